Context: an optimization exercise on an open-source flow, tuned for small area, a short achievable clock period and few clock cycles. The choices shown serve that exercise and are no tape-out recipe. Only simulation tests tie the RTL to the original design; equivalence was not proved. Runs are listed by start time; runs that overlapped did not see each other's results, and the first one shown may already differ from the original design. Some runs may be left out. An edit can pass the tests and still lose a function that they never use. Power figures rest on the tool's default switching activity, not on a simulated workload.

[design/flow/design.v]
`timescale 1ns/100ps
`default_nettype none
package attn_pkg;
    localparam int D_W        = 8;           
    localparam int TILE       = 4;           
    localparam int N_QO_TILES = 2;           
    localparam int N_KV_TILES = 2;           
    localparam int N_COL      = 2;           
    localparam int MAX_TILES = (N_QO_TILES > N_KV_TILES) ? N_QO_TILES : N_KV_TILES;
    localparam int LINE_W    = (MAX_TILES > 1) ? $clog2(MAX_TILES) : 1;
    localparam int COL_W     = (N_COL > 1) ? $clog2(N_COL) : 1;
    localparam logic [D_W-1:0] SCALE_DK = 8'd3;
    typedef logic [TILE*TILE*D_W-1:0] tile_t;
    typedef enum logic [1:0] {
        MAT_Q = 2'd0,
        MAT_K = 2'd1,
        MAT_V = 2'd2,
        MAT_O = 2'd3
    } mat_sel_e;
    typedef enum logic [2:0] {
        STEP_IDLE   = 3'd0,
        STEP_LOAD_K = 3'd1,
        STEP_TRANS  = 3'd2,
        STEP_LOAD_Q = 3'd3,      
        STEP_SCALE  = 3'd4,
        STEP_PV     = 3'd5,
        STEP_O_UPD  = 3'd6       
    } seq_step_e;
endpackage
`default_nettype wire
`timescale 1ns/100ps
`default_nettype none
import attn_pkg::*;
module attn_tile_seq (
    input  wire logic                I_CLK,
    input  wire logic                I_RST_N,
    input  wire logic                i_attn_start,
    input  wire logic                i_sa_vld,
    output logic                     o_sa_start,
    output attn_pkg::seq_step_e      o_step,
    output logic                     o_data_vld,
    output logic                     mem_req_rd,
    output logic                     mem_req_wr,
    output attn_pkg::mat_sel_e       mem_mat_sel,
    output logic [attn_pkg::LINE_W-1:0] mem_line,
    output logic [attn_pkg::COL_W-1:0]  mem_col,
    input  wire logic                mem_done
);
    typedef enum logic [4:0] {
        S_IDLE,
        S_RD_K,    S_WAIT_K,  S_TRANS,
        S_RD_Q,    S_WAIT_Q,  S_GO_QK,   S_SA_QK,
        S_SC_LOAD, S_GO_SC,   S_SA_SC,
        S_RD_V,    S_WAIT_V,  S_GO_PV,   S_SA_PV,
        S_RD_O,    S_WAIT_O,  S_WR,      S_WAIT_WR
    } state_e;
    state_e            state;
    logic [LINE_W-1:0] kv_cnt;
    logic [LINE_W-1:0] qo_cnt;
    logic [COL_W-1:0]  col_cnt;
    logic              last_col;
    logic              last_qo;
    logic              last_kv;
    assign last_col = (col_cnt == COL_W'(N_COL - 1));
    assign last_qo  = (qo_cnt == LINE_W'(N_QO_TILES - 1));
    assign last_kv  = (kv_cnt == LINE_W'(N_KV_TILES - 1));
    always_ff @(posedge I_CLK or negedge I_RST_N) begin
        if (!I_RST_N) begin
            state   <= S_IDLE;
            kv_cnt  <= '0;
            qo_cnt  <= '0;
            col_cnt <= '0;
        end else begin
            case (state)
                S_IDLE: begin
                    if (i_attn_start) begin
                        state   <= S_RD_K;
                        kv_cnt  <= '0;
                        qo_cnt  <= '0;
                        col_cnt <= '0;
                    end
                end
                S_RD_K:    state <= S_WAIT_K;
                S_WAIT_K:  if (mem_done) state <= S_TRANS;
                S_TRANS:   state <= S_RD_Q;
                S_RD_Q:    state <= S_WAIT_Q;
                S_WAIT_Q:  if (mem_done) state <= S_GO_QK;
                S_GO_QK:   state <= S_SA_QK;         
                S_SA_QK: begin
                    if (i_sa_vld) begin
                        if (last_col) begin
                            col_cnt <= '0;
                            state   <= S_SC_LOAD;
                        end else begin
                            col_cnt <= col_cnt + 1'b1;
                            state   <= S_RD_K;
                        end
                    end
                end
                S_SC_LOAD: state <= S_GO_SC;         
                S_GO_SC:   state <= S_SA_SC;
                S_SA_SC:   if (i_sa_vld) state <= S_RD_V;
                S_RD_V:    state <= S_WAIT_V;
                S_WAIT_V:  if (mem_done) state <= S_GO_PV;
                S_GO_PV:   state <= S_SA_PV;
                S_SA_PV:   if (i_sa_vld) state <= S_RD_O;
                S_RD_O:    state <= S_WAIT_O;
                S_WAIT_O:  if (mem_done) state <= S_WR;
                S_WR:      state <= S_WAIT_WR;
                S_WAIT_WR: begin
                    if (mem_done) begin
                        if (!last_col) begin
                            col_cnt <= col_cnt + 1'b1;
                            state   <= S_RD_V;   
                        end else begin
                            col_cnt <= '0;
                            state   <= S_RD_K;
                            if (!last_qo) begin
                                qo_cnt <= qo_cnt + 1'b1;
                            end else begin
                                qo_cnt <= '0;
                                if (!last_kv) begin
                                    kv_cnt <= kv_cnt + 1'b1;
                                end else begin
                                    kv_cnt <= '0;    
                                    state  <= S_IDLE;
                                end
                            end
                        end
                    end
                end
                default:   state <= S_IDLE;
            endcase
        end
    end
    always_ff @(posedge I_CLK or negedge I_RST_N) begin
        if (!I_RST_N) begin
            o_sa_start <= 1'b0;
        end else begin
            o_sa_start <= (state == S_GO_QK) || (state == S_GO_SC) || (state == S_GO_PV);
        end
    end
    assign o_data_vld = (state == S_WAIT_WR) && mem_done && last_col && last_qo && last_kv;
    always_comb begin
        case (state)
            S_RD_K, S_WAIT_K:                     o_step = STEP_LOAD_K;
            S_TRANS:                              o_step = STEP_TRANS;
            S_RD_Q, S_WAIT_Q, S_GO_QK, S_SA_QK:   o_step = STEP_LOAD_Q;
            S_SC_LOAD, S_GO_SC, S_SA_SC:          o_step = STEP_SCALE;
            S_RD_V, S_WAIT_V, S_GO_PV, S_SA_PV:   o_step = STEP_PV;
            S_RD_O, S_WAIT_O, S_WR, S_WAIT_WR:    o_step = STEP_O_UPD;
            default:                              o_step = STEP_IDLE;
        endcase
    end
    assign mem_req_rd = (state == S_RD_K) || (state == S_RD_Q) ||
                        (state == S_RD_V) || (state == S_RD_O);
    assign mem_req_wr = (state == S_WR);
    assign mem_col    = col_cnt;
    always_comb begin
        mem_mat_sel = MAT_O;
        mem_line    = qo_cnt;            
        case (state)
            S_RD_K: begin
                mem_mat_sel = MAT_K;
                mem_line    = kv_cnt;
            end
            S_RD_Q: mem_mat_sel = MAT_Q;
            S_RD_V: begin
                mem_mat_sel = MAT_V;
                mem_line    = kv_cnt;
            end
            default: ;
        endcase
    end
endmodule
`default_nettype wire
`timescale 1ns/100ps
`default_nettype none
import attn_pkg::*;
module tile_mem_access (
    input  wire logic                   I_CLK,
    input  wire logic                   I_RST_N,
    input  wire logic                   mem_req_rd,
    input  wire logic                   mem_req_wr,
    input  wire attn_pkg::mat_sel_e     mem_mat_sel,
    input  wire logic [attn_pkg::LINE_W-1:0] mem_line,
    input  wire logic [attn_pkg::COL_W-1:0]  mem_col,
    output logic                        mem_done,
    output attn_pkg::tile_t             mem_rd_tile,
    input  wire logic                   i_bram_rd_vld,
    input  wire attn_pkg::tile_t        i_bram_rd_mat,
    input  wire logic                   i_bram_wr_done,
    output logic                        o_rd_ena,
    output logic                        o_wr_ena,
    output attn_pkg::mat_sel_e          o_bram_sel_mat,
    output logic [attn_pkg::LINE_W-1:0] o_bram_sel_line,
    output logic [attn_pkg::COL_W-1:0]  o_bram_sel_col
);
    always_ff @(posedge I_CLK or negedge I_RST_N) begin
        if (!I_RST_N) begin
            o_rd_ena        <= 1'b0;
            o_wr_ena        <= 1'b0;
            o_bram_sel_mat  <= MAT_Q;
            o_bram_sel_line <= '0;
            o_bram_sel_col  <= '0;
            mem_done        <= 1'b0;
        end else begin
            mem_done <= 1'b0;
            if (mem_req_rd || mem_req_wr) begin
                o_rd_ena        <= mem_req_rd;
                o_wr_ena        <= mem_req_wr;
                o_bram_sel_mat  <= mem_mat_sel;      
                o_bram_sel_line <= mem_line;
                o_bram_sel_col  <= mem_col;
            end else if (o_rd_ena && i_bram_rd_vld) begin
                o_rd_ena <= 1'b0;
                mem_done <= 1'b1;
            end else if (o_wr_ena && i_bram_wr_done) begin
                o_wr_ena <= 1'b0;
                mem_done <= 1'b1;
            end
        end
    end
    always_ff @(posedge I_CLK) begin
        if (o_rd_ena && i_bram_rd_vld) begin
            mem_rd_tile <= i_bram_rd_mat;
        end
    end
endmodule
`default_nettype wire
`timescale 1ns/100ps
`default_nettype none
import attn_pkg::*;
module sa_operand_regs (
    input  wire logic                I_CLK,
    input  wire logic                I_RST_N,
    input  wire attn_pkg::seq_step_e i_step,
    input  wire attn_pkg::tile_t     i_rd_tile,
    input  wire logic                i_rd_done,
    input  wire logic                i_sa_vld,
    input  wire attn_pkg::tile_t     i_sa_result,
    output attn_pkg::tile_t          o_mat_1,
    output attn_pkg::tile_t          o_mat_2,
    output attn_pkg::tile_t          o_data_load,
    output attn_pkg::tile_t          o_pv_result
);
    attn_pkg::seq_step_e step_q;
    logic      scale_entry;
    attn_pkg::tile_t     k_trans;
    attn_pkg::tile_t     scale_diag;
    for (genvar r = 0; r < TILE; r++) begin : g_row
        for (genvar c = 0; c < TILE; c++) begin : g_col
            assign k_trans[(c*TILE+r)*D_W +: D_W]    = o_mat_1[(r*TILE+c)*D_W +: D_W];
            assign scale_diag[(r*TILE+c)*D_W +: D_W] = (r == c) ? SCALE_DK : '0;
        end
    end
    assign scale_entry = (i_step == STEP_SCALE) && (step_q != STEP_SCALE);
    always_ff @(posedge I_CLK or negedge I_RST_N) begin
        if (!I_RST_N) begin
            step_q      <= STEP_IDLE;
            o_mat_1     <= '0;
            o_mat_2     <= '0;
            o_data_load <= '0;
            o_pv_result <= '0;
        end else begin
            step_q <= i_step;
            case (i_step)
                STEP_LOAD_K: begin
                    if (i_rd_done) o_mat_1 <= i_rd_tile;
                end
                STEP_TRANS: o_mat_2 <= k_trans;
                STEP_LOAD_Q: begin
                    if (i_rd_done) o_mat_1 <= i_rd_tile;
                    if (i_sa_vld) o_data_load <= i_sa_result;    
                end
                STEP_SCALE: begin
                    if (scale_entry) begin
                        o_mat_1     <= o_data_load;              
                        o_mat_2     <= scale_diag;
                        o_data_load <= '0;   
                    end else if (i_sa_vld) begin
                        o_mat_1 <= i_sa_result;                  
                    end
                end
                STEP_PV: begin
                    if (i_rd_done) o_mat_2 <= i_rd_tile;         
                    if (i_sa_vld) o_pv_result <= i_sa_result;
                end
                default: ;
            endcase
        end
    end
endmodule
`default_nettype wire
`timescale 1ns/100ps
`default_nettype none
import attn_pkg::*;
module o_tile_accum (
    input  wire logic            I_CLK,
    input  wire logic            I_RST_N,
    input  wire attn_pkg::tile_t i_o_tile,
    input  wire logic            i_o_load,
    input  wire attn_pkg::tile_t i_pv_result,
    output attn_pkg::tile_t      o_att_data
);
    attn_pkg::tile_t o_sum;
    for (genvar e = 0; e < TILE*TILE; e++) begin : g_add
        assign o_sum[e*D_W +: D_W] = i_o_tile[e*D_W +: D_W] + i_pv_result[e*D_W +: D_W];
    end
    always_ff @(posedge I_CLK or negedge I_RST_N) begin
        if (!I_RST_N) begin
            o_att_data <= '0;
        end else if (i_o_load) begin
            o_att_data <= o_sum;                 
        end
    end
endmodule
`default_nettype wire
`timescale 1ns/100ps
`default_nettype none
import attn_pkg::*;
module attn_top (
    input  wire logic         I_CLK,
    input  wire logic         I_RST_N,
    input  wire logic         i_attn_start,
    input  wire logic         i_sa_vld,
    input  wire logic [127:0] i_sa_result,
    output logic              o_sa_start,
    output logic [127:0]      o_mat_1,
    output logic [127:0]      o_mat_2,
    output logic [127:0]      o_data_load,
    output logic              o_data_vld,
    output logic [127:0]      o_att_data,
    input  wire logic         i_bram_rd_vld,
    input  wire logic [127:0] i_bram_rd_mat,
    input  wire logic         i_bram_wr_done,
    output logic              o_rd_ena,
    output logic              o_wr_ena,
    output logic [1:0]        o_bram_sel_mat,
    output logic [0:0]        o_bram_sel_line,
    output logic [0:0]        o_bram_sel_col
);
    logic              mem_req_rd;
    logic              mem_req_wr;
    attn_pkg::mat_sel_e          mem_mat_sel;
    logic [LINE_W-1:0] mem_line;
    logic [COL_W-1:0]  mem_col;
    logic              mem_done;
    attn_pkg::tile_t             mem_rd_tile;
    attn_pkg::seq_step_e step;
    attn_pkg::tile_t     pv_result;
    attn_pkg::tile_t     mat_1;
    attn_pkg::tile_t     mat_2;
    attn_pkg::tile_t     data_load;
    attn_pkg::tile_t     att_data;
    attn_pkg::mat_sel_e  sel_mat;
    logic      o_load;
    assign o_mat_1        = mat_1;
    assign o_mat_2        = mat_2;
    assign o_data_load    = data_load;
    assign o_att_data     = att_data;
    assign o_bram_sel_mat = sel_mat;
    assign o_load = o_rd_ena && i_bram_rd_vld && (sel_mat == MAT_O);    
    attn_tile_seq attn_tile_seq_i (
        .I_CLK        (I_CLK),
        .I_RST_N      (I_RST_N),
        .i_attn_start (i_attn_start),
        .i_sa_vld     (i_sa_vld),
        .o_sa_start   (o_sa_start),
        .o_step       (step),
        .o_data_vld   (o_data_vld),
        .mem_req_rd   (mem_req_rd),
        .mem_req_wr   (mem_req_wr),
        .mem_mat_sel  (mem_mat_sel),
        .mem_line     (mem_line),
        .mem_col      (mem_col),
        .mem_done     (mem_done)
    );
    tile_mem_access tile_mem_access_i (
        .I_CLK           (I_CLK),
        .I_RST_N         (I_RST_N),
        .mem_req_rd      (mem_req_rd),
        .mem_req_wr      (mem_req_wr),
        .mem_mat_sel     (mem_mat_sel),
        .mem_line        (mem_line),
        .mem_col         (mem_col),
        .mem_done        (mem_done),
        .mem_rd_tile     (mem_rd_tile),
        .i_bram_rd_vld   (i_bram_rd_vld),
        .i_bram_rd_mat   (i_bram_rd_mat),
        .i_bram_wr_done  (i_bram_wr_done),
        .o_rd_ena        (o_rd_ena),
        .o_wr_ena        (o_wr_ena),
        .o_bram_sel_mat  (sel_mat),
        .o_bram_sel_line (o_bram_sel_line),
        .o_bram_sel_col  (o_bram_sel_col)
    );
    sa_operand_regs sa_operand_regs_i (
        .I_CLK       (I_CLK),
        .I_RST_N     (I_RST_N),
        .i_step      (step),
        .i_rd_tile   (mem_rd_tile),
        .i_rd_done   (mem_done),
        .i_sa_vld    (i_sa_vld),
        .i_sa_result (i_sa_result),
        .o_mat_1     (mat_1),
        .o_mat_2     (mat_2),
        .o_data_load (data_load),
        .o_pv_result (pv_result)
    );
    o_tile_accum o_tile_accum_i (
        .I_CLK       (I_CLK),
        .I_RST_N     (I_RST_N),
        .i_o_tile    (i_bram_rd_mat),
        .i_o_load    (o_load),
        .i_pv_result (pv_result),
        .o_att_data  (att_data)
    );
endmodule
`default_nettype wire
[design/flow/run.sh]
#!/bin/bash
# synth_recipe.tcl (not shown) runs the flow's synth.tcl, then flattens the netlist and writes it again
# the make line also repeats each setting of config.mk as NAME=value (left out here)
make -C /OpenROAD-flow-scripts/flow DESIGN_CONFIG=/design/flow/config.mk WORK_HOME=/design/flow/orfs CLKGATE_MAP_FILE= SYNTH_SCRIPT=/design/flow/synth_recipe.tcl finish
[design/flow/config.mk]
export PLATFORM = sky130hd
export DESIGN_NAME = attn_top
export DESIGN_NICKNAME = attn_top
export VERILOG_FILES = /design/flow/design.v
export SDC_FILE = /design/flow/constraint.sdc
export NUM_CORES = 4
export LEC_CHECK = 0
export CAP_MARGIN = 20
export CORE_MARGIN = 2
export CORE_UTILIZATION = 40
export SLEW_MARGIN = 20
[design/flow/constraint.sdc]
create_clock -name core_clock -period 4.0 [get_ports {I_CLK}]
set_input_delay 0.8000 -clock core_clock [delete_from_list [all_inputs] [get_ports {I_CLK}]]
set_output_delay 0.8000 -clock core_clock [all_outputs]
set_load 0.01 [all_outputs]
==> impl_metrics.toml, run 1 <==
[yosys]
synthMuxAreaShare = 0.157
synth_simple_gate_area_share = 0.0589
yosysUniqueCellTypes = 55
ys_seq_area_frac = 0.544
synth_xor_area_frac = 0.0258
synthCells = 3272
synthFlopType = "dfrtp_1"
syn_area_um2 = 37400
yosys_warnings = 4
ys_seq_elements = 787
synth_top_area_cell = "dfrtp_1"
synth-adder-area-share = 0.0480
synth_comb_area_leader = "multiplexers"
synth_area_leaders = "dfrtp_1 44%, edfxtp_1 10%, mux2_2 8.4%"
async_reset_ff_frac = 0.837
syn_avg_cell_area_um2 = 11.4
synth_compound_area_frac = 0.127
synth-edff-count = 128
syn-num-nets = 3667
yosysTopAreaCellShare = 0.441

[timing]
setup_viol = 0
skew_ns = 0.0378
fin_crit_ns = 3.79
rsz0062_at_grt = "false"
final_max_slew_viol_count = 0
fmax_mhz = 264
finalSetupTns_ns = 0
worstMarginPinSlew_ns = 1.15
worst_slack_ns = 0.211
slew_headroom = 0.235
hold_viol = 0
period_share = 0.947

[placed_design]
place_area_um2 = 46900
port_buffers = 781
dp.cells = 5186
hpwl_um = 96400
place_congestion = 0.898
place_ws_ns = 0.887

[hold_path]
hp-class = "in2async"

[die]
start_util = 0.402
core_um2 = 92900
rows = 112
die_area_um2 = 95900
io_pins = 782
dieWidth_um = 310
dieHeight_um = 310

[pwr]
peakVddDrop_mv = 0.642
power-per-cell-area_nw_per_um2 = 874
total_power_uw = 43500
leakagePower_uw = 0.0215

[global_route]
antenna_found_initial = 17
grt_max_degree = 135
grt_usage = 0.274
grt_overflow_total = 0
grt_pass1_wl_um = 193000
grt_pass1_vias = 28126

[setup_path]
end_kind = "output port"
start_kind = "flip-flop"
reg2reg_depth = 5
required_ns = 3.20
critPathArrivalTime_ns = 2.99
crit_type = "reg2out"
critPathMaxFanout = 8

[final_layout]
design_area_um2 = 49800
syn2layout_area_growth_pct = 33.2
nets = 4419
final_cell_mix = "780 x clkdlybuf4s50_1, 659 x dfrtp_1, 389 x nand2_1, 272 x mux2_2, 268 x mux2i_1"
drive_gt1_frac = 0.122
layout_commonest_cell = "clkdlybuf4s50_1"
stdcell_count = 5360

[clocking]
hold_buffers = 0
cts.sinks = 787
cts_tree = "done"
cts_max_path_buffers = 3
clock_latency_ns = 0.68
cts-buffers-inserted = 90
post_cts_buffers = 0
h-tree-depth = 3
ctsResizeCount = 0
cts-root-buf = "clkbuf_16"
clkTransAtPathRegs_ns = 0.06

[drt]
routed_wl_um = 134000
firstDrtPassIters = 5
num_vias = 28211
drt-vias-per-instance = 5.26
wl_per_cell_um = 24.9
drt_iter0_markers = 1950
drc_errors = 0
ant_nets = 0

[run_status]
status = "complete, no violations"

[job]
cap_violations = 0
where the power goes:
| group | switching (uW) | internal, uW | total [uW] |
|---|---|---|---|
| clock | 3510 | 4680 | 8200 |
| sequential | 2680 | 11600 | 14300 |
| combinational | 10700 | 10400 | 21000 |
| total | 16800 | 26700 | 43500 |
flip-flops by register name, summed over array words and instances, names as in the netlist:
register and cells:
attn_tile_seq_i.qo_cnt 1, tile_mem_access_i.o_wr_ena 1, attn_tile_seq_i.o_sa_start 1, tile_mem_access_i.mem_done 1, sa_operand_regs_i.o_mat_1 128, sa_operand_regs_i.step_q 3
o_tile_accum_i.o_att_data 128, tile_mem_access_i.o_rd_ena 1, attn_tile_seq_i.col_cnt 1, attn_tile_seq_i.state 5, tile_mem_access_i.mem_rd_tile 128, attn_tile_seq_i.kv_cnt 1
tile_mem_access_i.o_bram_sel_line 1, sa_operand_regs_i.o_pv_result 128, tile_mem_access_i.o_bram_sel_col 1, sa_operand_regs_i.o_mat_2 128, sa_operand_regs_i.o_data_load 128, tile_mem_access_i.o_bram_sel_mat 2
routing by layer:
layer  vias up  part of all wire  global-route usage
li1      13024                 -                   -
met3       202             0.070              0.0682
met2       869              0.49               0.459
met4        14             0.038               0.107
met1     14102              0.41               0.341
met5         -           0.00069                   0
worst paths after layout:
path	to	slack, ns	from
min	sa_operand_regs_i.o_pv_result[45]	0.20	I_RST_N
max	o_data_vld	0.21	attn_tile_seq_i.state[0]
max reg2reg	sa_operand_regs_i.o_mat_1[87]	1.03	attn_tile_seq_i.state[4]
min reg2reg	o_tile_accum_i.o_att_data[6]	0.48	o_tile_accum_i.o_att_data[6]
min in group core_clock	o_tile_accum_i.o_att_data[6]	0.48	o_tile_accum_i.o_att_data[6]
max in group asynchronous	sa_operand_regs_i.o_data_load[96]	2.87	I_RST_N
worst max-delay path, stage by stage, from the launching register on:
cell             delay [ns]
dfrtp_1                0.41
inv_1                  0.12
ha_1                   0.32
nand2_1                0.15
nor3_1                 0.36
nand2_1                0.17
nor2_1                 0.14
clkdlybuf4s50_1        0.68
kinds of logic after synthesis:
group,after synthesis
AND/OR/NAND/NOR,567
multiplexers,549
XOR/XNOR,110
buffers and inverters,353
AO/OA/AOI/OAI,772
flip-flops,787
adder cells (fa/ha/maj),134
through the flow:
| step | hold slack (ns) | util |
|---|---|---|
| finish | 0.200 | 0.536 |
| global route | 0.233 | 0.536 |
| CTS | 0.208 | 0.536 |
| detailed placement | 0.470 | 0.504 |
| global placement | 0.462 | 0.504 |
| floorplan | 0.484 | - |
synth_stat cells, types with 5 or more instances:
cell type and n:
xnor2_1 77, buf_4 14, a22o_1 120, a211oi_1 20, nor2_1 144, xor2_1 33
edfxtp_1 128, fa_1 16, inv_1 164, a21oi_1 221, ha_1 117, buf_6 7
mux2i_1 268, mux2_2 280, o21a_1 35, buf_1 8, dfrtp_1 659, nand3_1 5
o21bai_1 31, a211o_1 15, o21ai_1 39, a21o_1 23, nand2_1 391, o22ai_1 25
nor3_1 8, nor2b_1 8, buf_2 40, clkbuf_1 120, o21ai_0 226
cell type report:
class / instances / area (um^2)
fill: 8188 / 43100
sequential: 787 / 20300
multi-input combinational: 2132 / 15700
timing repair buffer: 849 / 8670
clock buffer: 139 / 2670
tap: 1254 / 1570
inverter: 164 / 619
clock inverter: 28 / 229
antenna: 7 / 17.5
Testbench counts, summed over its fixed seeds: cycles 23,872.
==> run 2: changes to the inputs <==
==> design/flow/design.v (replaced) <==
`timescale 1ns/100ps
`default_nettype none
module attn_top (
    input  wire logic         I_CLK,
    input  wire logic         I_RST_N,
    input  wire logic         i_attn_start,
    input  wire logic         i_sa_vld,
    input  wire logic [127:0] i_sa_result,
    output logic              o_sa_start,
    output logic [127:0]      o_mat_1,
    output logic [127:0]      o_mat_2,
    output logic [127:0]      o_data_load,
    output logic              o_data_vld,
    output logic [127:0]      o_att_data,
    input  wire logic         i_bram_rd_vld,
    input  wire logic [127:0] i_bram_rd_mat,
    input  wire logic         i_bram_wr_done,
    output logic              o_rd_ena,
    output logic              o_wr_ena,
    output logic [1:0]        o_bram_sel_mat,
    output logic [0:0]        o_bram_sel_line,
    output logic [0:0]        o_bram_sel_col
);
    localparam int N_MEM = 36;
    localparam int N_SA  = 16;
    localparam logic [1:0] DST_A  = 2'd0;
    localparam logic [1:0] DST_B  = 2'd1;
    localparam logic [1:0] DST_BT = 2'd2;    
    localparam logic [1:0] DST_D  = 2'd3;
    localparam logic [1:0] RES_D  = 2'd0;
    localparam logic [1:0] RES_A3 = 2'd1;    
    localparam logic [1:0] RES_W  = 2'd2;
    logic [127:0] a_q, b_q, d_q, w_q;
    logic         running;
    logic [5:0]   mpc;           
    logic [4:0]   spc;           
    logic         mem_busy;
    logic         mem_wr;
    logic [1:0]   mem_dst;
    logic         sa_busy;
    logic [3:0]   sa_op;         
    logic       m_wr;
    logic [1:0] m_mat;
    logic       m_line;
    logic       m_col;
    logic [1:0] m_dst;
    logic       m_cap;           
    logic       m_nodep;
    logic [3:0] m_dep;
    always_comb begin
        m_wr = 1'b0; m_mat = 2'd0; m_line = 1'b0; m_col = 1'b0;
        m_dst = DST_A; m_cap = 1'b0; m_nodep = 1'b0; m_dep = 4'd0;
        case (mpc)
            6'd0:  begin m_mat = 2'd0; m_line = 0; m_col = 0; m_dst = DST_A;  m_nodep = 1'b1; end
            6'd1:  begin m_mat = 2'd1; m_line = 0; m_col = 0; m_dst = DST_BT; m_nodep = 1'b1; end
            6'd2:  begin m_mat = 2'd0; m_line = 0; m_col = 1; m_dst = DST_A;  m_dep = 4'd0; end
            6'd3:  begin m_mat = 2'd1; m_line = 0; m_col = 1; m_dst = DST_BT; m_dep = 4'd0; end
            6'd4:  begin m_mat = 2'd2; m_line = 0; m_col = 0; m_dst = DST_B;  m_dep = 4'd1; end
            6'd5:  begin m_mat = 2'd3; m_line = 0; m_col = 0; m_dst = DST_D;  m_dep = 4'd1; end
            6'd6:  begin m_mat = 2'd2; m_line = 0; m_col = 1; m_dst = DST_B;  m_dep = 4'd2; end
            6'd7:  begin m_mat = 2'd3; m_line = 0; m_col = 1; m_dst = DST_D;  m_dep = 4'd2; end
            6'd8:  begin m_wr = 1'b1; m_mat = 2'd3; m_line = 0; m_col = 0; m_cap = 1'b1; m_dep = 4'd2; end
            6'd9:  begin m_mat = 2'd0; m_line = 0; m_col = 0; m_dst = DST_A;  m_dep = 4'd3; end
            6'd10: begin m_mat = 2'd1; m_line = 1; m_col = 0; m_dst = DST_BT; m_dep = 4'd3; end
            6'd11: begin m_mat = 2'd0; m_line = 0; m_col = 1; m_dst = DST_A;  m_dep = 4'd4; end
            6'd12: begin m_mat = 2'd1; m_line = 1; m_col = 1; m_dst = DST_BT; m_dep = 4'd4; end
            6'd13: begin m_mat = 2'd2; m_line = 1; m_col = 1; m_dst = DST_B;  m_dep = 4'd5; end
            6'd14: begin m_mat = 2'd2; m_line = 1; m_col = 0; m_dst = DST_B;  m_dep = 4'd6; end
            6'd15: begin m_mat = 2'd3; m_line = 0; m_col = 0; m_dst = DST_D;  m_dep = 4'd6; end
            6'd16: begin m_wr = 1'b1; m_mat = 2'd3; m_line = 0; m_col = 1; m_cap = 1'b1; m_dep = 4'd6; end
            6'd17: begin m_mat = 2'd0; m_line = 1; m_col = 0; m_dst = DST_A;  m_dep = 4'd7; end
            6'd18: begin m_mat = 2'd1; m_line = 0; m_col = 0; m_dst = DST_BT; m_dep = 4'd7; end
            6'd19: begin m_mat = 2'd0; m_line = 1; m_col = 1; m_dst = DST_A;  m_dep = 4'd8; end
            6'd20: begin m_mat = 2'd1; m_line = 0; m_col = 1; m_dst = DST_BT; m_dep = 4'd8; end
            6'd21: begin m_wr = 1'b1; m_mat = 2'd3; m_line = 0; m_col = 0; m_cap = 1'b1; m_dep = 4'd7; end
            6'd22: begin m_mat = 2'd2; m_line = 0; m_col = 0; m_dst = DST_B;  m_dep = 4'd9; end
            6'd23: begin m_mat = 2'd3; m_line = 1; m_col = 0; m_dst = DST_D;  m_dep = 4'd9; end
            6'd24: begin m_mat = 2'd2; m_line = 0; m_col = 1; m_dst = DST_B;  m_dep = 4'd10; end
            6'd25: begin m_mat = 2'd3; m_line = 1; m_col = 1; m_dst = DST_D;  m_dep = 4'd10; end
            6'd26: begin m_wr = 1'b1; m_mat = 2'd3; m_line = 1; m_col = 0; m_cap = 1'b1; m_dep = 4'd10; end
            6'd27: begin m_mat = 2'd0; m_line = 1; m_col = 0; m_dst = DST_A;  m_dep = 4'd11; end
            6'd28: begin m_mat = 2'd1; m_line = 1; m_col = 0; m_dst = DST_BT; m_dep = 4'd11; end
            6'd29: begin m_mat = 2'd0; m_line = 1; m_col = 1; m_dst = DST_A;  m_dep = 4'd12; end
            6'd30: begin m_mat = 2'd1; m_line = 1; m_col = 1; m_dst = DST_BT; m_dep = 4'd12; end
            6'd31: begin m_mat = 2'd2; m_line = 1; m_col = 1; m_dst = DST_B;  m_dep = 4'd13; end
            6'd32: begin m_mat = 2'd2; m_line = 1; m_col = 0; m_dst = DST_B;  m_dep = 4'd14; end
            6'd33: begin m_mat = 2'd3; m_line = 1; m_col = 0; m_dst = DST_D;  m_dep = 4'd14; end
            6'd34: begin m_wr = 1'b1; m_mat = 2'd3; m_line = 1; m_col = 1; m_cap = 1'b1; m_dep = 4'd14; end
            6'd35: begin m_wr = 1'b1; m_mat = 2'd3; m_line = 1; m_col = 0; m_cap = 1'b1; m_dep = 4'd15; end
            default: ;
        endcase
    end
    logic [5:0] s_need;
    always_comb begin
        case (spc[3:0])
            4'd0:  s_need = 6'd1;
            4'd1:  s_need = 6'd3;
            4'd2:  s_need = 6'd5;
            4'd3:  s_need = 6'd8;
            4'd4:  s_need = 6'd10;
            4'd5:  s_need = 6'd12;
            4'd6:  s_need = 6'd13;
            4'd7:  s_need = 6'd16;
            4'd8:  s_need = 6'd18;
            4'd9:  s_need = 6'd20;
            4'd10: s_need = 6'd23;
            4'd11: s_need = 6'd26;
            4'd12: s_need = 6'd28;
            4'd13: s_need = 6'd30;
            4'd14: s_need = 6'd31;
            default: s_need = 6'd34;
        endcase
    end
    logic [1:0] sa_dst;
    always_comb begin
        case (sa_op[2:0])
            3'd0, 3'd4: sa_dst = RES_D;
            3'd1, 3'd5: sa_dst = RES_A3;
            default:    sa_dst = RES_W;
        endcase
    end
    logic mem_ans;
    logic mem_free;
    logic sa_free;
    logic active;
    logic mem_go;
    logic sa_go;
    logic dep_ok;
    logic need_ok;
    logic last_done;
    assign mem_ans  = mem_busy && (mem_wr ? i_bram_wr_done : i_bram_rd_vld);
    assign mem_free = !mem_busy || mem_ans;
    assign sa_free  = !sa_busy || i_sa_vld;
    assign active   = running || i_attn_start;
    always_comb begin
        if (m_nodep)
            dep_ok = 1'b1;
        else if (m_cap)
            dep_ok = ({1'b0, m_dep} + 5'd1 < spc) ||
                     (({1'b0, m_dep} + 5'd1 == spc) && sa_free);
        else
            dep_ok = ({1'b0, m_dep} < spc);
    end
    assign need_ok = (s_need + 6'd1 < mpc) || ((s_need + 6'd1 == mpc) && mem_free);
    assign mem_go    = active && mem_free && (mpc < 6'(N_MEM)) && dep_ok;
    assign sa_go     = active && sa_free && (spc < 5'(N_SA)) && need_ok;
    assign last_done = (mpc == 6'(N_MEM)) && mem_ans;
    always_ff @(posedge I_CLK or negedge I_RST_N) begin
        if (!I_RST_N) begin
            running         <= 1'b0;
            mpc             <= '0;
            spc             <= '0;
            mem_busy        <= 1'b0;
            mem_wr          <= 1'b0;
            mem_dst         <= DST_A;
            o_rd_ena        <= 1'b0;
            o_wr_ena        <= 1'b0;
            o_bram_sel_mat  <= 2'd0;
            o_bram_sel_line <= 1'b0;
            o_bram_sel_col  <= 1'b0;
            sa_busy         <= 1'b0;
            sa_op           <= '0;
            o_sa_start      <= 1'b0;
            o_data_vld      <= 1'b0;
        end else begin
            o_data_vld <= last_done;
            if (i_attn_start) running <= 1'b1;
            if (last_done) begin
                running  <= 1'b0;
                mpc      <= '0;
                spc      <= '0;
                mem_busy <= 1'b0;
                o_rd_ena <= 1'b0;
                o_wr_ena <= 1'b0;
            end else if (mem_go) begin
                mpc             <= mpc + 6'd1;
                mem_busy        <= 1'b1;
                mem_wr          <= m_wr;
                mem_dst         <= m_dst;
                o_rd_ena        <= !m_wr;
                o_wr_ena        <= m_wr;
                o_bram_sel_mat  <= m_mat;
                o_bram_sel_line <= m_line;
                o_bram_sel_col  <= m_col;
            end else if (mem_ans) begin
                mem_busy <= 1'b0;
                o_rd_ena <= 1'b0;
                o_wr_ena <= 1'b0;
            end
            o_sa_start <= sa_go;
            if (sa_go) begin
                spc     <= spc + 5'd1;
                sa_busy <= 1'b1;
                sa_op   <= spc[3:0];
            end else if (i_sa_vld) begin
                sa_busy <= 1'b0;
            end
        end
    end
    logic rd_pend;
    logic [127:0] rd_t;
    logic [127:0] res3;
    assign rd_pend = mem_busy && !mem_wr;
    for (genvar r = 0; r < 4; r++) begin : g_r
        for (genvar c = 0; c < 4; c++) begin : g_c
            assign rd_t[(c*4+r)*8 +: 8] = i_bram_rd_mat[(r*4+c)*8 +: 8];
        end
    end
    for (genvar e = 0; e < 16; e++) begin : g_x3
        assign res3[e*8 +: 8] = i_sa_result[e*8 +: 8] + {i_sa_result[e*8 +: 7], 1'b0};
    end
    always_ff @(posedge I_CLK) begin
        if (rd_pend && mem_dst == DST_A)
            a_q <= i_bram_rd_mat;
        else if (sa_busy && sa_dst == RES_A3)
            a_q <= res3;
        if (rd_pend && mem_dst == DST_B)
            b_q <= i_bram_rd_mat;
        else if (rd_pend && mem_dst == DST_BT)
            b_q <= rd_t;
        if (!running)
            d_q <= '0;
        else if (rd_pend && mem_dst == DST_D)
            d_q <= i_bram_rd_mat;
        else if (sa_busy && sa_dst == RES_D)
            d_q <= i_sa_result;
        else if (o_sa_start && sa_op[2:0] == 3'd5)
            d_q <= w_q;                        
        else if (o_sa_start && sa_op[1:0] == 2'd3)
            d_q <= '0;                         
        if (sa_busy && sa_dst == RES_W)
            w_q <= i_sa_result;
    end
    assign o_mat_1     = a_q;
    assign o_mat_2     = b_q;
    assign o_data_load = d_q;
    assign o_att_data  = w_q;
endmodule
`default_nettype wire
==> run 2 against run 1 <==
  * Sequential share of layout area is 0.93 points lower
  * Critical endpoint is now sa_op[0]
  * Highest routed layer unchanged
  * Synthesized area is 30% lower
  * Sequential power is 36% lower
  * Register-to-register slack worse by 0.81 ns
  * Design area is 26% lower
==> impl_metrics.toml, run 2 <==
[run_status]
status = "complete, no violations"

[drt]
firstDrtPassIters = 10
num_vias = 21623
wl_per_cell_um = 28.6
drt-vias-per-instance = 5.68
ant_nets = 0
routed_wl_um = 109000
drc_errors = 0
drt_iter0_markers = 2317

[setup_path]
critPathArrivalTime_ns = 4.28
required_ns = 4.50
start_kind = "flip-flop"
r2r-start = "spc[1]"
path_cells = "inv_1 -> ha_1 -> inv_1 -> mux4_2 -> and2_1 -> o2111ai_1 -> xor2_1 -> o22ai_1 -> ha_1 -> nand3_1 -> o32a_1 -> a2111oi_4 -> buf_4 -> mux2_2"
cp_slowest_stage_delay_ns = 0.49
crit_type = "reg2reg"
end_kind = "flip-flop"
critPathLaunch = "spc[1]"
cp_slowest_cell = "mux4_2"
critPathMaxFanout = 14

[clocking]
cts_tree = "done"
cts-root-buf = "clkbuf_16"
h-tree-depth = 2
cts-buffers-inserted = 60
cts_max_path_buffers = 3
cts.sinks = 540
clkTransAtPathRegs_ns = 0.06
post_cts_buffers = 0
clock_latency_ns = 0.64

[yosys]
syn_avg_cell_area_um2 = 12.2
synth_top_area_cell = "edfxtp_1"
synth_area_leaders = "edfxtp_1 44%, dfxtp_1 9.8%, ha_1 6.4%"
ys_seq_elements = 540
synthFlopType = "edfxtp_1"
async_reset_ff_frac = 0.0519
synthCells = 2137
yosysTopAreaCellShare = 0.442
synth-edff-count = 384
ys_seq_area_frac = 0.567
synthTopCellsByCount = "384 x edfxtp_1, 284 x nand2_1, 140 x a21oi_1"
synth.most_common_cell = "edfxtp_1"
syn_area_um2 = 26100
yosys_warnings = 1
yosysUniqueCellTypes = 65
syn-num-nets = 2548

[global_route]
grt_overflow_total = 0
grt_usage = 0.312
grt_pass1_wl_um = 153000
antenna_found_initial = 18
grt_max_degree = 131
grt_pass1_vias = 21312

[timing]
rsz0062_at_grt = "false"
slew_headroom = 0.285
skew_ns = 0.0321
worstMarginPinSlew_ns = 1.07
finalSetupTns_ns = 0
final_max_slew_viol_count = 0
period_share = 0.944
hold_viol = 0
fmax_mhz = 265
fin_crit_ns = 3.78
worst_slack_ns = 0.223
setup_viol = 0

[job]
cap_violations = 0

[pwr]
leakagePower_uw = 0.0153
power-per-cell-area_nw_per_um2 = 723
peakVddDrop_mv = 0.443

[hold_path]
hold_start = "o_bram_sel_col"
hp-class = "reg2reg"

[final_layout]
layout_commonest_cell = "clkdlybuf4s50_1"
drive_gt1_frac = 0.0920
final_cell_mix = "781 x clkdlybuf4s50_1, 384 x edfxtp_1, 283 x nand2_1, 139 x a21oi_1, 133 x ha_1"
syn2layout_area_growth_pct = 42.0
nets = 3293
design_area_um2 = 37100

[die]
io_pins = 782
core_um2 = 64500
rows = 93
dieHeight_um = 259
start_util = 0.405
die_area_um2 = 67300
dieWidth_um = 259

[placed_design]
place_ws_ns = 0.174
place_area_um2 = 34900
port_buffers = 781
place_congestion = 0.917
hpwl_um = 78500
run 2: where the power goes:
group          total [uW]  switching, uW  internal, uW
logic               11900           6470          5400
registers            9100            831          8260
clock network        5850           2390          3460
total               26800           9690         17100
run 2: worst max-delay path: cells and delay by family (launching register included):
family	cells	cell delay, ns
adders and majority gates	2	0.49
muxes	2	0.84
and+or+nand+nor	2	0.25
xor gates and xnor gates	1	0.17
DFF	1	0.47
buffers and inverters	3	0.53
AOI/OAI and AO/OA	4	0.90
run 2: worst paths after layout:
path                            slack [ns]                 to  depth (start not counted)
worst max-delay path                  0.22           sa_op[0]                         14
worst min-delay path                  0.50     o_bram_sel_col                          1
worst max register to register        0.22           sa_op[0]                         14
worst min register to register        0.50     o_bram_sel_col                          1
max in group asynchronous             2.75  o_bram_sel_mat[1]                          2
min in group asynchronous             0.58            running                          1
run 2: stage by stage:
stage                     cells  power, uW  hold slack (ns)   util
final                      3805      26800            0.501  0.575
after global routing       3803      28100            0.526  0.575
after CTS                  3789      26900            0.504  0.574
after detailed placement   3675      21000            0.485  0.542
after global placement     3675      20900            0.478  0.542
after floorplan            2137      15000            0.487      -
run 2: final cells by class:
cell class / instances / area, um^2
clock inverters: 32 / 364
inverters: 100 / 375
clock buffers: 82 / 1720
flip-flops and latches: 540 / 14800
repair buffers: 819 / 8240
diodes: 16 / 40.0
fillers: 5316 / 27400
multi-input cells: 1361 / 10500
well taps: 855 / 1070
run 2: logic make-up after synthesis:
| kind of cell | after synthesis | synth area share |
|---|---|---|
| simple gates | 454 | 0.0714 |
| buf+inv | 236 | 0.0350 |
| fa+ha+maj | 149 | 0.0760 |
| compound gates | 534 | 0.163 |
| xor+xnor | 105 | 0.0352 |
| flops | 540 | 0.567 |
| mux | 119 | 0.0524 |
run 2: repair_timing:
action                                  CTS  global route
resized for setup                         0             3
endpoints found under the setup margin    0             9
hold buffers                              0             0
run 2: layer usage:
layer / up-vias / global-route usage / part of all wire
met3: 184 / 0.0908 / 0.095
met4: 6 / 0.126 / 0.042
met1: 10741 / 0.366 / 0.37
met5: - / 0 / 0.00026
met2: 1107 / 0.537 / 0.49
li1: 9585 / - / -
Testbench counts for the RTL of run 2, summed over its fixed seeds: cycles 8,768.
==> run 3: changes to the inputs <==
--- a/design/flow/design.v
+++ b/design/flow/design.v
@@ -38,5 +38,3 @@
     logic         mem_wr;
-    logic [1:0]   mem_dst;
     logic         sa_busy;
-    logic [3:0]   sa_op;         
     logic       m_wr;
@@ -113,10 +111,27 @@
     end
-    logic [1:0] sa_dst;
-    always_comb begin
-        case (sa_op[2:0])
-            3'd0, 3'd4: sa_dst = RES_D;
-            3'd1, 3'd5: sa_dst = RES_A3;
-            default:    sa_dst = RES_W;
-        endcase
-    end
+    logic       mc_wr;
+    logic [1:0] mc_mat;
+    logic       mc_line;
+    logic       mc_col;
+    logic [1:0] mc_dst;
+    logic       mc_cap;
+    logic       mc_nodep;
+    logic [4:0] mc_dep;          
+    logic [4:0] mc_depm;         
+    logic [5:0] sc_need;         
+    logic [5:0] sc_needm;        
+    logic [1:0] sc_dst;          
+    logic       sc_copy;         
+    logic       sc_zero;         
+    logic       m_end;
+    logic       s_end;
+    logic [1:0] m_age;           
+    logic [1:0] s_age;           
+    logic [4:0] ccap;            
+    logic [5:0] mdone;           
+    logic       f_st;            
+    logic       f_capa;          
+    logic       f_capb;          
+    logic       f_na;            
+    logic       f_nb;            
     logic mem_ans;
@@ -124,2 +139,3 @@
     logic sa_free;
+    logic sa_ans;
     logic active;
@@ -132,17 +148,60 @@
     assign mem_free = !mem_busy || mem_ans;
+    assign sa_ans   = sa_busy && i_sa_vld;
     assign sa_free  = !sa_busy || i_sa_vld;
     assign active   = running || i_attn_start;
-    always_comb begin
-        if (m_nodep)
-            dep_ok = 1'b1;
-        else if (m_cap)
-            dep_ok = ({1'b0, m_dep} + 5'd1 < spc) ||
-                     (({1'b0, m_dep} + 5'd1 == spc) && sa_free);
-        else
-            dep_ok = ({1'b0, m_dep} < spc);
-    end
-    assign need_ok = (s_need + 6'd1 < mpc) || ((s_need + 6'd1 == mpc) && mem_free);
-    assign mem_go    = active && mem_free && (mpc < 6'(N_MEM)) && dep_ok;
-    assign sa_go     = active && sa_free && (spc < 5'(N_SA)) && need_ok;
-    assign last_done = (mpc == 6'(N_MEM)) && mem_ans;
+    assign dep_ok    = mc_nodep || (mc_cap ? (f_capa || (i_sa_vld && f_capb)) : f_st);
+    assign need_ok   = f_na || (mem_ans && f_nb);
+    assign mem_go    = active && mem_free && m_age[1] && !m_end && dep_ok;
+    assign sa_go     = active && sa_free && s_age[1] && !s_end && need_ok;
+    assign last_done = m_end && mem_ans;
+    always_ff @(posedge I_CLK) begin
+        mc_wr    <= m_wr;
+        mc_mat   <= m_mat;
+        mc_line  <= m_line;
+        mc_col   <= m_col;
+        mc_dst   <= m_dst;
+        mc_cap   <= m_cap;
+        mc_nodep <= m_nodep;
+        mc_dep   <= {1'b0, m_dep};
+        mc_depm  <= {1'b0, m_dep} - 5'd1;
+        sc_need  <= s_need;
+        sc_needm <= s_need - 6'd1;
+        m_end    <= (mpc == 6'(N_MEM));
+        s_end    <= (spc == 5'(N_SA));
+        case (spc[2:0])
+            3'd0, 3'd4: sc_dst <= RES_D;
+            3'd1, 3'd5: sc_dst <= RES_A3;
+            default:    sc_dst <= RES_W;
+        endcase
+        sc_copy  <= (spc[2:0] == 3'd5);
+        sc_zero  <= (spc[1:0] == 2'd3);
+        f_st   <= sa_go   ? (spc >= mc_dep)    : (spc > mc_dep);
+        f_capa <= sa_ans  ? (ccap >= mc_dep)   : (ccap > mc_dep);
+        f_capb <= sa_ans  ? (ccap == mc_depm)  : (ccap == mc_dep);
+        f_na   <= mem_ans ? (mdone >= sc_need) : (mdone > sc_need);
+        f_nb   <= mem_ans ? (mdone == sc_needm) : (mdone == sc_need);
+    end
+    always_ff @(posedge I_CLK or negedge I_RST_N) begin
+        if (!I_RST_N) begin
+            ccap  <= '0;
+            mdone <= '0;
+            m_age <= 2'd2;
+            s_age <= 2'd2;
+        end else begin
+            if (last_done) begin
+                ccap  <= '0;
+                mdone <= '0;
+            end else begin
+                if (sa_ans)  ccap  <= ccap + 5'd1;
+                if (mem_ans) mdone <= mdone + 6'd1;
+            end
+            if (mem_go)              m_age <= '0;
+            else if (!m_age[1])      m_age <= m_age + 2'd1;
+            if (sa_go)               s_age <= '0;
+            else if (!s_age[1])      s_age <= s_age + 2'd1;
+        end
+    end
+    logic ld_a, ld_b, ld_bt, ld_d;           
+    logic rs_d, rs_a3, rs_w;                 
+    logic do_copy, do_zero;
     always_ff @(posedge I_CLK or negedge I_RST_N) begin
@@ -154,3 +213,2 @@
             mem_wr          <= 1'b0;
-            mem_dst         <= DST_A;
             o_rd_ena        <= 1'b0;
@@ -161,5 +219,13 @@
             sa_busy         <= 1'b0;
-            sa_op           <= '0;
             o_sa_start      <= 1'b0;
             o_data_vld      <= 1'b0;
+            ld_a            <= 1'b0;
+            ld_b            <= 1'b0;
+            ld_bt           <= 1'b0;
+            ld_d            <= 1'b0;
+            rs_d            <= 1'b0;
+            rs_a3           <= 1'b0;
+            rs_w            <= 1'b0;
+            do_copy         <= 1'b0;
+            do_zero         <= 1'b1;
         end else begin
@@ -177,9 +243,8 @@
                 mem_busy        <= 1'b1;
-                mem_wr          <= m_wr;
-                mem_dst         <= m_dst;
-                o_rd_ena        <= !m_wr;
-                o_wr_ena        <= m_wr;
-                o_bram_sel_mat  <= m_mat;
-                o_bram_sel_line <= m_line;
-                o_bram_sel_col  <= m_col;
+                mem_wr          <= mc_wr;
+                o_rd_ena        <= !mc_wr;
+                o_wr_ena        <= mc_wr;
+                o_bram_sel_mat  <= mc_mat;
+                o_bram_sel_line <= mc_line;
+                o_bram_sel_col  <= mc_col;
             end else if (mem_ans) begin
@@ -189,3 +254,16 @@
             end
+            if (mem_go) begin
+                ld_a  <= !mc_wr && (mc_dst == DST_A);
+                ld_b  <= !mc_wr && (mc_dst == DST_B);
+                ld_bt <= !mc_wr && (mc_dst == DST_BT);
+                ld_d  <= !mc_wr && (mc_dst == DST_D);
+            end else if (mem_ans) begin
+                ld_a  <= 1'b0;
+                ld_b  <= 1'b0;
+                ld_bt <= 1'b0;
+                ld_d  <= 1'b0;
+            end
             o_sa_start <= sa_go;
+            do_copy    <= sa_go && sc_copy;
+            do_zero    <= (sa_go && sc_zero) || !running || last_done;
             if (sa_go) begin
@@ -193,5 +271,10 @@
                 sa_busy <= 1'b1;
-                sa_op   <= spc[3:0];
+                rs_d    <= (sc_dst == RES_D);
+                rs_a3   <= (sc_dst == RES_A3);
+                rs_w    <= (sc_dst == RES_W);
             end else if (i_sa_vld) begin
                 sa_busy <= 1'b0;
+                rs_d    <= 1'b0;
+                rs_a3   <= 1'b0;
+                rs_w    <= 1'b0;
             end
@@ -199,6 +282,4 @@
     end
-    logic rd_pend;
     logic [127:0] rd_t;
     logic [127:0] res3;
-    assign rd_pend = mem_busy && !mem_wr;
     for (genvar r = 0; r < 4; r++) begin : g_r
@@ -212,21 +293,19 @@
     always_ff @(posedge I_CLK) begin
-        if (rd_pend && mem_dst == DST_A)
+        if (ld_a)
             a_q <= i_bram_rd_mat;
-        else if (sa_busy && sa_dst == RES_A3)
+        else if (rs_a3)
             a_q <= res3;
-        if (rd_pend && mem_dst == DST_B)
+        if (ld_b)
             b_q <= i_bram_rd_mat;
-        else if (rd_pend && mem_dst == DST_BT)
+        else if (ld_bt)
             b_q <= rd_t;
-        if (!running)
-            d_q <= '0;
-        else if (rd_pend && mem_dst == DST_D)
+        if (do_zero)
+            d_q <= '0;                         
+        else if (ld_d)
             d_q <= i_bram_rd_mat;
-        else if (sa_busy && sa_dst == RES_D)
+        else if (rs_d)
             d_q <= i_sa_result;
-        else if (o_sa_start && sa_op[2:0] == 3'd5)
+        else if (do_copy)
             d_q <= w_q;                        
-        else if (o_sa_start && sa_op[1:0] == 2'd3)
-            d_q <= '0;                         
-        if (sa_busy && sa_dst == RES_W)
+        if (rs_w)
             w_q <= i_sa_result;
==> design/flow/flow/run.sh (new file) <==
#!/bin/bash
# Standard ORFS layout; the only change is the cell used for the port
# buffers (buf_2 instead of the default pick), so each port still gets
# its own buffer.
set -euo pipefail
export BUFFER_PORTS_ARGS="-buffer_cell sky130_fd_sc_hd__buf_2"
bash standard.sh > standard_flow.log 2>&1
==> design/flow/standard.sh (new file) <==
#!/bin/bash
# synth_recipe.tcl (not shown) runs the flow's synth.tcl, then flattens the netlist and writes it again
# the make line also repeats each setting of config.mk as NAME=value (left out here)
make -C /OpenROAD-flow-scripts/flow DESIGN_CONFIG=/design/flow/config.mk WORK_HOME=/design/flow/orfs CLKGATE_MAP_FILE= SYNTH_SCRIPT=/design/flow/synth_recipe.tcl "${@:-finish}"
--- a/design/flow/config.mk
+++ b/design/flow/config.mk
@@ -10,2 +10,3 @@
 export CORE_UTILIZATION = 40
+export SETUP_SLACK_MARGIN = 2.0
 export SLEW_MARGIN = 20
removed: design/flow/run.sh
==> run 3 against run 2 <==
  * Combinational power rose by 4%
  * Cell count rose by 12%
  * Power increased by 10%
  * Still clean
  * Register-to-register slack improved by 1.7 ns
==> impl_metrics.toml, run 3 <==
[timing]
fmax_mhz = 474
slew_headroom = 0.420
finalSetupTns_ns = 0
hold_viol = 0
skew_ns = 0.0257
rsz0062_at_grt = "true"
final_max_slew_viol_count = 0
period_share = 0.527
worstMarginPinSlew_ns = 0.871
fin_crit_ns = 2.11
setup_viol = 0

[placed_design]
port_buffers = 781
hpwl_um = 80000
place_congestion = 0.936

[clocking]
cts_max_path_buffers = 3
clkTransAtPathRegs_ns = 0.06
clock_latency_ns = 0.61
h-tree-depth = 3
cts-root-buf = "clkbuf_16"
cts.sinks = 599
cts_tree = "done"
cts-buffers-inserted = 69

[yosys]
synth-edff-count = 384
synth_area_leaders = "edfxtp_1 40%, dfxtp_1 12%, mux2_2 7.8%"
synthCells = 2449
synth.most_common_cell = "edfxtp_1"
ys_seq_elements = 599
async_reset_ff_frac = 0.0785
yosysTopAreaCellShare = 0.399
synthFlopType = "edfxtp_1"
yosys_warnings = 1
syn-num-nets = 2860
yosysUniqueCellTypes = 61
syn_area_um2 = 28900
syn_avg_cell_area_um2 = 11.8
synthTopCellsByCount = "384 x edfxtp_1, 199 x mux2_2, 189 x nor2_1"
ys_seq_area_frac = 0.557
synth_top_area_cell = "edfxtp_1"

[pwr]
peakVddDrop_mv = 0.608
leakagePower_uw = 0.0156
total_power_uw = 29600
power-per-cell-area_nw_per_um2 = 788

[final_layout]
drive_gt1_frac = 0.389
fillerInstances = 6325
layout_commonest_cell = "buf_2"
final_cell_mix = "738 x buf_2, 384 x edfxtp_1, 198 x mux2_2, 187 x nor2_1, 185 x nand2_1"
syn2layout_area_growth_pct = 30.0
nets = 3664

[job]
cap_violations = 0

[drt]
firstDrtPassIters = 6
ant_nets = 0
drt-vias-per-instance = 5.79
drc_errors = 0
wl_per_cell_um = 27.1
routed_wl_um = 116000
num_vias = 24781
drt_iter0_markers = 2631

[global_route]
grt_max_degree = 129
grt_pass1_wl_um = 162000
grt_overflow_total = 0
grt_pass1_vias = 23793
grt_usage = 0.295
antenna_found_initial = 24

[die]
core_um2 = 71500
die_area_um2 = 74400
dieHeight_um = 273
io_pins = 782
dieWidth_um = 273
start_util = 0.404
rows = 98

[setup_path]
r2r_setup_slack_ns = 1.89
required_ns = 4.47
crit_type = "reg2reg"
start_kind = "flip-flop"
path_cells = "clkinvlp_4 -> ha_4 -> mux2_4 -> a221oi_2 -> a311o_1 -> o2111ai_1 -> mux2_2"
end_kind = "flip-flop"
r2r-start = "mpc[0]"
path_delay_family = "multiplexers"
critPathArrivalTime_ns = 2.58
critPathLaunch = "mpc[0]"
crit_buf_inv = 1
cp_slowest_cell = "dfrtp_2"
critPathMaxFanout = 6
cp_slowest_stage_delay_ns = 0.42

[hold_path]
hp-class = "in2async"

[run_status]
status = "complete, no violations"
## run 3: cell types whose count changed in the layout (fill, tap and decap cells not counted), moves of 73 or more
cell / before / now
clkdlybuf4s50_1: 781 / 0
buf_2: 0 / 738
o211a_1: 128 / 0
nand2_1: 283 / 185
mux2_2: 101 / 198
nand3b_1: 1 / 74
## run 3: worst paths after layout
kind / to / depth (start not counted)
min reg2reg: do_zero / 1
max reg2reg: mc_depm[3] / 7
max in group asynchronous: mpc[2] / 2
min in group core_clock: b_q[121] / 1
max: mc_depm[3] / 7
min: mdone[0] / 1
## run 3: stage by stage
step | std cells | setup slack [ns] | util | cell area [um^2] | hold WS (ns)
after global placement | 4054 | 1.38 | 0.476 | 34000 | 0.418
after CTS | 4218 | 1.88 | 0.516 | 36900 | 0.295
after detailed placement | 4054 | 1.30 | 0.476 | 34000 | 0.415
after global routing | 4273 | 1.82 | 0.525 | 37500 | 0.335
after floorplan | 2449 | 1.84 | - | 29200 | 0.391
final | 4279 | 1.89 | 0.525 | 37500 | 0.296
## run 3: logic make-up (layout without fill, tap and decap cells)
kind of cell    Yosys count  after routing  share of synthesized area
xor+xnor                 86             86                     0.0261
buf+inv                 264           1123                     0.0358
simple gates            598            598                     0.0992
other cells               0             20                          0
fa+ha+maj               149            149                     0.0687
compound gates          539            540                      0.130
mux                     214            214                     0.0837
flops                   599            599                      0.557
## run 3: repair_timing
item	4_1_cts	5_1_grt
setup buffers	35	39
endpoints found under the hold margin	0	0
hold buffers	0	0
pin swaps	1	3
gates cloned	2	2
endpoints found under the setup margin	359	216
gates resized for setup	57	71
## run 3: metal layers
metal / vias up / part of all wire / GRT usage
li1: 10806 / - / -
met3: 284 / 0.087 / 0.0697
met1: 12354 / 0.39 / 0.371
met2: 1335 / 0.47 / 0.476
met5: - / 0.000086 / 0
met4: 2 / 0.052 / 0.144
## run 3: final cells by class
cell class | count | area (um^2) | share of cell area
Clock buffer | 89 | 1860 | 0.0497
Sequential cell | 599 | 16100 | 0.429
Clock inverter | 38 | 428 | 0.0114
Tap cell | 950 | 1190 | 0.0317
Antenna cell | 20 | 50.0 | 0.00133
Inverter | 113 | 434 | 0.0116
Multi-Input combinational cell | 1587 | 12100 | 0.323
Timing Repair Buffer | 883 | 5310 | 0.142
## run 3: report_power, final
part	switching, uW	internal (uW)	total (uW)
clock	2650	3830	6480
combinational	7450	4920	12400
sequential	1330	9400	10700
total	11400	18200	29600
Testbench counts for the RTL of run 3, summed over its fixed seeds: cycles 8,768.
==> run 4: changes to the inputs <==
--- a/design/flow/design.v
+++ b/design/flow/design.v
@@ -47,5 +47,6 @@
     logic [3:0] m_dep;
+    logic [4:0] m_depm;
     always_comb begin
         m_wr = 1'b0; m_mat = 2'd0; m_line = 1'b0; m_col = 1'b0;
-        m_dst = DST_A; m_cap = 1'b0; m_nodep = 1'b0; m_dep = 4'd0;
+        m_dst = DST_A; m_cap = 1'b0; m_nodep = 1'b0; m_dep = 4'd0; m_depm = 5'd31;
         case (mpc)
@@ -53,36 +54,36 @@
             6'd1:  begin m_mat = 2'd1; m_line = 0; m_col = 0; m_dst = DST_BT; m_nodep = 1'b1; end
-            6'd2:  begin m_mat = 2'd0; m_line = 0; m_col = 1; m_dst = DST_A;  m_dep = 4'd0; end
-            6'd3:  begin m_mat = 2'd1; m_line = 0; m_col = 1; m_dst = DST_BT; m_dep = 4'd0; end
-            6'd4:  begin m_mat = 2'd2; m_line = 0; m_col = 0; m_dst = DST_B;  m_dep = 4'd1; end
-            6'd5:  begin m_mat = 2'd3; m_line = 0; m_col = 0; m_dst = DST_D;  m_dep = 4'd1; end
-            6'd6:  begin m_mat = 2'd2; m_line = 0; m_col = 1; m_dst = DST_B;  m_dep = 4'd2; end
-            6'd7:  begin m_mat = 2'd3; m_line = 0; m_col = 1; m_dst = DST_D;  m_dep = 4'd2; end
-            6'd8:  begin m_wr = 1'b1; m_mat = 2'd3; m_line = 0; m_col = 0; m_cap = 1'b1; m_dep = 4'd2; end
-            6'd9:  begin m_mat = 2'd0; m_line = 0; m_col = 0; m_dst = DST_A;  m_dep = 4'd3; end
-            6'd10: begin m_mat = 2'd1; m_line = 1; m_col = 0; m_dst = DST_BT; m_dep = 4'd3; end
-            6'd11: begin m_mat = 2'd0; m_line = 0; m_col = 1; m_dst = DST_A;  m_dep = 4'd4; end
-            6'd12: begin m_mat = 2'd1; m_line = 1; m_col = 1; m_dst = DST_BT; m_dep = 4'd4; end
-            6'd13: begin m_mat = 2'd2; m_line = 1; m_col = 1; m_dst = DST_B;  m_dep = 4'd5; end
-            6'd14: begin m_mat = 2'd2; m_line = 1; m_col = 0; m_dst = DST_B;  m_dep = 4'd6; end
-            6'd15: begin m_mat = 2'd3; m_line = 0; m_col = 0; m_dst = DST_D;  m_dep = 4'd6; end
-            6'd16: begin m_wr = 1'b1; m_mat = 2'd3; m_line = 0; m_col = 1; m_cap = 1'b1; m_dep = 4'd6; end
-            6'd17: begin m_mat = 2'd0; m_line = 1; m_col = 0; m_dst = DST_A;  m_dep = 4'd7; end
-            6'd18: begin m_mat = 2'd1; m_line = 0; m_col = 0; m_dst = DST_BT; m_dep = 4'd7; end
-            6'd19: begin m_mat = 2'd0; m_line = 1; m_col = 1; m_dst = DST_A;  m_dep = 4'd8; end
-            6'd20: begin m_mat = 2'd1; m_line = 0; m_col = 1; m_dst = DST_BT; m_dep = 4'd8; end
-            6'd21: begin m_wr = 1'b1; m_mat = 2'd3; m_line = 0; m_col = 0; m_cap = 1'b1; m_dep = 4'd7; end
-            6'd22: begin m_mat = 2'd2; m_line = 0; m_col = 0; m_dst = DST_B;  m_dep = 4'd9; end
-            6'd23: begin m_mat = 2'd3; m_line = 1; m_col = 0; m_dst = DST_D;  m_dep = 4'd9; end
-            6'd24: begin m_mat = 2'd2; m_line = 0; m_col = 1; m_dst = DST_B;  m_dep = 4'd10; end
-            6'd25: begin m_mat = 2'd3; m_line = 1; m_col = 1; m_dst = DST_D;  m_dep = 4'd10; end
-            6'd26: begin m_wr = 1'b1; m_mat = 2'd3; m_line = 1; m_col = 0; m_cap = 1'b1; m_dep = 4'd10; end
-            6'd27: begin m_mat = 2'd0; m_line = 1; m_col = 0; m_dst = DST_A;  m_dep = 4'd11; end
-            6'd28: begin m_mat = 2'd1; m_line = 1; m_col = 0; m_dst = DST_BT; m_dep = 4'd11; end
-            6'd29: begin m_mat = 2'd0; m_line = 1; m_col = 1; m_dst = DST_A;  m_dep = 4'd12; end
-            6'd30: begin m_mat = 2'd1; m_line = 1; m_col = 1; m_dst = DST_BT; m_dep = 4'd12; end
-            6'd31: begin m_mat = 2'd2; m_line = 1; m_col = 1; m_dst = DST_B;  m_dep = 4'd13; end
-            6'd32: begin m_mat = 2'd2; m_line = 1; m_col = 0; m_dst = DST_B;  m_dep = 4'd14; end
-            6'd33: begin m_mat = 2'd3; m_line = 1; m_col = 0; m_dst = DST_D;  m_dep = 4'd14; end
-            6'd34: begin m_wr = 1'b1; m_mat = 2'd3; m_line = 1; m_col = 1; m_cap = 1'b1; m_dep = 4'd14; end
-            6'd35: begin m_wr = 1'b1; m_mat = 2'd3; m_line = 1; m_col = 0; m_cap = 1'b1; m_dep = 4'd15; end
+            6'd2:  begin m_mat = 2'd0; m_line = 0; m_col = 1; m_dst = DST_A;  m_dep = 4'd0; m_depm = 5'd31; end
+            6'd3:  begin m_mat = 2'd1; m_line = 0; m_col = 1; m_dst = DST_BT; m_dep = 4'd0; m_depm = 5'd31; end
+            6'd4:  begin m_mat = 2'd2; m_line = 0; m_col = 0; m_dst = DST_B;  m_dep = 4'd1; m_depm = 5'd0; end
+            6'd5:  begin m_mat = 2'd3; m_line = 0; m_col = 0; m_dst = DST_D;  m_dep = 4'd1; m_depm = 5'd0; end
+            6'd6:  begin m_mat = 2'd2; m_line = 0; m_col = 1; m_dst = DST_B;  m_dep = 4'd2; m_depm = 5'd1; end
+            6'd7:  begin m_mat = 2'd3; m_line = 0; m_col = 1; m_dst = DST_D;  m_dep = 4'd2; m_depm = 5'd1; end
+            6'd8:  begin m_wr = 1'b1; m_mat = 2'd3; m_line = 0; m_col = 0; m_cap = 1'b1; m_dep = 4'd2; m_depm = 5'd1; end
+            6'd9:  begin m_mat = 2'd0; m_line = 0; m_col = 0; m_dst = DST_A;  m_dep = 4'd3; m_depm = 5'd2; end
+            6'd10: begin m_mat = 2'd1; m_line = 1; m_col = 0; m_dst = DST_BT; m_dep = 4'd3; m_depm = 5'd2; end
+            6'd11: begin m_mat = 2'd0; m_line = 0; m_col = 1; m_dst = DST_A;  m_dep = 4'd4; m_depm = 5'd3; end
+            6'd12: begin m_mat = 2'd1; m_line = 1; m_col = 1; m_dst = DST_BT; m_dep = 4'd4; m_depm = 5'd3; end
+            6'd13: begin m_mat = 2'd2; m_line = 1; m_col = 1; m_dst = DST_B;  m_dep = 4'd5; m_depm = 5'd4; end
+            6'd14: begin m_mat = 2'd2; m_line = 1; m_col = 0; m_dst = DST_B;  m_dep = 4'd6; m_depm = 5'd5; end
+            6'd15: begin m_mat = 2'd3; m_line = 0; m_col = 0; m_dst = DST_D;  m_dep = 4'd6; m_depm = 5'd5; end
+            6'd16: begin m_wr = 1'b1; m_mat = 2'd3; m_line = 0; m_col = 1; m_cap = 1'b1; m_dep = 4'd6; m_depm = 5'd5; end
+            6'd17: begin m_mat = 2'd0; m_line = 1; m_col = 0; m_dst = DST_A;  m_dep = 4'd7; m_depm = 5'd6; end
+            6'd18: begin m_mat = 2'd1; m_line = 0; m_col = 0; m_dst = DST_BT; m_dep = 4'd7; m_depm = 5'd6; end
+            6'd19: begin m_mat = 2'd0; m_line = 1; m_col = 1; m_dst = DST_A;  m_dep = 4'd8; m_depm = 5'd7; end
+            6'd20: begin m_mat = 2'd1; m_line = 0; m_col = 1; m_dst = DST_BT; m_dep = 4'd8; m_depm = 5'd7; end
+            6'd21: begin m_wr = 1'b1; m_mat = 2'd3; m_line = 0; m_col = 0; m_cap = 1'b1; m_dep = 4'd7; m_depm = 5'd6; end
+            6'd22: begin m_mat = 2'd2; m_line = 0; m_col = 0; m_dst = DST_B;  m_dep = 4'd9; m_depm = 5'd8; end
+            6'd23: begin m_mat = 2'd3; m_line = 1; m_col = 0; m_dst = DST_D;  m_dep = 4'd9; m_depm = 5'd8; end
+            6'd24: begin m_mat = 2'd2; m_line = 0; m_col = 1; m_dst = DST_B;  m_dep = 4'd10; m_depm = 5'd9; end
+            6'd25: begin m_mat = 2'd3; m_line = 1; m_col = 1; m_dst = DST_D;  m_dep = 4'd10; m_depm = 5'd9; end
+            6'd26: begin m_wr = 1'b1; m_mat = 2'd3; m_line = 1; m_col = 0; m_cap = 1'b1; m_dep = 4'd10; m_depm = 5'd9; end
+            6'd27: begin m_mat = 2'd0; m_line = 1; m_col = 0; m_dst = DST_A;  m_dep = 4'd11; m_depm = 5'd10; end
+            6'd28: begin m_mat = 2'd1; m_line = 1; m_col = 0; m_dst = DST_BT; m_dep = 4'd11; m_depm = 5'd10; end
+            6'd29: begin m_mat = 2'd0; m_line = 1; m_col = 1; m_dst = DST_A;  m_dep = 4'd12; m_depm = 5'd11; end
+            6'd30: begin m_mat = 2'd1; m_line = 1; m_col = 1; m_dst = DST_BT; m_dep = 4'd12; m_depm = 5'd11; end
+            6'd31: begin m_mat = 2'd2; m_line = 1; m_col = 1; m_dst = DST_B;  m_dep = 4'd13; m_depm = 5'd12; end
+            6'd32: begin m_mat = 2'd2; m_line = 1; m_col = 0; m_dst = DST_B;  m_dep = 4'd14; m_depm = 5'd13; end
+            6'd33: begin m_mat = 2'd3; m_line = 1; m_col = 0; m_dst = DST_D;  m_dep = 4'd14; m_depm = 5'd13; end
+            6'd34: begin m_wr = 1'b1; m_mat = 2'd3; m_line = 1; m_col = 1; m_cap = 1'b1; m_dep = 4'd14; m_depm = 5'd13; end
+            6'd35: begin m_wr = 1'b1; m_mat = 2'd3; m_line = 1; m_col = 0; m_cap = 1'b1; m_dep = 4'd15; m_depm = 5'd14; end
             default: ;
@@ -91,20 +92,21 @@
     logic [5:0] s_need;
+    logic [5:0] s_needm;
     always_comb begin
         case (spc[3:0])
-            4'd0:  s_need = 6'd1;
-            4'd1:  s_need = 6'd3;
-            4'd2:  s_need = 6'd5;
-            4'd3:  s_need = 6'd8;
-            4'd4:  s_need = 6'd10;
-            4'd5:  s_need = 6'd12;
-            4'd6:  s_need = 6'd13;
-            4'd7:  s_need = 6'd16;
-            4'd8:  s_need = 6'd18;
-            4'd9:  s_need = 6'd20;
-            4'd10: s_need = 6'd23;
-            4'd11: s_need = 6'd26;
-            4'd12: s_need = 6'd28;
-            4'd13: s_need = 6'd30;
-            4'd14: s_need = 6'd31;
-            default: s_need = 6'd34;
+            4'd0:  begin s_need = 6'd1; s_needm = 6'd0; end
+            4'd1:  begin s_need = 6'd3; s_needm = 6'd2; end
+            4'd2:  begin s_need = 6'd5; s_needm = 6'd4; end
+            4'd3:  begin s_need = 6'd8; s_needm = 6'd7; end
+            4'd4:  begin s_need = 6'd10; s_needm = 6'd9; end
+            4'd5:  begin s_need = 6'd12; s_needm = 6'd11; end
+            4'd6:  begin s_need = 6'd13; s_needm = 6'd12; end
+            4'd7:  begin s_need = 6'd16; s_needm = 6'd15; end
+            4'd8:  begin s_need = 6'd18; s_needm = 6'd17; end
+            4'd9:  begin s_need = 6'd20; s_needm = 6'd19; end
+            4'd10: begin s_need = 6'd23; s_needm = 6'd22; end
+            4'd11: begin s_need = 6'd26; s_needm = 6'd25; end
+            4'd12: begin s_need = 6'd28; s_needm = 6'd27; end
+            4'd13: begin s_need = 6'd30; s_needm = 6'd29; end
+            4'd14: begin s_need = 6'd31; s_needm = 6'd30; end
+            default: begin s_need = 6'd34; s_needm = 6'd33; end
         endcase
@@ -132,2 +134,3 @@
     logic       f_st;            
+    logic       f_stb;           
     logic       f_capa;          
@@ -151,3 +154,3 @@
     assign active   = running || i_attn_start;
-    assign dep_ok    = mc_nodep || (mc_cap ? (f_capa || (i_sa_vld && f_capb)) : f_st);
+    assign dep_ok    = mc_nodep || (mc_cap ? (f_capa || (i_sa_vld && f_capb)) : (f_st || (sa_go && f_stb)));
     assign need_ok   = f_na || (mem_ans && f_nb);
@@ -165,5 +168,5 @@
         mc_dep   <= {1'b0, m_dep};
-        mc_depm  <= {1'b0, m_dep} - 5'd1;
+        mc_depm  <= m_depm;
         sc_need  <= s_need;
-        sc_needm <= s_need - 6'd1;
+        sc_needm <= s_needm;
         m_end    <= (mpc == 6'(N_MEM));
@@ -178,2 +181,3 @@
         f_st   <= sa_go   ? (spc >= mc_dep)    : (spc > mc_dep);
+        f_stb  <= sa_go   ? (spc == mc_depm)   : (spc == mc_dep);
         f_capa <= sa_ans  ? (ccap >= mc_dep)   : (ccap > mc_dep);
==> run 4 against run 3 <==
  * Still clean
  * Synthesized cell count rose by 2.5%
  * Die area grew 0.85%
  * Synthesized area up 0.86%
  * Utilization up 0.13 points
  * Setup slack better by 0.0030 ns
  * Clock-buffer cell count up 15
  * Critical path depth fell by 6
  * Sequential share of layout area shrank 0.26 points
  * Power increased by 2.0%
  * Design area grew 0.60%
  * Wire length is 1.8% higher
  * Critical endpoint is now o_att_data[2]
==> impl_metrics.toml, run 4 <==
[timing]
whs_ns = 0.325
period_share = 0.526
hold_viol = 0
fmax_mhz = 475
slew_headroom = 0.352
skew_ns = 0.0151
setup_viol = 0
fin_crit_ns = 2.10
final_max_slew_viol_count = 0
finalSetupTns_ns = 0
rsz0062_at_grt = "true"
worstMarginPinSlew_ns = 0.972

[setup_path]
crit_type = "reg2out"
path_cells = "buf_2"
crit_buf_inv = 1
end_kind = "output port"
required_ns = 3.20
path_delay_family = "flip-flops"
critPathMaxFanout = 2
cp.depth = 1
reg2reg_depth = 7
critPathArrivalTime_ns = 1.30
start_kind = "flip-flop"
cp_slowest_cell = "edfxtp_1"
cp_slowest_stage_delay_ns = 0.50

[die]
start_util = 0.406
die_area_um2 = 75000
dieWidth_um = 274
rows = 98
io_pins = 782
dieHeight_um = 274
core_um2 = 71700

[yosys]
yosysTopAreaCellShare = 0.396
syn-num-nets = 2920
yosys_warnings = 1
synth_area_leaders = "edfxtp_1 40%, dfxtp_1 12%, mux2_2 7.0%"
synthTopCellsByCount = "384 x edfxtp_1, 200 x nand2_1, 195 x nor2_1"
synthCells = 2510
synth_top_area_cell = "edfxtp_1"
synth-edff-count = 384
syn_avg_cell_area_um2 = 11.6
ys_seq_elements = 599
async_reset_ff_frac = 0.0785
synth.most_common_cell = "edfxtp_1"
yosysUniqueCellTypes = 64
syn_area_um2 = 29100
synthFlopType = "edfxtp_1"
ys_seq_area_frac = 0.552

[drt]
routed_wl_um = 118000
num_vias = 25059
ant_nets = 0
drc_errors = 0
drt-vias-per-instance = 5.80
firstDrtPassIters = 7
wl_per_cell_um = 27.3
drt_iter0_markers = 2586

[global_route]
grt_overflow_total = 0
grt_max_degree = 139
grt_pass1_wl_um = 165000
grt_pass1_vias = 24033
grt_usage = 0.300
antenna_found_initial = 17

[placed_design]
place_congestion = 0.936
port_buffers = 781
hpwl_um = 80700

[clocking]
cts.sinks = 599
cts-buffers-inserted = 69
cts-root-buf = "clkbuf_16"
cts_tree = "done"
h-tree-depth = 3
cts_max_path_buffers = 3
clock_latency_ns = 0.62
clkTransAtPathRegs_ns = 0.06

[pwr]
peakVddDrop_mv = 0.595
power-per-cell-area_nw_per_um2 = 799
internal_power_uw = 18300
switching_power_uw = 11900
clockPowerShare = 0.213
p_seq_frac = 0.369
leakagePower_uw = 0.0156
combPwrFrac = 0.418
p_sw_frac = 0.393

[final_layout]
multi_input_area_um2 = 12500
fillerInstances = 6320
final_cell_mix = "736 x buf_2, 384 x edfxtp_1, 198 x nand2_1, 191 x nor2_1, 179 x mux2_2"
syn2layout_area_growth_pct = 29.6
layout_commonest_cell = "buf_2"
drive_gt1_frac = 0.380
layout.area.seq_um2 = 16100
nets = 3715

[run_status]
status = "complete, no violations"

[hold_path]
hp-class = "in2async"

[job]
cap_violations = 0
-- run 4: cell count changes after synthesis, sizes merged, moves of 6 or more --
cell and change:
nand2 +15, mux2i +7, nand4 -6, buf -13, mux2 -15, nor3 +7, nand3b +12, clkbuf +19
a221oi +12, xnor2 -6, a222oi -11, a21oi +23, nor2 +6
-- run 4: final timing paths --
| path | startpoint | end | slack, ns |
|---|---|---|---|
| worst max-delay path | w_q[2] | o_att_data[2] | 1.90 |
| worst min-delay path | I_RST_N | mpc[1] | 0.33 |
| worst max register to register | mem_wr | mpc[1] | 1.96 |
| worst min register to register | sc_zero | do_zero | 0.42 |
| max in group asynchronous | I_RST_N | mdone[5] | 2.97 |
| min in group core_clock | i_bram_rd_mat[41] | b_q[41] | 0.38 |
-- run 4: cell type report --
cell class | instances | area share
antenna | 12 | 0.000795
clock buffer | 104 | 0.0552
clock inverter | 22 | 0.00540
inverter | 114 | 0.0114
multi-input combinational | 1644 | 0.330
sequential | 599 | 0.427
tap | 950 | 0.0315
timing repair buffer | 877 | 0.139
-- run 4: logic make-up (layout without fill, tap and decap cells) --
kind of cell / Yosys count / in the layout / share of synthesized area
xor+xnor: 84 / 84 / 0.0253
fa+ha+maj: 148 / 148 / 0.0677
mux: 206 / 206 / 0.0797
simple gates: 631 / 635 / 0.104
buf+inv: 271 / 1117 / 0.0357
compound gates: 571 / 571 / 0.136
flops: 599 / 599 / 0.552
other cells: 0 / 12 / 0
-- run 4: timing repair --
action / CTS / global route
gates resized for setup: 85 / 73
setup endpoints to repair: 597 / 156
gates cloned: 5 / 2
endpoints found under the hold margin: 0 / 0
pin swaps: 4 / 8
hold buffers: 0 / 0
setup buffers: 38 / 28
-- run 4: per-stage QoR --
| stage | util | setup WS [ns] | power (uW) | instances | instance area, um^2 |
|---|---|---|---|---|---|
| 2_1_floorplan | - | 1.64 | 17600 | 2510 | 29500 |
| 3_3_place_gp | 0.478 | 1.05 | 22300 | 4111 | 34300 |
| 3_5_place_dp | 0.478 | 1.01 | 22700 | 4111 | 34300 |
| 4_1_cts | 0.519 | 1.88 | 29900 | 4280 | 37200 |
| 5_1_grt | 0.526 | 1.87 | 31600 | 4316 | 37700 |
| 6_report | 0.526 | 1.90 | 30200 | 4322 | 37800 |
-- run 4: per-layer routing --
metal,vias to the layer above,part of all wire,GRT usage
met2,1376,0.47,0.489
met3,300,0.095,0.0710
li1,11005,-,-
met4,16,0.052,0.152
met5,-,0.00086,0
met1,12362,0.38,0.371
-- run 4: power by group through the flow --
stage          combinational, uW  sequential, uW  clock, uW
6_report                   12600           11100       6430
2_1_floorplan               5950           11700          0
3_3_place_gp               11100           11200          0
3_5_place_dp               11400           11300          0
5_1_grt                    13500           11300       6770
4_1_cts                    12300           11100       6530
Testbench counts for the RTL of run 4, summed over its fixed seeds: cycles 8,704.
==> run 5: changes to the inputs <==
--- a/design/flow/design.v
+++ b/design/flow/design.v
@@ -145,3 +145,10 @@
     logic mem_go;
-    logic sa_go;
+    logic start_go;              
+    logic sa_go;                 
+    logic sa_go_r;               
+    logic sa_go_c;               
+    logic comb_rdy;
+    logic rd_q, wr_q, st_q;
+    logic last_wr;               
+    logic sc_comb;               
     logic dep_ok;
@@ -153,3 +160,4 @@
     assign sa_free  = !sa_busy || i_sa_vld;
-    assign active   = running || i_attn_start;
+    assign active   = running;
+    assign start_go = i_attn_start && !running;
     assign dep_ok    = mc_nodep || (mc_cap ? (f_capa || (i_sa_vld && f_capb)) : (f_st || (sa_go && f_stb)));
@@ -157,3 +165,5 @@
     assign mem_go    = active && mem_free && m_age[1] && !m_end && dep_ok;
-    assign sa_go     = active && sa_free && s_age[1] && !s_end && need_ok;
+    assign sa_go_c   = i_sa_vld && comb_rdy;
+    assign sa_go_r   = active && sa_free && s_age[1] && !s_end && need_ok && !sa_go_c;
+    assign sa_go     = sa_go_r || sa_go_c;
     assign last_done = m_end && mem_ans;
@@ -180,2 +190,8 @@
         sc_zero  <= (spc[1:0] == 2'd3);
+        sc_comb  <= (spc[1:0] == 2'd0);
+        comb_rdy <= (running || start_go) && !last_done &&
+                    (sa_go || (sa_busy && !i_sa_vld)) &&
+                    (spc[1:0] == 2'd0) && (spc != 5'(N_SA)) &&
+                    !sa_go && (s_age != 2'd0) &&
+                    (mem_ans ? (mdone >= sc_need) : (mdone > sc_need));
         f_st   <= sa_go   ? (spc >= mc_dep)    : (spc > mc_dep);
@@ -202,2 +218,3 @@
             if (mem_go)              m_age <= '0;
+            else if (start_go)       m_age <= 2'd1;
             else if (!m_age[1])      m_age <= m_age + 2'd1;
@@ -217,4 +234,4 @@
             mem_wr          <= 1'b0;
-            o_rd_ena        <= 1'b0;
-            o_wr_ena        <= 1'b0;
+            rd_q            <= 1'b0;
+            wr_q            <= 1'b0;
             o_bram_sel_mat  <= 2'd0;
@@ -223,4 +240,4 @@
             sa_busy         <= 1'b0;
-            o_sa_start      <= 1'b0;
-            o_data_vld      <= 1'b0;
+            st_q            <= 1'b0;
+            last_wr         <= 1'b0;
             ld_a            <= 1'b0;
@@ -235,4 +252,3 @@
         end else begin
-            o_data_vld <= last_done;
-            if (i_attn_start) running <= 1'b1;
+            if (start_go) running <= 1'b1;
             if (last_done) begin
@@ -241,5 +257,13 @@
                 spc      <= '0;
-                mem_busy <= 1'b0;
-                o_rd_ena <= 1'b0;
-                o_wr_ena <= 1'b0;
+                mem_busy        <= 1'b0;
+                rd_q            <= 1'b0;
+                wr_q            <= 1'b0;
+                o_bram_sel_mat  <= 2'd0;     
+                o_bram_sel_line <= 1'b0;
+                o_bram_sel_col  <= 1'b0;
+            end else if (start_go) begin
+                mpc             <= 6'd1;
+                mem_busy        <= 1'b1;
+                mem_wr          <= 1'b0;
+                rd_q            <= 1'b1;
             end else if (mem_go) begin
@@ -248,4 +272,4 @@
                 mem_wr          <= mc_wr;
-                o_rd_ena        <= !mc_wr;
-                o_wr_ena        <= mc_wr;
+                rd_q            <= !mc_wr;
+                wr_q            <= mc_wr;
                 o_bram_sel_mat  <= mc_mat;
@@ -255,6 +279,8 @@
                 mem_busy <= 1'b0;
-                o_rd_ena <= 1'b0;
-                o_wr_ena <= 1'b0;
+                rd_q     <= 1'b0;
+                wr_q     <= 1'b0;
             end
-            if (mem_go) begin
+            if (start_go) begin
+                ld_a  <= 1'b1;
+            end else if (mem_go) begin
                 ld_a  <= !mc_wr && (mc_dst == DST_A);
@@ -269,5 +295,9 @@
             end
-            o_sa_start <= sa_go;
-            do_copy    <= sa_go && sc_copy;
-            do_zero    <= (sa_go && sc_zero) || !running || last_done;
+            st_q       <= sa_go_r;
+            if (last_done)
+                last_wr <= 1'b0;
+            else if (mem_go && mpc == 6'(N_MEM - 1))
+                last_wr <= 1'b1;
+            do_copy    <= sa_go_r && sc_copy;
+            do_zero    <= (sa_go_r && sc_zero) || !running || last_done;
             if (sa_go) begin
@@ -316,2 +346,6 @@
     end
+    assign o_rd_ena    = rd_q || start_go;
+    assign o_wr_ena    = wr_q;
+    assign o_sa_start  = st_q || sa_go_c;
+    assign o_data_vld  = last_wr && i_bram_wr_done;
     assign o_mat_1     = a_q;
==> run 5 against run 4 <==
  * Clock-buffer cell count decreased by 4
  * Sequential share of layout area fell by 0.68 points
  * Register-to-register slack lost 0.10 ns
  * Fmax decreased by 2.3%
  * Synthesized area shrank 1.2%
  * Clock power is 3% higher
  * Non-clock buffer count grew 40
==> impl_metrics.toml, run 5 <==
[yosys]
syn_avg_cell_area_um2 = 11.2
yosys_warnings = 1
yosysTopAreaCellShare = 0.401
synth.most_common_cell = "edfxtp_1"
yosysUniqueCellTypes = 65
syn_area_um2 = 28800
synthFlopType = "edfxtp_1"
synthCells = 2577
synth-edff-count = 384
synthTopCellsByCount = "384 x edfxtp_1, 332 x nor2_1, 228 x nand2_1"
async_reset_ff_frac = 0.0783
ys_seq_area_frac = 0.560
ys_seq_elements = 600
synth_top_area_cell = "edfxtp_1"
synth_area_leaders = "edfxtp_1 40%, dfxtp_1 12%, mux2_2 7.2%"
syn-num-nets = 2987

[drt]
ant_nets = 0
wl_per_cell_um = 26.7
firstDrtPassIters = 6
routed_wl_um = 118000
num_vias = 25041
drt_iter0_markers = 2632
drt-vias-per-instance = 5.65
drc_errors = 0

[clocking]
cts_max_path_buffers = 3
clkTransAtPathRegs_ns = 0.06
clock_latency_ns = 0.61
cts-root-buf = "clkbuf_16"
cts.sinks = 600
cts-buffers-inserted = 68
cts_tree = "done"
hold_buffers = 0
h-tree-depth = 3

[timing]
fin_crit_ns = 2.15
hold_viol = 0
fmax_mhz = 464
worstMarginPinSlew_ns = 1.00
skew_ns = 0.0250
final_max_slew_viol_count = 0
finalSetupTns_ns = 0
setup_viol = 0
rsz0062_at_grt = "true"
slew_headroom = 0.334
period_share = 0.538

[final_layout]
syn2layout_area_growth_pct = 33.5
final_cell_mix = "705 x buf_2, 384 x edfxtp_1, 329 x nor2_1, 225 x nand2_1, 183 x mux2_2"
stdcell_count = 4429
layout_commonest_cell = "buf_2"
nets = 3818
drive_gt1_frac = 0.407

[setup_path]
crit_top_cell = "nand2b_4"
start_kind = "flip-flop"
path_delay_family = "flip-flops"
crit_buf_inv = 1
required_ns = 3.20
path_cells = "nand2b_4 -> nand2b_4 -> buf_6"
rr_endpoint = "ld_b"
end_kind = "output port"
crit_type = "reg2out"
critPathMaxFanout = 2
r2r_setup_slack_ns = 1.86
reg2reg_depth = 7
cp_slowest_cell = "dfrtp_1"
cp_slowest_stage_delay_ns = 0.40
critPathArrivalTime_ns = 1.35
r2r-start = "mem_wr"

[pwr]
power-per-cell-area_nw_per_um2 = 807
leakagePower_uw = 0.0162
peakVddDrop_mv = 0.547

[placed_design]
hpwl_um = 82100
port_buffers = 781
place_congestion = 0.955
dp.cells = 4179

[job]
cap_violations = 0

[die]
rows = 98
die_area_um2 = 74100
dieWidth_um = 272
io_pins = 782
dieHeight_um = 272
start_util = 0.403
core_um2 = 71400

[run_status]
status = "complete, no violations"

[global_route]
grt_usage = 0.303
grt_overflow_total = 0
antenna_found_initial = 17
grt_max_degree = 129
grt_pass1_vias = 24038
grt_pass1_wl_um = 166000

[hold_path]
hp-class = "in2async"
==> run 5: changes by cell type in the layout (fill, tap and decap cells not counted), moves of 20 or more <==
cell and change:
nor2_1 +138, nand3b_1 -83, buf_4 +57, a21oi_1 -35, buf_2 -31, o21ai_1 +31
nand2_1 +27, o21ai_2 +24, o21bai_1 -22, ha_4 +21, nor3_1 -21, inv_1 +20
==> run 5: how the worst max path moves through the flow <==
stage,from,endpoint,slack [ns],depth (start not counted)
after floorplan,i_sa_result[56],a_q[63],1.65,9
after global placement,i_bram_wr_done,ld_a,1.05,6
after detailed placement,i_bram_wr_done,ld_a,1.0,6
after CTS,running,o_rd_ena,1.81,3
after global routing,mem_wr,mpc[5],1.80,7
final,running,o_rd_ena,1.85,3
==> run 5: routing by layer <==
| metal | global-route usage | part of all wire | vias to the layer above |
|---|---|---|---|
| met1 | 0.371 | 0.38 | 12333 |
| met5 | 0 | 0.00069 | - |
| li1 | - | - | 11054 |
| met4 | 0.140 | 0.049 | 8 |
| met3 | 0.0763 | 0.096 | 277 |
| met2 | 0.503 | 0.48 | 1369 |
==> run 5: final cells by class <==
| class | count | area [um^2] |
|---|---|---|
| Inverter | 133 | 503 |
| Timing Repair Buffer | 917 | 5570 |
| Multi-Input combinational cell | 1688 | 12600 |
| Fill cell | 6324 | 33000 |
| Clock inverter | 25 | 360 |
| Sequential cell | 600 | 16100 |
| Tap cell | 950 | 1190 |
| Antenna cell | 16 | 40.0 |
| Clock buffer | 100 | 2010 |
==> run 5: report_power, final <==
group          internal [uW]  leakage [uW]  total [uW]  switching, uW
Sequential              9640       0.00556       11100           1460
Clock                   4010       0.00117        6630           2620
Combinational           5110       0.00950       13200           8120
Total                  18800        0.0162       31000          12200
==> run 5: kinds of logic (layout without fill, tap and decap cells) <==
family                   count (synthesis)  after routing  synth area share
AO/OA/AOI/OAI                          567            568             0.131
AND/OR/NAND/NOR                        688            690             0.100
multiplexers                           193            193            0.0756
other                                    0             16                 0
flip-flops                             600            600             0.560
buffers and inverters                  292           1175            0.0385
XOR/XNOR                                89             89            0.0271
adder cells (fa/ha/maj)                148            148            0.0686
==> run 5: stage by stage <==
step	power [uW]	util	hold WS, ns	area, um^2	setup WS (ns)
final	31000	0.538	0.274	38400	1.85
after global placement	22900	0.479	0.425	34200	1.05
after floorplan	17500	-	0.397	29400	1.65
after CTS	30500	0.525	0.251	37500	1.81
after detailed placement	23200	0.479	0.422	34200	0.999
after global routing	32400	0.538	0.310	38400	1.80
==> run 5: repair_timing <==
action,in CTS,in global routing
endpoints found under the setup margin,388,155
endpoints found under the hold margin,0,0
pin swaps,28,46
gates cloned,2,1
setup buffers,65,41
gates resized for setup,105,147
Testbench counts for the RTL of run 5, summed over its fixed seeds: cycles 8,448.
==> run 6: changes to the inputs <==
--- a/design/flow/config.mk
+++ b/design/flow/config.mk
@@ -10,2 +10,4 @@
 export CORE_UTILIZATION = 40
+export CTS_CLUSTER_DIAMETER = 100
+export CTS_CLUSTER_SIZE = 30
 export SETUP_SLACK_MARGIN = 2.0
==> run 6 against run 5 <==
  * Global-route usage is 0.64 points lower
  * Clock power fell by about 40%
  * Via count down 0.74%
  * Non-clock buffer count rose by 9
  * First-iteration DRC count rose by 3.5%
  * Register-to-register slack gained 0.03 ns
  * Hold slack lost 0.045 ns
  * Power down 7.3%
==> impl_metrics.toml, run 6 <==
[run_status]
status = "complete, no violations"

[pwr]
power-per-cell-area_nw_per_um2 = 766
total_power_uw = 28700
peakVddDrop_mv = 0.544
leakagePower_uw = 0.0157

[clocking]
cts-root-buf = "clkbuf_16"
clkTransAtPathRegs_ns = 0.12
cts_max_path_buffers = 3
h-tree-depth = 1
hold_buffers = 0
cts_tree = "done"
cts-buffers-inserted = 30
clock_latency_ns = 0.64
cts.sinks = 600

[timing]
rsz0062_at_grt = "true"
final_max_slew_viol_count = 0
finalSetupTns_ns = 0
skew_ns = 0.0342
fin_crit_ns = 2.24
fmax_mhz = 447
setup_viol = 0
hold_viol = 0
slew_headroom = 0.472
worstMarginPinSlew_ns = 0.792
period_share = 0.560
worst_slack_ns = 1.76

[final_layout]
layout.area.seq_um2 = 16200
nets = 3789
fin_util = 0.526
syn2layout_area_growth_pct = 30.4
design_area_um2 = 37500
final_cell_mix = "634 x buf_2, 384 x edfxtp_1, 330 x nor2_1, 226 x nand2_1, 183 x mux2_2"
fillerInstances = 6375
layout_commonest_cell = "buf_2"
multi_input_area_um2 = 12500
drive_gt1_frac = 0.398

[die]
io_pins = 782
rows = 98
die_area_um2 = 74100
start_util = 0.403
core_um2 = 71400
dieHeight_um = 272
dieWidth_um = 272

[setup_path]
crit_buf_inv = 1
start_kind = "flip-flop"
critPathMaxFanout = 3
end_kind = "output port"
critPathArrivalTime_ns = 1.44
path_cells = "nand2b_4 -> nand2b_4 -> buf_6"
cp_slowest_stage_delay_ns = 0.43
crit_top_cell = "nand2b_4"
cp_slowest_cell = "dfrtp_1"
crit_type = "reg2out"
required_ns = 3.20
path_delay_family = "flip-flops"

[yosys]
synthTopCellsByCount = "384 x edfxtp_1, 332 x nor2_1, 228 x nand2_1"
synth_top_area_cell = "edfxtp_1"
synth-adder-area-share = 0.0686
synth_compound_area_frac = 0.131
synthMuxAreaShare = 0.0756
synth.most_common_cell = "edfxtp_1"
async_reset_ff_frac = 0.0783
yosysUniqueCellTypes = 65
synthCells = 2577
yosysTopAreaCellShare = 0.401
ys_seq_area_frac = 0.560
syn_area_um2 = 28800
synth-edff-count = 384
synth_comb_area_leader = "compound AO/OA/AOI/OAI gates"
synth_simple_gate_area_share = 0.100
synth_area_leaders = "edfxtp_1 40%, dfxtp_1 12%, mux2_2 7.2%"
yosys_warnings = 1
syn_avg_cell_area_um2 = 11.2
ys_seq_elements = 600
synthFlopType = "edfxtp_1"
syn-num-nets = 2987
synth_xor_area_frac = 0.0271

[placed_design]
port_buffers = 781
place_area_um2 = 34200
place_congestion = 0.955
place_ws_ns = 0.999
hpwl_um = 82100

[global_route]
grt_overflow_total = 0
grt_pass1_vias = 23402
grt_pass1_wl_um = 163000
antenna_found_initial = 14
grt_usage = 0.297
grt_max_degree = 129

[drt]
drt-vias-per-instance = 5.70
firstDrtPassIters = 7
routed_wl_um = 118000
num_vias = 24856
drt_iter0_markers = 2723
drc_errors = 0
wl_per_cell_um = 27.1
ant_nets = 0

[hold_path]
hp-class = "in2async"

[job]
cap_violations = 0
[run 6: cell counts after synthesis]
Identical to the previous run, type by type.
[run 6: path summary, 6_finish.rpt]
check                                   start                 to  slack (ns)  cells after the start
setup reg to reg                       mem_wr             mpc[5]        1.89                      5
min in group core_clock    i_bram_rd_mat[127]           b_q[127]        0.36                      1
hold reg to reg                       sc_zero            do_zero        0.44                      2
setup / recovery                      running           o_rd_ena        1.76                      3
hold / removal                        I_RST_N  o_bram_sel_mat[0]        0.23                      1
max in group asynchronous             I_RST_N           s_age[1]        2.96                      2
[run 6: kinds of logic after synthesis]
group                      after synthesis
DFF                                    600
buffers and inverters                  292
adders and majority gates              148
AOI/OAI and AO/OA                      567
and+or+nand+nor                        688
muxes                                  193
xor gates and xnor gates                89
[run 6: area by class of cell]
class                           count  area share
Sequential cell                   600       0.431
Multi-Input combinational cell   1688       0.332
Timing Repair Buffer              926       0.162
Tap cell                          950      0.0317
Clock buffer                       37      0.0216
Inverter                          133      0.0134
Clock inverter                     19     0.00761
Antenna cell                        9    0.000601
[run 6: timing repair]
item | 4_1_cts | 5_1_grt
gates resized for setup | 169 | 194
pin swaps | 11 | 36
setup buffers | 60 | 54
gates cloned | 2 | 2
endpoints found under the setup margin | 652 | 526
[run 6: power breakdown]
group          leakage, uW  internal, uW  switching (uW)
registers          0.00557          9640            1490
logic              0.00965          5400            8180
clock network     0.000532          1710            2300
[run 6: per-stage QoR]
step                      hold WS (ns)  instances
after floorplan                  0.397       2577
after global placement           0.425       4179
after detailed placement         0.422       4179
after CTS                        0.200       4297
after global routing             0.236       4358
final                            0.229       4362
[run 6: layer usage]
metal	routed length (um)	track usage
met3	10700	0.0552
met5	34	0
met1	45800	0.380
met4	5360	0.116
met2	56300	0.497
==> run 7: changes to the inputs <==
==> design/flow/flow/run.sh (replaced) <==
#!/bin/bash
# Standard ORFS layout; the only change is the cell used for the port
# buffers (buf_1 instead of the default pick), so each port still gets
# its own buffer.
set -euo pipefail
export BUFFER_PORTS_ARGS="-buffer_cell sky130_fd_sc_hd__buf_1"
bash standard.sh > standard_flow.log 2>&1
--- a/design/flow/config.mk
+++ b/design/flow/config.mk
@@ -10,4 +10,2 @@
 export CORE_UTILIZATION = 40
-export CTS_CLUSTER_DIAMETER = 100
-export CTS_CLUSTER_SIZE = 30
 export SETUP_SLACK_MARGIN = 2.0
==> run 7 against run 6 <==
  * Power rose by 5.8%
  * Sequential cell count unchanged
  * Global-route usage fell by 0.87 points
  * Still clean on timing, DRC and antenna
  * Via count is 0.51% lower
  * Combinational power decreased by 8%
  * Clock skew fell by 0.0032 ns
  * Die area unchanged
  * Critical path type is now reg2reg
  * Clock-buffer cell count up 60
  * Fmax up 0.95%
  * Clock power is 68% higher
==> impl_metrics.toml, run 7 <==
[run_status]
status = "complete, no violations"

[die]
die_area_um2 = 74100
start_util = 0.403
dieWidth_um = 272
rows = 98
core_um2 = 71400
dieHeight_um = 272
io_pins = 782

[pwr]
power-per-cell-area_nw_per_um2 = 813
peakVddDrop_mv = 0.704
leakagePower_uw = 0.0144
total_power_uw = 30400

[placed_design]
place_congestion = 0.904
port_buffers = 781
hpwl_um = 78500
place_ws_ns = 0.906

[clocking]
hold_buffers = 0
cts.sinks = 600
h-tree-depth = 3
cts_max_path_buffers = 3
clock_latency_ns = 0.60
cts-root-buf = "clkbuf_16"
cts-buffers-inserted = 70
cts_tree = "done"
clkTransAtPathRegs_ns = 0.06

[timing]
worstMarginPinSlew_ns = 0.898
fmax_mhz = 451
period_share = 0.554
worst_slack_ns = 1.78
finalSetupTns_ns = 0
hold_viol = 0
setup_viol = 0
skew_ns = 0.0310
rsz0062_at_grt = "true"
fin_crit_ns = 2.22
slew_headroom = 0.401
whs_ns = 0.322
final_max_slew_viol_count = 0

[setup_path]
critPathMaxFanout = 6
r2r_setup_slack_ns = 1.78
rr_endpoint = "mpc[5]"
crit_type = "reg2reg"
start_kind = "flip-flop"
r2r-start = "mem_wr"
critPathArrivalTime_ns = 2.75
reg2reg_depth = 5
critPathLaunch = "mem_wr"
end_kind = "flip-flop"
endpoint = "mpc[5]"
required_ns = 4.53

[drt]
num_vias = 24730
drt-vias-per-instance = 5.62
firstDrtPassIters = 9
routed_wl_um = 113000
drc_errors = 0
drt_iter0_markers = 2436
wl_per_cell_um = 25.7
ant_nets = 0

[final_layout]
syn2layout_area_growth_pct = 29.9
nets = 3796
final_cell_mix = "592 x buf_1, 384 x edfxtp_1, 329 x nor2_1, 226 x nand2_1, 183 x mux2_2"
layout_commonest_cell = "buf_1"
drive_gt1_frac = 0.226

[global_route]
antenna_found_initial = 10
grt_pass1_vias = 22708
grt_overflow_total = 0
grt_usage = 0.288
grt_max_degree = 122
grt_pass1_wl_um = 157000

[yosys]
synthCells = 2577
yosys_warnings = 1
synth_top_area_cell = "edfxtp_1"
synthTopCellsByCount = "384 x edfxtp_1, 332 x nor2_1, 228 x nand2_1"
syn_avg_cell_area_um2 = 11.2
synth.most_common_cell = "edfxtp_1"
yosysTopAreaCellShare = 0.401
async_reset_ff_frac = 0.0783
yosysUniqueCellTypes = 65
syn_area_um2 = 28800
syn-num-nets = 2987
synth-edff-count = 384
ys_seq_elements = 600
synthFlopType = "edfxtp_1"
synth_area_leaders = "edfxtp_1 40%, dfxtp_1 12%, mux2_2 7.2%"
ys_seq_area_frac = 0.560

[job]
cap_violations = 0

[hold_path]
hp-class = "in2async"
-- run 7: cell types whose count changed in the layout (fill, tap and decap cells not counted), moves of 22 or more --
cell       previous run  this run
clkbuf_2              0        58
buf_6               120        45
dfxtp_1             146       168
buf_2               634        69
clkbuf_16            32        75
buf_1                 0       592
buf_4               140       100
-- run 7: layer usage --
layer  GRT usage  part of all wire  wire [um]
met1       0.370              0.39      44600
met2       0.461              0.47      52800
met3      0.0632             0.089      10100
met4       0.138             0.052       5850
met5           0           0.00026         30
-- run 7: worst min-delay path by stage --
stage,cells after the start,endpoint,start,slack [ns]
after floorplan,2,do_zero,sc_zero,0.40
after global placement,2,do_zero,sc_zero,0.42
after detailed placement,2,do_zero,sc_zero,0.42
after CTS,1,mem_busy,I_RST_N,0.30
after global routing,1,o_bram_sel_mat[1],I_RST_N,0.36
final,1,o_bram_sel_col,I_RST_N,0.32
-- run 7: what timing repair did --
item | 4_1_cts | 5_1_grt
resized for setup | 212 | 196
pin swaps | 17 | 43
setup buffers | 46 | 31
cloned | 2 | 2
endpoints found under the setup margin | 477 | 203
-- run 7: kinds of logic after synthesis --
family | synth area share
adders and majority gates | 0.0686
and+or+nand+nor | 0.100
buffers and inverters | 0.0385
muxes | 0.0756
AOI/OAI and AO/OA | 0.131
xor gates and xnor gates | 0.0271
DFF | 0.560
-- run 7: critical path, cell delays in order (launching register included) --
cell and delay (ns):
dfrtp_2 0.45, mux2i_4 0.23, a211o_1 0.33, o41a_1 0.56, or4b_1 0.51, nand2_1 0.07
-- run 7: stage by stage --
step,util,cells,cell area [um^2]
final,0.524,4400,37400
after global routing,0.524,4397,37400
after floorplan,-,2577,29400
after CTS,0.513,4361,36600
after detailed placement,0.467,4183,33300
after global placement,0.467,4183,33300
-- run 7: final cells by class --
class,count,area [um^2]
diodes,6,15.0
clock buffers,97,2030
clock inverters,33,370
fillers,6449,34000
inverters,133,507
multi-input cells,1686,12500
flip-flops and latches,600,16100
well taps,950,1190
repair buffers,895,4680
-- run 7: power by group --
group | switching, uW | internal, uW | total (uW)
combinational | 7850 | 4640 | 12500
clock | 2700 | 4020 | 6720
sequential | 1540 | 9640 | 11200
==> run 8: changes to the inputs <==
--- a/design/flow/design.v
+++ b/design/flow/design.v
@@ -156,3 +156,3 @@
     logic last_done;
-    assign mem_ans  = mem_busy && (mem_wr ? i_bram_wr_done : i_bram_rd_vld);
+    assign mem_ans  = (rd_q && i_bram_rd_vld) || (wr_q && i_bram_wr_done);
     assign mem_free = !mem_busy || mem_ans;
==> design/flow/flow/run.sh (replaced) <==
#!/bin/bash
# Standard ORFS layout; the only change is the cell used for the port
# buffers (buf_2 instead of the default pick), so each port still gets
# its own buffer.
set -euo pipefail
export BUFFER_PORTS_ARGS="-buffer_cell sky130_fd_sc_hd__buf_2"
bash standard.sh > standard_flow.log 2>&1
==> run 8 against run 7 <==
  * Clock power rose by 0.7%
  * Clock skew rose by 0.0030 ns
  * Synthesized cell count fell by 1.5%
  * Synthesized area rose by 1.9%
  * Still clean
  * Global-route usage rose by 1.7 points
  * Sequential cell count fell by 1
  * Non-clock buffer count rose by 10
  * Fmax rose by 0.52%
  * Highest routed layer unchanged
  * Power rose by 2.2%
  * Setup slack improved by 0.011 ns
  * Wire length rose by 8.1%
  * Largest cell class unchanged
==> impl_metrics.toml, run 8 <==
[run_status]
status = "complete, no violations"

[timing]
period_share = 0.552
worstMarginPinSlew_ns = 0.902
fmax_mhz = 453
setup_viol = 0
hold_viol = 0
worst_slack_ns = 1.79
finalSetupTns_ns = 0
slew_headroom = 0.398
rsz0062_at_grt = "true"
final_max_slew_viol_count = 0
skew_ns = 0.0340
fin_crit_ns = 2.21

[clocking]
cts-root-buf = "clkbuf_16"
cts_tree = "done"
clkTransAtPathRegs_ns = 0.06
clock_latency_ns = 0.64
hold_buffers = 0
cts-buffers-inserted = 71
cts.sinks = 599
h-tree-depth = 3
cts_max_path_buffers = 3

[final_layout]
nets = 3765
final_cell_mix = "726 x buf_2, 384 x edfxtp_1, 202 x nor2_1, 200 x nand2_1, 181 x mux2_2"
fillerInstances = 6321
multi_input_area_um2 = 12600
syn2layout_area_growth_pct = 31.1
layout.area.seq_um2 = 16100
drive_gt1_frac = 0.383
design_area_um2 = 38400
layout_commonest_cell = "buf_2"
stdcell_count = 4385

[setup_path]
crit_type = "reg2out"
path_cells = "buf_2"
endpoint = "o_mat_2[74]"
required_ns = 3.20
path_delay_family = "flip-flops"
crit_buf_inv = 1
reg2reg_depth = 3
start_kind = "flip-flop"
cp_slowest_cell = "edfxtp_1"
r2r_setup_slack_ns = 1.98
cp.depth = 1
critPathMaxFanout = 1
r2r-start = "ld_a"
end_kind = "output port"
critPathLaunch = "b_q[74]"
rr_endpoint = "a_q[122]"
critPathArrivalTime_ns = 1.41
cp_slowest_stage_delay_ns = 0.55

[yosys]
async_reset_ff_frac = 0.0768
synth-edff-count = 384
syn_avg_cell_area_um2 = 11.5
syn-num-nets = 2948
yosysUniqueCellTypes = 74
syn_area_um2 = 29300
synthFlopType = "edfxtp_1"
ys_seq_elements = 599
synthTopCellsByCount = "384 x edfxtp_1, 203 x nor2_1, 202 x nand2_1"
yosys_warnings = 1
yosysTopAreaCellShare = 0.393
synth_area_leaders = "edfxtp_1 39%, dfxtp_1 12%, mux2_2 7.0%"
ys_seq_area_frac = 0.548
synth_top_area_cell = "edfxtp_1"
synthCells = 2538
synth.most_common_cell = "edfxtp_1"

[global_route]
grt_max_degree = 87
grt_overflow_total = 0
grt_pass1_vias = 24430
grt_pass1_wl_um = 169000
grt_usage = 0.305
antenna_found_initial = 19

[drt]
ant_nets = 0
wl_per_cell_um = 27.9
routed_wl_um = 122000
drt-vias-per-instance = 5.87
drc_errors = 0
num_vias = 25725
firstDrtPassIters = 7
drt_iter0_markers = 2702

[die]
dieWidth_um = 275
core_um2 = 72700
start_util = 0.403
dieHeight_um = 275
io_pins = 782
rows = 99
die_area_um2 = 75500

[pwr]
total_power_uw = 31100
peakVddDrop_mv = 0.521
combPwrFrac = 0.423
clockPowerShare = 0.218
leakagePower_uw = 0.0159
p_sw_frac = 0.394
power-per-cell-area_nw_per_um2 = 808
switching_power_uw = 12200
internal_power_uw = 18800
p_seq_frac = 0.359

[placed_design]
place_congestion = 0.914
place_ws_ns = 1.37
port_buffers = 781
dp.cells = 4140
hpwl_um = 82300
place_area_um2 = 34400

[hold_path]
hp-class = "in2async"

[job]
cap_violations = 0
## run 8: cell count changes in the layout (fill, tap and decap cells not counted), moves of 19 or more
cell      change
nor2_1      -127
inv_1        -26
clkbuf_2     -58
a21oi_1      +36
o21ai_2      -21
nor3_1       +19
buf_2       +657
o21bai_1     +27
nand3b_1     +77
nand2_1      -26
o21ai_1      -35
buf_1       -592
## run 8: final cells by class
class,instances,share of cell area
flip-flops and latches,599,0.419
multi-input cells,1669,0.328
repair buffers,905,0.146
clock buffers,101,0.0548
well taps,959,0.0312
inverters,109,0.0109
clock inverters,30,0.00911
diodes,13,0.000846
## run 8: worst reg2reg max path: cells and delay by family, from the launching register on
| family | cells | cell delay, ns |
|---|---|---|
| flops | 1 | 0.55 |
| simple gates | 1 | 0.35 |
| buf+inv | 2 | 0.62 |
## run 8: how the worst min path moves through the flow
stage,startpoint,to,slack [ns]
final,I_RST_N,o_bram_sel_line,0.32
after global routing,I_RST_N,o_bram_sel_line,0.36
after CTS,I_RST_N,o_bram_sel_line,0.30
after detailed placement,mc_mat[0],o_bram_sel_mat[0],0.41
after global placement,mc_line,o_bram_sel_line,0.41
after floorplan,sc_zero,do_zero,0.40
## run 8: what timing repair did
action / in CTS / in global routing
setup buffers: 48 / 49
resized for setup: 93 / 61
pin swaps: 5 / 4
endpoints found under the setup margin: 501 / 301
gates cloned: 3 / 1
## run 8: cell families after synthesis
family | after synthesis | synth area share
multiplexers | 192 | 0.0737
XOR/XNOR | 88 | 0.0263
flip-flops | 599 | 0.548
buffers and inverters | 271 | 0.0366
AO/OA/AOI/OAI | 593 | 0.142
AND/OR/NAND/NOR | 647 | 0.106
adder cells (fa/ha/maj) | 148 | 0.0673
## run 8: power groups by stage
stage          Clock (uW)  Combinational, uW  Sequential [uW]
2_1_floorplan           0               5970            11700
4_1_cts              6870              12400            11200
3_3_place_gp            0              11000            11400
3_5_place_dp            0              11300            11500
5_1_grt              7100              14000            11400
6_report             6770              13100            11200
## run 8: metal layers
| metal | part of all wire | up-vias | GRT usage |
|---|---|---|---|
| li1 | - | 11189 | - |
| met1 | 0.38 | 12723 | 0.387 |
| met2 | 0.46 | 1490 | 0.480 |
| met3 | 0.10 | 311 | 0.0777 |
| met4 | 0.057 | 12 | 0.163 |
| met5 | 0.00061 | - | 0 |
## run 8: metrics by stage
stage               hold slack [ns]   util
floorplan                     0.397      -
global placement              0.414  0.473
detailed placement            0.414  0.473
CTS                           0.301  0.519
global route                  0.364  0.529
finish                        0.320  0.529
Testbench counts for the RTL of run 8, summed over its fixed seeds: cycles 8,448.
==> run 9: changes to the inputs <==
--- a/design/flow/design.v
+++ b/design/flow/design.v
@@ -147,8 +147,4 @@
     logic sa_go;                 
-    logic sa_go_r;               
-    logic sa_go_c;               
-    logic comb_rdy;
     logic rd_q, wr_q, st_q;
-    logic last_wr;               
-    logic sc_comb;               
+    logic dv_q;                  
     logic dep_ok;
@@ -165,5 +161,3 @@
     assign mem_go    = active && mem_free && m_age[1] && !m_end && dep_ok;
-    assign sa_go_c   = i_sa_vld && comb_rdy;
-    assign sa_go_r   = active && sa_free && s_age[1] && !s_end && need_ok && !sa_go_c;
-    assign sa_go     = sa_go_r || sa_go_c;
+    assign sa_go     = active && sa_free && s_age[1] && !s_end && need_ok;
     assign last_done = m_end && mem_ans;
@@ -190,8 +184,2 @@
         sc_zero  <= (spc[1:0] == 2'd3);
-        sc_comb  <= (spc[1:0] == 2'd0);
-        comb_rdy <= (running || start_go) && !last_done &&
-                    (sa_go || (sa_busy && !i_sa_vld)) &&
-                    (spc[1:0] == 2'd0) && (spc != 5'(N_SA)) &&
-                    !sa_go && (s_age != 2'd0) &&
-                    (mem_ans ? (mdone >= sc_need) : (mdone > sc_need));
         f_st   <= sa_go   ? (spc >= mc_dep)    : (spc > mc_dep);
@@ -241,3 +229,3 @@
             st_q            <= 1'b0;
-            last_wr         <= 1'b0;
+            dv_q            <= 1'b0;
             ld_a            <= 1'b0;
@@ -295,9 +283,6 @@
             end
-            st_q       <= sa_go_r;
-            if (last_done)
-                last_wr <= 1'b0;
-            else if (mem_go && mpc == 6'(N_MEM - 1))
-                last_wr <= 1'b1;
-            do_copy    <= sa_go_r && sc_copy;
-            do_zero    <= (sa_go_r && sc_zero) || !running || last_done;
+            st_q       <= sa_go;
+            dv_q       <= last_done;
+            do_copy    <= sa_go && sc_copy;
+            do_zero    <= (sa_go && sc_zero) || !running || last_done;
             if (sa_go) begin
@@ -346,6 +331,6 @@
     end
-    assign o_rd_ena    = rd_q || start_go;
+    assign o_rd_ena    = rd_q;
     assign o_wr_ena    = wr_q;
-    assign o_sa_start  = st_q || sa_go_c;
-    assign o_data_vld  = last_wr && i_bram_wr_done;
+    assign o_sa_start  = st_q;
+    assign o_data_vld  = dv_q;
     assign o_mat_1     = a_q;
==> design/flow/flow/run.sh (replaced) <==
#!/bin/bash
# Standard ORFS layout with two placement tweaks:
#  - port buffers use buf_2 (each port still gets its own buffer);
#  - after global placement, each output port's buffer is moved next to the
#    cell that drives it (outbuf_near.tcl), so the register drives a short
#    wire and the buffer drives the long one; detailed placement then
#    legalizes as usual.
set -euo pipefail
export BUFFER_PORTS_ARGS="-buffer_cell sky130_fd_sc_hd__buf_2"
export POST_GLOBAL_PLACE_TCL="$PWD/flow/outbuf_near.tcl"
bash standard.sh > standard_flow.log 2>&1
==> design/flow/flow/outbuf_near.tcl (new file) <==
# Move each output port's buffer next to the cell that drives it, so the
# driving register sees a short wire and the buffer drives the long one.
set n 0
foreach bt [[ord::get_db_block] getBTerms] {
  if {[$bt getIoType] != "OUTPUT"} continue
  set net [$bt getNet]
  set buf ""
  foreach it [$net getITerms] { if {[$it isOutputSignal]} { set buf [$it getInst] } }
  if {$buf == ""} continue
  set drv ""
  foreach it [$buf getITerms] {
    if {[$it isInputSignal]} {
      set n2 [$it getNet]
      if {$n2 == "NULL"} continue
      foreach it2 [$n2 getITerms] { if {[$it2 isOutputSignal]} { set drv [$it2 getInst] } }
    }
  }
  if {$drv == ""} continue
  set loc [$drv getLocation]
  $buf setLocation [lindex $loc 0] [lindex $loc 1]
  incr n
}
puts "moved $n output buffers next to their drivers"
==> run 9 against run 8 <==
  * Global-route usage grew 0.28 points
  * Sequential cell count decreased by 1
  * Utilization is 0.43 points lower
  * Clock skew shrank 0.0095 ns
  * Non-clock buffer count decreased by 28
  * Still clean on timing, DRC and antenna
  * Wire length up 1.0%
  * Largest power group unchanged
  * Design area decreased by 2.1%
  * Hold slack worse by 0.029 ns
  * Cell count fell by 2.3%
==> impl_metrics.toml, run 9 <==
[run_status]
status = "complete, no violations"

[setup_path]
rr_endpoint = "a_q[7]"
start_kind = "flip-flop"
end_kind = "flip-flop"
cp_slowest_cell = "or4_1"
crit_type = "reg2reg"
critPathArrivalTime_ns = 2.35
required_ns = 4.33
r2r-start = "ld_a"
cp_slowest_stage_delay_ns = 0.54
critPathMaxFanout = 6
path_cells = "buf_12 -> buf_16 -> buf_4 -> or4_1 -> a21oi_1 -> a311oi_1"
r2r_setup_slack_ns = 1.99
reg2reg_depth = 6

[clocking]
cts.sinks = 598
clkTransAtPathRegs_ns = 0.06
cts-buffers-inserted = 70
h-tree-depth = 3
clock_latency_ns = 0.62
cts_max_path_buffers = 3
cts_tree = "done"
cts-root-buf = "clkbuf_16"
hold_buffers = 0

[yosys]
synth-edff-count = 384
ys_seq_area_frac = 0.552
yosys_warnings = 1
syn_avg_cell_area_um2 = 11.8
synthCells = 2471
synthTopCellsByCount = "384 x edfxtp_1, 200 x mux2_2, 189 x nor2_1"
synthFlopType = "edfxtp_1"
syn-num-nets = 2881
yosysUniqueCellTypes = 69
syn_area_um2 = 29100
async_reset_ff_frac = 0.0769
yosysTopAreaCellShare = 0.397
ys_seq_elements = 598
synth.most_common_cell = "edfxtp_1"
synth_top_area_cell = "edfxtp_1"
synth_area_leaders = "edfxtp_1 40%, dfxtp_1 12%, mux2_2 7.7%"

[timing]
worstMarginPinSlew_ns = 0.813
period_share = 0.503
skew_ns = 0.0245
setup_viol = 0
hold_viol = 0
fin_crit_ns = 2.01
fmax_mhz = 497
final_max_slew_viol_count = 0
rsz0062_at_grt = "true"
finalSetupTns_ns = 0
whs_ns = 0.291
slew_headroom = 0.458

[placed_design]
port_buffers = 781
place_area_um2 = 34300
hpwl_um = 85800

[global_route]
antenna_found_initial = 18
grt_usage = 0.308
grt_overflow_total = 0
grt_pass1_vias = 23902
grt_max_degree = 129
grt_pass1_wl_um = 169000

[final_layout]
design_area_um2 = 37600
fillerInstances = 6324
nets = 3676
layout_commonest_cell = "buf_2"
final_cell_mix = "738 x buf_2, 384 x edfxtp_1, 199 x mux2_2, 187 x nor2_1, 168 x dfxtp_1"
fin_util = 0.524
syn2layout_area_growth_pct = 29.4
drive_gt1_frac = 0.385

[hold_path]
hp-class = "in2async"

[die]
dieWidth_um = 274
start_util = 0.405
core_um2 = 71700
rows = 98
dieHeight_um = 274
io_pins = 782
die_area_um2 = 74900

[drt]
firstDrtPassIters = 8
ant_nets = 0
routed_wl_um = 124000
drt-vias-per-instance = 5.93
drc_errors = 0
drt_iter0_markers = 2847
wl_per_cell_um = 28.9
num_vias = 25405

[pwr]
power-per-cell-area_nw_per_um2 = 791
peakVddDrop_mv = 0.454
leakagePower_uw = 0.0155

[job]
cap_violations = 0
## run 9: cell count changes after synthesis, moves of 11 or more
cell / previous run / this run
buf_2: 33 / 6
nand2_1: 202 / 167
a21oi_1: 170 / 131
o211ai_1: 4 / 16
nor3_1: 28 / 40
nand3b_1: 80 / 65
clkbuf_1: 116 / 135
nor2_1: 203 / 189
xnor2_1: 44 / 32
nor2b_1: 25 / 36
a222oi_1: 64 / 78
a221oi_1: 85 / 65
mux2_2: 181 / 200
## run 9: layout make-up
class / instances / area [um^2] / area share
Multi-Input combinational cell: 1619 / 12400 / 0.331
Timing Repair Buffer: 877 / 5280 / 0.140
Tap cell: 950 / 1190 / 0.0316
Antenna cell: 11 / 27.5 / 0.000732
Sequential cell: 598 / 16100 / 0.428
Inverter: 100 / 388 / 0.0103
Clock buffer: 105 / 2040 / 0.0542
Clock inverter: 22 / 159 / 0.00423
## run 9: power by group
group | total, uW | switching (uW) | internal, uW
Clock | 6260 | 2660 | 3600
Combinational | 12800 | 7880 | 4920
Sequential | 10700 | 1290 | 9420
## run 9: repair_timing
action                     in CTS  in global routing
gates cloned                    4                  4
pin swaps                       4                  4
setup buffers                  24                 33
gates resized for setup        68                 55
setup endpoints to repair     382                215
hold endpoints to repair        0                  0
## run 9: worst max path at each step
| stage | startpoint | end | slack [ns] |
|---|---|---|---|
| after floorplan | i_bram_rd_vld | wr_q | 1.73 |
| after global placement | i_bram_rd_vld | ld_a | 1.08 |
| after detailed placement | i_bram_rd_vld | ld_a | 1.03 |
| after CTS | ld_d | d_q[21] | 1.88 |
| after global routing | s_age[1] | ld_a | 1.94 |
| final | ld_a | a_q[7] | 1.99 |
## run 9: critical path, delay by kind of cell (launching register included)
kind	cells	cell delay, ns
AO/OA/AOI/OAI	2	0.23
buffers and inverters	3	0.49
flip-flops	1	0.49
AND/OR/NAND/NOR	1	0.54
## run 9: per-stage QoR
stage	instances	power, uW	setup WS (ns)
5_1_grt	4278	31100	1.94
3_5_place_dp	4079	22400	1.03
4_1_cts	4234	29300	1.88
6_report	4282	29800	1.99
2_1_floorplan	2471	17400	1.73
3_3_place_gp	4079	22100	1.08
## run 9: kinds of logic (layout without fill, tap and decap cells)
logic type	after synthesis	in the layout	synth area share
and+or+nand+nor	613	615	0.103
DFF	598	598	0.552
AOI/OAI and AO/OA	559	559	0.135
buffers and inverters	256	1104	0.0338
muxes	216	216	0.0838
adders and majority gates	148	148	0.0678
xor gates and xnor gates	81	81	0.0244
other	0	11	0
## run 9: metal layers
metal / track usage / share of wire
met1: 0.387 / 0.38
met2: 0.486 / 0.46
met3: 0.0846 / 0.10
met4: 0.156 / 0.052
met5: 0 / 0.0013
Testbench counts for the RTL of run 9, summed over its fixed seeds: cycles 8,704.
==> run 10: changes to the inputs <==
--- a/design/flow/config.mk
+++ b/design/flow/config.mk
@@ -10,3 +10,3 @@
 export CORE_UTILIZATION = 40
-export SETUP_SLACK_MARGIN = 2.0
+export SETUP_SLACK_MARGIN = 2.1
 export SLEW_MARGIN = 20
==> run 10 against run 9 <==
  * Via count barely moved
  * Clock power rose by 0.8%
  * Combinational power rose by 7%
  * Hold slack worse by 0.073 ns
  * Synthesized area is the same
  * Critical path depth down 5
  * Fmax increased by 1.2%
  * First-iteration DRC count hardly changed
  * Wire length is 0.47% higher
  * Clock skew up 0.00095 ns
  * Sequential cell count stayed put
  * Largest power group unchanged
  * Highest routed layer unchanged
==> impl_metrics.toml, run 10 <==
[run_status]
status = "complete, no violations"

[timing]
whs_ns = 0.218
slew_headroom = 0.377
period_share = 0.497
worstMarginPinSlew_ns = 0.935
fmax_mhz = 503
final_max_slew_viol_count = 0
rsz0062_at_grt = "true"
skew_ns = 0.0255
fin_crit_ns = 1.99
setup_viol = 0
finalSetupTns_ns = 0
hold_viol = 0

[yosys]
synth_area_leaders = "edfxtp_1 40%, dfxtp_1 12%, mux2_2 7.7%"
yosys_warnings = 1
syn_avg_cell_area_um2 = 11.8
syn-num-nets = 2881
synthCells = 2471
yosysUniqueCellTypes = 69
syn_area_um2 = 29100
async_reset_ff_frac = 0.0769
ys_seq_area_frac = 0.552
synthFlopType = "edfxtp_1"
synthTopCellsByCount = "384 x edfxtp_1, 200 x mux2_2, 189 x nor2_1"
synth-edff-count = 384
synth.most_common_cell = "edfxtp_1"
yosysTopAreaCellShare = 0.397
synth_top_area_cell = "edfxtp_1"
ys_seq_elements = 598

[setup_path]
path_cells = "buf_6"
path_delay_family = "flip-flops"
crit_type = "reg2out"
crit_buf_inv = 1
critPathLaunch = "w_q[109]"
end_kind = "output port"
critPathArrivalTime_ns = 1.19
cp_slowest_cell = "edfxtp_1"
r2r_setup_slack_ns = 2.04
r2r-start = "rd_q"
critPathMaxFanout = 2
start_kind = "flip-flop"
cp.depth = 1
required_ns = 3.20
reg2reg_depth = 7
cp_slowest_stage_delay_ns = 0.42

[global_route]
grt_pass1_wl_um = 170000
grt_max_degree = 99
grt_overflow_total = 0
grt_pass1_vias = 23876
antenna_found_initial = 15
grt_usage = 0.310

[placed_design]
hpwl_um = 85600
port_buffers = 781

[clocking]
cts-root-buf = "clkbuf_16"
cts_tree = "done"
cts_max_path_buffers = 3
clkTransAtPathRegs_ns = 0.07
clock_latency_ns = 0.61
h-tree-depth = 3
cts-buffers-inserted = 69
cts.sinks = 598
hold_buffers = 0

[hold_path]
hp-class = "in2async"

[drt]
wl_per_cell_um = 28.7
ant_nets = 0
drc_errors = 0
drt_iter0_markers = 2845
routed_wl_um = 124000
firstDrtPassIters = 9
num_vias = 25400
drt-vias-per-instance = 5.87

[die]
io_pins = 782
core_um2 = 71700
start_util = 0.405
rows = 98
dieHeight_um = 274
die_area_um2 = 74900
dieWidth_um = 274

[pwr]
leakagePower_uw = 0.0161
power-per-cell-area_nw_per_um2 = 787
peakVddDrop_mv = 0.543

[final_layout]
syn2layout_area_growth_pct = 35.3
layout_commonest_cell = "buf_2"
final_cell_mix = "586 x buf_2, 384 x edfxtp_1, 199 x mux2_2, 191 x buf_6, 187 x nor2_1"
drive_gt1_frac = 0.436
nets = 3722
fillerInstances = 6208

[job]
cap_violations = 0
## run 10: cell counts after synthesis
No cell type changed its count.
## run 10: area by class of cell
type,count,area (um^2),area share
diodes,10,25.0,0.000636
clock buffers,106,2070,0.0526
clock inverters,21,155,0.00395
inverters,100,385,0.00980
multi-input cells,1617,12600,0.321
flip-flops and latches,598,16200,0.412
well taps,950,1190,0.0302
repair buffers,926,6680,0.170
## run 10: path summary, 6_finish.rpt
kind                              endpoint
setup reg to reg                      wr_q
max in group asynchronous             rs_d
hold reg to reg                    do_copy
min in group core_clock            b_q[40]
setup / recovery           o_att_data[109]
hold / removal                    mdone[0]
## run 10: kinds of logic after synthesis
logic type                 count (synthesis)  share of synthesized area
muxes                                    216                     0.0838
buffers and inverters                    256                     0.0338
xor gates and xnor gates                  81                     0.0244
adders and majority gates                148                     0.0678
DFF                                      598                      0.552
AOI/OAI and AO/OA                        559                      0.135
and+or+nand+nor                          613                      0.103
## run 10: report_power, final
part / total, uW / internal, uW / switching (uW)
Combinational: 13700 / 5700 / 8010
Sequential: 10900 / 9540 / 1390
Clock: 6310 / 3650 / 2670
## run 10: layer usage
layer | vias to the layer above | routed length (um) | track usage
met2 | 1448 | 58700 | 0.499
met4 | 4 | 5710 | 0.144
met5 | - | 23 | 0
met3 | 274 | 11600 | 0.0741
li1 | 11027 | - | -
met1 | 12647 | 48200 | 0.394
## run 10: timing repair
item                                    4_1_cts  5_1_grt
endpoints found under the setup margin      889      538
gates resized for setup                     381      147
pin swaps                                     6       10
setup buffers                                58       45
gates cloned                                  2        5
## run 10: stage by stage
stage          setup slack [ns]  area (um^2)  instances  total power (uW)  utilization
2_1_floorplan              1.73        29500       2471             17400            -
3_3_place_gp               1.10        34400       4081             22100        0.479
3_5_place_dp               1.03        34400       4081             22400        0.479
4_1_cts                    1.98        38300       4268             30300        0.534
5_1_grt                    1.98        39300       4327             32300        0.548
6_report                   2.01        39300       4328             31000        0.548
==> run 11: changes to the inputs <==
--- a/design/flow/config.mk
+++ b/design/flow/config.mk
@@ -10,3 +10,5 @@
 export CORE_UTILIZATION = 40
-export SETUP_SLACK_MARGIN = 2.1
+export CTS_CLUSTER_DIAMETER = 60
+export CTS_CLUSTER_SIZE = 20
+export SETUP_SLACK_MARGIN = 2.0
 export SLEW_MARGIN = 20
==> run 11 against run 10 <==
  * Power fell by 4.3%
  * Clock power fell by 5.2%
  * Synthesized area is the same
  * Largest power group unchanged
  * Fmax shrank 2.8%
  * Still clean on timing, DRC and antenna
  * Clock-buffer cell count fell by 43
  * Wire length decreased by 1.3%
==> impl_metrics.toml, run 11 <==
[timing]
hold_viol = 0
final_max_slew_viol_count = 0
setup_viol = 0
fmax_mhz = 489
rsz0062_at_grt = "true"
worst_slack_ns = 1.95
skew_ns = 0.0259
period_share = 0.512
whs_ns = 0.258
fin_crit_ns = 2.05
worstMarginPinSlew_ns = 0.795
finalSetupTns_ns = 0
slew_headroom = 0.470

[final_layout]
syn2layout_area_growth_pct = 30.8
layout_commonest_cell = "buf_2"
fin_util = 0.530
final_cell_mix = "674 x buf_2, 384 x edfxtp_1, 199 x mux2_2, 187 x nor2_1, 168 x dfxtp_1"
drive_gt1_frac = 0.394
nets = 3698

[drt]
drc_errors = 0
drt_iter0_markers = 2849
firstDrtPassIters = 10
ant_nets = 0
routed_wl_um = 123000
wl_per_cell_um = 28.6
num_vias = 25338
drt-vias-per-instance = 5.90

[setup_path]
required_ns = 4.35
reg2reg_depth = 5
end_kind = "flip-flop"
crit_type = "reg2reg"
critPathMaxFanout = 13
start_kind = "flip-flop"
critPathArrivalTime_ns = 2.40

[global_route]
grt_max_degree = 129
grt_use_met1 = 0.386
grt_pass1_wl_um = 169000
grt_pass1_vias = 23739
grt_overflow_total = 0
grt_usage = 0.309
grt_use_met3 = 0.0885
antenna_found_initial = 22
busiest_layer = "met2"
use_met2 = 0.490

[die]
rows = 98
start_util = 0.405
io_pins = 782
die_area_um2 = 74900
core_um2 = 71700
dieHeight_um = 274
dieWidth_um = 274

[yosys]
synthCells = 2471
synthTopCellsByCount = "384 x edfxtp_1, 200 x mux2_2, 189 x nor2_1"
synth_top_area_cell = "edfxtp_1"
ys_seq_elements = 598
async_reset_ff_frac = 0.0769
synth_area_leaders = "edfxtp_1 40%, dfxtp_1 12%, mux2_2 7.7%"
synthFlopType = "edfxtp_1"
ys_seq_area_frac = 0.552
syn_avg_cell_area_um2 = 11.8
syn-num-nets = 2881
yosysUniqueCellTypes = 69
synth.most_common_cell = "edfxtp_1"
syn_area_um2 = 29100
yosys_warnings = 1
synth-edff-count = 384
yosysTopAreaCellShare = 0.397

[clocking]
cts_tree = "done"
h-tree-depth = 2
cts-buffers-inserted = 54
cts_max_path_buffers = 3
clock_latency_ns = 0.63
clkTransAtPathRegs_ns = 0.08
hold_buffers = 0
cts-root-buf = "clkbuf_16"
cts.sinks = 598

[job]
cap_violations = 0

[hold_path]
hp-class = "in2async"

[placed_design]
place_ws_ns = 1.03
hpwl_um = 85800
port_buffers = 781

[pwr]
peakVddDrop_mv = 0.426
power-per-cell-area_nw_per_um2 = 779
leakagePower_uw = 0.0157
total_power_uw = 29600

[run_status]
status = "complete, no violations"
[run 11: logic make-up (layout without fill, tap and decap cells)]
kind of cell | count (synthesis) | count (layout) | synth area share
and+or+nand+nor | 613 | 614 | 0.103
DFF | 598 | 598 | 0.552
AOI/OAI and AO/OA | 559 | 559 | 0.135
buffers and inverters | 256 | 1118 | 0.0338
muxes | 216 | 216 | 0.0838
adders and majority gates | 148 | 148 | 0.0678
xor gates and xnor gates | 81 | 81 | 0.0244
other | 0 | 11 | 0
[run 11: final timing paths]
| check | end | slack, ns | start |
|---|---|---|---|
| max reg2reg | a_q[7] | 1.95 | ld_a |
| max in group asynchronous | mpc[4] | 3.04 | I_RST_N |
| min in group core_clock | b_q[0] | 0.38 | i_bram_rd_mat[0] |
| min reg2reg | do_zero | 0.44 | sc_zero |
| max | a_q[7] | 1.95 | ld_a |
| min | running | 0.26 | I_RST_N |
[run 11: power by group]
part	internal [uW]	total [uW]	leakage, uW	switching [uW]
Combinational	5100	12900	0.00920	7780
Sequential	9410	10800	0.00552	1360
Clock	3200	5980	0.000993	2780
Total	17700	29600	0.0157	11900
[run 11: cell type report]
cell class	count	area (um^2)
timing repair buffer	916	5900
clock inverter	39	562
sequential	598	16100
multi-input combinational	1618	12400
inverter	100	382
fill	6262	33700
clock buffer	63	1490
tap	950	1190
antenna	11	27.5
[run 11: through the flow]
step,cell area (um^2),std cells
2_1_floorplan,29500,2471
3_3_place_gp,34300,4079
3_5_place_dp,34300,4079
4_1_cts,37300,4235
5_1_grt,38000,4290
6_report,38000,4295
[run 11: what timing repair did]
action                                  CTS  global route
gates cloned                              4             1
resized for setup                       154            80
pin swaps                                 4             5
endpoints found under the setup margin  525           350
setup buffers                            50            48
hold endpoints to repair                  0             0
[run 11: critical path, stage by stage (launching register included)]
cell	delay, ns
dfrtp_4	0.60
buf_16	0.21
buf_4	0.17
or4_1	0.54
a21oi_1	0.18
a311oi_1	0.07
[run 11: layer usage]
layer / vias up / part of all wire / routed length [um]
li1: 10975 / - / -
met1: 12597 / 0.38 / 46400
met2: 1454 / 0.46 / 56800
met3: 308 / 0.11 / 13000
met4: 4 / 0.053 / 6490
met5: - / 0.00022 / 27
==> run 12: changes to the inputs <==
--- a/design/flow/config.mk
+++ b/design/flow/config.mk
@@ -10,5 +10,3 @@
 export CORE_UTILIZATION = 40
-export CTS_CLUSTER_DIAMETER = 60
-export CTS_CLUSTER_SIZE = 20
-export SETUP_SLACK_MARGIN = 2.0
+export SETUP_SLACK_MARGIN = 1.9
 export SLEW_MARGIN = 20
==> run 12 against run 11 <==
  * Still clean on timing, DRC and antenna
  * Cell count fell by 1.1%
  * Clock power rose by 8.0%
  * Non-clock buffer count fell by 76
  * Global-route usage rose by 0.24 points
  * Hold slack got worse by 0.047 ns
  * Clock skew rose by 0.00096 ns
  * Utilization fell by 1.4 points
  * Die area did not move
  * Clock-buffer cell count rose by 40
  * Critical path type unchanged
  * Largest cell class unchanged
  * Largest power group unchanged
==> impl_metrics.toml, run 12 <==
[global_route]
grt_overflow_total = 0
antenna_found_initial = 22
grt_pass1_wl_um = 170000
grt_max_degree = 115
grt_usage = 0.311
grt_pass1_vias = 23556

[final_layout]
design_area_um2 = 37000
final_cell_mix = "780 x buf_2, 384 x edfxtp_1, 199 x mux2_2, 187 x nor2_1, 168 x dfxtp_1"
nets = 3638
layout_commonest_cell = "buf_2"
drive_gt1_frac = 0.373
stdcell_count = 4249
syn2layout_area_growth_pct = 27.4

[clocking]
cts_tree = "done"
cts_max_path_buffers = 3
cts-root-buf = "clkbuf_16"
cts-buffers-inserted = 70
clkTransAtPathRegs_ns = 0.06
h-tree-depth = 3
clock_latency_ns = 0.63
cts.sinks = 598

[yosys]
yosysTopAreaCellShare = 0.397
syn_avg_cell_area_um2 = 11.8
synth_area_leaders = "edfxtp_1 40%, dfxtp_1 12%, mux2_2 7.7%"
synth_top_area_cell = "edfxtp_1"
ys_seq_elements = 598
synthCells = 2471
synthTopCellsByCount = "384 x edfxtp_1, 200 x mux2_2, 189 x nor2_1"
synth-edff-count = 384
synth.most_common_cell = "edfxtp_1"
yosysUniqueCellTypes = 69
syn_area_um2 = 29100
ys_seq_area_frac = 0.552
async_reset_ff_frac = 0.0769
syn-num-nets = 2881
synthFlopType = "edfxtp_1"
yosys_warnings = 1

[die]
rows = 98
io_pins = 782
core_um2 = 71700
dieHeight_um = 274
dieWidth_um = 274
die_area_um2 = 74900
start_util = 0.405

[timing]
worstMarginPinSlew_ns = 0.973
finalSetupTns_ns = 0
fmax_mhz = 482
final_max_slew_viol_count = 0
skew_ns = 0.0269
whs_ns = 0.212
rsz0062_at_grt = "true"
setup_viol = 0
slew_headroom = 0.351
fin_crit_ns = 2.07
hold_viol = 0
worst_slack_ns = 1.93
period_share = 0.518

[pwr]
power-per-cell-area_nw_per_um2 = 798
leakagePower_uw = 0.0152
clockPowerShare = 0.219
peakVddDrop_mv = 0.507
p_sw_frac = 0.399
internal_power_uw = 17700
switching_power_uw = 11800
p_seq_frac = 0.363
combPwrFrac = 0.418

[drt]
num_vias = 25151
routed_wl_um = 123000
drc_errors = 0
wl_per_cell_um = 29.0
firstDrtPassIters = 9
drt_iter0_markers = 2631
ant_nets = 0
drt-vias-per-instance = 5.92

[setup_path]
r2r_setup_slack_ns = 1.93
critPathArrivalTime_ns = 2.54
required_ns = 4.47
cp_slowest_cell = "dfrtp_4"
rr_endpoint = "d_q[48]"
critPathMaxFanout = 63
reg2reg_depth = 4
end_kind = "flip-flop"
crit_type = "reg2reg"
path_cells = "buf_12 -> mux2_2 -> a222oi_1 -> nor2_1"
start_kind = "flip-flop"
r2r-start = "rs_d"
cp_slowest_stage_delay_ns = 0.64

[run_status]
status = "complete, no violations"

[placed_design]
place_area_um2 = 34300
port_buffers = 781
place_ws_ns = 1.07
hpwl_um = 86700
dp.cells = 4074

[job]
cap_violations = 0

[hold_path]
hp-class = "in2async"
[run 12: changes by cell type in the layout (fill, tap and decap cells not counted), sizes merged, moves of 2 or more]
cell,previous run,this run
bufbuf,2,0
buf,913,838
clkbuf,64,105
bufinv,6,2
diode,11,13
inv,109,102
[run 12: layout make-up]
cell class                      instances  area, um^2
Clock buffer                          103        2060
Tap cell                              950        1190
Antenna cell                           13        32.5
Fill cell                            6419       34700
Sequential cell                       598       16100
Timing Repair Buffer                  840        4690
Clock inverter                         27         241
Inverter                              100         388
Multi-Input combinational cell       1618       12400
[run 12: cell families after synthesis]
logic type                 Yosys count  synth area share
and+or+nand+nor                    613             0.103
DFF                                598             0.552
AOI/OAI and AO/OA                  559             0.135
buffers and inverters              256            0.0338
muxes                              216            0.0838
adders and majority gates          148            0.0678
xor gates and xnor gates            81            0.0244
[run 12: power by group through the flow]
stage	registers [uW]	logic, uW	clock network, uW
after global placement	11000	11200	0
after global routing	11000	13200	6780
after floorplan	11400	5960	0
final	10700	12400	6460
after CTS	10700	12000	6550
after detailed placement	10900	11700	0
[run 12: layer usage]
layer  wire length, um  vias up  track usage
li1                  -    10863            -
met1             47100    12535        0.393
met2             56900     1449        0.493
met3             13600      288       0.0937
met4              5600       16        0.134
met5               103        -            0
[run 12: worst max-delay path by stage]
| stage | start | to | cells past startpoint |
|---|---|---|---|
| 2_1_floorplan | i_bram_rd_vld | wr_q | 6 |
| 3_3_place_gp | i_bram_rd_vld | wr_q | 7 |
| 3_5_place_dp | i_bram_rd_vld | wr_q | 7 |
| 4_1_cts | rd_q | wr_q | 6 |
| 5_1_grt | mpc[0] | mc_mat[1] | 8 |
| 6_report | rs_d | d_q[48] | 4 |
[run 12: timing repair]
action                                  4_1_cts  5_1_grt
gates resized for setup                       9       14
endpoints found under the setup margin      169       90
setup buffers                                 8       20
hold endpoints to repair                      0        0
gates cloned                                  1        3
pin swaps                                     2        3
hold buffers                                  0        0
[run 12: stage by stage]
step / power, uW / utilization
after global routing: 30900 / 0.516
after detailed placement: 22500 / 0.478
after global placement: 22200 / 0.478
after CTS: 29300 / 0.512
final: 29500 / 0.516
after floorplan: 17300 / -
[run 12: critical path, delay by kind of cell, from the launching register on]
| kind | cells | cell delay, ns |
|---|---|---|
| buffers and inverters | 1 | 0.37 |
| and+or+nand+nor | 1 | 0.07 |
| DFF | 1 | 0.64 |
| muxes | 1 | 0.39 |
| AOI/OAI and AO/OA | 1 | 0.37 |
==> run 13: changes to the inputs <==
--- a/design/flow/config.mk
+++ b/design/flow/config.mk
@@ -9,4 +9,5 @@
 export CORE_MARGIN = 2
-export CORE_UTILIZATION = 40
-export SETUP_SLACK_MARGIN = 1.9
+export CORE_UTILIZATION = 55
+export PLACE_DENSITY = 0.7
+export SETUP_SLACK_MARGIN = 2.0
 export SLEW_MARGIN = 20
==> run 13 against run 12 <==
  * Register-to-register slack gained 0.04 ns
  * Wire length decreased by 5.1%
  * Largest cell class unchanged
  * Design area increased by 0.77%
  * Die area is 27% lower
  * Critical path depth unchanged
  * Via count grew 2.1%
  * Setup slack improved by 0.043 ns
  * Global-route usage rose by 9.3 points
  * Clock power fell by 4.3%
  * Sequential share of layout area fell by 0.32 points
  * Clock skew shrank 0.0054 ns
  * Critical endpoint is now a_q[87]
==> impl_metrics.toml, run 13 <==
[run_status]
status = "complete, no violations"

[die]
core_um2 = 52400
start_util = 0.554
rows = 84
dieHeight_um = 234
die_area_um2 = 54700
io_pins = 782
dieWidth_um = 234

[yosys]
ys_seq_elements = 598
yosysTopAreaCellShare = 0.397
synth_top_area_cell = "edfxtp_1"
synth.most_common_cell = "edfxtp_1"
synthTopCellsByCount = "384 x edfxtp_1, 200 x mux2_2, 189 x nor2_1"
synth_area_leaders = "edfxtp_1 40%, dfxtp_1 12%, mux2_2 7.7%"
yosysUniqueCellTypes = 69
yosys_warnings = 1
synth-edff-count = 384
synthCells = 2471
syn-num-nets = 2881
syn_area_um2 = 29100
ys_seq_area_frac = 0.552
syn_avg_cell_area_um2 = 11.8
synthFlopType = "edfxtp_1"
async_reset_ff_frac = 0.0769

[setup_path]
cp_slowest_stage_delay_ns = 0.57
critPathMaxFanout = 55
end_kind = "flip-flop"
reg2reg_depth = 4
critPathArrivalTime_ns = 2.38
r2r_setup_slack_ns = 1.97
rr_endpoint = "a_q[87]"
crit_buf_inv = 2
start_kind = "flip-flop"
path_delay_family = "flip-flops"
path_cells = "buf_4 -> buf_12 -> or4_1 -> o211a_1"
required_ns = 4.35
r2r-start = "ld_a"
cp_slowest_cell = "dfrtp_4"
crit_type = "reg2reg"
critPathLaunch = "ld_a"

[global_route]
antenna_found_initial = 14
grt_usage = 0.404
grt_max_degree = 88
grt_overflow_total = 0
grt_pass1_wl_um = 161000
grt_pass1_vias = 23658

[placed_design]
port_buffers = 781
hpwl_um = 81800
place_ws_ns = 1.00

[clocking]
cts-root-buf = "clkbuf_16"
cts_tree = "done"
cts-buffers-inserted = 67
clock_latency_ns = 0.61
cts.sinks = 598
cts_max_path_buffers = 3
h-tree-depth = 3
clkTransAtPathRegs_ns = 0.06

[timing]
finalSetupTns_ns = 0
period_share = 0.508
worstMarginPinSlew_ns = 0.981
skew_ns = 0.0215
fin_crit_ns = 2.03
setup_viol = 0
worst_slack_ns = 1.97
final_max_slew_viol_count = 0
rsz0062_at_grt = "true"
slew_headroom = 0.346
hold_viol = 0
fmax_mhz = 492

[pwr]
power-per-cell-area_nw_per_um2 = 790
total_power_uw = 29500
peakVddDrop_mv = 0.859
leakagePower_uw = 0.0155

[drt]
ant_nets = 0
num_vias = 25675
firstDrtPassIters = 10
wl_per_cell_um = 29.1
drt_iter0_markers = 2935
drc_errors = 0
drt-vias-per-instance = 6.39
routed_wl_um = 117000

[final_layout]
layout_commonest_cell = "buf_2"
syn2layout_area_growth_pct = 28.4
nets = 3673
fillerInstances = 3802
fin_util = 0.712
final_cell_mix = "719 x buf_2, 384 x edfxtp_1, 199 x mux2_2, 188 x nor2_1, 167 x dfxtp_1"
drive_gt1_frac = 0.386

[job]
cap_violations = 0

[hold_path]
hp-class = "in2async"
[run 13: worst max-delay path by stage]
stage | depth (start not counted) | slack [ns] | end
after floorplan | 6 | 1.73 | wr_q
after detailed placement | 7 | 1.00 | wr_q
after CTS | 6 | 1.96 | wr_q
final | 4 | 1.97 | a_q[87]
after global placement | 7 | 1.07 | wr_q
after global routing | 7 | 1.91 | mpc[1]
[run 13: cell type report]
cell class              instances  area, um^2  area share
flip-flops and latches        598       16100       0.431
multi-input cells            1617       12400       0.333
repair buffers                879        5360       0.143
clock buffers                 101        1980      0.0530
well taps                     688         861      0.0231
inverters                     100         385      0.0103
clock inverters                22         204     0.00546
diodes                         13        32.5    0.000872
[run 13: cells by family after synthesis]
kind of cell             Yosys count  synth area share
AND/OR/NAND/NOR                  613             0.103
buffers and inverters            256            0.0338
flip-flops                       598             0.552
XOR/XNOR                          81            0.0244
multiplexers                     216            0.0838
AO/OA/AOI/OAI                    559             0.135
adder cells (fa/ha/maj)          148            0.0678
[run 13: what timing repair did]
item | in CTS | in global routing
hold buffers | 0 | 0
endpoints found under the setup margin | 412 | 159
gates resized for setup | 34 | 132
pin swaps | 4 | 4
gates cloned | 0 | 3
setup buffers | 31 | 33
[run 13: metrics by stage]
step	std cells	hold slack (ns)	cell area [um^2]
floorplan	2471	0.397	29500
global placement	3815	0.429	33900
detailed placement	3815	0.439	33900
CTS	3969	0.375	36600
global route	4012	0.239	37300
finish	4018	0.210	37300
[run 13: report_power, final]
group / total (uW) / internal, uW / switching, uW
Clock: 6180 / 3580 / 2600
Sequential: 10800 / 9440 / 1350
Combinational: 12500 / 4830 / 7690
[run 13: metal layers]
layer  part of all wire  global-route usage
met1               0.36               0.519
met2               0.44               0.609
met3               0.14               0.142
met4              0.061               0.201
met5            0.00062                   0
[run 13: worst register-to-register path, cell delays in order (launching register included)]
cell and delay [ns]:
dfrtp_4 0.57, buf_4 0.23, buf_12 0.21, or4_1 0.56, o211a_1 0.21
==> run 14: changes to the inputs <==
--- a/design/flow/config.mk
+++ b/design/flow/config.mk
@@ -9,4 +9,4 @@
 export CORE_MARGIN = 2
-export CORE_UTILIZATION = 55
-export PLACE_DENSITY = 0.7
+export CORE_UTILIZATION = 40
+export GPL_ROUTABILITY_DRIVEN = 0
 export SETUP_SLACK_MARGIN = 2.0
==> run 14 against run 13 <==
  * Hold slack improved by 0.0023 ns
  * Die area increased by 37%
  * Clock skew grew 0.0087 ns
  * Non-clock buffer count is 13 higher
  * Critical path depth down 3
  * Utilization fell by 19 points
  * Register-to-register slack better by 0.06 ns
  * Global-route usage shrank 9.8 points
  * Largest power group unchanged
==> impl_metrics.toml, run 14 <==
[run_status]
status = "complete, no violations"

[drt]
wl_met1_um = 47400
met3_length_um = 12600
drc_errors = 0
wl_met2_um = 56600
firstDrtPassIters = 8
top_layer_used = "met5"
drt_iter0_markers = 2842
drt-vias-per-instance = 5.89
wl_per_cell_um = 28.4
num_vias = 25310
routed_wl_um = 122000
ant_nets = 0

[setup_path]
crit_type = "reg2out"
critPathArrivalTime_ns = 1.21
start_kind = "flip-flop"
path_delay_family = "flip-flops"
critPathMaxFanout = 1
required_ns = 3.20
path_cells = "buf_6"
end_kind = "output port"
cp_slowest_stage_delay_ns = 0.42
crit_buf_inv = 1
cp_slowest_cell = "edfxtp_1"

[yosys]
ys_seq_elements = 598
synth_area_leaders = "edfxtp_1 40%, dfxtp_1 12%, mux2_2 7.7%"
synth-edff-count = 384
synthFlopType = "edfxtp_1"
synth_top_area_cell = "edfxtp_1"
synthCells = 2471
synthTopCellsByCount = "384 x edfxtp_1, 200 x mux2_2, 189 x nor2_1"
ys_seq_area_frac = 0.552
yosys_warnings = 1
syn-num-nets = 2881
async_reset_ff_frac = 0.0769
yosysUniqueCellTypes = 69
synth.most_common_cell = "edfxtp_1"
yosysTopAreaCellShare = 0.397
syn_avg_cell_area_um2 = 11.8
syn_area_um2 = 29100

[final_layout]
layout_commonest_cell = "buf_2"
drive_gt1_frac = 0.389
fillerInstances = 6320
final_cell_mix = "725 x buf_2, 384 x edfxtp_1, 199 x mux2_2, 186 x nor2_1, 168 x dfxtp_1"
syn2layout_area_growth_pct = 29.9
nets = 3690
fin_util = 0.526

[timing]
finalSetupTns_ns = 0
worst_slack_ns = 1.99
period_share = 0.503
setup_viol = 0
fmax_mhz = 497
skew_ns = 0.0302
rsz0062_at_grt = "true"
final_max_slew_viol_count = 0
worstMarginPinSlew_ns = 0.922
fin_crit_ns = 2.01
slew_headroom = 0.385
hold_viol = 0

[die]
start_util = 0.405
dieWidth_um = 274
io_pins = 782
core_um2 = 71700
dieHeight_um = 274
die_area_um2 = 74900
rows = 98

[global_route]
grt_overflow_total = 0
grt_pass1_wl_um = 168000
grt_usage = 0.306
grt_pass1_vias = 23746
antenna_found_initial = 15
grt_max_degree = 129

[pwr]
leakagePower_uw = 0.0156
power-per-cell-area_nw_per_um2 = 788
peakVddDrop_mv = 0.435

[clocking]
cts_tree = "done"
h-tree-depth = 3
cts.sinks = 598
clock_latency_ns = 0.62
cts-root-buf = "clkbuf_16"
clkTransAtPathRegs_ns = 0.06
cts_max_path_buffers = 3
cts-buffers-inserted = 69

[placed_design]
hpwl_um = 84400
port_buffers = 781
place_ws_ns = 1.05

[job]
cap_violations = 0

[hold_path]
hp-class = "in2async"
## run 14: through the flow
stage	instance area, um^2	power [uW]	hold slack [ns]	cells
after floorplan	29500	17400	0.397	2471
after global placement	34300	21900	0.428	4071
after detailed placement	34300	22300	0.423	4071
after CTS	37200	29400	0.364	4251
after global routing	37800	31100	0.239	4291
final	37800	29800	0.213	4297
## run 14: cell families (layout without fill, tap and decap cells)
family,Yosys count,after routing,synth area share
AO/OA/AOI/OAI,559,559,0.135
XOR/XNOR,81,81,0.0244
adder cells (fa/ha/maj),148,148,0.0678
buffers and inverters,256,1120,0.0338
flip-flops,598,598,0.552
multiplexers,216,216,0.0838
other,0,10,0
AND/OR/NAND/NOR,613,615,0.103
## run 14: layout make-up
class | count | area, um^2 | area share
flip-flops and latches | 598 | 16100 | 0.426
diodes | 10 | 25.0 | 0.000663
inverters | 100 | 389 | 0.0103
well taps | 950 | 1190 | 0.0315
clock inverters | 25 | 213 | 0.00563
clock buffers | 103 | 2070 | 0.0548
multi-input cells | 1619 | 12400 | 0.329
repair buffers | 892 | 5380 | 0.142
## run 14: worst paths after layout
path                                         start                end  cells after the start  slack (ns)
worst max-delay path                       b_q[82]        o_mat_2[82]                      1        1.99
worst min-delay path                       I_RST_N  o_bram_sel_mat[1]                      1        0.21
worst max register to register                ld_a             a_q[6]                      4        2.03
worst min register to register             mc_line    o_bram_sel_line                      2        0.44
max in group asynchronous                  I_RST_N               rs_d                      1        3.32
min in group core_clock         i_bram_rd_mat[122]           b_q[122]                      1        0.40
## run 14: timing repair
item                                   in CTS  in global routing
hold buffers                                0                  0
pin swaps                                   5                  1
endpoints found under the hold margin       0                  0
gates cloned                                3                  3
resized for setup                          66                 69
setup buffers                              49                 33
setup endpoints to repair                 428                220
## run 14: power by group
part	internal (uW)	switching, uW	leakage (uW)	total, uW
clock	3690	2730	0.00113	6420
combinational	4820	7770	0.00897	12600
sequential	9430	1340	0.00551	10800
## run 14: layer usage
layer,vias up,GRT usage
met5,-,0
met4,4,0.138
met3,278,0.0796
met2,1550,0.489
met1,12519,0.389
li1,10959,-
==> run 15: changes to the inputs <==
--- a/design/flow/design.v
+++ b/design/flow/design.v
@@ -320,10 +320,6 @@
             b_q <= rd_t;
-        if (do_zero)
-            d_q <= '0;                         
-        else if (ld_d)
-            d_q <= i_bram_rd_mat;
-        else if (rs_d)
-            d_q <= i_sa_result;
-        else if (do_copy)
-            d_q <= w_q;                        
+        if (do_zero || ld_d || rs_d || do_copy)
+            d_q <= ({128{ld_d}} & i_bram_rd_mat) |
+                   ({128{rs_d}} & i_sa_result) |
+                   ({128{do_copy}} & w_q);
         if (rs_w)
--- a/design/flow/config.mk
+++ b/design/flow/config.mk
@@ -10,3 +10,2 @@
 export CORE_UTILIZATION = 40
-export GPL_ROUTABILITY_DRIVEN = 0
 export SETUP_SLACK_MARGIN = 2.0
==> run 15 against run 14 <==
  * Still clean on timing, DRC and antenna
  * Clock power decreased by 5.1%
  * Synthesized area decreased by 1.9%
  * Hold slack got worse by 0.016 ns
  * Critical path depth increased by 4
  * Critical path type is now reg2reg
==> impl_metrics.toml, run 15 <==
[run_status]
status = "complete, no violations"

[yosys]
synth-edff-count = 512
yosys_warnings = 1
synth_area_leaders = "edfxtp_1 54%, ha_1 5.8%, mux2_2 5.1%"
synth_top_area_cell = "edfxtp_1"
syn_avg_cell_area_um2 = 13.1
synth.most_common_cell = "edfxtp_1"
syn-num-nets = 2590
synthFlopType = "edfxtp_1"
synthCells = 2180
syn_area_um2 = 28500
async_reset_ff_frac = 0.0769
ys_seq_area_frac = 0.608
synthTopCellsByCount = "512 x edfxtp_1, 219 x inv_1, 137 x a222oi_1"
yosysUniqueCellTypes = 74
ys_seq_elements = 598
yosysTopAreaCellShare = 0.539

[timing]
period_share = 0.504
hold_viol = 0
whs_ns = 0.196
rsz0062_at_grt = "true"
finalSetupTns_ns = 0
setup_viol = 0
fin_crit_ns = 2.01
slew_headroom = 0.379
fmax_mhz = 496
final_max_slew_viol_count = 0
worstMarginPinSlew_ns = 0.931
skew_ns = 0.0278

[global_route]
antenna_found_initial = 14
use_met2 = 0.480
grt_pass1_vias = 22198
grt_usage = 0.296
grt_use_met3 = 0.0795
grt_pass1_wl_um = 160000
busiest_layer = "met2"
grt_max_degree = 98
grt_use_met1 = 0.378
grt_overflow_total = 0

[pwr]
combPwrFrac = 0.391
leakagePower_uw = 0.0158
switching_power_uw = 10900
power-per-cell-area_nw_per_um2 = 766
peakVddDrop_mv = 0.434
internal_power_uw = 17400
p_sw_frac = 0.384
clockPowerShare = 0.215
p_seq_frac = 0.394

[setup_path]
crit_buf_inv = 0
critPathMaxFanout = 5
crit_type = "reg2reg"
required_ns = 4.53
r2r-start = "m_age[1]"
rr_endpoint = "mpc[5]"
endpoint = "mpc[5]"
cp.depth = 5
cp_slowest_stage_delay_ns = 0.55
path_cells = "nand2_1 -> a211o_1 -> or3_4 -> or4_4 -> a21oi_4"
end_kind = "flip-flop"
path_delay_family = "simple AND/OR/NAND/NOR gates"
start_kind = "flip-flop"
critPathLaunch = "m_age[1]"
cp_slowest_cell = "dfstp_2"
reg2reg_depth = 5
critPathArrivalTime_ns = 2.54
r2r_setup_slack_ns = 1.99

[die]
start_util = 0.406
rows = 97
dieHeight_um = 271
core_um2 = 70300
io_pins = 782
dieWidth_um = 271
die_area_um2 = 73400

[clocking]
cts.sinks = 598
clock_latency_ns = 0.62
cts-buffers-inserted = 69
cts_tree = "done"
h-tree-depth = 3
cts-root-buf = "clkbuf_16"
clkTransAtPathRegs_ns = 0.06
cts_max_path_buffers = 3

[final_layout]
stdcell_count = 4016
final_cell_mix = "740 x buf_2, 512 x edfxtp_1, 201 x inv_1, 137 x a222oi_1, 130 x mux2_2"
drive_gt1_frac = 0.392
syn2layout_area_growth_pct = 29.6
layout_commonest_cell = "buf_2"
fillerInstances = 6100
nets = 3429

[drt]
routed_wl_um = 114000
drt_iter0_markers = 3173
num_vias = 23300
wl_per_cell_um = 28.3
ant_nets = 0
drt-vias-per-instance = 5.80
firstDrtPassIters = 12
drc_errors = 0

[hold_path]
hp-class = "in2async"

[job]
cap_violations = 0

[placed_design]
hpwl_um = 80000
port_buffers = 781
dp.cells = 3808
==> run 15: final cells by class <==
class | instances | area [um^2] | share of cell area
clock inverters | 35 | 280 | 0.00758
flip-flops and latches | 598 | 17400 | 0.470
clock buffers | 88 | 1830 | 0.0495
inverters | 221 | 840 | 0.0227
diodes | 5 | 12.5 | 0.000339
repair buffers | 879 | 5170 | 0.140
well taps | 940 | 1180 | 0.0318
multi-input cells | 1250 | 10300 | 0.278
==> run 15: routing by layer <==
| metal | up-vias | wire [um] |
|---|---|---|
| met3 | 240 | 12100 |
| met5 | - | 35 |
| li1 | 10044 | - |
| met1 | 11568 | 43300 |
| met4 | 6 | 4970 |
| met2 | 1442 | 53400 |
==> run 15: timing repair <==
item	4_1_cts	5_1_grt
endpoints found under the hold margin	0	0
hold buffers	0	0
pin swaps	7	5
gates resized for setup	49	55
setup endpoints to repair	395	108
setup buffers	47	28
gates cloned	4	1
==> run 15: stage by stage <==
stage                util  instance area (um^2)  power [uW]  setup WS (ns)
floorplan               -                 28900       16700           1.76
finish              0.526                 37000       28300           1.99
global placement    0.480                 33700       21100           1.20
detailed placement  0.480                 33700       21400           1.12
global route        0.526                 37000       29500           1.93
CTS                 0.520                 36500       28100           1.97
==> run 15: power by group through the flow <==
| stage | combinational, uW | clock, uW | sequential, uW |
|---|---|---|---|
| after global routing | 11800 | 6380 | 11400 |
| final | 11100 | 6090 | 11100 |
| after floorplan | 4710 | 0 | 12000 |
| after global placement | 9700 | 0 | 11400 |
| after detailed placement | 10100 | 0 | 11300 |
| after CTS | 10800 | 6160 | 11100 |
==> run 15: kinds of logic after synthesis <==
kind of cell / synth area share
AOI/OAI and AO/OA: 0.131
xor gates and xnor gates: 0.0252
adders and majority gates: 0.0691
buffers and inverters: 0.0443
DFF: 0.608
muxes: 0.0572
and+or+nand+nor: 0.0657
==> run 15: worst reg2reg max path, stage by stage (launching register included) <==
cell     delay, ns
dfstp_2       0.55
nand2_1       0.08
a211o_1       0.32
or3_4         0.38
or4_4         0.45
a21oi_4       0.15
==> run 15: worst min-delay path by stage <==
stage          endpoint     from  slack [ns]  depth (start not counted)
2_1_floorplan   do_zero  sc_zero        0.40                          2
3_3_place_gp    do_zero  sc_zero        0.43                          2
3_5_place_dp    do_copy  sc_copy        0.42                          1
4_1_cts            dv_q  I_RST_N        0.38                          1
5_1_grt            dv_q  I_RST_N        0.24                          1
6_report           dv_q  I_RST_N        0.20                          1
Testbench counts for the RTL of run 15, summed over its fixed seeds: cycles 8,704.
==> run 16: changes to the inputs <==
--- a/design/flow/config.mk
+++ b/design/flow/config.mk
@@ -10,2 +10,3 @@
 export CORE_UTILIZATION = 40
+export GPL_ROUTABILITY_DRIVEN = 0
 export SETUP_SLACK_MARGIN = 2.0
==> run 16 against run 15 <==
  * Sequential cell count did not move
  * Combinational power barely moved
  * Register-to-register slack improved by 0.02 ns
  * Clock-buffer cell count fell by 1
  * Die area did not move
  * Synthesized area did not move
  * Utilization fell by 0.094 points
  * Largest cell class unchanged
  * Largest power group unchanged
  * Highest routed layer unchanged
==> impl_metrics.toml, run 16 <==
[run_status]
status = "complete, no violations"

[yosys]
synth_top_area_cell = "edfxtp_1"
synthFlopType = "edfxtp_1"
synthCells = 2180
ys_seq_elements = 598
synth-edff-count = 512
syn_area_um2 = 28500
async_reset_ff_frac = 0.0769
ys_seq_area_frac = 0.608
syn-num-nets = 2590
synth.most_common_cell = "edfxtp_1"
yosysUniqueCellTypes = 74
yosysTopAreaCellShare = 0.539
synthTopCellsByCount = "512 x edfxtp_1, 219 x inv_1, 137 x a222oi_1"
yosys_warnings = 1
synth_area_leaders = "edfxtp_1 54%, ha_1 5.8%, mux2_2 5.1%"
syn_avg_cell_area_um2 = 13.1

[placed_design]
place_ws_ns = 1.16
hpwl_um = 79000
port_buffers = 781

[final_layout]
drive_gt1_frac = 0.392
syn2layout_area_growth_pct = 29.4
fin_util = 0.525
nets = 3418
final_cell_mix = "744 x buf_2, 512 x edfxtp_1, 201 x inv_1, 137 x a222oi_1, 130 x mux2_2"
layout_commonest_cell = "buf_2"

[timing]
setup_viol = 0
hold_viol = 0
final_max_slew_viol_count = 0
fmax_mhz = 495
period_share = 0.505
slew_headroom = 0.358
skew_ns = 0.0366
worstMarginPinSlew_ns = 0.963
rsz0062_at_grt = "true"
worst_slack_ns = 1.98
finalSetupTns_ns = 0
fin_crit_ns = 2.02

[global_route]
grt_overflow_total = 0
grt_pass1_vias = 22027
grt_usage = 0.295
antenna_found_initial = 9
grt_max_degree = 130
grt_pass1_wl_um = 159000

[setup_path]
cp.depth = 1
critPathLaunch = "b_q[81]"
rr_endpoint = "mpc[5]"
crit_type = "reg2out"
r2r_setup_slack_ns = 2.01
r2r-start = "m_age[1]"
endpoint = "o_mat_2[81]"
critPathMaxFanout = 1
critPathArrivalTime_ns = 1.22
path_delay_family = "flip-flops"
end_kind = "output port"
start_kind = "flip-flop"
crit_buf_inv = 1
path_cells = "buf_6"
cp_slowest_cell = "edfxtp_1"
cp_slowest_stage_delay_ns = 0.44
reg2reg_depth = 5
required_ns = 3.20

[die]
die_area_um2 = 73400
dieHeight_um = 271
rows = 97
start_util = 0.406
dieWidth_um = 271
io_pins = 782
core_um2 = 70300

[pwr]
peakVddDrop_mv = 0.450
power-per-cell-area_nw_per_um2 = 766
total_power_uw = 28200
leakagePower_uw = 0.0157

[hold_path]
hp-class = "in2async"

[drt]
ant_nets = 0
drt-vias-per-instance = 5.79
drt_iter0_markers = 3110
wl_per_cell_um = 28.3
drc_errors = 0
num_vias = 23180
firstDrtPassIters = 10
routed_wl_um = 113000

[clocking]
cts.sinks = 598
cts-buffers-inserted = 68
cts_max_path_buffers = 3
h-tree-depth = 3
clock_latency_ns = 0.62
clkTransAtPathRegs_ns = 0.06
cts_tree = "done"
cts-root-buf = "clkbuf_16"

[job]
cap_violations = 0
==> run 16: cell count changes in the layout (fill, tap and decap cells not counted), sizes merged <==
cell / delta
clkinvlp: +4
bufbuf: -1
clkinv: -7
or4: -1
or2: +2
diode: +1
buf: -9
clkbuf: -3
inv: +2
a311o: +1
==> run 16: worst min-delay path by stage <==
stage / slack [ns] / to / from
4_1_cts: 0.30 / ld_b / I_RST_N
3_5_place_dp: 0.42 / do_copy / sc_copy
6_report: 0.30 / ld_d / I_RST_N
2_1_floorplan: 0.40 / do_zero / sc_zero
5_1_grt: 0.34 / s_age[0] / I_RST_N
3_3_place_gp: 0.43 / do_copy / sc_copy
==> run 16: routing by layer <==
| layer | track usage | vias to the layer above | wire, um | share of wire |
|---|---|---|---|---|
| met3 | 0.0824 | 249 | 12500 | 0.11 |
| met5 | 0 | - | 8 | 0.000071 |
| li1 | - | 10029 | - | - |
| met4 | 0.102 | 2 | 4480 | 0.039 |
| met1 | 0.383 | 11474 | 43600 | 0.38 |
| met2 | 0.475 | 1426 | 52700 | 0.47 |
==> run 16: layout make-up <==
class                   count  area, um^2
clock buffers              87        1820
fillers                  6096       33400
well taps                 940        1180
multi-input cells        1252       10300
flip-flops and latches    598       17400
inverters                 221         843
repair buffers            867        5090
clock inverters            34         287
diodes                      6        15.0
==> run 16: repair_timing <==
action / 4_1_cts / 5_1_grt
gates resized for setup: 40 / 62
pin swaps: 11 / 6
gates cloned: 4 / 1
setup buffers: 46 / 20
hold buffers: 0 / 0
endpoints found under the setup margin: 648 / 117
==> run 16: through the flow <==
step	cells	hold WS [ns]	area [um^2]
5_1_grt	4004	0.345	36900
3_5_place_dp	3807	0.424	33700
4_1_cts	3978	0.296	36500
6_report	4005	0.296	36900
3_3_place_gp	3807	0.431	33700
2_1_floorplan	2180	0.397	28900
==> run 16: report_power, final <==
part	internal, uW	switching, uW
logic	4020	7060
registers	9980	1150
clock network	3440	2600
total	17400	10800
==> run 16: cells by family (layout without fill, tap and decap cells) <==
logic type | count (synthesis) | count (layout) | share of synthesized area
other | 0 | 6 | 0
buffers and inverters | 334 | 1209 | 0.0443
AOI/OAI and AO/OA | 502 | 503 | 0.131
DFF | 598 | 598 | 0.608
and+or+nand+nor | 372 | 375 | 0.0657
xor gates and xnor gates | 82 | 82 | 0.0252
muxes | 144 | 144 | 0.0572
adders and majority gates | 148 | 148 | 0.0691
==> run 17: changes to the inputs <==
--- a/design/flow/design.v
+++ b/design/flow/design.v
@@ -131,3 +131,2 @@
     logic [1:0] s_age;           
-    logic [4:0] ccap;            
     logic [5:0] mdone;           
@@ -135,6 +134,7 @@
     logic       f_stb;           
-    logic       f_capa;          
-    logic       f_capb;          
     logic       f_na;            
     logic       f_nb;            
+    logic ld_a, ld_b, ld_bt, ld_d;           
+    logic rs_d, rs_a3, rs_w;                 
+    logic do_copy, do_zero;
     logic mem_ans;
@@ -142,3 +142,2 @@
     logic sa_free;
-    logic sa_ans;
     logic active;
@@ -154,3 +153,2 @@
     assign mem_free = !mem_busy || mem_ans;
-    assign sa_ans   = sa_busy && i_sa_vld;
     assign sa_free  = !sa_busy || i_sa_vld;
@@ -158,3 +156,3 @@
     assign start_go = i_attn_start && !running;
-    assign dep_ok    = mc_nodep || (mc_cap ? (f_capa || (i_sa_vld && f_capb)) : (f_st || (sa_go && f_stb)));
+    assign dep_ok    = mc_nodep || (mc_cap ? (f_st && !(rs_w && !i_sa_vld)) : (f_st || (sa_go && f_stb)));
     assign need_ok   = f_na || (mem_ans && f_nb);
@@ -186,4 +184,2 @@
         f_stb  <= sa_go   ? (spc == mc_depm)   : (spc == mc_dep);
-        f_capa <= sa_ans  ? (ccap >= mc_dep)   : (ccap > mc_dep);
-        f_capb <= sa_ans  ? (ccap == mc_depm)  : (ccap == mc_dep);
         f_na   <= mem_ans ? (mdone >= sc_need) : (mdone > sc_need);
@@ -193,3 +189,2 @@
         if (!I_RST_N) begin
-            ccap  <= '0;
             mdone <= '0;
@@ -199,6 +194,4 @@
             if (last_done) begin
-                ccap  <= '0;
                 mdone <= '0;
             end else begin
-                if (sa_ans)  ccap  <= ccap + 5'd1;
                 if (mem_ans) mdone <= mdone + 6'd1;
@@ -212,5 +205,2 @@
     end
-    logic ld_a, ld_b, ld_bt, ld_d;           
-    logic rs_d, rs_a3, rs_w;                 
-    logic do_copy, do_zero;
     always_ff @(posedge I_CLK or negedge I_RST_N) begin
==> run 17 against run 16 <==
  * Synthesized cell count shrank 2.0%
  * Setup slack lost 0.0035 ns
  * Sequential share of layout area shrank 0.40 points
  * Die area shrank 1.1%
  * Synthesized area shrank 1.1%
  * Hold slack gained 0.054 ns
  * Clock power grew 3%
  * Critical endpoint is now o_mat_2[82]
  * Largest cell class unchanged
  * Utilization grew 0.21 points
==> impl_metrics.toml, run 17 <==
[placed_design]
hpwl_um = 77800
port_buffers = 781
dp.cells = 3766

[timing]
fmax_mhz = 494
rsz0062_at_grt = "true"
hold_viol = 0
period_share = 0.506
finalSetupTns_ns = 0
worstMarginPinSlew_ns = 1.25
setup_viol = 0
final_max_slew_viol_count = 0
fin_crit_ns = 2.02
whs_ns = 0.350
slew_headroom = 0.166
skew_ns = 0.0325

[yosys]
synth.most_common_cell = "edfxtp_1"
synthFlopType = "edfxtp_1"
synth_area_leaders = "edfxtp_1 55%, ha_1 5.6%, mux2_2 5.2%"
synthCells = 2136
synthTopCellsByCount = "512 x edfxtp_1, 222 x inv_1, 138 x a222oi_1"
synth_top_area_cell = "edfxtp_1"
syn-num-nets = 2541
synth-edff-count = 512
syn_avg_cell_area_um2 = 13.2
async_reset_ff_frac = 0.0694
yosysUniqueCellTypes = 81
syn_area_um2 = 28200
ys_seq_area_frac = 0.609
yosysTopAreaCellShare = 0.545
yosys_warnings = 1
ys_seq_elements = 591

[setup_path]
critPathMaxFanout = 1
cp_slowest_cell = "edfxtp_1"
path_delay_family = "flip-flops"
crit_type = "reg2out"
path_cells = "buf_6"
crit_buf_inv = 1
required_ns = 3.20
start_kind = "flip-flop"
end_kind = "output port"
critPathArrivalTime_ns = 1.22
cp_slowest_stage_delay_ns = 0.44

[die]
rows = 97
io_pins = 782
start_util = 0.403
die_area_um2 = 72700
core_um2 = 69900
dieWidth_um = 270
dieHeight_um = 270

[drt]
firstDrtPassIters = 8
drc_errors = 0
drt-vias-per-instance = 5.69
routed_wl_um = 110000
num_vias = 22710
drt_iter0_markers = 2830
ant_nets = 0
wl_per_cell_um = 27.7

[final_layout]
nets = 3394
stdcell_count = 3990
syn2layout_area_growth_pct = 30.6
final_cell_mix = "713 x buf_2, 512 x edfxtp_1, 203 x inv_1, 138 x a222oi_1, 131 x mux2_2"
layout_commonest_cell = "buf_2"
drive_gt1_frac = 0.402

[clocking]
h-tree-depth = 3
cts-buffers-inserted = 68
hold_buffers = 0
cts.sinks = 591
clock_latency_ns = 0.61
cts_max_path_buffers = 3
cts_tree = "done"
cts-root-buf = "clkbuf_16"
clkTransAtPathRegs_ns = 0.06

[pwr]
total_power_uw = 29300
internal_power_uw = 18000
peakVddDrop_mv = 0.452
combPwrFrac = 0.403
p_sw_frac = 0.384
switching_power_uw = 11200
p_seq_frac = 0.384
clockPowerShare = 0.213
leakagePower_uw = 0.0157
power-per-cell-area_nw_per_um2 = 794

[global_route]
grt_max_degree = 130
grt_overflow_total = 0
grt_pass1_wl_um = 155000
antenna_found_initial = 20
grt_pass1_vias = 21839
grt_usage = 0.290

[run_status]
status = "complete, no violations"

[job]
cap_violations = 0

[hold_path]
hp-class = "in2async"
[run 17: changes by cell type after synthesis, moves of 6 or more]
cell      previous run  this run
buf_2                1        30
clkbuf_1           100        71
o21ai_0            110       100
nor2_1              61        52
o311ai_0            10         3
o311ai_1             0         7
xor2_1              49        42
buf_1               11         5
nand3_1             40        34
[run 17: repair_timing]
action / in CTS / in global routing
setup buffers: 39 / 48
gates cloned: 4 / 2
endpoints found under the setup margin: 430 / 288
pin swaps: 4 / 1
gates resized for setup: 64 / 92
[run 17: final timing paths]
kind / from / end / slack (ns) / cells past startpoint
max: b_q[82] / o_mat_2[82] / 1.98 / 1
min: I_RST_N / mpc[4] / 0.35 / 1
max reg2reg: ld_d / d_q[99] / 1.99 / 2
min reg2reg: sc_zero / do_zero / 0.45 / 2
max in group asynchronous: I_RST_N / rs_d / 2.94 / 1
min in group core_clock: i_bram_rd_mat[6] / b_q[6] / 0.41 / 1
[run 17: logic make-up (layout without fill, tap and decap cells)]
kind of cell               after synthesis  after routing  synth area share
DFF                                    591            591             0.609
AOI/OAI and AO/OA                      502            502             0.134
and+or+nand+nor                        350            354            0.0631
buffers and inverters                  335           1235            0.0469
adders and majority gates              143            143            0.0677
muxes                                  142            142            0.0566
xor gates and xnor gates                73             73            0.0227
other                                    0             10                 0
[run 17: power by group through the flow]
stage	Clock, uW	Sequential, uW	Combinational, uW
4_1_cts	6330	11300	11300
5_1_grt	6570	11500	12500
6_report	6220	11200	11800
2_1_floorplan	0	12200	4920
3_3_place_gp	0	11500	10300
3_5_place_dp	0	11400	10700
[run 17: routing by layer]
metal | share of wire | GRT usage
met5 | 0.00050 | 0
met4 | 0.050 | 0.126
met3 | 0.12 | 0.103
met2 | 0.46 | 0.466
met1 | 0.37 | 0.353
[run 17: cell type report]
class                           instances  area, um^2
Clock inverter                         35         363
Sequential cell                       591       17200
Multi-Input combinational cell       1214       10000
Tap cell                              940        1180
Fill cell                            6068       33100
Timing Repair Buffer                  889        5370
Antenna cell                           10        25.0
Clock buffer                           86        1810
Inverter                              225         862
[run 17: per-stage QoR]
step | util | setup WS [ns] | area [um^2]
detailed placement | 0.477 | 1.44 | 33400
floorplan | - | 1.62 | 28500
finish | 0.527 | 1.98 | 36800
global route | 0.527 | 1.94 | 36800
global placement | 0.477 | 1.48 | 33400
CTS | 0.516 | 1.93 | 36100
Testbench counts for the RTL of run 17, summed over its fixed seeds: cycles 8,704.
==> run 18: changes to the inputs <==
--- a/design/flow/design.v
+++ b/design/flow/design.v
@@ -131,2 +131,3 @@
     logic [1:0] s_age;           
+    logic [4:0] ccap;            
     logic [5:0] mdone;           
@@ -134,7 +135,6 @@
     logic       f_stb;           
+    logic       f_capa;          
+    logic       f_capb;          
     logic       f_na;            
     logic       f_nb;            
-    logic ld_a, ld_b, ld_bt, ld_d;           
-    logic rs_d, rs_a3, rs_w;                 
-    logic do_copy, do_zero;
     logic mem_ans;
@@ -142,2 +142,3 @@
     logic sa_free;
+    logic sa_ans;
     logic active;
@@ -153,2 +154,3 @@
     assign mem_free = !mem_busy || mem_ans;
+    assign sa_ans   = sa_busy && i_sa_vld;
     assign sa_free  = !sa_busy || i_sa_vld;
@@ -156,3 +158,3 @@
     assign start_go = i_attn_start && !running;
-    assign dep_ok    = mc_nodep || (mc_cap ? (f_st && !(rs_w && !i_sa_vld)) : (f_st || (sa_go && f_stb)));
+    assign dep_ok    = mc_nodep || (mc_cap ? (f_capa || (i_sa_vld && f_capb)) : (f_st || (sa_go && f_stb)));
     assign need_ok   = f_na || (mem_ans && f_nb);
@@ -184,2 +186,4 @@
         f_stb  <= sa_go   ? (spc == mc_depm)   : (spc == mc_dep);
+        f_capa <= sa_ans  ? (ccap >= mc_dep)   : (ccap > mc_dep);
+        f_capb <= sa_ans  ? (ccap == mc_depm)  : (ccap == mc_dep);
         f_na   <= mem_ans ? (mdone >= sc_need) : (mdone > sc_need);
@@ -189,2 +193,3 @@
         if (!I_RST_N) begin
+            ccap  <= '0;
             mdone <= '0;
@@ -194,4 +199,6 @@
             if (last_done) begin
+                ccap  <= '0;
                 mdone <= '0;
             end else begin
+                if (sa_ans)  ccap  <= ccap + 5'd1;
                 if (mem_ans) mdone <= mdone + 6'd1;
@@ -205,2 +212,5 @@
     end
+    logic ld_a, ld_b, ld_bt, ld_d;           
+    logic rs_d, rs_a3, rs_w;                 
+    logic do_copy, do_zero;
     always_ff @(posedge I_CLK or negedge I_RST_N) begin
--- a/design/flow/flow/run.sh
+++ b/design/flow/flow/run.sh
@@ -1,3 +1,3 @@
 #!/bin/bash
-# Standard ORFS layout with two placement tweaks:
+# Standard ORFS layout with these placement/CTS tweaks:
 #  - port buffers use buf_2 (each port still gets its own buffer);
@@ -6,3 +6,5 @@
 #    wire and the buffer drives the long one; detailed placement then
-#    legalizes as usual.
+#    legalizes as usual;
+#  - clock tree synthesis with ORFS's default arguments but without the
+#    dummy loads it adds for balancing.
 set -euo pipefail
@@ -10,2 +12,3 @@
 export POST_GLOBAL_PLACE_TCL="$PWD/flow/outbuf_near.tcl"
+export CTS_ARGS="-sink_clustering_enable -repair_clock_nets -dont_use_dummy_load"
 bash standard.sh > standard_flow.log 2>&1
==> run 18 against run 17 <==
  * Synthesized cell count grew 2.1%
  * Power shrank 6.1%
  * Non-clock buffer count fell by 33
  * Wire length is 2.2% higher
  * Synthesized area is 1.1% higher
  * Largest power group is now registers
  * Cell count is 1.2% lower
  * Global-route usage rose by 0.47 points
  * Hold slack worse by 0.064 ns
  * Design area down 1.4%
  * Highest routed layer unchanged
  * Critical path type unchanged
==> impl_metrics.toml, run 18 <==
[die]
dieWidth_um = 271
core_um2 = 70300
start_util = 0.406
io_pins = 782
rows = 97
dieHeight_um = 271
die_area_um2 = 73400

[yosys]
synth_top_area_cell = "edfxtp_1"
syn_area_um2 = 28500
synth_comb_area_leader = "compound AO/OA/AOI/OAI gates"
ys_seq_elements = 598
async_reset_ff_frac = 0.0769
synthMuxAreaShare = 0.0572
synthTopCellsByCount = "512 x edfxtp_1, 219 x inv_1, 137 x a222oi_1"
yosysUniqueCellTypes = 74
synth_compound_area_frac = 0.131
synth_area_leaders = "edfxtp_1 54%, ha_1 5.8%, mux2_2 5.1%"
ys_seq_area_frac = 0.608
yosysTopAreaCellShare = 0.539
synth_simple_gate_area_share = 0.0657
syn_avg_cell_area_um2 = 13.1
synth.most_common_cell = "edfxtp_1"
synth-adder-area-share = 0.0691
synth_xor_area_frac = 0.0252
synthFlopType = "edfxtp_1"
syn-num-nets = 2590
synthCells = 2180
yosys_warnings = 1
synth-edff-count = 512

[clocking]
cts-root-buf = "clkbuf_16"
clock_latency_ns = 0.62
cts-buffers-inserted = 68
hold_buffers = 0
cts.sinks = 598
clkTransAtPathRegs_ns = 0.06
cts_tree = "done"
cts_max_path_buffers = 3
h-tree-depth = 3

[final_layout]
layout.area.seq_um2 = 17400
layout_commonest_cell = "buf_2"
stdcell_count = 3944
fillerInstances = 6146
fin_util = 0.517
multi_input_area_um2 = 10300
syn2layout_area_growth_pct = 27.4
drive_gt1_frac = 0.387
nets = 3407
final_cell_mix = "761 x buf_2, 512 x edfxtp_1, 201 x inv_1, 137 x a222oi_1, 130 x mux2_2"

[setup_path]
critPathMaxFanout = 1
crit_buf_inv = 1
start_kind = "flip-flop"
path_delay_family = "flip-flops"
critPathArrivalTime_ns = 1.22
crit_type = "reg2out"
end_kind = "output port"
path_cells = "buf_6"
required_ns = 3.20
cp_slowest_cell = "edfxtp_1"
cp_slowest_stage_delay_ns = 0.43

[timing]
hold_viol = 0
slew_headroom = 0.386
worstMarginPinSlew_ns = 0.920
skew_ns = 0.0501
rsz0062_at_grt = "true"
fin_crit_ns = 2.02
fmax_mhz = 495
period_share = 0.505
finalSetupTns_ns = 0
final_max_slew_viol_count = 0
setup_viol = 0

[drt]
num_vias = 22979
ant_nets = 0
wl_per_cell_um = 28.6
drc_errors = 0
firstDrtPassIters = 10
drt_iter0_markers = 3083
routed_wl_um = 113000
drt-vias-per-instance = 5.83

[placed_design]
hpwl_um = 79000
port_buffers = 781
dp.cells = 3807

[job]
cap_violations = 0

[global_route]
grt_max_degree = 130
antenna_found_initial = 12
grt_pass1_wl_um = 158000
grt_usage = 0.295
grt_overflow_total = 0
grt_pass1_vias = 21873

[run_status]
status = "complete, no violations"

[pwr]
leakagePower_uw = 0.0155
power-per-cell-area_nw_per_um2 = 756
peakVddDrop_mv = 0.464

[hold_path]
hp-class = "in2async"
run 18: cell count changes after synthesis, sizes merged, moves of 5 or more:
cell,delta
clkbuf,+29
buf,-26
xor2,+7
dfrtp,+5
ha,+5
nor2,+9
o21ai,+12
a21oi,-7
nand3,+6
run 18: per-stage QoR:
| stage | instance area [um^2] | setup WS (ns) | power [uW] | hold slack (ns) |
|---|---|---|---|---|
| finish | 36300 | 1.98 | 27500 | 0.286 |
| global route | 36300 | 1.93 | 28700 | 0.339 |
| CTS | 36100 | 1.97 | 27400 | 0.293 |
| detailed placement | 33700 | 1.16 | 21300 | 0.424 |
| global placement | 33700 | 1.21 | 21000 | 0.431 |
| floorplan | 28900 | 1.76 | 16700 | 0.397 |
run 18: final cells by class:
cell class	count	share of cell area
inverter	221	0.0232
timing repair buffer	856	0.136
tap	940	0.0324
sequential	598	0.478
antenna	9	0.000620
clock buffer	68	0.0468
multi-input combinational	1252	0.283
run 18: kinds of logic (layout without fill, tap and decap cells):
| kind of cell | count (synthesis) | count (layout) |
|---|---|---|
| buffers and inverters | 334 | 1145 |
| AOI/OAI and AO/OA | 502 | 503 |
| adders and majority gates | 148 | 148 |
| and+or+nand+nor | 372 | 375 |
| other | 0 | 9 |
| muxes | 144 | 144 |
| DFF | 598 | 598 |
| xor gates and xnor gates | 82 | 82 |
run 18: routing by layer:
metal / part of all wire / wire length (um) / track usage / up-vias
met1: 0.39 / 43700 / 0.385 / 11391
met5: 0.00019 / 21 / 0 / -
met4: 0.034 / 3830 / 0.0971 / 4
met2: 0.47 / 53200 / 0.476 / 1413
li1: - / - / - / 9956
met3: 0.11 / 12000 / 0.0789 / 215
run 18: power breakdown:
part	leakage [uW]	internal (uW)	total (uW)	switching, uW
Clock	0.000838	2980	5310	2330
Sequential	0.00569	9980	11100	1160
Combinational	0.00894	3990	11000	7030
run 18: what timing repair did:
action,in CTS,in global routing
gates cloned,4,2
hold endpoints to repair,0,0
pin swaps,9,6
endpoints found under the setup margin,650,63
setup buffers,44,10
resized for setup,40,33
run 18: path summary, 6_finish.rpt:
kind	startpoint	end	slack, ns	depth (start not counted)
max in group asynchronous	I_RST_N	mpc[3]	3.01	2
setup / recovery	b_q[81]	o_mat_2[81]	1.98	1
min in group core_clock	i_bram_rd_mat[120]	b_q[120]	0.42	1
hold reg to reg	sc_copy	do_copy	0.43	1
hold / removal	I_RST_N	mem_busy	0.29	1
setup reg to reg	do_copy	d_q[71]	2.01	2
Testbench counts for the RTL of run 18, summed over its fixed seeds: cycles 8,704.
==> run 19: changes to the inputs <==
--- a/design/flow/design.v
+++ b/design/flow/design.v
@@ -131,3 +131,2 @@
     logic [1:0] s_age;           
-    logic [4:0] ccap;            
     logic [5:0] mdone;           
@@ -135,6 +134,7 @@
     logic       f_stb;           
-    logic       f_capa;          
-    logic       f_capb;          
     logic       f_na;            
     logic       f_nb;            
+    logic ld_a, ld_b, ld_bt, ld_d;           
+    logic rs_d, rs_a3, rs_w;                 
+    logic do_copy, do_zero;
     logic mem_ans;
@@ -142,3 +142,2 @@
     logic sa_free;
-    logic sa_ans;
     logic active;
@@ -154,3 +153,2 @@
     assign mem_free = !mem_busy || mem_ans;
-    assign sa_ans   = sa_busy && i_sa_vld;
     assign sa_free  = !sa_busy || i_sa_vld;
@@ -158,3 +156,3 @@
     assign start_go = i_attn_start && !running;
-    assign dep_ok    = mc_nodep || (mc_cap ? (f_capa || (i_sa_vld && f_capb)) : (f_st || (sa_go && f_stb)));
+    assign dep_ok    = mc_nodep || (mc_cap ? (f_st && !(rs_w && !i_sa_vld)) : (f_st || (sa_go && f_stb)));
     assign need_ok   = f_na || (mem_ans && f_nb);
@@ -186,4 +184,2 @@
         f_stb  <= sa_go   ? (spc == mc_depm)   : (spc == mc_dep);
-        f_capa <= sa_ans  ? (ccap >= mc_dep)   : (ccap > mc_dep);
-        f_capb <= sa_ans  ? (ccap == mc_depm)  : (ccap == mc_dep);
         f_na   <= mem_ans ? (mdone >= sc_need) : (mdone > sc_need);
@@ -193,3 +189,2 @@
         if (!I_RST_N) begin
-            ccap  <= '0;
             mdone <= '0;
@@ -199,6 +194,4 @@
             if (last_done) begin
-                ccap  <= '0;
                 mdone <= '0;
             end else begin
-                if (sa_ans)  ccap  <= ccap + 5'd1;
                 if (mem_ans) mdone <= mdone + 6'd1;
@@ -212,5 +205,2 @@
     end
-    logic ld_a, ld_b, ld_bt, ld_d;           
-    logic rs_d, rs_a3, rs_w;                 
-    logic do_copy, do_zero;
     always_ff @(posedge I_CLK or negedge I_RST_N) begin
==> run 19 against run 18 <==
  * Still clean
  * Utilization shrank 0.25 points
  * Clock power barely moved
  * Design area decreased by 1.0%
==> impl_metrics.toml, run 19 <==
[run_status]
status = "complete, no violations"

[timing]
worstMarginPinSlew_ns = 1.28
fin_crit_ns = 2.02
setup_viol = 0
fmax_mhz = 494
skew_ns = 0.0491
period_share = 0.506
worst_slack_ns = 1.98
rsz0062_at_grt = "true"
final_max_slew_viol_count = 0
slew_headroom = 0.149
finalSetupTns_ns = 0
hold_viol = 0

[global_route]
antenna_found_initial = 17
grt_pass1_wl_um = 156000
grt_pass1_vias = 21819
grt_max_degree = 130
grt_usage = 0.291
grt_overflow_total = 0

[drt]
drt-vias-per-instance = 5.76
num_vias = 22516
firstDrtPassIters = 10
routed_wl_um = 110000
drc_errors = 0
wl_per_cell_um = 28.1
ant_nets = 0
drt_iter0_markers = 2766

[clocking]
cts_tree = "done"
cts.sinks = 591
cts-buffers-inserted = 68
clkTransAtPathRegs_ns = 0.06
cts_max_path_buffers = 3
cts-root-buf = "clkbuf_16"
h-tree-depth = 3
clock_latency_ns = 0.61

[die]
io_pins = 782
die_area_um2 = 72700
rows = 97
dieWidth_um = 270
dieHeight_um = 270
core_um2 = 69900
start_util = 0.403

[setup_path]
required_ns = 4.18
r2r_setup_slack_ns = 1.98
end_kind = "flip-flop"
start_kind = "flip-flop"
crit_type = "reg2reg"
critPathMaxFanout = 59
critPathArrivalTime_ns = 2.20

[final_layout]
layout.area.seq_um2 = 17200
syn2layout_area_growth_pct = 27.5
layout_commonest_cell = "buf_2"
fillerInstances = 6134
drive_gt1_frac = 0.394
design_area_um2 = 36000
nets = 3366
multi_input_area_um2 = 10000
final_cell_mix = "752 x buf_2, 512 x edfxtp_1, 203 x inv_1, 138 x a222oi_1, 131 x mux2_2"

[placed_design]
place_ws_ns = 1.44
hpwl_um = 77800
place_area_um2 = 33400
port_buffers = 781

[yosys]
synthTopCellsByCount = "512 x edfxtp_1, 222 x inv_1, 138 x a222oi_1"
synthFlopType = "edfxtp_1"
yosysUniqueCellTypes = 81
synth.most_common_cell = "edfxtp_1"
async_reset_ff_frac = 0.0694
synth-edff-count = 512
syn_area_um2 = 28200
ys_seq_area_frac = 0.609
ys_seq_elements = 591
syn_avg_cell_area_um2 = 13.2
synth_area_leaders = "edfxtp_1 55%, ha_1 5.6%, mux2_2 5.2%"
syn-num-nets = 2541
synthCells = 2136
synth_top_area_cell = "edfxtp_1"
yosysTopAreaCellShare = 0.545
yosys_warnings = 1

[hold_path]
hp-class = "in2async"

[pwr]
leakagePower_uw = 0.0153
total_power_uw = 28200
combPwrFrac = 0.413
p_sw_frac = 0.388
switching_power_uw = 10900
internal_power_uw = 17200
p_seq_frac = 0.398
power-per-cell-area_nw_per_um2 = 783
peakVddDrop_mv = 0.448
clockPowerShare = 0.189

[job]
cap_violations = 0
[run 19: repair_timing]
action                                  CTS  global route
setup buffers                            37            23
hold buffers                              0             0
pin swaps                                 3             0
cloned                                    4             1
endpoints found under the setup margin  417            99
gates resized for setup                  34            45
[run 19: through the flow]
stage | util | hold WS [ns] | std cells
floorplan | - | 0.397 | 2136
global placement | 0.477 | 0.417 | 3766
detailed placement | 0.477 | 0.429 | 3766
CTS | 0.509 | 0.358 | 3875
global route | 0.514 | 0.388 | 3904
finish | 0.514 | 0.361 | 3911
[run 19: final timing paths]
path	endpoint	cells after the start	start
setup reg to reg	d_q[99]	2	ld_d
hold / removal	o_bram_sel_line	1	I_RST_N
hold reg to reg	o_bram_sel_line	2	mc_line
setup / recovery	d_q[99]	2	ld_d
max in group asynchronous	rs_d	1	I_RST_N
min in group core_clock	b_q[80]	1	i_bram_rd_mat[80]
[run 19: routing by layer]
layer / wire [um] / GRT usage / up-vias
met1: 41500 / 0.359 / 11100
li1: - / - / 9821
met5: 54 / 0 / -
met3: 12300 / 0.0960 / 242
met2: 50700 / 0.467 / 1345
met4: 5100 / 0.125 / 8
[run 19: cell families (layout without fill, tap and decap cells)]
logic type | count (synthesis) | in the layout | synth area share
AO/OA/AOI/OAI | 502 | 502 | 0.134
XOR/XNOR | 73 | 73 | 0.0227
adder cells (fa/ha/maj) | 143 | 143 | 0.0677
buffers and inverters | 335 | 1155 | 0.0469
flip-flops | 591 | 591 | 0.609
multiplexers | 142 | 142 | 0.0566
other | 0 | 12 | 0
AND/OR/NAND/NOR | 350 | 353 | 0.0631
[run 19: cell type report]
| cell class | instances | area share |
|---|---|---|
| flip-flops and latches | 591 | 0.478 |
| repair buffers | 862 | 0.138 |
| inverters | 225 | 0.0240 |
| diodes | 12 | 0.000835 |
| well taps | 940 | 0.0327 |
| clock buffers | 68 | 0.0473 |
| multi-input cells | 1213 | 0.279 |
[run 19: power groups by stage]
stage	registers (uW)	logic [uW]	clock network [uW]
after CTS	11200	11400	5410
after detailed placement	11400	10700	0
final	11200	11600	5330
after global placement	11500	10300	0
after floorplan	12200	4920	0
after global routing	11400	12300	5630
[run 19: worst max-delay path, cell delays in order, from the launching register on]
cell and delay, ns:
dfrtp_4 0.55, or4_4 0.65, buf_12 0.21
Testbench counts for the RTL of run 19, summed over its fixed seeds: cycles 8,704.
==> run 20: changes to the inputs <==
--- a/design/flow/design.v
+++ b/design/flow/design.v
@@ -131,2 +131,3 @@
     logic [1:0] s_age;           
+    logic [4:0] ccap;            
     logic [5:0] mdone;           
@@ -134,7 +135,6 @@
     logic       f_stb;           
+    logic       f_capa;          
+    logic       f_capb;          
     logic       f_na;            
     logic       f_nb;            
-    logic ld_a, ld_b, ld_bt, ld_d;           
-    logic rs_d, rs_a3, rs_w;                 
-    logic do_copy, do_zero;
     logic mem_ans;
@@ -142,2 +142,3 @@
     logic sa_free;
+    logic sa_ans;
     logic active;
@@ -153,2 +154,3 @@
     assign mem_free = !mem_busy || mem_ans;
+    assign sa_ans   = sa_busy && i_sa_vld;
     assign sa_free  = !sa_busy || i_sa_vld;
@@ -156,3 +158,3 @@
     assign start_go = i_attn_start && !running;
-    assign dep_ok    = mc_nodep || (mc_cap ? (f_st && !(rs_w && !i_sa_vld)) : (f_st || (sa_go && f_stb)));
+    assign dep_ok    = mc_nodep || (mc_cap ? (f_capa || (i_sa_vld && f_capb)) : (f_st || (sa_go && f_stb)));
     assign need_ok   = f_na || (mem_ans && f_nb);
@@ -184,2 +186,4 @@
         f_stb  <= sa_go   ? (spc == mc_depm)   : (spc == mc_dep);
+        f_capa <= sa_ans  ? (ccap >= mc_dep)   : (ccap > mc_dep);
+        f_capb <= sa_ans  ? (ccap == mc_depm)  : (ccap == mc_dep);
         f_na   <= mem_ans ? (mdone >= sc_need) : (mdone > sc_need);
@@ -189,2 +193,3 @@
         if (!I_RST_N) begin
+            ccap  <= '0;
             mdone <= '0;
@@ -194,4 +199,6 @@
             if (last_done) begin
+                ccap  <= '0;
                 mdone <= '0;
             end else begin
+                if (sa_ans)  ccap  <= ccap + 5'd1;
                 if (mem_ans) mdone <= mdone + 6'd1;
@@ -205,2 +212,5 @@
     end
+    logic ld_a, ld_b, ld_bt, ld_d;           
+    logic rs_d, rs_a3, rs_w;                 
+    logic do_copy, do_zero;
     always_ff @(posedge I_CLK or negedge I_RST_N) begin
--- a/design/flow/config.mk
+++ b/design/flow/config.mk
@@ -11,2 +11,3 @@
 export GPL_ROUTABILITY_DRIVEN = 0
+export GPL_TIMING_DRIVEN = 0
 export SETUP_SLACK_MARGIN = 2.0
==> run 20 against run 19 <==
  * Setup slack got worse by 0.010 ns
  * Register-to-register slack is essentially flat
  * Synthesized area is 1.1% higher
  * Still clean
  * Synthesized cell count grew 2.1%
  * Clock skew up 0.018 ns
==> impl_metrics.toml, run 20 <==
[drt]
num_vias = 24435
routed_wl_um = 130000
wl_per_cell_um = 32.0
firstDrtPassIters = 10
ant_nets = 0
drt_iter0_markers = 3639
drt-vias-per-instance = 6.03
drc_errors = 0

[pwr]
leakagePower_uw = 0.0159
peakVddDrop_mv = 0.456
total_power_uw = 29100
power-per-cell-area_nw_per_um2 = 784

[yosys]
synthCells = 2180
synth-edff-count = 512
synthTopCellsByCount = "512 x edfxtp_1, 219 x inv_1, 137 x a222oi_1"
yosysUniqueCellTypes = 74
synth_top_area_cell = "edfxtp_1"
async_reset_ff_frac = 0.0769
syn-num-nets = 2590
syn_avg_cell_area_um2 = 13.1
yosysTopAreaCellShare = 0.539
ys_seq_elements = 598
ys_seq_area_frac = 0.608
yosys_warnings = 1
synthFlopType = "edfxtp_1"
syn_area_um2 = 28500
synth_area_leaders = "edfxtp_1 54%, ha_1 5.8%, mux2_2 5.1%"
synth.most_common_cell = "edfxtp_1"

[timing]
setup_viol = 0
hold_viol = 0
fmax_mhz = 491
period_share = 0.509
final_max_slew_viol_count = 0
rsz0062_at_grt = "true"
skew_ns = 0.0675
worstMarginPinSlew_ns = 1.11
fin_crit_ns = 2.03
slew_headroom = 0.261

[final_layout]
multi_input_area_um2 = 10300
layout_commonest_cell = "buf_2"
fillerInstances = 6080
drive_gt1_frac = 0.393
nets = 3515
syn2layout_area_growth_pct = 30.1
final_cell_mix = "775 x buf_2, 512 x edfxtp_1, 202 x inv_1, 137 x a222oi_1, 130 x mux2_2"
layout.area.seq_um2 = 17300
design_area_um2 = 37100

[setup_path]
required_ns = 4.51
crit_type = "reg2reg"
start_kind = "flip-flop"
critPathArrivalTime_ns = 2.54
end_kind = "flip-flop"
critPathMaxFanout = 4
r2r_setup_slack_ns = 1.97

[die]
rows = 97
die_area_um2 = 73400
dieWidth_um = 271
start_util = 0.406
dieHeight_um = 271
core_um2 = 70300
io_pins = 782

[placed_design]
port_buffers = 781
hpwl_um = 95800
place_area_um2 = 34300

[clocking]
clkTransAtPathRegs_ns = 0.06
h-tree-depth = 3
hold_buffers = 0
cts_max_path_buffers = 3
clock_latency_ns = 0.62
cts-buffers-inserted = 69
cts.sinks = 598
cts_tree = "done"
cts-root-buf = "clkbuf_16"

[global_route]
grt_usage = 0.341
grt_max_degree = 49
grt_pass1_wl_um = 178000
grt_pass1_vias = 23315
antenna_found_initial = 15
grt_overflow_total = 0

[job]
cap_violations = 0

[hold_path]
hp-class = "in2async"

[run_status]
status = "complete, no violations"
[run 20: metal layers]
metal | vias up | share of wire | global-route usage
li1 | 10161 | - | -
met2 | 1772 | 0.46 | 0.544
met4 | 16 | 0.054 | 0.154
met1 | 12103 | 0.37 | 0.434
met5 | - | 0.0012 | 0
met3 | 383 | 0.12 | 0.0890
[run 20: stage by stage]
stage | hold WS (ns) | utilization | setup slack [ns] | instances | TNS, ns
floorplan | 0.397 | - | 1.76 | 2180 | 0
CTS | 0.248 | 0.524 | 1.97 | 4021 | 0
global route | 0.272 | 0.528 | 1.93 | 4048 | 0
global placement | 0.422 | 0.484 | -0.809 | 3901 | -15.77
finish | 0.230 | 0.528 | 1.97 | 4051 | 0
detailed placement | 0.423 | 0.488 | -0.0711 | 3914 | -0.0997
[run 20: final timing paths]
kind,end,cells after the start,start
max in group asynchronous,rs_w,1,I_RST_N
worst min-delay path,dv_q,1,I_RST_N
worst max register to register,mpc[5],5,rd_q
min in group core_clock,b_q[40],1,i_bram_rd_mat[40]
worst max-delay path,mpc[5],5,rd_q
worst min register to register,do_copy,1,sc_copy
[run 20: repair_timing]
item / 4_1_cts / 5_1_grt
setup buffers: 31 / 21
endpoints found under the hold margin: 0 / 0
cloned: 7 / 1
pin swaps: 13 / 12
gates resized for setup: 122 / 44
setup endpoints to repair: 671 / 146
[run 20: final cells by class]
type	instances	area share
Antenna cell	8	0.000540
Buffer	113	0.0218
Clock buffer	69	0.0465
Inverter	221	0.0225
Multi-Input combinational cell	1251	0.278
Sequential cell	598	0.467
Tap cell	940	0.0317
Timing Repair Buffer	851	0.131
[run 20: worst max-delay path, stage by stage (launching register included)]
cell	delay, ns
dfrtp_2	0.44
a22oi_2	0.15
a211o_4	0.37
or3_4	0.36
or4_4	0.49
a21oi_2	0.14
[run 20: kinds of logic after synthesis]
| logic type | share of synthesized area |
|---|---|
| compound gates | 0.131 |
| xor+xnor | 0.0252 |
| fa+ha+maj | 0.0691 |
| buf+inv | 0.0443 |
| flops | 0.608 |
| mux | 0.0572 |
| simple gates | 0.0657 |
[run 20: where the power goes]
| part | leakage [uW] | internal [uW] | total [uW] | switching (uW) |
|---|---|---|---|---|
| sequential | 0.00570 | 9960 | 10800 | 834 |
| clock | 0.000850 | 3020 | 5420 | 2390 |
| combinational | 0.00939 | 4660 | 12900 | 8230 |
| total | 0.0159 | 17600 | 29100 | 11500 |
Testbench counts for the RTL of run 20, summed over its fixed seeds: cycles 8,704.
==> run 21: changes to the inputs <==
--- a/design/flow/config.mk
+++ b/design/flow/config.mk
@@ -7,3 +7,3 @@
 export LEC_CHECK = 0
-export CAP_MARGIN = 20
+export CAP_MARGIN = 10
 export CORE_MARGIN = 2
@@ -11,4 +11,3 @@
 export GPL_ROUTABILITY_DRIVEN = 0
-export GPL_TIMING_DRIVEN = 0
 export SETUP_SLACK_MARGIN = 2.0
-export SLEW_MARGIN = 20
+export SLEW_MARGIN = 10
==> run 21 against run 20 <==
  * Hold slack better by 0.055 ns
  * Die area unchanged
  * Cell count down 2.7%
  * Fmax up 0.62%
  * Combinational power down 15%
  * Via count down 5.4%
  * Critical path depth down 4
  * Register-to-register slack better by 0.04 ns
  * Largest cell class unchanged
  * Sequential cell count unchanged
  * Synthesized cell count unchanged
  * Clock power down 2%
==> impl_metrics.toml, run 21 <==
[clocking]
h-tree-depth = 3
clock_latency_ns = 0.62
clkTransAtPathRegs_ns = 0.06
cts_tree = "done"
cts-buffers-inserted = 68
cts_max_path_buffers = 3
cts.sinks = 598
cts-root-buf = "clkbuf_16"

[setup_path]
critPathMaxFanout = 1
path_cells = "buf_6"
r2r_setup_slack_ns = 2.01
critPathLaunch = "b_q[81]"
path_delay_family = "flip-flops"
cp_slowest_stage_delay_ns = 0.43
cp_slowest_cell = "edfxtp_1"
r2r-start = "do_copy"
crit_buf_inv = 1
critPathArrivalTime_ns = 1.22
required_ns = 3.20
rr_endpoint = "d_q[47]"
start_kind = "flip-flop"
reg2reg_depth = 2
crit_type = "reg2out"
end_kind = "output port"

[placed_design]
port_buffers = 781
dp.cells = 3807
hpwl_um = 79000
place_area_um2 = 33700
place_ws_ns = 1.16

[final_layout]
nets = 3407
syn2layout_area_growth_pct = 27.4
stdcell_count = 3942
design_area_um2 = 36300
final_cell_mix = "761 x buf_2, 512 x edfxtp_1, 201 x inv_1, 137 x a222oi_1, 130 x mux2_2"
layout_commonest_cell = "buf_2"
drive_gt1_frac = 0.387

[pwr]
leakagePower_uw = 0.0155
peakVddDrop_mv = 0.465
power-per-cell-area_nw_per_um2 = 757

[timing]
worstMarginPinSlew_ns = 0.930
hold_viol = 0
fmax_mhz = 495
final_max_slew_viol_count = 0
slew_headroom = 0.380
fin_crit_ns = 2.02
rsz0062_at_grt = "true"
skew_ns = 0.0522
worst_slack_ns = 1.98
finalSetupTns_ns = 0
setup_viol = 0
period_share = 0.506

[die]
io_pins = 782
dieWidth_um = 271
start_util = 0.406
rows = 97
dieHeight_um = 271
die_area_um2 = 73400
core_um2 = 70300

[global_route]
grt_usage = 0.295
grt_pass1_vias = 21873
grt_pass1_wl_um = 158000
grt_overflow_total = 0
antenna_found_initial = 12
grt_max_degree = 130

[drt]
drt-vias-per-instance = 5.86
drc_errors = 0
wl_per_cell_um = 28.6
num_vias = 23114
wl_met2_um = 53000
ant_nets = 0
drt_iter0_markers = 2996
top_layer_used = "met5"
wl_met1_um = 43400
routed_wl_um = 113000
firstDrtPassIters = 13
met3_length_um = 12300

[yosys]
syn_avg_cell_area_um2 = 13.1
syn_area_um2 = 28500
synthCells = 2180
synth-edff-count = 512
syn-num-nets = 2590
yosysTopAreaCellShare = 0.539
yosysUniqueCellTypes = 74
synth_area_leaders = "edfxtp_1 54%, ha_1 5.8%, mux2_2 5.1%"
ys_seq_elements = 598
synth_top_area_cell = "edfxtp_1"
ys_seq_area_frac = 0.608
synthFlopType = "edfxtp_1"
synth.most_common_cell = "edfxtp_1"
synthTopCellsByCount = "512 x edfxtp_1, 219 x inv_1, 137 x a222oi_1"
async_reset_ff_frac = 0.0769
yosys_warnings = 1

[job]
cap_violations = 0

[hold_path]
hp-class = "in2async"

[run_status]
status = "complete, no violations"
run 21: cell counts after synthesis:
No cell type changed its count.
run 21: cells by family (layout without fill, tap and decap cells):
family          Yosys count  in the layout  share of synthesized area
xor+xnor                 82             82                     0.0252
flops                   598            598                      0.608
buf+inv                 334           1145                     0.0443
simple gates            372            375                     0.0657
other cells               0              7                          0
mux                     144            144                     0.0572
fa+ha+maj               148            148                     0.0691
compound gates          502            503                      0.131
run 21: worst reg2reg max path, delay by kind of cell (launching register included):
| family | cells | cell delay (ns) |
|---|---|---|
| AND/OR/NAND/NOR | 1 | 0.65 |
| flip-flops | 1 | 0.71 |
| buffers and inverters | 1 | 0.21 |
run 21: cell type report:
class	count	area, um^2
Fill cell	6149	34000
Timing Repair Buffer	856	4920
Multi-Input combinational cell	1252	10300
Antenna cell	7	17.5
Clock buffer	68	1700
Tap cell	940	1180
Inverter	221	843
Sequential cell	598	17400
run 21: worst max-delay path by stage:
stage / cells past startpoint / endpoint
global placement: 7 / wr_q
finish: 1 / o_mat_2[81]
global route: 4 / mc_depm[1]
CTS: 1 / o_mat_2[81]
detailed placement: 7 / wr_q
floorplan: 5 / a_q[0]
run 21: what timing repair did:
action                     4_1_cts  5_1_grt
setup buffers                   44       10
setup endpoints to repair      650       68
cloned                           4        2
hold buffers                     0        0
pin swaps                        9        6
gates resized for setup         40       34
run 21: per-layer routing:
metal  global-route usage  vias to the layer above
li1                     -                     9947
met1                0.385                    11543
met2                0.476                     1403
met3               0.0789                      217
met4               0.0971                        4
met5                    0                        -
run 21: power breakdown:
part	switching (uW)	leakage, uW	internal [uW]
sequential	1160	0.00569	9980
combinational	7050	0.00894	3990
clock	2330	0.000838	2980
total	10500	0.0155	17000
run 21: stage by stage:
stage                util  total power (uW)  hold slack, ns
floorplan               -             16700           0.397
global placement    0.480             21000           0.431
detailed placement  0.480             21300           0.424
CTS                 0.513             27400           0.293
global route        0.517             28700           0.339
finish              0.517             27500           0.286
==> run 22: changes to the inputs <==
--- a/design/flow/config.mk
+++ b/design/flow/config.mk
@@ -7,7 +7,7 @@
 export LEC_CHECK = 0
-export CAP_MARGIN = 10
+export CAP_MARGIN = 20
 export CORE_MARGIN = 2
-export CORE_UTILIZATION = 40
+export CORE_UTILIZATION = 45
 export GPL_ROUTABILITY_DRIVEN = 0
 export SETUP_SLACK_MARGIN = 2.0
-export SLEW_MARGIN = 10
+export SLEW_MARGIN = 20
==> run 22 against run 21 <==
  * Non-clock buffer count is 3 lower
  * Sequential cell count stayed put
  * Setup slack worse by 0.0045 ns
  * Clock skew is 0.018 ns lower
  * Sequential share of layout area is 0.29 points higher
  * Hold slack better by 0.0083 ns
  * Fmax is 0.22% lower
  * Register-to-register slack worse by 0.04 ns
  * Largest cell class unchanged
==> impl_metrics.toml, run 22 <==
[yosys]
ys_seq_area_frac = 0.608
synthCells = 2180
synthTopCellsByCount = "512 x edfxtp_1, 219 x inv_1, 137 x a222oi_1"
yosys_warnings = 1
syn-num-nets = 2590
synth_area_leaders = "edfxtp_1 54%, ha_1 5.8%, mux2_2 5.1%"
synthFlopType = "edfxtp_1"
async_reset_ff_frac = 0.0769
syn_avg_cell_area_um2 = 13.1
synth_top_area_cell = "edfxtp_1"
synth.most_common_cell = "edfxtp_1"
ys_seq_elements = 598
syn_area_um2 = 28500
synth-edff-count = 512
yosysUniqueCellTypes = 74
yosysTopAreaCellShare = 0.539

[clocking]
cts_tree = "done"
clkTransAtPathRegs_ns = 0.05
cts.sinks = 598
cts-root-buf = "clkbuf_16"
h-tree-depth = 3
clock_latency_ns = 0.61
cts-buffers-inserted = 69
cts_max_path_buffers = 3

[timing]
slew_headroom = 0.434
whs_ns = 0.294
finalSetupTns_ns = 0
final_max_slew_viol_count = 0
hold_viol = 0
fin_crit_ns = 2.03
rsz0062_at_grt = "true"
worstMarginPinSlew_ns = 0.850
fmax_mhz = 493
setup_viol = 0
skew_ns = 0.0339
period_share = 0.507

[die]
dieWidth_um = 256
start_util = 0.454
io_pins = 782
die_area_um2 = 65400
core_um2 = 62900
rows = 92
dieHeight_um = 256

[setup_path]
critPathMaxFanout = 48
path_cells = "clkbuf_2 -> or2_4 -> buf_4"
crit_type = "reg2reg"
required_ns = 4.20
r2r-start = "ld_a"
critPathArrivalTime_ns = 2.22
cp_slowest_stage_delay_ns = 0.60
critPathLaunch = "ld_a"
cp_slowest_cell = "buf_4"
path_delay_family = "buffers and inverters"
crit_buf_inv = 2
end_kind = "flip-flop"
start_kind = "flip-flop"

[final_layout]
final_cell_mix = "758 x buf_2, 512 x edfxtp_1, 201 x inv_1, 137 x a222oi_1, 130 x mux2_2"
nets = 3402
drive_gt1_frac = 0.386
multi_input_area_um2 = 10300
fillerInstances = 5341
syn2layout_area_growth_pct = 26.6
layout_commonest_cell = "buf_2"
layout.area.seq_um2 = 17400

[global_route]
antenna_found_initial = 14
grt_pass1_vias = 21878
grt_pass1_wl_um = 153000
grt_usage = 0.317
grt_max_degree = 111
grt_overflow_total = 0

[pwr]
leakagePower_uw = 0.0154
power-per-cell-area_nw_per_um2 = 757
p_seq_frac = 0.406
switching_power_uw = 10400
combPwrFrac = 0.397
internal_power_uw = 16900
peakVddDrop_mv = 0.612
clockPowerShare = 0.196
p_sw_frac = 0.382

[placed_design]
port_buffers = 781
hpwl_um = 76400

[drt]
drc_errors = 0
routed_wl_um = 108000
wl_per_cell_um = 28.1
drt_iter0_markers = 2851
num_vias = 22700
ant_nets = 0
firstDrtPassIters = 8
drt-vias-per-instance = 5.91

[job]
cap_violations = 0

[hold_path]
hp-class = "in2async"

[run_status]
status = "complete, no violations"
==> run 22: path summary, 6_finish.rpt <==
kind / to / depth (start not counted) / slack (ns)
max: a_q[38] / 3 / 1.97
min: mdone[1] / 1 / 0.29
max reg2reg: a_q[38] / 3 / 1.97
min reg2reg: o_bram_sel_mat[0] / 2 / 0.44
max in group asynchronous: do_zero / 2 / 2.92
min in group core_clock: b_q[124] / 1 / 0.42
==> run 22: repair_timing <==
action,in CTS,in global routing
setup endpoints to repair,249,103
pin swaps,7,7
gates cloned,1,2
gates resized for setup,42,35
setup buffers,23,28
hold endpoints to repair,0,0
hold buffers,0,0
==> run 22: through the flow <==
stage               setup slack, ns  std cells  area, um^2   util  total power (uW)
finish                         1.97       3844       36100  0.574             27300
global route                   1.94       3843       36100  0.574             28600
CTS                            1.98       3806       35700  0.568             27100
detailed placement             1.17       3713       33600  0.535             21300
global placement               1.21       3713       33600  0.535             21000
floorplan                      1.76       2180       28900      -             16700
==> run 22: routing by layer <==
metal,GRT usage,part of all wire,vias to the layer above
met5,0,0.00031,-
met4,0.116,0.036,6
met3,0.0925,0.11,194
met2,0.506,0.47,1352
met1,0.410,0.39,11222
li1,-,-,9926
==> run 22: area by class of cell <==
type / count / area share
Antenna cell: 8 / 0.000555
Clock buffer: 69 / 0.0478
Inverter: 221 / 0.0234
Multi-Input combinational cell: 1249 / 0.284
Sequential cell: 598 / 0.481
Tap cell: 846 / 0.0293
Timing Repair Buffer: 853 / 0.133
==> run 22: power groups by stage <==
stage / sequential [uW] / clock (uW) / combinational, uW
finish: 11100 / 5370 / 10900
global route: 11400 / 5680 / 11600
CTS: 11100 / 5460 / 10500
detailed placement: 11300 / 0 / 10100
global placement: 11400 / 0 / 9700
floorplan: 12000 / 0 / 4710
==> run 22: kinds of logic after synthesis <==
family	share of synthesized area
DFF	0.608
AOI/OAI and AO/OA	0.131
and+or+nand+nor	0.0657
buffers and inverters	0.0443
adders and majority gates	0.0691
muxes	0.0572
xor gates and xnor gates	0.0252
==> run 22: worst reg2reg max path, cell delays in order, from the launching register on <==
cell	delay (ns)
dfrtp_4	0.56
clkbuf_2	0.23
or2_4	0.16
buf_4	0.60

## separate check: timing with driven ports
In the flow no input, the clock included, has a driving cell. The finished layouts below were timed again as built, in two steps.
Step 1 sets driving cells, clkbuf_16 on the clock port and buf_2 on the other inputs (assumed; they add their load-dependent delay and slew).
Step 2 also shifts input and output timing later by t, the mid clock arrival at the registers, as if the neighbouring blocks saw the same clock.
Slacks: ideal ports / drivers / drivers and shift; pairs: ideal ports / drivers.
run | t (ns) | slack for setup (ns) | clock arrival spread, ns | slew at the worst register clock pin (ns)
run 1 | 0.721 | 0.211 / 0.147 / 0.812 | 0.038 / 0.038 | 0.06 / 0.06
run 2 | 0.692 | 0.223 / 0.223 / 0.223 | 0.034 / 0.034 | 0.07 / 0.07
run 3 | 0.659 | 1.892 / 1.876 / 1.439 | 0.026 / 0.025 | 0.07 / 0.07
run 4 | 0.672 | 1.895 / 1.832 / 1.436 | 0.022 / 0.022 | 0.06 / 0.06
run 5 | 0.665 | 1.847 / 1.779 / 1.333 | 0.033 / 0.033 | 0.06 / 0.06
run 6 | 0.695 | 1.761 / 1.693 / 1.339 | 0.043 / 0.043 | 0.12 / 0.12
run 7 | 0.657 | 1.782 / 1.766 / 1.364 | 0.039 / 0.038 | 0.06 / 0.06
run 8 | 0.679 | 1.794 / 1.730 / 1.397 | 0.039 / 0.039 | 0.06 / 0.06
run 9 | 0.671 | 1.988 / 1.936 / 1.457 | 0.028 / 0.028 | 0.06 / 0.06
run 10 | 0.666 | 2.011 / 1.944 / 1.499 | 0.030 / 0.030 | 0.07 / 0.07
run 11 | 0.689 | 1.954 / 1.907 / 1.404 | 0.027 / 0.027 | 0.09 / 0.09
run 12 | 0.682 | 1.926 / 1.916 / 1.396 | 0.027 / 0.028 | 0.07 / 0.07
run 13 | 0.661 | 1.969 / 1.942 / 1.386 | 0.026 / 0.026 | 0.07 / 0.07
run 14 | 0.672 | 1.990 / 1.924 / 1.405 | 0.036 / 0.036 | 0.07 / 0.07
run 15 | 0.670 | 1.986 / 1.931 / 1.456 | 0.041 / 0.041 | 0.06 / 0.06
run 16 | 0.661 | 1.979 / 1.913 / 1.383 | 0.041 / 0.041 | 0.06 / 0.06
run 17 | 0.663 | 1.976 / 1.908 / 1.437 | 0.035 / 0.035 | 0.06 / 0.06
run 18 | 0.651 | 1.981 / 1.915 / 1.441 | 0.063 / 0.063 | 0.06 / 0.06
run 19 | 0.649 | 1.975 / 1.913 / 1.413 | 0.064 / 0.064 | 0.06 / 0.06
run 20 | 0.657 | 1.965 / 1.923 / 1.434 | 0.073 / 0.073 | 0.06 / 0.06
run 21 | 0.651 | 1.978 / 1.913 / 1.445 | 0.066 / 0.066 | 0.06 / 0.06
run 22 | 0.649 | 1.973 / 1.930 / 1.446 | 0.051 / 0.051 | 0.06 / 0.06
After both steps setup and hold are still met in every run listed. The setup slack of run 16, which loses most, moves by -0.066 ns with the drivers and by -0.596 ns with both steps.
